Source: an optimization exercise on an open RTL-to-GDS flow (aim: small area, a short achievable clock period and few clock cycles per item). Production flows keep margins and buffers that such runs may drop.
At most, simulation tests tie the RTL to the original design; equivalence was not proved.
Runs are listed by start time; runs that overlapped did not see each other's results, and the first one shown may already differ from the original design.
The series may have gaps, and a smaller design here may also do less where the tests do not look.
Only the layout flow was run in runs 2 to 5, 10 to 12, 15 to 17, 19 and 22; the RTL was not checked for function there.
Power figures rest on the tool's default switching activity, not on a simulated workload.

File: flow/run.sh
#!/bin/bash
# synth_recipe.tcl (not shown) runs the flow's synth.tcl, then flattens the netlist and writes it again
# the make line also repeats each setting of config.mk as NAME=value (left out here)
make -C /OpenROAD-flow-scripts/flow DESIGN_CONFIG=/design/flow/config.mk WORK_HOME=/design/flow/orfs CLKGATE_MAP_FILE= SYNTH_SCRIPT=/design/flow/synth_recipe.tcl finish
File: flow/config.mk
export PLATFORM = sky130hd
export DESIGN_NAME = fp_add_unit
export DESIGN_NICKNAME = fp_add_unit
export VERILOG_FILES = /design/flow/design.v
export SDC_FILE = /design/flow/constraint.sdc
export NUM_CORES = 4
export LEC_CHECK = 0
export CAP_MARGIN = 20
export CORE_MARGIN = 2
export CORE_UTILIZATION = 40
export SLEW_MARGIN = 20
File: flow/constraint.sdc
create_clock -name core_clock -period 5.5 [get_ports {clk_i}]
set_input_delay 1.1000 -clock core_clock [delete_from_list [all_inputs] [get_ports {clk_i}]]
set_output_delay 1.1000 -clock core_clock [all_outputs]
set_load 0.01 [all_outputs]
File: flow/design.v
`timescale 1ns/10ps
package fp_add_pkg;
  localparam int EXP_W  = 8;
  localparam int FRAC_W = 23;
  localparam int MANT_W = FRAC_W + 1;    
  localparam int EXP_MAX = 255;          
  localparam int EXT_BITS_DEF = 24;
  localparam int ALIGN_W      = MANT_W + EXT_BITS_DEF;
  localparam logic [31:0] P_INF = 32'h7F80_0000;
  localparam logic [31:0] N_INF = 32'hFF80_0000;
  localparam logic [31:0] QNAN  = 32'h7FC0_0000;
  typedef enum logic {
    FP_ADD = 1'b0,
    FP_SUB = 1'b1
  } fp_op_e;
  typedef struct packed {
    logic              sign;
    logic [EXP_W-1:0]  exponent;
    logic [FRAC_W-1:0] fraction;
  } float_fields_t;
  typedef union packed {
    logic [31:0]   bits;
    float_fields_t fields;
  } float_u;
  typedef struct packed {
    logic   is_special;    
    float_u value;
    logic   invalid;
  } special_t;
  typedef struct packed {
    logic               valid;
    logic               sign;         
    logic [EXP_W-1:0]   exponent;
    logic               eff_sub;
    logic [ALIGN_W-1:0] mant_big;
    logic [ALIGN_W-1:0] mant_small;   
    special_t           special;
  } aligned_t;
  typedef struct packed {
    logic             valid;
    logic             sign;
    logic [EXP_W-1:0] exponent;
    logic             eff_sub;
    logic [ALIGN_W:0] sum;            
    special_t         special;
  } sum_t;
  typedef struct packed {
    logic   valid;
    float_u value;
    logic   overflow;
    logic   underflow;
    logic   invalid;
  } result_t;
endpackage
`timescale 1ns/10ps
module fp_align_stage
#(
  parameter int EXT_BITS = fp_add_pkg::EXT_BITS_DEF
)
(
  input  logic                 clk_i,
  input  logic                 rst_n_i,
  input  fp_add_pkg::float_u   op_a_i,
  input  fp_add_pkg::float_u   op_b_i,
  input  fp_add_pkg::fp_op_e   op_i,
  input  logic                 valid_i,
  output fp_add_pkg::aligned_t aligned_o
);
  localparam int AW = fp_add_pkg::MANT_W + EXT_BITS;
  fp_add_pkg::float_u           b_eff;               
  fp_add_pkg::float_u           big_op;
  fp_add_pkg::float_u           small_op;
  logic             a_is_big;
  logic [fp_add_pkg::EXP_W-1:0] exp_diff;
  logic [AW-1:0]    mant_big;
  logic [AW-1:0]    mant_small;
  logic             a_nan, b_nan;
  logic             a_inf, b_inf;
  fp_add_pkg::special_t         special;
  fp_add_pkg::aligned_t         aligned_d;
  always_comb
  begin
    b_eff = op_b_i;
    if (op_i == fp_add_pkg::FP_SUB)
      b_eff.fields.sign = ~op_b_i.fields.sign;
  end
  assign a_is_big = {op_a_i.fields.exponent, op_a_i.fields.fraction} >=
                    {b_eff.fields.exponent, b_eff.fields.fraction};
  assign big_op   = a_is_big ? op_a_i : b_eff;
  assign small_op = a_is_big ? b_eff : op_a_i;
  assign exp_diff = big_op.fields.exponent - small_op.fields.exponent;
  assign mant_big   = {|big_op.fields.exponent, big_op.fields.fraction, {EXT_BITS{1'b0}}};
  assign mant_small = {|small_op.fields.exponent, small_op.fields.fraction,
                       {EXT_BITS{1'b0}}} >> exp_diff;
  assign a_nan = (op_a_i.fields.exponent == fp_add_pkg::EXP_W'(fp_add_pkg::EXP_MAX)) && (|op_a_i.fields.fraction);
  assign b_nan = (b_eff.fields.exponent == fp_add_pkg::EXP_W'(fp_add_pkg::EXP_MAX)) && (|b_eff.fields.fraction);
  assign a_inf = op_a_i.bits[30:0] == fp_add_pkg::P_INF[30:0];    
  assign b_inf = b_eff.bits[30:0] == fp_add_pkg::P_INF[30:0];
  always_comb
  begin
    special = '0;
    if (a_nan || b_nan)
    begin
      special.is_special = 1'b1;
      special.value.bits = fp_add_pkg::QNAN;
      special.invalid    = 1'b1;
    end
    else if (a_inf && b_inf && (op_a_i.fields.sign != b_eff.fields.sign))
    begin
      special.is_special = 1'b1;    
      special.value.bits = fp_add_pkg::QNAN;
      special.invalid    = 1'b1;
    end
    else if (a_inf)
    begin
      special.is_special = 1'b1;
      special.value.bits = op_a_i.fields.sign ? fp_add_pkg::N_INF : fp_add_pkg::P_INF;
    end
    else if (b_inf)
    begin
      special.is_special = 1'b1;
      special.value.bits = b_eff.fields.sign ? fp_add_pkg::N_INF : fp_add_pkg::P_INF;
    end
  end
  always_comb
  begin
    aligned_d            = '0;
    aligned_d.valid      = valid_i;
    aligned_d.sign       = big_op.fields.sign;
    aligned_d.exponent   = big_op.fields.exponent;
    aligned_d.eff_sub    = op_a_i.fields.sign ^ b_eff.fields.sign;
    aligned_d.mant_big   = mant_big;
    aligned_d.mant_small = mant_small;
    aligned_d.special    = special;
  end
  always_ff @(posedge clk_i)
  begin
    if (!rst_n_i)
      aligned_o <= '0;
    else
      aligned_o <= aligned_d;
  end
endmodule
`timescale 1ns/10ps
module fp_sum_stage
#(
  parameter int EXT_BITS = fp_add_pkg::EXT_BITS_DEF
)
(
  input  logic                 clk_i,
  input  logic                 rst_n_i,
  input  fp_add_pkg::aligned_t aligned_i,
  output fp_add_pkg::sum_t     sum_o
);
  localparam int AW = fp_add_pkg::MANT_W + EXT_BITS;
  logic [AW-1:0] mant_big;
  logic [AW-1:0] mant_small;
  logic [AW:0]   sum_d;
  fp_add_pkg::sum_t          sum_rec;
  assign mant_big   = aligned_i.mant_big;
  assign mant_small = aligned_i.mant_small;
  always_comb
  begin
    if (aligned_i.eff_sub)
      sum_d = {1'b0, mant_big} - {1'b0, mant_small};
    else
      sum_d = {1'b0, mant_big} + {1'b0, mant_small};    
  end
  always_comb
  begin
    sum_rec          = '0;
    sum_rec.valid    = aligned_i.valid;
    sum_rec.sign     = aligned_i.sign;
    sum_rec.exponent = aligned_i.exponent;
    sum_rec.eff_sub  = aligned_i.eff_sub;
    sum_rec.sum      = sum_d;
    sum_rec.special  = aligned_i.special;
  end
  always_ff @(posedge clk_i)
  begin
    if (!rst_n_i)
      sum_o <= '0;
    else
      sum_o <= sum_rec;
  end
endmodule
`timescale 1ns/10ps
module fp_normalize_stage
#(
  parameter int EXT_BITS = fp_add_pkg::EXT_BITS_DEF
)
(
  input  logic                clk_i,
  input  logic                rst_n_i,
  input  fp_add_pkg::sum_t    sum_i,
  output fp_add_pkg::result_t result_o
);
  localparam int AW   = fp_add_pkg::MANT_W + EXT_BITS;
  localparam int LZ_W = $clog2(AW + 1);
  logic              carry;
  logic [AW-1:0]     sum_mag;         
  logic [LZ_W-1:0]   lz_cnt;
  logic [AW-1:0]     norm_mant;
  logic [fp_add_pkg::FRAC_W-1:0] norm_frac;
  logic              sum_zero;
  int                exp_calc;        
  fp_add_pkg::result_t           res_d;
  assign carry    = sum_i.sum[AW];
  assign sum_mag  = sum_i.sum[AW-1:0];
  assign sum_zero = sum_i.sum == '0;
  always_comb
  begin
    lz_cnt = LZ_W'(AW);
    for (int i = 0; i < AW; i++)
    begin
      if (sum_mag[i])
        lz_cnt = LZ_W'(AW - 1 - i);
    end
  end
  always_comb
  begin
    if (carry)
    begin
      norm_mant = sum_i.sum[AW:1];                   
      exp_calc  = int'(sum_i.exponent) + 1;
    end
    else
    begin
      norm_mant = sum_mag << lz_cnt;
      exp_calc  = int'(sum_i.exponent) - int'(lz_cnt);
    end
  end
  assign norm_frac = norm_mant[AW-2 -: fp_add_pkg::FRAC_W];
  always_comb
  begin
    res_d       = '0;
    res_d.valid = sum_i.valid;
    if (sum_i.special.is_special)
    begin
      res_d.value   = sum_i.special.value;
      res_d.invalid = sum_i.special.invalid;
    end
    else if (sum_zero)
    begin
      res_d.value.bits = '0;                         
    end
    else if (exp_calc >= fp_add_pkg::EXP_MAX)
    begin
      res_d.value.bits = sum_i.sign ? fp_add_pkg::N_INF : fp_add_pkg::P_INF;
      res_d.overflow   = 1'b1;
    end
    else if (exp_calc < 1)
    begin
      res_d.value.fields.sign = sum_i.sign;          
      res_d.underflow         = 1'b1;
    end
    else
    begin
      res_d.value.fields.sign     = sum_i.sign;
      res_d.value.fields.exponent = exp_calc[fp_add_pkg::EXP_W-1:0];
      res_d.value.fields.fraction = norm_frac;
    end
  end
  always_ff @(posedge clk_i)
  begin
    if (!rst_n_i)
      result_o <= '0;
    else
      result_o <= res_d;
  end
endmodule
`timescale 1ns/10ps
module fp_add_unit
#(
  parameter int EXT_BITS = fp_add_pkg::EXT_BITS_DEF
)
(
  input  logic        clk_i,
  input  logic        rst_n_i,
  input  logic [31:0] op_a_i,      
  input  logic [31:0] op_b_i,      
  input  logic        op_i,        
  input  logic        valid_i,
  output logic [35:0] result_o     
);
  fp_add_pkg::aligned_t aligned;    
  fp_add_pkg::sum_t     summed;     
  fp_add_pkg::result_t  result;     
  if (fp_add_pkg::MANT_W + EXT_BITS != fp_add_pkg::ALIGN_W)
  begin : g_ext_check
    $error("EXT_BITS does not match the stage record width");
  end
  fp_align_stage #(
    .EXT_BITS (EXT_BITS)
  ) align0 (
    .clk_i     (clk_i),
    .rst_n_i   (rst_n_i),
    .op_a_i    (fp_add_pkg::float_u'(op_a_i)),
    .op_b_i    (fp_add_pkg::float_u'(op_b_i)),
    .op_i      (fp_add_pkg::fp_op_e'(op_i)),
    .valid_i   (valid_i),
    .aligned_o (aligned)
  );
  fp_sum_stage #(
    .EXT_BITS (EXT_BITS)
  ) sum0 (
    .clk_i     (clk_i),
    .rst_n_i   (rst_n_i),
    .aligned_i (aligned),
    .sum_o     (summed)
  );
  fp_normalize_stage #(
    .EXT_BITS (EXT_BITS)
  ) norm0 (
    .clk_i    (clk_i),
    .rst_n_i  (rst_n_i),
    .sum_i    (summed),
    .result_o (result)
  );
  assign result_o = result;
endmodule
==> flow_metrics.tcl, run 1 <==
set metrics [dict create \
    worst_setup_path_end_kind "flip-flop" \
    hpwlAfterDp_um 43500 \
    htree_levels 4 \
    vias 15800 \
    required_ps 5850 \
    die_area_um2 40200 \
    hold_buffers 0 \
    grt_max_degree 82 \
    start_util_pct 40.8 \
    hold-path-cell-count 1 \
    yosys.area.top_type_share_pct 23.8 \
    power_density_nw_per_um2 414 \
    slowest_delay_ps 480 \
    hold_class "flip-flop to flip-flop" \
    grt_setup_unrepaired "false" \
    peakVddDrop_v 0.000275 \
    syn_inst 1984 \
    syn_area_um2 15500 \
    drt-total-wl_um 54500 \
    die_w_um 201 \
    numCtsBuffers 17 \
    yosysTopAreaCell "dfxtp_1" \
    crit_path_start_kind "input port" \
    tns_ps 0 \
    period_needed_ps 5250 \
    min_period_over_period_pct 95.4 \
    vias_per_cell 5.91 \
    leakagePower_nw 7.81 \
    drive_above_1_share_pct 12.4 \
    grt_overflow_total 0 \
    drc 0 \
    cp_top_family "compound AO/OA/AOI/OAI gates" \
    track_usage_pct 26.8 \
    hp-start "align0.aligned_o[134]$_SDFF_PN0_" \
    finalPower_mw 7.66 \
    crit_arrival_ps 5600 \
    ys_async_sr_fraction_pct 0 \
    io_buffers 103 \
    fmax_ghz 0.191 \
    nFillCells 3810 \
    rr_worst_depth 22 \
    final_nets 2305 \
    cp_num_buf_inv 3 \
    wire_per_inst_um 20.4 \
    relSlewSlack_pct 25.3 \
    ys.flop_type "dfxtp_1" \
    synth_area_leaders "dfxtp_1 24%, mux2i_1 10%, ha_1 7.2%, nand2_1 5.0%, a21oi_1 4.0%" \
    worstMarginPinSlew_ps 1120 \
    gp_congestion 0.972 \
    clock_path_buffers 2 \
    std_cell_rows 71 \
    synth_seq_cells 184 \
    syn_to_final_growth_pct 19.8 \
    whs_endpoint "sum0.sum_o[87]$_SDFF_PN0_" \
    cts_root_buffer "clkbuf_16" \
    crit_fanout 22 \
    final-setup-viol-count 0 \
    critPathSlowestCell "clkdlybuf4s50_1" \
    finalHoldViolations 0 \
    r2r_start "sum0.sum_o[67]$_SDFF_PN0_" \
    synth_edf_count 0 \
    grt_pass1_wl_um 86500 \
    status "complete, no violations" \
    antenna_found_initial 0 \
    syn_area_per_cell_um2 7.79 \
    yosysUniqueCellTypes 105 \
    drtPass1Iterations 6 \
    ys_top_cells_by_count "204 x nand2_1, 184 x dfxtp_1, 162 x mux2i_1" \
    maxCapViolCount 0 \
    syn-num-nets 2143 \
    final.setup_skew_ps 24.5 \
    reg2reg_setup_slack_ps 310 \
    rr_endpoint "norm0.result_o[13]$_SDFF_PP0_" \
    drv_slew 0 \
    synth_most_common_cell "nand2_1" \
    ant_nets 0 \
    ys_seq_area_share_pct 23.8 \
    path_common_cell "mux2i_1" \
    die_h_um 201 \
    core_um2 37800 \
    clkTransAtPathRegs_ps 80 \
    yosys_warnings 3 \
    ios 104 \
    grt_pass1_vias 15500 \
    clk_latency_ps 470 \
    postCtsSetupBuffers 0 \
    cts_tree "built" \
    cts_resized 0 \
    crit_path_cell_trace "clkdlybuf4s50_1 -> inv_1 -> ha_1 -> and3_1 -> a221o_1 -> a221oi_4 -> o21ai_2 -> a2111oi_2 -> a21oi_1 -> ha_1 -> a2111o_1 -> o21a_1 -> xnor2_2 -> buf_12 -> mux2i_1 -> mux2i_1 -> mux2i_1 -> nor2_1 -> a22o_1" \
    clock_sinks 184 \
    drt_iter0_drc 1223 \
    critical_path_class "input port to flip-flop" \
]
-- metrics by stage --
| stage | instances | util, % | area, um^2 | hold slack, ps | setup slack [ps] |
|---|---|---|---|---|---|
| after detailed placement | 2638 | 47.2 | 17900 | 422 | -181 |
| final | 2671 | 48.9 | 18500 | 437 | 254 |
| after global routing | 2670 | 48.9 | 18500 | 457 | 39.4 |
| after floorplan | 1984 | - | 15500 | 412 | 434 |
| after CTS | 2670 | 48.9 | 18500 | 441 | 296 |
| after global placement | 2638 | 47.2 | 17900 | 417 | -62.4 |
-- power by group --
group	total, mW	internal (mW)	leakage [nW]	switching (mW)
logic	4.56	1.86	6.01	2.70
clock network	1.31	0.663	0.305	0.652
registers	1.78	1.53	1.50	0.248
-- how the worst max path moves through the flow --
stage	start	end	slack [ps]	depth (start not counted)
after global routing	sum0.sum_o[54]$_SDFF_PN0_	norm0.result_o[13]$_SDFF_PP0_	40	21
after CTS	op_b_i[18]	align0.aligned_o[54]$_SDFF_PP0_	300	19
after floorplan	op_b_i[19]	align0.aligned_o[40]$_SDFF_PP0_	430	19
after global placement	op_b_i[19]	align0.aligned_o[62]$_SDFF_PP0_	-60	18
after detailed placement	op_b_i[18]	align0.aligned_o[54]$_SDFF_PP0_	-180	19
final	op_b_i[19]	align0.aligned_o[54]$_SDFF_PP0_	250	19
-- kinds of logic after synthesis --
logic type / count (synthesis) / synth area share, %
adder cells (fa/ha/maj): 91 / 7.47
multiplexers: 192 / 13.4
AO/OA/AOI/OAI: 526 / 23.7
buffers and inverters: 232 / 6.02
XOR/XNOR: 56 / 3.27
flip-flops: 184 / 23.8
AND/OR/NAND/NOR: 703 / 22.3
-- layout by cell type, fill, tap and decap left out, types with 8 or more instances in the layout --
master	netlist	layout
nand2_1	204	204
dfxtp_1	184	183
mux2i_1	162	162
nor2_1	158	157
buf_4	6	152
a21oi_1	124	124
inv_1	111	111
clkdlybuf4s50_1	0	102
ha_1	89	89
and2_1	69	69
nor3_1	67	67
o21ai_0	66	66
xnor2_1	46	45
nand3_1	38	38
nor4_1	35	35
a21boi_0	33	33
o22ai_1	29	29
a211oi_1	26	25
a31oi_1	24	24
a21o_1	21	21
nor2b_1	20	20
mux2_2	20	20
clkbuf_16	0	17
o31ai_1	16	16
o211ai_1	16	16
nand2b_1	16	16
and3_1	16	16
nand4_1	16	16
or3_1	16	16
a22oi_1	15	15
or4_1	13	13
a221oi_1	13	13
o41ai_1	12	12
o221ai_1	12	12
o21a_1	10	10
mux4_2	10	10
xor2_1	8	8
-- flip-flops by register name, summed over array words and instances (netlist names) --
signal,flops
align0.aligned_o,86
sum0.sum_o,62
norm0.result_o,36
-- layer usage --
layer / share of wire, % / global-route usage, % / vias up
met4: 2.6 / 8.10 / 0
met3: 5.9 / 3.69 / 102
met2: 48 / 46.5 / 616
li1: - / - / 7547
met1: 44 / 34.3 / 7525
met5: 0 / 0 / -
-- area by class of cell --
class | count | area, um^2 | area share (%)
inverter | 116 | 435 | 2.35
multi-input combinational | 1568 | 10900 | 58.7
antenna | 1 | 2.50 | 0.0135
clock inverter | 15 | 200 | 1.08
sequential | 184 | 3680 | 19.9
timing repair buffer | 259 | 2250 | 12.1
tap | 511 | 639 | 3.46
clock buffer | 17 | 425 | 2.30
Testbench counts, summed over its fixed seeds: cycles 16,016, items 16,000.
==> inputs of run 2 (changes only) <==
==> flow/design.v (replaced) <==
`timescale 1ns/10ps
`timescale 1ns/10ps
`timescale 1ns/10ps
`timescale 1ns/10ps
`timescale 1ns/10ps
module fp_add_unit
(
  input  logic        clk_i,
  input  logic        rst_n_i,
  input  logic [31:0] op_a_i,
  input  logic [31:0] op_b_i,
  input  logic        op_i,
  input  logic        valid_i,
  output logic [35:0] result_o
);
  logic        sa, sb;
  logic [7:0]  ea, eb;
  logic        a_ge, a_max, b_max, e_lt;
  logic [7:0]  d_ab, d_ba;
  assign sa = op_a_i[31];
  assign sb = op_b_i[31] ^ op_i;
  assign ea = op_a_i[30:23];
  assign eb = op_b_i[30:23];
  assign a_ge  = op_a_i[30:0] >= op_b_i[30:0];
  assign a_max = &ea;
  assign b_max = &eb;
  assign {e_lt, d_ab} = {1'b0, ea} - {1'b0, eb};
  assign d_ba         = eb - ea;
  logic        v1q, nan1q, inf1q, sign1q, sub1q, age1q, ha1q, hb1q;
  logic [7:0]  e1q, d1q;
  logic [22:0] fa1q, fb1q;
  always_ff @(posedge clk_i) begin
    if (!rst_n_i) v1q <= 1'b0;
    else          v1q <= valid_i;
    nan1q  <= (a_max & |op_a_i[22:0]) | (b_max & |op_b_i[22:0]) |
              (a_max & b_max & (sa ^ sb));
    inf1q  <= a_max | b_max;
    sign1q <= a_ge ? sa : sb;
    sub1q  <= sa ^ sb;
    age1q  <= a_ge;
    e1q    <= e_lt ? eb : ea;
    d1q    <= e_lt ? d_ba : d_ab;
    ha1q   <= |ea;
    hb1q   <= |eb;
    fa1q   <= op_a_i[22:0];
    fb1q   <= op_b_i[22:0];
  end
  logic [23:0] mb, ms;
  logic [24:0] y2;
  logic        sticky2;
  assign mb = age1q ? {ha1q, fa1q} : {hb1q, fb1q};
  assign ms = age1q ? {hb1q, fb1q} : {ha1q, fa1q};
  assign y2 = (d1q > 8'd24) ? 25'd0 : ({ms, 1'b0} >> d1q[4:0]);
  always_comb begin
    sticky2 = 1'b0;
    for (int j = 0; j < 24; j++)
      if (ms[j] && (d1q >= 8'(j + 2)) && (d1q <= 8'(j + 24)))
        sticky2 = 1'b1;
  end
  logic        v2q, nan2q, inf2q, sign2q, sub2q, cin2q;
  logic [7:0]  e2q;
  logic [23:0] mb2q;
  logic [24:0] y2q;
  always_ff @(posedge clk_i) begin
    if (!rst_n_i) v2q <= 1'b0;
    else          v2q <= v1q;
    nan2q  <= nan1q;
    inf2q  <= inf1q;
    sign2q <= sign1q;
    sub2q  <= sub1q;
    e2q    <= e1q;
    mb2q   <= mb;
    y2q    <= y2 ^ {25{sub1q}};
    cin2q  <= sub1q & ~sticky2;
  end
  logic [25:0] r3;
  assign r3 = {1'b0, mb2q, 1'b0} + {sub2q, y2q} + {25'd0, cin2q};
  logic        v3q, nan3q, inf3q, sign3q;
  logic [7:0]  e3q;
  logic [25:0] r3q;
  always_ff @(posedge clk_i) begin
    if (!rst_n_i) v3q <= 1'b0;
    else          v3q <= v2q;
    nan3q  <= nan2q;
    inf3q  <= inf2q;
    sign3q <= sign2q;
    e3q    <= e2q;
    r3q    <= r3;
  end
  logic [4:0]  lz;
  logic        carry;
  logic [24:0] nsh;
  always_comb begin
    lz = 5'd0;
    for (int i = 0; i < 25; i++)
      if (r3q[i])
        lz = 5'(24 - i);
  end
  assign carry = r3q[25];
  assign nsh   = r3q[24:0] << lz;
  logic        v4q, nan4q, inf4q, sign4q, zero4q, ovf4q, unf4q;
  logic [7:0]  e4q;
  logic [22:0] f4q;
  always_ff @(posedge clk_i) begin
    if (!rst_n_i) v4q <= 1'b0;
    else          v4q <= v3q;
    nan4q  <= nan3q;
    inf4q  <= inf3q;
    sign4q <= sign3q;
    zero4q <= r3q == 26'd0;
    ovf4q  <= carry & (e3q == 8'd254);
    unf4q  <= ~carry & ({3'd0, lz} >= e3q);
    e4q    <= carry ? e3q + 8'd1 : e3q - {3'd0, lz};
    f4q    <= carry ? r3q[24:2] : nsh[23:1];
  end
  logic [34:0] res;
  always_comb begin
    if (nan4q)
      res = {32'h7FC0_0000, 3'b001};
    else if (inf4q)
      res = {sign4q, 8'hFF, 23'd0, 3'b000};
    else if (zero4q)
      res = {32'd0, 3'b000};
    else if (ovf4q)
      res = {sign4q, 8'hFF, 23'd0, 3'b100};
    else if (unf4q)
      res = {sign4q, 31'd0, 3'b010};
    else
      res = {sign4q, e4q, f4q, 3'b000};
  end
  logic        v5q;
  logic [34:0] res5q;
  always_ff @(posedge clk_i) begin
    if (!rst_n_i) v5q <= 1'b0;
    else          v5q <= v4q;
    res5q <= res;
  end
  assign result_o = {v5q, res5q};
endmodule
--- a/flow/config.mk
+++ b/flow/config.mk
@@ -5,7 +5,9 @@
 export SDC_FILE = /design/flow/constraint.sdc
 export NUM_CORES = 4
 export LEC_CHECK = 0
+export ABC_CLOCK_PERIOD_IN_PS = 2500
 export CAP_MARGIN = 20
 export CORE_MARGIN = 2
 export CORE_UTILIZATION = 40
+export SETUP_SLACK_MARGIN = 3.0
 export SLEW_MARGIN = 20
==> run 2 against run 1 <==
Against the previous run: sequential share of layout area rose by 8.2 points; still clean; clock power increased by 47%; non-clock buffer count shrank 40; die area decreased by 15%; critical endpoint is now e4q[7]$_DFF_P_; wire length down 30%; hold slack worse by 110 ps; global-route usage fell by 6.1 points.
==> flow_metrics.tcl, run 2 <==
set metrics [dict create \
    status "complete, no violations" \
    drt_iter0_drc 798 \
    peakVddDrop_v 0.000304 \
    die_h_um 184 \
    largest_reg_flops 35 \
    ant_nets 0 \
    start_util_pct 40.3 \
    syn-num-nets 1556 \
    grt_setup_unrepaired "true" \
    final-setup-viol-count 0 \
    clock_path_buffers 3 \
    worst_setup_path_end_kind "flip-flop" \
    vias_per_cell 5.52 \
    hpwlAfterDp_um 25500 \
    yosysTopAreaCell "dfxtp_1" \
    wire_per_inst_um 18.6 \
    syn_area_um2 13000 \
    fmax_ghz 0.354 \
    syn_inst 1414 \
    yosysUniqueCellTypes 80 \
    cts_tree "built" \
    synth_most_common_cell "dfxtp_1" \
    required_ps 5980 \
    use_met3_pct 3.34 \
    ys.flop_type "dfxtp_1" \
    clock_sinks 245 \
    finalHoldViolations 0 \
    largest-register "res5q" \
    final_nets 1727 \
    yosys_warnings 1 \
    io_buffers 103 \
    final.setup_skew_ps 21.9 \
    grt_pass1_wl_um 56200 \
    tns_ps 0 \
    layout_common_cells "220 x dfxtp_1, 131 x nand2_1, 92 x buf_4" \
    htree_levels 1 \
    die_area_um2 34000 \
    drt-total-wl_um 38100 \
    min_period_over_period_pct 51.3 \
    drive_above_1_share_pct 30.6 \
    finalPower_mw 9.51 \
    hold_class "flip-flop to flip-flop" \
    yosys.area.top_type_share_pct 37.7 \
    syn_to_final_growth_pct 36.2 \
    critical_path_class "flip-flop to flip-flop" \
    power_density_nw_per_um2 537 \
    final_common_cell "dfxtp_1" \
    track_usage_pct 20.7 \
    dpl.cell_count 1888 \
    ys_async_sr_fraction_pct 0 \
    placed_area_um2 14500 \
    fin_cells 2045 \
    grt_overflow_total 0 \
    period_needed_ps 2820 \
    worstMarginPinSlew_ps 1040 \
    crit_arrival_ps 3300 \
    maxCapViolCount 0 \
    drc 0 \
    final_area_um2 17700 \
    drv_slew 0 \
    largestRegisters "res5q: 35 flops, r3q: 26 flops, y2q: 25 flops" \
    top_usage_layer "met2" \
    synth_edf_count 0 \
    synth_seq_cells 245 \
    cts_root_buffer "clkbuf_16" \
    antenna_cells 0 \
    core_um2 32300 \
    clk_latency_ps 550 \
    synth_area_leaders "dfxtp_1 38%, mux2i_1 6.9%, ha_1 6.7%, mux2_2 4.7%, nand2_1 4.0%" \
    vias 11300 \
    grtUsageMet2_pct 35.1 \
    drtPass1Iterations 5 \
    grt_max_degree 51 \
    numCtsBuffers 27 \
    antenna_found_initial 0 \
    crit_path_start_kind "flip-flop" \
    grt_use_met1_pct 26.3 \
    std_cell_rows 66 \
    grt_pass1_vias 10600 \
    gp_congestion 0.924 \
    die_w_um 184 \
    syn_area_per_cell_um2 9.20 \
    clkTransAtPathRegs_ps 60 \
    ios 104 \
    relSlewSlack_pct 29.8 \
    hold_buffers 0 \
    leakagePower_nw 7.32 \
    ys_seq_area_share_pct 37.7 \
    crit_fanout 11 \
    ys_top_cells_by_count "245 x dfxtp_1, 140 x nand2_1, 90 x mux2i_1" \
]
run 2: layer usage:
metal | part of all wire (%) | wire (um)
met4 | 3.8 | 1460
met5 | 0 | 0
met3 | 6.8 | 2580
met2 | 48 | 18300
met1 | 41 | 15700
run 2: cell type report:
class                      instances  area [um^2]
fill                            2808        14600
multi-input combinational       1009         8760
sequential                       245         4980
timing repair buffer             219         2070
clock buffer                      34          742
tap                              442          553
inverter                          78          354
clock inverter                    13          221
timing repair inverter             5         40.0
run 2: path summary, 6_finish.rpt:
| check | to | slack [ps] | start | cells after the start |
|---|---|---|---|---|
| max | e4q[7]$_DFF_P_ | 2680 | r3q[9]$_DFF_P_ | 10 |
| min | e3q[0]$_DFF_P_ | 320 | e2q[0]$_DFF_P_ | 0 |
| max reg2reg | e4q[7]$_DFF_P_ | 2680 | r3q[9]$_DFF_P_ | 10 |
| min reg2reg | e3q[0]$_DFF_P_ | 320 | e2q[0]$_DFF_P_ | 0 |
run 2: stage by stage:
stage	hold WS, ps	worst slack [ps]	util [%]
2_1_floorplan	310	2620	-
3_3_place_gp	312	1630	44.8
3_5_place_dp	312	1520	44.8
4_1_cts	326	2740	51.2
5_1_grt	329	2580	54.9
6_report	325	2680	54.9
run 2: worst max-delay path, stage by stage (launching register included):
cell,delay (ps)
dfxtp_4,360
buf_4,160
buf_4,140
nor4_4,310
and2_4,220
and3_4,310
inv_1,160
ha_2,340
a211o_1,350
o32ai_2,250
xor2_1,160
run 2: timing repair:
item                       in CTS  in global routing
pin swaps                      60                 68
gates resized for setup       287                190
setup buffers                  49                 51
gates cloned                    7                  3
setup endpoints to repair     114                 51
run 2: kinds of logic after synthesis:
family          synth area share [%]
simple gates                    14.3
xor+xnor                        4.17
compound gates                  17.2
flops                           37.7
buf+inv                         5.50
fa+ha+maj                       7.35
mux                             13.8
run 2: power by group:
part           leakage, nW  switching (mW)  internal [mW]
Sequential            2.06           0.451           2.31
Clock                0.472           0.731           1.19
Combinational         4.78            2.57           2.25
==> inputs of run 3 (changes only) <==
--- a/flow/config.mk
+++ b/flow/config.mk
@@ -5,9 +5,9 @@
 export SDC_FILE = /design/flow/constraint.sdc
 export NUM_CORES = 4
 export LEC_CHECK = 0
-export ABC_CLOCK_PERIOD_IN_PS = 2500
+export ABC_CLOCK_PERIOD_IN_PS = 2200
 export CAP_MARGIN = 20
 export CORE_MARGIN = 2
 export CORE_UTILIZATION = 40
-export SETUP_SLACK_MARGIN = 3.0
+export SETUP_SLACK_MARGIN = 3.3
 export SLEW_MARGIN = 20
==> run 3 against run 2 <==
Against the previous run: synthesized cell count unchanged; critical endpoint unchanged; combinational power up 14%; die area unchanged.
==> flow_metrics.tcl, run 3 <==
set metrics [dict create \
    status "complete, no violations" \
    numCtsBuffers 27 \
    worstMarginPinSlew_ps 614 \
    die_w_um 184 \
    htree_levels 1 \
    power_frac_clock_pct 19.0 \
    seqCellArea_um2 5000 \
    final-setup-viol-count 0 \
    period_needed_ps 2760 \
    largestRegisters "res5q: 35 flops, r3q: 26 flops, y2q: 25 flops" \
    synth_most_common_cell "dfxtp_1" \
    hpwlAfterDp_um 25600 \
    yosysTopAreaCell "dfxtp_1" \
    power_switching_mw 4.04 \
    wire_per_inst_um 19.5 \
    multiInputGateArea_um2 9270 \
    peakVddDrop_v 0.000372 \
    leakagePower_nw 7.65 \
    grt_pass1_wl_um 59300 \
    synth_seq_cells 245 \
    whs_endpoint "e3q[3]$_DFF_P_" \
    r2r_start "r3q[5]$_DFF_P_" \
    maxCapViolCount 0 \
    grt_max_degree 51 \
    yosysUniqueCellTypes 80 \
    synth_edf_count 0 \
    drt-total-wl_um 40900 \
    hold-path-cell-count 0 \
    critPathSlowestCell "a2111oi_4" \
    layout_common_cells "211 x dfxtp_1, 120 x nand2_1, 114 x buf_4" \
    rr_worst_depth 14 \
    critical_path_class "flip-flop to flip-flop" \
    ys_seq_area_share_pct 37.7 \
    tns_ps 0 \
    clock_path_buffers 3 \
    die_area_um2 34000 \
    syn-num-nets 1556 \
    rr_endpoint "e4q[7]$_DFF_P_" \
    crit_path_cell_trace "buf_6 -> nor2_4 -> a2111oi_4 -> o32a_4 -> nand2_8 -> inv_12 -> ha_4 -> nor2b_1 -> o21ai_1 -> nand2b_1 -> a21o_1 -> a211o_1 -> o32ai_2 -> xor2_1" \
    vias 11800 \
    met2_length_um 19400 \
    grt_overflow_total 0 \
    yosys.area.top_type_share_pct 37.7 \
    drv_slew 0 \
    ys.flop_type "dfxtp_1" \
    drtPass1Iterations 6 \
    track_usage_pct 22.1 \
    hold_buffers 0 \
    worst_setup_path_end_kind "flip-flop" \
    syn_inst 1414 \
    timing.hold.ws_ps 324 \
    finalHoldViolations 0 \
    synth_area_leaders "dfxtp_1 38%, mux2i_1 6.9%, ha_1 6.7%, mux2_2 4.7%, nand2_1 4.0%" \
    swShare_pct 39.6 \
    comb_power_share_pct 53.9 \
    final_common_cell "dfxtp_1" \
    cts_tree "built" \
    clock_sinks 245 \
    syn_area_per_cell_um2 9.20 \
    fmax_ghz 0.363 \
    power_density_nw_per_um2 544 \
    clkTransAtPathRegs_ps 60 \
    pwr-share-seq_pct 27.1 \
    crit_path_start_kind "flip-flop" \
    slowest_delay_ps 440 \
    drt_iter0_drc 1091 \
    largest-register "res5q" \
    ys_top_cells_by_count "245 x dfxtp_1, 140 x nand2_1, 90 x mux2i_1" \
    hold_class "flip-flop to flip-flop" \
    drive_above_1_share_pct 40.0 \
    reg2reg_setup_slack_ps 2740 \
    clk_latency_ps 550 \
    std_cell_rows 66 \
    yosys_warnings 1 \
    finalPower_mw 10.2 \
    gp_congestion 0.908 \
    relSlewSlack_pct 58.5 \
    ant_nets 0 \
    required_ps 5980 \
    highest_layer "met4" \
    core_um2 32300 \
    crit_fanout 4 \
    grt_setup_unrepaired "true" \
    start_util_pct 40.3 \
    dpl.cell_count 1886 \
    fin_util_pct 58.0 \
    syn_area_um2 13000 \
    ys_async_sr_fraction_pct 0 \
    crit_arrival_ps 3230 \
    antenna_found_initial 1 \
    min_period_over_period_pct 50.1 \
    fin_cells 2094 \
    ios 104 \
    dr_wl_met3_um 2730 \
    syn_to_final_growth_pct 43.9 \
    die_h_um 184 \
    grt_pass1_vias 11100 \
    nFillCells 2709 \
    cts_root_buffer "clkbuf_16" \
    drc 0 \
    io_buffers 103 \
    final_nets 1774 \
    largest_reg_flops 35 \
    final.setup_skew_ps 15.0 \
    p_int_mw 6.16 \
    hp-start "e2q[3]$_DFF_P_" \
    drt-met1-wl_um 16500 \
    vias_per_cell 5.63 \
]
run 3: kinds of logic (layout without fill, tap and decap cells):
kind of cell | count (synthesis) | count (layout) | share of synthesized area, %
buf+inv | 162 | 397 | 5.50
xor+xnor | 62 | 62 | 4.17
fa+ha+maj | 74 | 74 | 7.35
other cells | 0 | 1 | 0
mux | 157 | 157 | 13.8
simple gates | 386 | 387 | 14.3
flops | 245 | 245 | 37.7
compound gates | 328 | 329 | 17.2
run 3: final cells by class:
class	count	area share (%)
multi-input cells	1009	49.5
diodes	1	0.0134
well taps	442	2.95
inverters	78	1.95
repair buffers	267	13.5
clock buffers	33	4.00
flip-flops and latches	245	26.7
repair inverters	4	0.200
clock inverters	15	1.21
run 3: worst max path at each step:
| stage | slack, ps | end | cells after the start | from |
|---|---|---|---|---|
| 2_1_floorplan | 2620 | sign1q$_DFF_P_ | 10 | op_b_i[1] |
| 3_3_place_gp | 1610 | sign1q$_DFF_P_ | 11 | op_b_i[1] |
| 3_5_place_dp | 1560 | sign1q$_DFF_P_ | 11 | op_b_i[1] |
| 4_1_cts | 2790 | sign1q$_DFF_P_ | 11 | op_b_i[1] |
| 5_1_grt | 2670 | e4q[7]$_DFF_P_ | 14 | r3q[21]$_DFF_P_ |
| 6_report | 2740 | e4q[7]$_DFF_P_ | 14 | r3q[5]$_DFF_P_ |
run 3: through the flow:
step / instance area, um^2 / setup slack [ps]
2_1_floorplan: 13300 / 2620
3_3_place_gp: 14500 / 1610
3_5_place_dp: 14500 / 1560
4_1_cts: 17500 / 2790
5_1_grt: 18700 / 2670
6_report: 18700 / 2740
run 3: metal layers:
metal / vias up / global-route usage (%)
met3: 184 / 3.64
met1: 5504 / 27.2
li1: 5545 / -
met5: - / 0
met2: 557 / 37.8
met4: 0 / 9.79
run 3: worst max-delay path, delay by kind of cell, from the launching register on:
kind / cells / cell delay, ps
flops: 1 / 390
xor+xnor: 1 / 160
simple gates: 4 / 260
buf+inv: 2 / 190
fa+ha+maj: 1 / 130
compound gates: 6 / 1540
run 3: timing repair:
item / CTS / global route
setup buffers: 84 / 62
pin swaps: 98 / 117
setup endpoints to repair: 126 / 111
gates cloned: 9 / 4
resized for setup: 494 / 264
run 3: power groups by stage:
| stage | clock [mW] | sequential [mW] | combinational, mW |
|---|---|---|---|
| floorplan | 0 | 2.51 | 2.71 |
| global placement | 0 | 2.75 | 3.44 |
| detailed placement | 0 | 2.76 | 3.44 |
| CTS | 1.98 | 2.76 | 4.66 |
| global route | 2.06 | 2.81 | 5.79 |
| finish | 1.93 | 2.76 | 5.50 |
==> inputs of run 4 (changes only) <==
==> flow/config.mk (replaced) <==
export PLATFORM = sky130hd
export DESIGN_NAME = fp_add_unit
export DESIGN_NICKNAME = fp_add_unit
export VERILOG_FILES = /design/flow/design.v
export SDC_FILE = /design/flow/constraint.sdc
export NUM_CORES = 4
export LEC_CHECK = 0
export ABC_CLOCK_PERIOD_IN_PS = 2500
export CAP_MARGIN = 0
export CORE_MARGIN = 2
export CORE_UTILIZATION = 40
export SETUP_SLACK_MARGIN = 3.0
export SLEW_MARGIN = 0
==> run 4 against run 3 <==
Against the previous run: still clean on timing, DRC and antenna; non-clock buffer count down 48; wire length shrank 6.9%; die area is the same; count of clock-buffer cells in the layout grew 1; area after synthesis unchanged; via count shrank 4.3%; core utilization decreased by 3.1 points; worst setup slack got worse by 66 ps; critical endpoint unchanged; largest cell class unchanged; largest power group unchanged.
==> flow_metrics.tcl, run 4 <==
set metrics [dict create \
    status "complete, no violations" \
    timing.hold.ws_ps 325 \
    top_usage_layer "met2" \
    maxCapViolCount 0 \
    io_buffers 103 \
    ios 104 \
    syn_to_final_growth_pct 36.2 \
    clock_sinks 245 \
    fmax_ghz 0.354 \
    crit_fanout 11 \
    vias_per_cell 5.52 \
    die_area_um2 34000 \
    gp_congestion 0.924 \
    grt_overflow_total 0 \
    clkTransAtPathRegs_ps 60 \
    hold_class "flip-flop to flip-flop" \
    drv_slew 0 \
    synth-compound-area-share_pct 17.2 \
    synth-simple-area-share_pct 14.3 \
    antenna_found_initial 0 \
    synth_comb_area_leader "compound AO/OA/AOI/OAI gates" \
    synth_seq_cells 245 \
    wire_per_inst_um 18.6 \
    required_ps 5980 \
    grt_pass1_vias 10600 \
    grt_use_met1_pct 26.3 \
    synth_most_common_cell "dfxtp_1" \
    synth_edf_count 0 \
    worstMarginPinSlew_ps 1040 \
    yosys.area.top_type_share_pct 37.7 \
    cts_root_buffer "clkbuf_16" \
    yosysTopAreaCell "dfxtp_1" \
    finalHoldViolations 0 \
    start_util_pct 40.3 \
    yosys.area_share.adder_pct 7.35 \
    die_h_um 184 \
    drc 0 \
    ant_nets 0 \
    syn_area_um2 13000 \
    synth_area_leaders "dfxtp_1 38%, mux2i_1 6.9%, ha_1 6.7%, mux2_2 4.7%, nand2_1 4.0%" \
    largest-register "res5q" \
    grtUsageMet2_pct 35.1 \
    drt-total-wl_um 38100 \
    core_um2 32300 \
    drtPass1Iterations 5 \
    largest_reg_flops 35 \
    ys_top_cells_by_count "245 x dfxtp_1, 140 x nand2_1, 90 x mux2i_1" \
    ys_seq_area_share_pct 37.7 \
    syn_inst 1414 \
    cts_tree "built" \
    critical_path_class "flip-flop to flip-flop" \
    synth_xor_xnor_area_share_pct 4.17 \
    min_period_over_period_pct 51.3 \
    layout_common_cells "220 x dfxtp_1, 131 x nand2_1, 92 x buf_4" \
    hold_buffers 0 \
    final_common_cell "dfxtp_1" \
    drt_iter0_drc 798 \
    hpwlAfterDp_um 25500 \
    grt_max_degree 51 \
    track_usage_pct 20.7 \
    final_nets 1727 \
    grt_setup_unrepaired "true" \
    final-setup-viol-count 0 \
    final.setup_skew_ps 21.9 \
    clock_path_buffers 3 \
    std_cell_rows 66 \
    numCtsBuffers 27 \
    period_needed_ps 2820 \
    yosysUniqueCellTypes 80 \
    ys_async_sr_fraction_pct 0 \
    syn_area_per_cell_um2 9.20 \
    drive_above_1_share_pct 30.6 \
    die_w_um 184 \
    leakagePower_nw 7.32 \
    vias 11300 \
    clk_latency_ps 550 \
    ys.flop_type "dfxtp_1" \
    htree_levels 1 \
    peakVddDrop_v 0.000304 \
    yosys_warnings 1 \
    worst_setup_path_end_kind "flip-flop" \
    use_met3_pct 3.34 \
    crit_arrival_ps 3300 \
    power_density_nw_per_um2 537 \
    finalPower_mw 9.51 \
    crit_path_start_kind "flip-flop" \
    synthMuxAreaShare_pct 13.8 \
    relSlewSlack_pct 29.8 \
    largestRegisters "res5q: 35 flops, r3q: 26 flops, y2q: 25 flops" \
    syn-num-nets 1556 \
    grt_pass1_wl_um 56200 \
    antenna_cells 0 \
    tns_ps 0 \
]
==> run 4: changes by cell type in the layout (fill, tap and decap cells not counted), moves of 12 or more <==
cell | previous run | this run
buf_4 | 114 | 92
dlygate4sd2_1 | 10 | 47
buf_2 | 28 | 4
mux2i_1 | 58 | 71
buf_6 | 25 | 13
o21ai_0 | 33 | 55
o21ai_2 | 22 | 7
==> run 4: path summary, 6_finish.rpt <==
| path | from | endpoint | slack [ps] | depth (start not counted) |
|---|---|---|---|---|
| worst min-delay path | e2q[0]$_DFF_P_ | e3q[0]$_DFF_P_ | 320 | 0 |
| worst min register to register | e2q[0]$_DFF_P_ | e3q[0]$_DFF_P_ | 320 | 0 |
| worst max register to register | r3q[9]$_DFF_P_ | e4q[7]$_DFF_P_ | 2680 | 10 |
| worst max-delay path | r3q[9]$_DFF_P_ | e4q[7]$_DFF_P_ | 2680 | 10 |
==> run 4: cell families after synthesis <==
kind of cell               Yosys count
muxes                              157
AOI/OAI and AO/OA                  328
xor gates and xnor gates            62
DFF                                245
adders and majority gates           74
buffers and inverters              162
and+or+nand+nor                    386
==> run 4: per-layer routing <==
| layer | up-vias | share of wire, % |
|---|---|---|
| met5 | - | 0 |
| li1 | 5443 | - |
| met1 | 5279 | 41 |
| met4 | 0 | 3.8 |
| met3 | 109 | 6.8 |
| met2 | 450 | 48 |
==> run 4: power breakdown <==
part           internal, mW  switching, mW
logic                  2.25           2.57
clock network          1.19          0.731
registers              2.31          0.451
==> run 4: per-stage QoR <==
stage,instance area [um^2],instances,utilization [%],worst slack (ps)
floorplan,13200,1414,-,2620
global placement,14500,1888,44.8,1630
detailed placement,14500,1888,44.8,1520
CTS,16500,1991,51.2,2740
global route,17700,2045,54.9,2580
finish,17700,2045,54.9,2680
==> run 4: area by class of cell <==
cell class	count	area, um^2
tap	442	553
inverter	78	354
timing repair buffer	219	2070
sequential	245	4980
multi-input combinational	1009	8760
clock inverter	13	221
clock buffer	34	742
timing repair inverter	5	40.0
fill	2808	14600
==> run 4: repair_timing <==
item,4_1_cts,5_1_grt
gates cloned,7,3
gates resized for setup,287,190
setup buffers,49,51
pin swaps,60,68
endpoints found under the setup margin,114,51
==> run 4: worst max-delay path: stages, from the launching register on <==
cell	delay, ps
dfxtp_4	360
buf_4	160
buf_4	140
nor4_4	310
and2_4	220
and3_4	310
inv_1	160
ha_2	340
a211o_1	350
o32ai_2	250
xor2_1	160
==> inputs of run 5 (changes only) <==
--- a/flow/config.mk
+++ b/flow/config.mk
@@ -6,8 +6,10 @@
 export NUM_CORES = 4
 export LEC_CHECK = 0
 export ABC_CLOCK_PERIOD_IN_PS = 2500
-export CAP_MARGIN = 0
+export CAP_MARGIN = 20
 export CORE_MARGIN = 2
 export CORE_UTILIZATION = 40
+export CTS_BUF_LIST = sky130_fd_sc_hd__clkbuf_4 sky130_fd_sc_hd__clkbuf_8
+export CTS_CLUSTER_SIZE = 30
 export SETUP_SLACK_MARGIN = 3.0
-export SLEW_MARGIN = 0
+export SLEW_MARGIN = 20
==> run 5 against run 4 <==
Against the previous run: core utilization decreased by 0.17 points; global-route usage rose by 0.15 points; cell count rose by 1.1%; via count rose by 1.6%; non-clock buffer count is 2 lower; die area did not move.
==> flow_metrics.tcl, run 5 <==
set metrics [dict create \
    reg2reg_setup_slack_ps 2710 \
    fmax_ghz 0.358 \
    min_period_over_period_pct 50.7 \
    cts_tree "built" \
    grt_pass1_wl_um 56300 \
    yosysTopAreaCell "dfxtp_1" \
    crit_path_start_kind "flip-flop" \
    gp_congestion 0.924 \
    syn-num-nets 1556 \
    yosys_warnings 1 \
    yosysUniqueCellTypes 80 \
    drv_slew 0 \
    maxCapViolCount 0 \
    final_common_cell "dfxtp_1" \
    drive_above_1_share_pct 31.8 \
    clock_path_buffers 3 \
    synth-compound-area-share_pct 17.2 \
    largest_reg_flops 35 \
    ys_seq_area_share_pct 37.7 \
    final-setup-viol-count 0 \
    track_usage_pct 20.8 \
    cts_root_buffer "clkbuf_8" \
    drt-total-wl_um 38500 \
    antenna_found_initial 0 \
    worst_setup_path_end_kind "flip-flop" \
    final.setup_skew_ps 35.0 \
    drt_iter0_drc 1137 \
    syn_inst 1414 \
    grt_setup_unrepaired "true" \
    final_nets 1740 \
    drc 0 \
    synth_most_common_cell "dfxtp_1" \
    relSlewSlack_pct 42.8 \
    ys_top_cells_by_count "245 x dfxtp_1, 140 x nand2_1, 90 x mux2i_1" \
    synth_xor_xnor_area_share_pct 4.17 \
    ant_nets 0 \
    synth_area_leaders "dfxtp_1 38%, mux2i_1 6.9%, ha_1 6.7%, mux2_2 4.7%, nand2_1 4.0%" \
    htree_levels 2 \
    syn_area_um2 13000 \
    finalHoldViolations 0 \
    syn_to_final_growth_pct 35.8 \
    tns_ps 0 \
    critical_path_class "flip-flop to flip-flop" \
    grt_overflow_total 0 \
    die_h_um 184 \
    hold_class "flip-flop to flip-flop" \
    die_area_um2 34000 \
    layout_common_cells "214 x dfxtp_1, 131 x nand2_1, 89 x buf_4" \
    antenna_cells 0 \
    crit_fanout 4 \
    vias 11500 \
    ys.flop_type "dfxtp_1" \
    vias_per_cell 5.54 \
    synth_edf_count 0 \
    yosys.area_share.adder_pct 7.35 \
    grt_pass1_vias 10700 \
    leakagePower_nw 7.36 \
    core_um2 32300 \
    fin_util_pct 54.7 \
    clock_sinks 245 \
    period_needed_ps 2790 \
    synthMuxAreaShare_pct 13.8 \
    required_ps 5970 \
    grt_max_degree 51 \
    largestRegisters "res5q: 35 flops, r3q: 26 flops, y2q: 25 flops" \
    hpwlAfterDp_um 25500 \
    hold_buffers 0 \
    io_buffers 103 \
    start_util_pct 40.3 \
    peakVddDrop_v 0.000229 \
    numCtsBuffers 41 \
    clk_latency_ps 550 \
    status "complete, no violations" \
    ios 104 \
    wire_per_inst_um 18.6 \
    drtPass1Iterations 6 \
    std_cell_rows 66 \
    largest-register "res5q" \
    crit_arrival_ps 3260 \
    synth_comb_area_leader "compound AO/OA/AOI/OAI gates" \
    syn_area_per_cell_um2 9.20 \
    synth_seq_cells 245 \
    die_w_um 184 \
    worstMarginPinSlew_ps 850 \
    power_density_nw_per_um2 529 \
    clkTransAtPathRegs_ps 60 \
    ys_async_sr_fraction_pct 0 \
    synth-simple-area-share_pct 14.3 \
    yosys.area.top_type_share_pct 37.7 \
]
[run 5: cell counts after synthesis]
Identical to the previous run, type by type.
[run 5: repair_timing]
action	in CTS	in global routing
setup buffers	49	46
cloned	8	6
pin swaps	58	66
gates resized for setup	265	220
endpoints found under the setup margin	113	56
[run 5: routing by layer]
metal  global-route usage [%]  wire (um)  vias to the layer above
li1                         -          -                     5479
met1                     26.0      16200                     5393
met2                     35.4      18400                      449
met3                     3.30       2250                      136
met4                     9.28       1710                        0
met5                        0          0                        -
[run 5: cells by family after synthesis]
family | after synthesis
AO/OA/AOI/OAI | 328
XOR/XNOR | 62
adder cells (fa/ha/maj) | 74
buffers and inverters | 162
flip-flops | 245
multiplexers | 157
AND/OR/NAND/NOR | 386
[run 5: final cells by class]
cell class	instances	area, um^2
timing repair inverter	5	37.5
clock inverter	16	154
fill	2817	14600
tap	442	553
timing repair buffer	217	2100
clock buffer	55	707
multi-input combinational	1010	8770
sequential	245	4990
inverter	78	352
[run 5: final timing paths]
path / to / start / cells past startpoint
setup / recovery: e4q[7]$_DFF_P_ / r3q[9]$_DFF_P_ / 14
hold / removal: e3q[0]$_DFF_P_ / e2q[0]$_DFF_P_ / 0
setup reg to reg: e4q[7]$_DFF_P_ / r3q[9]$_DFF_P_ / 14
hold reg to reg: e3q[0]$_DFF_P_ / e2q[0]$_DFF_P_ / 0
[run 5: critical path, cell delays in order (launching register included)]
cell	delay (ps)
dfxtp_4	370
nor4_4	370
o31ai_4	130
a21oi_2	200
nor3_4	60
buf_12	140
clkinvlp_4	80
ha_4	200
nor2b_4	120
o21ai_2	100
nand2b_1	90
a21o_1	160
a211o_1	290
o32ai_2	250
xor2_1	160
[run 5: where the power goes]
| group | switching [mW] | internal, mW | total, mW |
|---|---|---|---|
| Combinational | 2.60 | 2.29 | 4.89 |
| Sequential | 0.494 | 2.31 | 2.81 |
| Clock | 0.714 | 0.941 | 1.65 |
| Total | 3.80 | 5.55 | 9.35 |
[run 5: per-stage QoR]
| step | std cells | power (mW) | cell area (um^2) | hold slack (ps) | setup WS (ps) |
|---|---|---|---|---|---|
| 6_report | 2068 | 9.35 | 17700 | 325 | 2710 |
| 2_1_floorplan | 1414 | 5.16 | 13200 | 310 | 2620 |
| 4_1_cts | 2016 | 8.46 | 16400 | 325 | 2740 |
| 3_5_place_dp | 1888 | 6.15 | 14500 | 312 | 1520 |
| 3_3_place_gp | 1888 | 6.15 | 14500 | 312 | 1630 |
| 5_1_grt | 2068 | 9.82 | 17700 | 330 | 2600 |
==> inputs of run 6 (changes only) <==
--- a/flow/design.v
+++ b/flow/design.v
@@ -74,7 +74,7 @@
     cin2q  <= sub1q & ~sticky2;
   end
   logic [25:0] r3;
-  assign r3 = {1'b0, mb2q, 1'b0} + {sub2q, y2q} + {25'd0, cin2q};
+  assign r3 = {1'b0, mb2q, cin2q} + {sub2q, y2q};
   logic        v3q, nan3q, inf3q, sign3q;
   logic [7:0]  e3q;
   logic [25:0] r3q;
@@ -87,33 +87,57 @@
     e3q    <= e2q;
     r3q    <= r3;
   end
+  logic [31:0] lzin;
   logic [4:0]  lz;
   logic        carry;
-  logic [24:0] nsh;
+  logic [24:0] n0, n1, n2, n3, n4;
+  assign lzin  = {r3q[24:0], 7'h7F};
+  assign carry = r3q[25];
   always_comb begin
-    lz = 5'd0;
-    for (int i = 0; i < 25; i++)
-      if (r3q[i])
-        lz = 5'(24 - i);
+    logic [1:0] z2 [16];
+    logic [2:0] z4 [8];
+    logic [3:0] z8 [4];
+    logic [4:0] z16 [2];
+    for (int i = 0; i < 16; i++)
+      z2[i] = lzin[2*i+1] ? 2'd0 : lzin[2*i] ? 2'd1 : 2'd2;
+    for (int i = 0; i < 8; i++)
+      z4[i] = z2[2*i+1][1] ? {z2[2*i][1], ~z2[2*i][1], z2[2*i][0]}
+                           : {1'b0, z2[2*i+1]};
+    for (int i = 0; i < 4; i++)
+      z8[i] = z4[2*i+1][2] ? {z4[2*i][2], ~z4[2*i][2], z4[2*i][1:0]}
+                           : {1'b0, z4[2*i+1]};
+    for (int i = 0; i < 2; i++)
+      z16[i] = z8[2*i+1][3] ? {z8[2*i][3], ~z8[2*i][3], z8[2*i][2:0]}
+                            : {1'b0, z8[2*i+1]};
+    lz = z16[1][4] ? {1'b1, z16[0][3:0]} : z16[1][4:0];
   end
-  assign carry = r3q[25];
-  assign nsh   = r3q[24:0] << lz;
-  logic        v4q, nan4q, inf4q, sign4q, zero4q, ovf4q, unf4q;
+  assign n0 = lz[4] ? {r3q[8:0], 16'd0} : r3q[24:0];
+  assign n1 = lz[3] ? {n0[16:0], 8'd0} : n0;
+  assign n2 = lz[2] ? {n1[20:0], 4'd0} : n1;
+  assign n3 = lz[1] ? {n2[22:0], 2'd0} : n2;
+  assign n4 = lz[0] ? {n3[23:0], 1'd0} : n3;
+  logic        v4q, nan4q, inf4q, sign4q, zero4q, carry4q;
+  logic [4:0]  lz4q;
   logic [7:0]  e4q;
   logic [22:0] f4q;
   always_ff @(posedge clk_i) begin
     if (!rst_n_i) v4q <= 1'b0;
     else          v4q <= v3q;
-    nan4q  <= nan3q;
-    inf4q  <= inf3q;
-    sign4q <= sign3q;
-    zero4q <= r3q == 26'd0;
-    ovf4q  <= carry & (e3q == 8'd254);
-    unf4q  <= ~carry & ({3'd0, lz} >= e3q);
-    e4q    <= carry ? e3q + 8'd1 : e3q - {3'd0, lz};
-    f4q    <= carry ? r3q[24:2] : nsh[23:1];
+    nan4q   <= nan3q;
+    inf4q   <= inf3q;
+    sign4q  <= sign3q;
+    zero4q  <= r3q == 26'd0;
+    carry4q <= carry;
+    lz4q    <= lz;
+    e4q     <= e3q;
+    f4q     <= carry ? r3q[24:2] : n4[23:1];
   end
+  logic        ovf, unf;
+  logic [7:0]  e5;
   logic [34:0] res;
+  assign ovf = carry4q & (e4q == 8'd254);
+  assign unf = ~carry4q & ({3'd0, lz4q} >= e4q);
+  assign e5  = carry4q ? e4q + 8'd1 : e4q - {3'd0, lz4q};
   always_comb begin
     if (nan4q)
       res = {32'h7FC0_0000, 3'b001};
@@ -121,12 +145,12 @@
       res = {sign4q, 8'hFF, 23'd0, 3'b000};
     else if (zero4q)
       res = {32'd0, 3'b000};
-    else if (ovf4q)
+    else if (ovf)
       res = {sign4q, 8'hFF, 23'd0, 3'b100};
-    else if (unf4q)
+    else if (unf)
       res = {sign4q, 31'd0, 3'b010};
     else
-      res = {sign4q, e4q, f4q, 3'b000};
+      res = {sign4q, e5, f4q, 3'b000};
   end
   logic        v5q;
   logic [34:0] res5q;
==> flow/config.mk (replaced) <==
export PLATFORM = sky130hd
export DESIGN_NAME = fp_add_unit
export DESIGN_NICKNAME = fp_add_unit
export VERILOG_FILES = /design/flow/design.v
export SDC_FILE = /design/flow/constraint.sdc
export NUM_CORES = 4
export LEC_CHECK = 0
export ABC_CLOCK_PERIOD_IN_PS = 2800
export CAP_MARGIN = 20
export CORE_MARGIN = 2
export CORE_UTILIZATION = 40
export SETUP_SLACK_MARGIN = 2.7
export SLEW_MARGIN = 20
==> run 6 against run 5 <==
Against the previous run: sequential power decreased by 4%; worst setup slack improved by 69 ps; via count decreased by 12%; wire length decreased by 16%; first-iteration DRC count decreased by 29%; still clean on timing, DRC and antenna; fmax increased by 2.5%; flip-flop and latch count increased by 4; critical path depth decreased by 4; core utilization decreased by 5.4 points.
==> flow_metrics.tcl, run 6 <==
set metrics [dict create \
    final_nets 1605 \
    final.setup_skew_ps 28.1 \
    vias 10100 \
    yosys_warnings 5 \
    critPathSlowestCell "clkdlybuf4s50_1" \
    clock_sinks 249 \
    rr_worst_depth 9 \
    ys_top_cells_by_count "249 x dfxtp_1, 143 x nand2_1, 92 x o21ai_0" \
    pwr-share-seq_pct 36.6 \
    clkTransAtPathRegs_ps 60 \
    syn_to_final_growth_pct 21.1 \
    cts_root_buffer "clkbuf_16" \
    drive_above_1_share_pct 14.5 \
    numCtsBuffers 26 \
    ant_nets 0 \
    p_int_mw 4.68 \
    drc 0 \
    synth_most_common_cell "dfxtp_1" \
    largest_reg_flops 35 \
    crit_fanout 3 \
    die_area_um2 32600 \
    clock_path_buffers 3 \
    relSlewSlack_pct 58.9 \
    die_w_um 181 \
    finalHoldViolations 0 \
    crit_start "op_a_i[6]" \
    syn-num-nets 1508 \
    r2r_start "mb2q[5]$_DFF_P_" \
    maxCapViolCount 0 \
    peakVddDrop_v 0.000237 \
    critical_path_class "input port to flip-flop" \
    worst_setup_path_end_kind "flip-flop" \
    swShare_pct 36.8 \
    yosysTopAreaCell "dfxtp_1" \
    synth_area_leaders "dfxtp_1 40%, ha_1 7.0%, mux2i_1 5.1%, mux2_2 4.6%, nand2_1 4.3%" \
    syn_inst 1366 \
    drv_slew 0 \
    worstMarginPinSlew_ps 612 \
    crit_cells 10 \
    gp_congestion 0.908 \
    ys_async_sr_fraction_pct 0 \
    syn_area_um2 12500 \
    wire_per_inst_um 17.3 \
    die_h_um 181 \
    largest-register "res5q" \
    vias_per_cell 5.39 \
    grt_max_degree 50 \
    io_buffers 103 \
    cp_num_buf_inv 1 \
    ios 104 \
    finalPower_mw 7.40 \
    cts_tree "built" \
    clk_latency_ps 550 \
    layout_common_cells "239 x dfxtp_1, 143 x nand2_1, 84 x nor2_1" \
    core_um2 30700 \
    comb_power_share_pct 39.2 \
    final-setup-viol-count 0 \
    grt_pass1_vias 9690 \
    grt_pass1_wl_um 51300 \
    yosys.area.top_type_share_pct 40.0 \
    grt_setup_unrepaired "true" \
    syn_area_per_cell_um2 9.13 \
    crit_path_start_kind "input port" \
    status "complete, no violations" \
    timing.hold.ws_ps 326 \
    antenna_found_initial 1 \
    slowest_delay_ps 460 \
    power_density_nw_per_um2 490 \
    cp_top_family "compound AO/OA/AOI/OAI gates" \
    antenna_cells 0 \
    std_cell_rows 64 \
    fmax_ghz 0.367 \
    largestRegisters "res5q: 35 flops, r3q: 26 flops, y2q: 25 flops" \
    drtPass1Iterations 6 \
    rr_endpoint "r3q[25]$_DFF_P_" \
    crit_arrival_ps 3160 \
    track_usage_pct 19.3 \
    drt-total-wl_um 32500 \
    drt_iter0_drc 806 \
    synth_edf_count 0 \
    power_switching_mw 2.73 \
    hold-path-cell-count 0 \
    required_ps 5940 \
    reg2reg_setup_slack_ps 2800 \
    power_frac_clock_pct 24.2 \
    start_util_pct 40.7 \
    leakagePower_nw 6.36 \
    period_needed_ps 2720 \
    yosysUniqueCellTypes 91 \
    final_common_cell "dfxtp_1" \
    worstSetupEndpoint "sign1q$_DFF_P_" \
    grt_overflow_total 0 \
    hpwlAfterDp_um 24700 \
    synth_seq_cells 249 \
    crit_path_cell_trace "clkdlybuf4s50_1 -> ha_1 -> nand3_1 -> nor2_1 -> a21oi_1 -> o211ai_1 -> a21oi_2 -> o31ai_2 -> a211o_1 -> mux2_4" \
    htree_levels 1 \
    min_period_over_period_pct 49.5 \
    hold_class "flip-flop to flip-flop" \
    ys_seq_area_share_pct 40.0 \
    tns_ps 0 \
    ys.flop_type "dfxtp_1" \
]
run 6: repair_timing:
| item | 4_1_cts | 5_1_grt |
|---|---|---|
| hold buffers | 0 | 0 |
| resized for setup | 80 | 68 |
| pin swaps | 21 | 17 |
| setup buffers | 7 | 5 |
| endpoints found under the setup margin | 52 | 38 |
| gates cloned | 2 | 0 |
run 6: per-layer routing:
layer | vias to the layer above | track usage [%] | wire length [um]
met1 | 4668 | 24.6 | 14300
met5 | - | 0 | 0
met3 | 72 | 2.63 | 1610
met4 | 0 | 6.58 | 1030
li1 | 5074 | - | -
met2 | 310 | 33.4 | 15600
run 6: worst register-to-register path: stages (launching register included):
cell	delay, ps
dfxtp_1	310
ha_1	360
o21ai_0	360
nor4_1	140
a32oi_2	260
a31oi_1	180
o41a_1	440
a211o_1	270
a21oi_1	170
xnor2_1	130
run 6: how the worst min path moves through the flow:
stage / start / end / slack, ps
after floorplan: e1q[0]$_DFF_P_ / e2q[0]$_DFF_P_ / 310
after global placement: inf1q$_DFF_P_ / inf2q$_DFF_P_ / 310
after detailed placement: e1q[3]$_DFF_P_ / e2q[3]$_DFF_P_ / 310
after CTS: e3q[4]$_DFF_P_ / e4q[4]$_DFF_P_ / 330
after global routing: e1q[1]$_DFF_P_ / e2q[1]$_DFF_P_ / 330
final: e3q[4]$_DFF_P_ / e4q[4]$_DFF_P_ / 330
run 6: stage by stage:
step,worst slack (ps),instances,area [um^2],utilization (%)
3_5_place_dp,1610,1817,13800,45.0
5_1_grt,2640,1878,15100,49.3
6_report,2780,1878,15100,49.3
3_3_place_gp,1660,1817,13800,45.0
2_1_floorplan,2560,1366,12500,-
4_1_cts,2680,1873,14800,48.4
run 6: layout make-up:
type                       instances  area (um^2)
clock inverter                    19          203
inverter                          78          333
tap                              396          495
clock buffer                      28          689
timing repair inverter             1         5.00
fill                            2919        15600
sequential                       249         5000
timing repair buffer             126         1220
multi-input combinational        981         7160
run 6: power groups by stage:
stage	Clock, mW	Combinational (mW)	Sequential (mW)
finish	1.79	2.90	2.71
global route	1.91	3.19	2.77
CTS	1.83	2.83	2.69
detailed placement	0	2.78	2.72
global placement	0	2.77	2.72
floorplan	0	2.06	2.59
run 6: kinds of logic (layout without fill, tap and decap cells):
| kind of cell | count (synthesis) | in the layout | share of synthesized area (%) |
|---|---|---|---|
| compound gates | 343 | 343 | 17.6 |
| xor+xnor | 62 | 62 | 4.35 |
| fa+ha+maj | 74 | 74 | 7.66 |
| buf+inv | 137 | 252 | 4.87 |
| flops | 249 | 249 | 40.0 |
| mux | 121 | 121 | 10.9 |
| simple gates | 380 | 381 | 14.7 |
Testbench counts for the RTL of run 6, summed over its fixed seeds: cycles 16,032, items 16,000.
==> inputs of run 7 (changes only) <==
--- a/flow/config.mk
+++ b/flow/config.mk
@@ -5,9 +5,9 @@
 export SDC_FILE = /design/flow/constraint.sdc
 export NUM_CORES = 4
 export LEC_CHECK = 0
-export ABC_CLOCK_PERIOD_IN_PS = 2800
+export ABC_CLOCK_PERIOD_IN_PS = 2500
 export CAP_MARGIN = 20
 export CORE_MARGIN = 2
 export CORE_UTILIZATION = 40
-export SETUP_SLACK_MARGIN = 2.7
+export SETUP_SLACK_MARGIN = 3.0
 export SLEW_MARGIN = 20
==> run 7 against run 6 <==
Against the previous run: still clean on timing, DRC and antenna; worst setup slack improved by 4.9 ps; hold slack about the same; fmax is 0.18% higher; global-route usage is 0.83 points higher; first-iteration DRC count decreased by 15%; core utilization rose by 3.2 points; cell count rose by 2.8%; count of clock-buffer cells in the layout unchanged; largest cell class unchanged; largest power group unchanged.
==> flow_metrics.tcl, run 7 <==
set metrics [dict create \
    status "complete, no violations" \
    antenna_cells 0 \
    ys.flop_type "dfxtp_1" \
    die_area_um2 32600 \
    crit_path_start_kind "input port" \
    top_usage_layer "met2" \
    drt_iter0_drc 687 \
    ios 104 \
    pre_cts_ws_ps 1640 \
    grt_use_met1_pct 25.3 \
    drive_above_1_share_pct 23.8 \
    power_frac_clock_pct 22.8 \
    htree_levels 1 \
    drc 0 \
    p_int_mw 5.01 \
    use_met3_pct 2.77 \
    multiInputGateArea_um2 7640 \
    crit_arrival_ps 3150 \
    clkTransAtPathRegs_ps 70 \
    syn_area_per_cell_um2 9.13 \
    synth_seq_cells 249 \
    syn_to_final_growth_pct 29.1 \
    numCtsBuffers 27 \
    maxCapViolCount 0 \
    grt_pass1_wl_um 53300 \
    io_buffers 103 \
    layout_common_cells "219 x dfxtp_1, 140 x nand2_1, 79 x nor2_1" \
    ys_top_cells_by_count "249 x dfxtp_1, 143 x nand2_1, 92 x o21ai_0" \
    ant_nets 0 \
    peakVddDrop_v 0.000241 \
    largest_reg_flops 35 \
    yosys.area.top_type_share_pct 40.0 \
    period_needed_ps 2720 \
    final.setup_skew_ps 18.2 \
    required_ps 5930 \
    yosys_warnings 5 \
    largestRegisters "res5q: 35 flops, r3q: 26 flops, y2q: 25 flops" \
    largest-register "res5q" \
    crit_fanout 3 \
    cts_tree "built" \
    gp_congestion 0.901 \
    comb_power_share_pct 42.7 \
    clock_sinks 249 \
    clk_latency_ps 540 \
    relSlewSlack_pct 60.9 \
    ys_seq_area_share_pct 40.0 \
    yosysUniqueCellTypes 91 \
    ys_async_sr_fraction_pct 0 \
    setup_ws_ps 2780 \
    vias_per_cell 5.45 \
    final-setup-viol-count 0 \
    antenna_found_initial 1 \
    yosysTopAreaCell "dfxtp_1" \
    track_usage_pct 20.1 \
    pwr-share-seq_pct 34.5 \
    finalPower_mw 7.98 \
    hold_buffers 0 \
    reg2reg_setup_slack_ps 2980 \
    grt_setup_unrepaired "true" \
    fmax_ghz 0.368 \
    core_um2 30700 \
    grt_overflow_total 0 \
    cts_root_buffer "clkbuf_16" \
    syn_area_um2 12500 \
    swShare_pct 37.2 \
    std_cell_rows 64 \
    min_period_over_period_pct 49.4 \
    finalHoldViolations 0 \
    drt-total-wl_um 34500 \
    worstMarginPinSlew_ps 583 \
    nFillCells 2821 \
    syn-num-nets 1508 \
    power_density_nw_per_um2 495 \
    synth_most_common_cell "dfxtp_1" \
    vias 10500 \
    drtPass1Iterations 6 \
    grt_pass1_vias 10100 \
    critical_path_class "input port to flip-flop" \
    die_w_um 181 \
    hold_class "flip-flop to flip-flop" \
    start_util_pct 40.7 \
    dpl.cell_count 1815 \
    syn_inst 1366 \
    hpwlAfterDp_um 24700 \
    wire_per_inst_um 17.9 \
    grtUsageMet2_pct 34.7 \
    drv_slew 0 \
    final_nets 1656 \
    seqCellArea_um2 5050 \
    final_common_cell "dfxtp_1" \
    power_switching_mw 2.97 \
    fin_cells 1930 \
    clock_path_buffers 3 \
    tns_ps 0 \
    die_h_um 181 \
    synth_edf_count 0 \
    leakagePower_nw 6.79 \
    worst_setup_path_end_kind "flip-flop" \
    grt_max_degree 35 \
    synth_area_leaders "dfxtp_1 40%, ha_1 7.0%, mux2i_1 5.1%, mux2_2 4.6%, nand2_1 4.3%" \
]
-- run 7: cell counts after synthesis --
Identical to the previous run, type by type.
-- run 7: path summary, 6_finish.rpt --
kind | startpoint | end | cells after the start
setup / recovery | op_a_i[1] | sign1q$_DFF_P_ | 11
hold / removal | e1q[1]$_DFF_P_ | e2q[1]$_DFF_P_ | 0
setup reg to reg | r3q[6]$_DFF_P_ | f4q[15]$_DFF_P_ | 9
hold reg to reg | e1q[1]$_DFF_P_ | e2q[1]$_DFF_P_ | 0
-- run 7: per-stage QoR --
stage,hold slack (ps),utilization [%],cell area [um^2]
2_1_floorplan,310,-,12600
3_3_place_gp,311,45.1,13800
3_5_place_dp,312,45.1,13800
4_1_cts,326,50.3,15400
5_1_grt,326,52.5,16100
6_report,325,52.5,16100
-- run 7: what timing repair did --
action                                  4_1_cts  5_1_grt
resized for setup                           180      158
endpoints found under the setup margin       72       71
setup buffers                                34       27
pin swaps                                    45       65
cloned                                        4        1
-- run 7: power by group through the flow --
stage / combinational, mW / sequential, mW / clock [mW]
5_1_grt: 3.71 / 2.81 / 1.94
3_5_place_dp: 2.77 / 2.74 / 0
2_1_floorplan: 2.06 / 2.59 / 0
4_1_cts: 3.03 / 2.73 / 1.87
6_report: 3.41 / 2.75 / 1.82
3_3_place_gp: 2.75 / 2.73 / 0
-- run 7: layout make-up --
type                            instances  share of cell area, %
Tap cell                              396                   3.08
Multi-Input combinational cell        981                   47.4
Clock buffer                           28                   4.28
Timing Repair inverter                  2                 0.0854
Sequential cell                       249                   31.4
Timing Repair Buffer                  175                   10.3
Clock inverter                         21                   1.34
Inverter                               78                   2.17
-- run 7: critical path, stage by stage --
cell	delay (ps)
buf_8	100
ha_4	230
nor2b_4	110
o21a_1	190
o21ai_2	120
a21oi_2	70
or3_1	330
a21oi_2	200
o31ai_2	90
a211o_1	300
mux2_4	300
-- run 7: logic make-up after synthesis --
| kind of cell | count (synthesis) | synth area share, % |
|---|---|---|
| AND/OR/NAND/NOR | 380 | 14.7 |
| AO/OA/AOI/OAI | 343 | 17.6 |
| flip-flops | 249 | 40.0 |
| buffers and inverters | 137 | 4.87 |
| multiplexers | 121 | 10.9 |
| adder cells (fa/ha/maj) | 74 | 7.66 |
| XOR/XNOR | 62 | 4.35 |
-- run 7: metal layers --
layer	routed length [um]	share of wire, %
met2	16500	48
met1	15000	43
met3	1620	4.7
met5	0	0
met4	1450	4.2
==> inputs of run 8 (changes only) <==
==> flow/flow/run.sh (new file) <==
#!/bin/bash
# The standard layout, with two changes passed to the ORFS scripts through
# their environment: port buffers are plain buffers instead of the resizer's
# default pick (a delay cell), and clock tree synthesis adds no dummy loads.
set -euo pipefail
export BUFFER_PORTS_ARGS="-buffer_cell sky130_fd_sc_hd__buf_2"
export CTS_ARGS="-sink_clustering_enable -repair_clock_nets -dont_use_dummy_load"
bash standard.sh > standard.log 2>&1
==> flow/standard.sh (new file) <==
#!/bin/bash
# synth_recipe.tcl (not shown) runs the flow's synth.tcl, then flattens the netlist and writes it again
# the make line also repeats each setting of config.mk as NAME=value (left out here)
make -C /OpenROAD-flow-scripts/flow DESIGN_CONFIG=/design/flow/config.mk WORK_HOME=/design/flow/orfs CLKGATE_MAP_FILE= SYNTH_SCRIPT=/design/flow/synth_recipe.tcl "${@:-finish}"
--- a/flow/config.mk
+++ b/flow/config.mk
@@ -5,9 +5,9 @@
 export SDC_FILE = /design/flow/constraint.sdc
 export NUM_CORES = 4
 export LEC_CHECK = 0
-export ABC_CLOCK_PERIOD_IN_PS = 2500
+export ABC_CLOCK_PERIOD_IN_PS = 2800
 export CAP_MARGIN = 20
 export CORE_MARGIN = 2
 export CORE_UTILIZATION = 40
-export SETUP_SLACK_MARGIN = 3.0
+export SETUP_SLACK_MARGIN = 2.7
 export SLEW_MARGIN = 20
removed: flow/run.sh
==> run 8 against run 7 <==
Against the previous run: combinational power is 18% lower; still clean; highest routed layer unchanged; fmax is 1.3% lower; register-to-register slack worse by 190 ps; largest cell class unchanged; global-route usage down 0.78 points; largest power group unchanged; critical path type unchanged.
==> flow_metrics.tcl, run 8 <==
set metrics [dict create \
    status "complete, no violations" \
    maxCapViolCount 0 \
    cts_tree "built" \
    finalHoldViolations 0 \
    die_w_um 181 \
    io_buffers 103 \
    r2r_start "r3q[6]$_DFF_P_" \
    cts_root_buffer "clkbuf_16" \
    hp-start "inf1q$_DFF_P_" \
    hpwlAfterDp_um 24800 \
    track_usage_pct 19.3 \
    syn_to_final_growth_pct 13.9 \
    final-setup-viol-count 0 \
    drv_slew 0 \
    leakagePower_nw 6.09 \
    critPathSlowestCell "or3_1" \
    gp_congestion 0.916 \
    drc 0 \
    ios 104 \
    largest_reg_flops 35 \
    yosys.area.top_type_share_pct 40.0 \
    grt_setup_unrepaired "true" \
    nFillCells 2979 \
    vias_per_cell 5.43 \
    final_area_um2 14200 \
    grt_pass1_vias 9382 \
    die_area_um2 32600 \
    syn_inst 1366 \
    placed_area_um2 13300 \
    crit_arrival_ps 3170 \
    multiInputGateArea_um2 7000 \
    peakVddDrop_v 0.000249 \
    die_h_um 181 \
    min_period_over_period_pct 50.1 \
    syn-num-nets 1508 \
    synth_area_leaders "dfxtp_1 40%, ha_1 7.0%, mux2i_1 5.1%, mux2_2 4.6%, nand2_1 4.3%" \
    clkTransAtPathRegs_ps 60 \
    wire_per_inst_um 17.6 \
    drt_iter0_drc 853 \
    drt-total-wl_um 32800 \
    grt_overflow_total 0 \
    crit_fanout 3 \
    final_nets 1609 \
    dpl.cell_count 1817 \
    fin_cells 1861 \
    timing.hold.ws_ps 310 \
    final.setup_skew_ps 29.0 \
    crit_start "op_a_i[1]" \
    crit_path_start_kind "input port" \
    std_cell_rows 64 \
    worst_setup_path_end_kind "flip-flop" \
    syn_area_per_cell_um2 9.13 \
    grt_pass1_wl_um 51300 \
    ys_seq_area_share_pct 40.0 \
    htree_levels 1 \
    yosysUniqueCellTypes 91 \
    pre_cts_ws_ps 2130 \
    relSlewSlack_pct 44.3 \
    ys_async_sr_fraction_pct 0 \
    antenna_cells 0 \
    cp_num_buf_inv 1 \
    hold_class "flip-flop to flip-flop" \
    seqCellArea_um2 5000 \
    final_common_cell "dfxtp_1" \
    fmax_ghz 0.363 \
    synth_edf_count 0 \
    yosysTopAreaCell "dfxtp_1" \
    ys.flop_type "dfxtp_1" \
    clk_latency_ps 530 \
    setup_ws_ps 2750 \
    drive_above_1_share_pct 18.6 \
    synth_seq_cells 249 \
    tns_ps 0 \
    antenna_found_initial 0 \
    start_util_pct 40.7 \
    layout_common_cells "239 x dfxtp_1, 143 x nand2_1, 102 x buf_2" \
    worstMarginPinSlew_ps 833 \
    vias 10100 \
    critical_path_class "input port to flip-flop" \
    largest-register "res5q" \
    ys_top_cells_by_count "249 x dfxtp_1, 143 x nand2_1, 92 x o21ai_0" \
    numCtsBuffers 26 \
    clock_path_buffers 3 \
    syn_area_um2 12500 \
    cp_top_family "compound AO/OA/AOI/OAI gates" \
    core_um2 30700 \
    ant_nets 0 \
    required_ps 5920 \
    synth_most_common_cell "dfxtp_1" \
    largestRegisters "res5q: 35 flops, r3q: 26 flops, y2q: 25 flops" \
    drtPass1Iterations 5 \
    slowest_delay_ps 330 \
    grt_max_degree 50 \
    power_density_nw_per_um2 488 \
    yosys_warnings 5 \
    clock_sinks 249 \
    period_needed_ps 2750 \
    crit_path_cell_trace "buf_2 -> ha_4 -> nor2b_1 -> o21a_1 -> o21ai_1 -> a21oi_1 -> or3_1 -> a21oi_2 -> o31ai_2 -> a211o_1 -> mux2_4" \
]
## run 8: layer usage
metal / wire length [um] / track usage (%)
met5: 0 / 0
met4: 1210 / 7.13
met3: 1560 / 2.41
met2: 15100 / 32.1
met1: 14900 / 25.8
## run 8: cells by family after synthesis
logic type,synth area share [%]
buf+inv,4.87
compound gates,17.6
fa+ha+maj,7.66
xor+xnor,4.35
flops,40.0
simple gates,14.7
mux,10.9
## run 8: path summary, 6_finish.rpt
path,to,slack (ps),cells after the start
max reg2reg,f4q[9]$_DFF_P_,2790,10
min reg2reg,inf2q$_DFF_P_,310,0
min,inf2q$_DFF_P_,310,0
max,sign1q$_DFF_P_,2750,11
## run 8: where the power goes
part	total [mW]	leakage (nW)	switching [mW]	internal [mW]
clock	1.45	0.320	0.626	0.823
sequential	2.68	2.09	0.390	2.29
combinational	2.80	3.68	1.60	1.19
total	6.93	6.09	2.62	4.31
## run 8: timing repair
action                                  in CTS  in global routing
setup buffers                                3                 12
endpoints found under the hold margin        0                  0
resized for setup                           15                 32
pin swaps                                    3                  9
cloned                                       0                  3
hold buffers                                 0                  0
endpoints found under the setup margin      25                 43
## run 8: layout make-up
| cell class | instances | share of cell area (%) |
|---|---|---|
| Multi-Input combinational cell | 981 | 49.2 |
| Sequential cell | 249 | 35.2 |
| Timing Repair Buffer | 129 | 5.13 |
| Clock buffer | 26 | 4.58 |
| Tap cell | 396 | 3.49 |
| Inverter | 78 | 2.31 |
| Timing Repair inverter | 2 | 0.0704 |
## run 8: worst register-to-register path, delay by kind of cell, from the launching register on
| family | cells | cell delay (ps) |
|---|---|---|
| AO/OA/AOI/OAI | 4 | 550 |
| multiplexers | 3 | 790 |
| flip-flops | 1 | 360 |
| buffers and inverters | 1 | 170 |
| AND/OR/NAND/NOR | 2 | 720 |
## run 8: through the flow
step	util (%)	total power, mW
finish	46.3	6.93
global route	46.3	7.39
CTS	45.7	6.88
detailed placement	43.4	5.37
global placement	43.4	5.37
floorplan	-	4.65
==> inputs of run 9 (changes only) <==
==> flow/run.sh (new file) <==
#!/bin/bash
# synth_recipe.tcl (not shown) runs the flow's synth.tcl, then flattens the netlist and writes it again
# the make line also repeats each setting of config.mk as NAME=value (left out here)
make -C /OpenROAD-flow-scripts/flow DESIGN_CONFIG=/design/flow/config.mk WORK_HOME=/design/flow/orfs CLKGATE_MAP_FILE= SYNTH_SCRIPT=/design/flow/synth_recipe.tcl finish
--- a/flow/config.mk
+++ b/flow/config.mk
@@ -5,6 +5,7 @@
 export SDC_FILE = /design/flow/constraint.sdc
 export NUM_CORES = 4
 export LEC_CHECK = 0
+export ABC_AREA = 1
 export ABC_CLOCK_PERIOD_IN_PS = 2800
 export CAP_MARGIN = 20
 export CORE_MARGIN = 2
removed: flow/flow/run.sh
removed: flow/standard.sh
==> run 9 against run 8 <==
Against the previous run: count of clock-buffer cells in the layout up 10; still clean; synthesized cell count up 37%; first-iteration DRC count up 8.2%; register-to-register slack about the same; global-route usage up 2.7 points; fmax up 0.40%.
==> flow_metrics.tcl, run 9 <==
set metrics [dict create \
    peakVddDrop_v 0.000264 \
    synth_xor_xnor_area_share_pct 3.27 \
    hold_buffers 0 \
    layout_common_cells "537 x nand2_1, 264 x nand3_1, 249 x dfxtp_1" \
    largestRegisters "res5q: 35 flops, r3q: 26 flops, y2q: 25 flops" \
    ant_nets 0 \
    final.setup_skew_ps 7.20 \
    synth_seq_cells 249 \
    synth-simple-area-share_pct 33.8 \
    hpwlAfterDp_um 29400 \
    ys.flop_type "dfxtp_1" \
    ys_top_cells_by_count "541 x nand2_1, 265 x nand3_1, 249 x dfxtp_1" \
    syn-num-nets 2017 \
    ys_seq_area_share_pct 38.0 \
    synth_most_common_cell "nand2_1" \
    synthMuxAreaShare_pct 0 \
    hold-path-cell-count 0 \
    hold_class "flip-flop to flip-flop" \
    syn_area_um2 13100 \
    min_period_over_period_pct 49.9 \
    pre_cts_ws_ps 1370 \
    rr_endpoint "cin2q$_DFF_P_" \
    drc 0 \
    yosys_warnings 5 \
    yosysUniqueCellTypes 50 \
    period_needed_ps 2740 \
    syn_inst 1875 \
    rr_worst_depth 8 \
    largest-register "res5q" \
    tns_ps 0 \
    core_um2 32500 \
    ios 104 \
    leakagePower_nw 7.47 \
    clkTransAtPathRegs_ps 60 \
    worstMarginPinSlew_ps 1120 \
    wire_per_inst_um 15.5 \
    crit_arrival_ps 3170 \
    multiInputGateArea_um2 7180 \
    status "complete, no violations" \
    grt_pass1_vias 11500 \
    fin_cells 2424 \
    ys_async_sr_fraction_pct 0 \
    yosys.area.top_type_share_pct 38.0 \
    drt_iter0_drc 923 \
    whs_endpoint "e3q[7]$_DFF_P_" \
    io_buffers 103 \
    syn_area_per_cell_um2 7.00 \
    vias 12400 \
    required_ps 5920 \
    nFillCells 3328 \
    cts_tree "built" \
    synth_area_leaders "dfxtp_1 38%, nand2_1 15%, nand3_1 10%, ha_1 6.7%, inv_1 5.1%" \
    relSlewSlack_pct 24.5 \
    hp-start "e2q[7]$_DFF_P_" \
    drt-total-wl_um 37500 \
    clock_path_buffers 3 \
    finalHoldViolations 0 \
    gp_congestion 0.944 \
    final_nets 2102 \
    final-setup-viol-count 0 \
    syn_to_final_growth_pct 18.6 \
    die_w_um 185 \
    crit_path_start_kind "input port" \
    yosysTopAreaCell "dfxtp_1" \
    grt_pass1_wl_um 59900 \
    final_common_cell "nand2_1" \
    grt_setup_unrepaired "false" \
    maxCapViolCount 0 \
    drv_slew 0 \
    yosys.area_share.adder_pct 7.29 \
    htree_levels 1 \
    antenna_found_initial 0 \
    die_area_um2 34300 \
    critical_path_class "input port to flip-flop" \
    crit_fanout 7 \
    seqCellArea_um2 4980 \
    synth_edf_count 0 \
    drtPass1Iterations 6 \
    r2r_start "d1q[1]$_DFF_P_" \
    vias_per_cell 5.11 \
    crit_start "op_b_i[23]" \
    grt_overflow_total 0 \
    fmax_ghz 0.365 \
    cts_root_buffer "clkbuf_16" \
    clock_sinks 249 \
    numCtsBuffers 28 \
    std_cell_rows 66 \
    setup_ws_ps 2760 \
    track_usage_pct 22.0 \
    synth_comb_area_leader "simple AND/OR/NAND/NOR gates" \
    fin_util_pct 47.9 \
    grt_max_degree 56 \
    reg2reg_setup_slack_ps 2800 \
    synth-compound-area-share_pct 9.67 \
    power_density_nw_per_um2 495 \
    dpl.cell_count 2366 \
    largest_reg_flops 35 \
    drive_above_1_share_pct 5.75 \
    start_util_pct 40.4 \
    die_h_um 185 \
    worst_setup_path_end_kind "flip-flop" \
    clk_latency_ps 530 \
]
run 9: cell types whose count changed in the layout (fill, tap and decap cells not counted), sizes merged, moves of 21 or more:
cell	delta
and2	-21
nand3	+258
xnor2	-31
mux2i	-63
nor2	+34
clkdlybuf4s50	+99
mux2	-52
inv	+115
buf	-114
nand2	+401
run 9: timing repair:
action | 4_1_cts | 5_1_grt
resized for setup | 14 | 16
hold endpoints to repair | 0 | 0
endpoints found under the setup margin | 15 | 50
pin swaps | 2 | 2
gates cloned | 1 | 0
setup buffers | 4 | 1
run 9: report_power, final:
part	leakage [nW]	internal, mW	switching [mW]
sequential	2.09	2.29	0.281
combinational	4.91	1.20	2.05
clock	0.469	1.16	0.715
total	7.47	4.65	3.05
run 9: cell type report:
class | count | area share (%)
tap | 442 | 3.55
antenna | 1 | 0.0161
clock inverter | 15 | 1.09
timing repair buffer | 118 | 7.39
multi-input combinational | 1370 | 46.1
clock buffer | 36 | 5.09
inverter | 193 | 4.70
sequential | 249 | 32.0
run 9: how the worst max path moves through the flow:
stage | end | slack [ps] | cells after the start
after global routing | sign1q$_DFF_P_ | 2660 | 13
after global placement | d1q[2]$_DFF_P_ | 1410 | 10
after detailed placement | d1q[2]$_DFF_P_ | 1370 | 10
after CTS | sign1q$_DFF_P_ | 2730 | 12
after floorplan | d1q[3]$_DFF_P_ | 2800 | 9
final | d1q[2]$_DFF_P_ | 2760 | 10
run 9: cell families (layout without fill, tap and decap cells):
| group | Yosys count | in the layout |
|---|---|---|
| adders and majority gates | 74 | 74 |
| other | 0 | 1 |
| xor gates and xnor gates | 49 | 49 |
| AOI/OAI and AO/OA | 230 | 230 |
| buffers and inverters | 257 | 362 |
| and+or+nand+nor | 1016 | 1017 |
| DFF | 249 | 249 |
run 9: worst max-delay path: stages:
cell	delay, ps
clkdlybuf4s50_1	450
ha_1	260
fa_1	430
o21ai_2	210
nand2_1	150
nand2_4	120
clkinvlp_4	150
nand2_1	80
o21ai_1	70
xor2_1	140
run 9: metal layers:
metal	vias up	routed length, um	track usage [%]	part of all wire [%]
met5	-	0	0	0
met4	0	1500	8.48	4.0
met3	88	2210	3.40	5.9
met2	405	17100	36.5	45
met1	5592	16800	28.7	45
li1	6294	-	-	-
run 9: through the flow:
| step | hold WS [ps] | total power [mW] | instance area [um^2] |
|---|---|---|---|
| after floorplan | 310 | 4.83 | 13100 |
| after global placement | 310 | 5.82 | 14500 |
| after detailed placement | 312 | 5.82 | 14500 |
| after CTS | 322 | 7.73 | 15500 |
| after global routing | 329 | 8.30 | 15600 |
| final | 321 | 7.70 | 15600 |
==> inputs of run 10 (changes only) <==
--- a/flow/design.v
+++ b/flow/design.v
@@ -15,31 +15,28 @@
 );
   logic        sa, sb;
   logic [7:0]  ea, eb;
-  logic        a_ge, a_max, b_max, e_lt;
-  logic [7:0]  d_ab, d_ba;
+  logic        a_ge, e_lt;
+  logic [7:0]  d_ab, d_ba, d;
   assign sa = op_a_i[31];
   assign sb = op_b_i[31] ^ op_i;
   assign ea = op_a_i[30:23];
   assign eb = op_b_i[30:23];
-  assign a_ge  = op_a_i[30:0] >= op_b_i[30:0];
-  assign a_max = &ea;
-  assign b_max = &eb;
+  assign a_ge = op_a_i[30:0] >= op_b_i[30:0];
   assign {e_lt, d_ab} = {1'b0, ea} - {1'b0, eb};
   assign d_ba         = eb - ea;
-  logic        v1q, nan1q, inf1q, sign1q, sub1q, age1q, ha1q, hb1q;
-  logic [7:0]  e1q, d1q;
+  assign d            = e_lt ? d_ba : d_ab;
+  logic        v1q, sign1q, sub1q, age1q, ha1q, hb1q;
+  logic [7:0]  e1q;
+  logic [5:0]  d1q;
   logic [22:0] fa1q, fb1q;
   always_ff @(posedge clk_i) begin
     if (!rst_n_i) v1q <= 1'b0;
     else          v1q <= valid_i;
-    nan1q  <= (a_max & |op_a_i[22:0]) | (b_max & |op_b_i[22:0]) |
-              (a_max & b_max & (sa ^ sb));
-    inf1q  <= a_max | b_max;
     sign1q <= a_ge ? sa : sb;
     sub1q  <= sa ^ sb;
     age1q  <= a_ge;
     e1q    <= e_lt ? eb : ea;
-    d1q    <= e_lt ? d_ba : d_ab;
+    d1q    <= (|d[7:6]) ? 6'h3F : d[5:0];
     ha1q   <= |ea;
     hb1q   <= |eb;
     fa1q   <= op_a_i[22:0];
@@ -50,22 +47,21 @@
   logic        sticky2;
   assign mb = age1q ? {ha1q, fa1q} : {hb1q, fb1q};
   assign ms = age1q ? {hb1q, fb1q} : {ha1q, fa1q};
-  assign y2 = (d1q > 8'd24) ? 25'd0 : ({ms, 1'b0} >> d1q[4:0]);
+  assign y2 = (d1q > 6'd24) ? 25'd0 : ({ms, 1'b0} >> d1q[4:0]);
   always_comb begin
     sticky2 = 1'b0;
     for (int j = 0; j < 24; j++)
-      if (ms[j] && (d1q >= 8'(j + 2)) && (d1q <= 8'(j + 24)))
+      if (ms[j] && (d1q >= 6'(j + 2)) && (d1q <= 6'(j + 24)))
         sticky2 = 1'b1;
   end
-  logic        v2q, nan2q, inf2q, sign2q, sub2q, cin2q;
+  logic        v2q, nan2q, sign2q, sub2q, cin2q;
   logic [7:0]  e2q;
   logic [23:0] mb2q;
   logic [24:0] y2q;
   always_ff @(posedge clk_i) begin
     if (!rst_n_i) v2q <= 1'b0;
     else          v2q <= v1q;
-    nan2q  <= nan1q;
-    inf2q  <= inf1q;
+    nan2q  <= (&e1q) & ((|mb[22:0]) | ((d1q == 6'd0) & sub1q));
     sign2q <= sign1q;
     sub2q  <= sub1q;
     e2q    <= e1q;
@@ -75,14 +71,13 @@
   end
   logic [25:0] r3;
   assign r3 = {1'b0, mb2q, cin2q} + {sub2q, y2q};
-  logic        v3q, nan3q, inf3q, sign3q;
+  logic        v3q, nan3q, sign3q;
   logic [7:0]  e3q;
   logic [25:0] r3q;
   always_ff @(posedge clk_i) begin
     if (!rst_n_i) v3q <= 1'b0;
     else          v3q <= v2q;
     nan3q  <= nan2q;
-    inf3q  <= inf2q;
     sign3q <= sign2q;
     e3q    <= e2q;
     r3q    <= r3;
@@ -116,7 +111,7 @@
   assign n2 = lz[2] ? {n1[20:0], 4'd0} : n1;
   assign n3 = lz[1] ? {n2[22:0], 2'd0} : n2;
   assign n4 = lz[0] ? {n3[23:0], 1'd0} : n3;
-  logic        v4q, nan4q, inf4q, sign4q, zero4q, carry4q;
+  logic        v4q, nan4q, sign4q, carry4q;
   logic [4:0]  lz4q;
   logic [7:0]  e4q;
   logic [22:0] f4q;
@@ -124,26 +119,26 @@
     if (!rst_n_i) v4q <= 1'b0;
     else          v4q <= v3q;
     nan4q   <= nan3q;
-    inf4q   <= inf3q;
     sign4q  <= sign3q;
-    zero4q  <= r3q == 26'd0;
     carry4q <= carry;
     lz4q    <= lz;
     e4q     <= e3q;
     f4q     <= carry ? r3q[24:2] : n4[23:1];
   end
-  logic        ovf, unf;
+  logic        special, zero, ovf, unf;
   logic [7:0]  e5;
   logic [34:0] res;
-  assign ovf = carry4q & (e4q == 8'd254);
-  assign unf = ~carry4q & ({3'd0, lz4q} >= e4q);
-  assign e5  = carry4q ? e4q + 8'd1 : e4q - {3'd0, lz4q};
+  assign special = &e4q;
+  assign zero    = ~carry4q & (lz4q == 5'd25);
+  assign ovf     = carry4q & (e4q == 8'd254);
+  assign unf     = ~carry4q & ({3'd0, lz4q} >= e4q);
+  assign e5      = carry4q ? e4q + 8'd1 : e4q - {3'd0, lz4q};
   always_comb begin
     if (nan4q)
       res = {32'h7FC0_0000, 3'b001};
-    else if (inf4q)
+    else if (special)
       res = {sign4q, 8'hFF, 23'd0, 3'b000};
-    else if (zero4q)
+    else if (zero)
       res = {32'd0, 3'b000};
     else if (ovf)
       res = {sign4q, 8'hFF, 23'd0, 3'b100};
==> flow/flow/run.sh (new file) <==
#!/bin/bash
# The standard layout, with two changes passed to the ORFS scripts through
# their environment: port buffers are plain buffers instead of the resizer's
# default pick (a delay cell), and clock tree synthesis adds no dummy loads.
set -euo pipefail
export BUFFER_PORTS_ARGS="-buffer_cell sky130_fd_sc_hd__buf_2"
export CTS_ARGS="-sink_clustering_enable -repair_clock_nets -dont_use_dummy_load"
bash standard.sh > standard.log 2>&1
==> flow/standard.sh (new file) <==
#!/bin/bash
# synth_recipe.tcl (not shown) runs the flow's synth.tcl, then flattens the netlist and writes it again
# the make line also repeats each setting of config.mk as NAME=value (left out here)
make -C /OpenROAD-flow-scripts/flow DESIGN_CONFIG=/design/flow/config.mk WORK_HOME=/design/flow/orfs CLKGATE_MAP_FILE= SYNTH_SCRIPT=/design/flow/synth_recipe.tcl "${@:-finish}"
--- a/flow/config.mk
+++ b/flow/config.mk
@@ -5,7 +5,6 @@
 export SDC_FILE = /design/flow/constraint.sdc
 export NUM_CORES = 4
 export LEC_CHECK = 0
-export ABC_AREA = 1
 export ABC_CLOCK_PERIOD_IN_PS = 2800
 export CAP_MARGIN = 20
 export CORE_MARGIN = 2
removed: flow/run.sh
==> run 10 against run 9 <==
Against the previous run: cell count is 25% lower; clock skew grew 19 ps; synthesized cell count is 29% lower; total power shrank 13%; critical path depth up 2; clock power shrank 22%; sequential share of layout area is 1.6 points higher; critical endpoint is now d1q[2]$_SDFF_PP1_; largest cell class unchanged.
==> flow_metrics.tcl, run 10 <==
set metrics [dict create \
    core_um2 30600 \
    placed_area_um2 13300 \
    htree_levels 1 \
    rr_worst_depth 7 \
    required_ps 5910 \
    ios 104 \
    largest_reg_flops 35 \
    tns_ps 0 \
    ys_async_sr_fraction_pct 0 \
    yosysUniqueCellTypes 81 \
    dr_wl_met3_um 1210 \
    final_common_cell "dfxtp_1" \
    finalHoldViolations 0 \
    gp_congestion 0.968 \
    layout_common_cells "239 x dfxtp_1, 101 x buf_2, 99 x nand2_1" \
    ys_top_cells_by_count "241 x dfxtp_1, 100 x nand2_1, 94 x mux2i_1" \
    die_h_um 180 \
    clkTransAtPathRegs_ps 60 \
    grt_overflow_total 0 \
    fin_util_pct 47.0 \
    clock_sinks 241 \
    antenna_found_initial 0 \
    status "complete, no violations" \
    drive_above_1_share_pct 19.8 \
    clk_latency_ps 520 \
    drt-total-wl_um 30200 \
    wire_per_inst_um 16.6 \
    hp-start "e3q[4]$_DFF_P_" \
    critical_path_class "input port to flip-flop" \
    drc 0 \
    yosysTopAreaCell "dfxtp_1" \
    whs_endpoint "e4q[4]$_DFF_P_" \
    synth_most_common_cell "dfxtp_1" \
    yosys.area.top_type_share_pct 38.8 \
    drt-met1-wl_um 13800 \
    power_density_nw_per_um2 466 \
    hold-path-cell-count 0 \
    drv_slew 0 \
    met2_length_um 14100 \
    relSlewSlack_pct 56.1 \
    hold_class "flip-flop to flip-flop" \
    peakVddDrop_v 0.000253 \
    hold_buffers 0 \
    fmax_ghz 0.308 \
    min_period_over_period_pct 59.1 \
    vias_per_cell 5.38 \
    ant_nets 0 \
    finalPower_mw 6.70 \
    r2r_start "d1q[4]$_SDFF_PP1_" \
    highest_layer "met4" \
    syn_inst 1322 \
    final_area_um2 14400 \
    cts_root_buffer "clkbuf_16" \
    ys_seq_area_share_pct 38.8 \
    hpwlAfterDp_um 22600 \
    drt_iter0_drc 698 \
    synth_seq_cells 241 \
    leakagePower_nw 6.14 \
    grt_pass1_vias 9183 \
    final.setup_skew_ps 26.2 \
    reg2reg_setup_slack_ps 2730 \
    yosys_warnings 5 \
    ys.flop_type "dfxtp_1" \
    clock_path_buffers 3 \
    maxCapViolCount 0 \
    grt_setup_unrepaired "true" \
    die_area_um2 32600 \
    synth_edf_count 0 \
    syn_to_final_growth_pct 15.4 \
    syn_area_um2 12400 \
    rr_endpoint "cin2q$_DFF_P_" \
    largestRegisters "res5q: 35 flops, r3q: 26 flops, y2q: 25 flops" \
    syn_area_per_cell_um2 9.42 \
    drtPass1Iterations 5 \
    cts_tree "built" \
    crit_path_start_kind "input port" \
    final-setup-viol-count 0 \
    io_buffers 103 \
    vias 9767 \
    pre_cts_ws_ps 1260 \
    setup_ws_ps 2250 \
    final_nets 1565 \
    worstMarginPinSlew_ps 654 \
    period_needed_ps 3250 \
    grt_max_degree 54 \
    std_cell_rows 64 \
    numCtsBuffers 27 \
    grt_pass1_wl_um 48400 \
    crit_fanout 6 \
    syn-num-nets 1464 \
    largest-register "res5q" \
    synth_area_leaders "dfxtp_1 39%, mux2i_1 7.6%, ha_1 7.0%, mux2_2 4.5%, a21oi_1 3.1%" \
    track_usage_pct 17.8 \
    die_w_um 180 \
    crit_arrival_ps 3660 \
    worst_setup_path_end_kind "flip-flop" \
    antenna_cells 0 \
    start_util_pct 40.7 \
]
-- run 10: cell count changes after synthesis, sizes merged, moves of 17 or more --
cell / change
inv: -125
clkbuf: +17
nand2: -445
nor2: -41
nand3: -258
xnor2: +28
mux2: +55
xor2: -17
mux2i: +94
and2: +22
-- run 10: worst max-delay path by stage --
| stage | start | to | slack, ps | cells past startpoint |
|---|---|---|---|---|
| floorplan | op_a_i[23] | d1q[0]$_SDFF_PP1_ | 1970 | 11 |
| global placement | op_a_i[26] | d1q[0]$_SDFF_PP1_ | 1370 | 11 |
| detailed placement | op_a_i[26] | d1q[3]$_SDFF_PP1_ | 1260 | 11 |
| CTS | op_a_i[23] | d1q[3]$_SDFF_PP1_ | 2270 | 12 |
| global route | op_a_i[23] | d1q[2]$_SDFF_PP1_ | 2140 | 12 |
| finish | op_a_i[23] | d1q[2]$_SDFF_PP1_ | 2250 | 12 |
-- run 10: timing repair --
item / in CTS / in global routing
gates cloned: 1 / 0
hold endpoints to repair: 0 / 0
gates resized for setup: 23 / 25
setup buffers: 10 / 12
endpoints found under the setup margin: 45 / 65
pin swaps: 17 / 8
-- run 10: final cells by class --
| type | instances | area [um^2] |
|---|---|---|
| Tap cell | 396 | 495 |
| Clock buffer | 27 | 676 |
| Inverter | 67 | 273 |
| Timing Repair Buffer | 139 | 828 |
| Sequential cell | 241 | 4830 |
| Multi-Input combinational cell | 947 | 7270 |
| Fill cell | 2948 | 16200 |
-- run 10: cell families after synthesis --
kind of cell             after synthesis  synth area share (%)
adder cells (fa/ha/maj)               74                  7.68
flip-flops                           241                  38.8
multiplexers                         164                  15.3
buffers and inverters                135                  4.55
XOR/XNOR                              60                  4.22
AND/OR/NAND/NOR                      334                  13.4
AO/OA/AOI/OAI                        314                  16.1
-- run 10: routing by layer --
layer | track usage [%] | up-vias
li1 | - | 4921
met1 | 23.8 | 4494
met2 | 29.4 | 276
met3 | 2.38 | 76
met4 | 6.39 | 0
met5 | 0 | -
-- run 10: worst max-delay path: stages --
cell      delay [ps]
buf_12           100
inv_12            30
ha_4             150
fa_2             330
nand3b_1         220
a21oi_2          240
nor2_4           100
mux2_4           330
a221o_1          340
or4_4            500
o211ai_4         120
o21ai_1           90
-- run 10: power breakdown --
group	total (mW)	switching [mW]	internal, mW
logic	2.63	1.44	1.18
registers	2.62	0.413	2.20
clock network	1.46	0.606	0.851
-- run 10: stage by stage --
stage / std cells / hold slack (ps)
global route: 1817 / 329
global placement: 1767 / 312
detailed placement: 1767 / 312
finish: 1817 / 325
CTS: 1805 / 326
floorplan: 1322 / 310
==> inputs of run 11 (changes only) <==
--- a/flow/design.v
+++ b/flow/design.v
@@ -25,9 +25,9 @@
   assign {e_lt, d_ab} = {1'b0, ea} - {1'b0, eb};
   assign d_ba         = eb - ea;
   assign d            = e_lt ? d_ba : d_ab;
-  logic        v1q, sign1q, sub1q, age1q, ha1q, hb1q;
+  logic        v1q, sign1q, sub1q, age1q, ha1q, hb1q, near1q, far1q;
   logic [7:0]  e1q;
-  logic [5:0]  d1q;
+  logic [4:0]  s1q;
   logic [22:0] fa1q, fb1q;
   always_ff @(posedge clk_i) begin
     if (!rst_n_i) v1q <= 1'b0;
@@ -36,7 +36,9 @@
     sub1q  <= sa ^ sb;
     age1q  <= a_ge;
     e1q    <= e_lt ? eb : ea;
-    d1q    <= (|d[7:6]) ? 6'h3F : d[5:0];
+    near1q <= d <= 8'd24;
+    far1q  <= d >= 8'd48;
+    s1q    <= (d <= 8'd24) ? d[4:0] : 5'(d - 8'd23);
     ha1q   <= |ea;
     hb1q   <= |eb;
     fa1q   <= op_a_i[22:0];
@@ -47,13 +49,21 @@
   logic        sticky2;
   assign mb = age1q ? {ha1q, fa1q} : {hb1q, fb1q};
   assign ms = age1q ? {hb1q, fb1q} : {ha1q, fa1q};
-  assign y2 = (d1q > 6'd24) ? 25'd0 : ({ms, 1'b0} >> d1q[4:0]);
-  always_comb begin
-    sticky2 = 1'b0;
-    for (int j = 0; j < 24; j++)
-      if (ms[j] && (d1q >= 6'(j + 2)) && (d1q <= 6'(j + 24)))
-        sticky2 = 1'b1;
-  end
+  logic [24:0] t0, t1, t2, t3, t4, t5;
+  logic [4:0]  out;
+  assign t0     = {ms, 1'b0};
+  assign out[4] = s1q[4] & |t0[15:0];
+  assign t1     = s1q[4] ? {16'd0, t0[24:16]} : t0;
+  assign out[3] = s1q[3] & |t1[7:0];
+  assign t2     = s1q[3] ? {8'd0, t1[24:8]} : t1;
+  assign out[2] = s1q[2] & |t2[3:0];
+  assign t3     = s1q[2] ? {4'd0, t2[24:4]} : t2;
+  assign out[1] = s1q[1] & |t3[1:0];
+  assign t4     = s1q[1] ? {2'd0, t3[24:2]} : t3;
+  assign out[0] = s1q[0] & t4[0];
+  assign t5     = s1q[0] ? {1'd0, t4[24:1]} : t4;
+  assign y2 = near1q ? t5 : 25'd0;
+  assign sticky2 = near1q ? |out : ~far1q & |t5;
   logic        v2q, nan2q, sign2q, sub2q, cin2q;
   logic [7:0]  e2q;
   logic [23:0] mb2q;
@@ -61,7 +71,7 @@
   always_ff @(posedge clk_i) begin
     if (!rst_n_i) v2q <= 1'b0;
     else          v2q <= v1q;
-    nan2q  <= (&e1q) & ((|mb[22:0]) | ((d1q == 6'd0) & sub1q));
+    nan2q  <= (&e1q) & ((|mb[22:0]) | ((s1q == 5'd0) & near1q & sub1q));
     sign2q <= sign1q;
     sub2q  <= sub1q;
     e2q    <= e1q;
@@ -125,14 +135,15 @@
     e4q     <= e3q;
     f4q     <= carry ? r3q[24:2] : n4[23:1];
   end
-  logic        special, zero, ovf, unf;
-  logic [7:0]  e5;
+  logic        special, zero, ovf, unf, bw;
+  logic [7:0]  e5, el;
   logic [34:0] res;
   assign special = &e4q;
   assign zero    = ~carry4q & (lz4q == 5'd25);
   assign ovf     = carry4q & (e4q == 8'd254);
-  assign unf     = ~carry4q & ({3'd0, lz4q} >= e4q);
-  assign e5      = carry4q ? e4q + 8'd1 : e4q - {3'd0, lz4q};
+  assign {bw, el} = {1'b0, e4q} - {4'd0, lz4q};
+  assign unf     = ~carry4q & (bw | (el == 8'd0));
+  assign e5      = carry4q ? e4q + 8'd1 : el;
   always_comb begin
     if (nan4q)
       res = {32'h7FC0_0000, 3'b001};
==> run 11 against run 10 <==
Against the previous run: still clean; sequential share of layout area fell by 1.8 points; flip-flop and latch count rose by 1; area after synthesis rose by 1.8%; clock skew fell by 4.5 ps; die area rose by 1.7%; core utilization rose by 1.7 points; critical path depth fell by 1; hold slack barely moved; via count rose by 7.0%; sequential power rose by 3%.
==> flow_metrics.tcl, run 11 <==
set metrics [dict create \
    final_common_cell "dfxtp_1" \
    syn_inst 1373 \
    whs_endpoint "e4q[6]$_DFF_P_" \
    antenna_found_initial 0 \
    setup_ws_ps 2630 \
    drive_above_1_share_pct 25.2 \
    clkTransAtPathRegs_ps 50 \
    synth_most_common_cell "dfxtp_1" \
    ys_top_cells_by_count "242 x dfxtp_1, 93 x nand2_1, 87 x inv_1" \
    crit_path_start_kind "input port" \
    fmax_ghz 0.348 \
    hold_buffers 0 \
    drt_iter0_drc 715 \
    pre_cts_ws_ps 1520 \
    critPathSlowestCell "mux2_4" \
    synth_seq_cells 242 \
    slowest_delay_ps 310 \
    p_int_mw 4.66 \
    crit_path_cell_trace "buf_4 -> ha_4 -> nand4_1 -> buf_4 -> a21oi_4 -> o21ai_1 -> a21bo_1 -> a31oi_4 -> o22ai_4 -> nor2_4 -> mux2_4" \
    final.setup_skew_ps 21.7 \
    swShare_pct 39.2 \
    placed_area_um2 13600 \
    drt-total-wl_um 33400 \
    fin_cells 1900 \
    largest_reg_flops 35 \
    drv_slew 0 \
    comb_power_share_pct 46.0 \
    clk_latency_ps 520 \
    cp_top_family "compound AO/OA/AOI/OAI gates" \
    critical_path_class "input port to flip-flop" \
    min_period_over_period_pct 52.2 \
    synth_edf_count 0 \
    syn-num-nets 1517 \
    largest-register "res5q" \
    die_area_um2 33100 \
    wire_per_inst_um 17.6 \
    cts_root_buffer "clkbuf_16" \
    die_h_um 182 \
    cts_tree "built" \
    maxCapViolCount 0 \
    track_usage_pct 19.5 \
    yosysTopAreaCell "dfxtp_1" \
    hold_class "flip-flop to flip-flop" \
    final_area_um2 15300 \
    power_density_nw_per_um2 501 \
    worst_setup_path_end_kind "flip-flop" \
    antenna_cells 0 \
    power_switching_mw 3.00 \
    clock_sinks 242 \
    nFillCells 2963 \
    std_cell_rows 65 \
    ant_nets 0 \
    r2r_start "e4q[0]$_DFF_P_" \
    yosysUniqueCellTypes 81 \
    core_um2 31400 \
    grt_max_degree 37 \
    grt_pass1_vias 9859 \
    ys_async_sr_fraction_pct 0 \
    hp-start "e3q[6]$_DFF_P_" \
    crit_fanout 5 \
    syn_area_um2 12700 \
    grt_pass1_wl_um 52300 \
    crit_arrival_ps 3270 \
    hold-path-cell-count 0 \
    syn_to_final_growth_pct 20.7 \
    period_needed_ps 2870 \
    peakVddDrop_v 0.000255 \
    rr_worst_depth 12 \
    grt_setup_unrepaired "true" \
    yosys.area.top_type_share_pct 38.2 \
    reg2reg_setup_slack_ps 2780 \
    io_buffers 103 \
    tns_ps 0 \
    dpl.cell_count 1821 \
    final-setup-viol-count 0 \
    largestRegisters "res5q: 35 flops, r3q: 26 flops, y2q: 25 flops" \
    crit_start "op_b_i[29]" \
    final_nets 1644 \
    synth_area_leaders "dfxtp_1 38%, ha_1 7.1%, mux2i_1 4.7%, mux2_2 3.6%, xnor2_1 3.4%" \
    leakagePower_nw 6.40 \
    layout_common_cells "235 x dfxtp_1, 93 x buf_2, 89 x nand2_1" \
    fin_util_pct 48.7 \
    gp_congestion 0.908 \
    clock_path_buffers 3 \
    start_util_pct 40.4 \
    syn_area_per_cell_um2 9.23 \
    power_frac_clock_pct 18.6 \
    hpwlAfterDp_um 24700 \
    die_w_um 182 \
    cp_num_buf_inv 2 \
    relSlewSlack_pct 32.7 \
    ys.flop_type "dfxtp_1" \
    finalHoldViolations 0 \
    numCtsBuffers 26 \
    yosys_warnings 5 \
    vias_per_cell 5.50 \
    rr_endpoint "res5q[25]$_SDFF_PP1_" \
    seqCellArea_um2 4860 \
    ys_seq_area_share_pct 38.2 \
    status "complete, no violations" \
    ios 104 \
    htree_levels 1 \
    grt_overflow_total 0 \
    path_common_cell "buf_4" \
    required_ps 5900 \
    worstMarginPinSlew_ps 994 \
    drc 0 \
    pwr-share-seq_pct 35.4 \
    multiInputGateArea_um2 7850 \
    drtPass1Iterations 8 \
    vias 10400 \
]
==> run 11: worst max path at each step <==
stage                          end  slack (ps)  cells after the start
floorplan           s1q[1]$_DFF_P_        2310                     12
global placement    s1q[1]$_DFF_P_        1550                     13
detailed placement  s1q[1]$_DFF_P_        1520                     13
CTS                 s1q[1]$_DFF_P_        2610                     13
global route        s1q[1]$_DFF_P_        2580                     11
finish              s1q[1]$_DFF_P_        2630                     11
==> run 11: repair_timing <==
| item | in CTS | in global routing |
|---|---|---|
| setup buffers | 16 | 34 |
| endpoints found under the setup margin | 75 | 69 |
| gates cloned | 2 | 1 |
| pin swaps | 25 | 54 |
| resized for setup | 49 | 98 |
==> run 11: power groups by stage <==
stage                     Clock (mW)  Combinational [mW]  Sequential, mW
final                           1.42                3.52            2.71
after global routing            1.53                3.88            2.76
after CTS                       1.47                3.27            2.67
after detailed placement           0                3.16            2.69
after global placement             0                3.15            2.69
after floorplan                    0                2.49            2.54
==> run 11: layout make-up <==
| class | instances | area share [%] |
|---|---|---|
| clock buffer | 26 | 4.26 |
| inverter | 92 | 2.50 |
| multi-input combinational | 977 | 51.3 |
| sequential | 242 | 31.8 |
| timing repair buffer | 161 | 6.84 |
| tap | 402 | 3.29 |
==> run 11: logic make-up (layout without fill, tap and decap cells) <==
family / after synthesis / after routing / synth area share, %
AO/OA/AOI/OAI: 330 / 333 / 17.3
multiplexers: 122 / 122 / 11.9
buffers and inverters: 157 / 279 / 5.04
adder cells (fa/ha/maj): 76 / 76 / 7.74
XOR/XNOR: 62 / 62 / 4.29
AND/OR/NAND/NOR: 384 / 384 / 15.5
flip-flops: 242 / 242 / 38.2
==> run 11: through the flow <==
step / hold WS, ps / power [mW]
after global placement: 311 / 5.84
after floorplan: 310 / 5.02
after global routing: 334 / 8.17
final: 324 / 7.66
after CTS: 325 / 7.41
after detailed placement: 312 / 5.85
==> run 11: routing by layer <==
layer,global-route usage [%],part of all wire (%)
met5,0,0
met1,24.7,44
met3,2.21,4.4
met2,33.8,48
met4,7.81,4.2
==> inputs of run 12 (changes only) <==
--- a/flow/design.v
+++ b/flow/design.v
@@ -16,7 +16,9 @@
   logic        sa, sb;
   logic [7:0]  ea, eb;
   logic        a_ge, e_lt;
-  logic [7:0]  d_ab, d_ba, d;
+  logic [7:0]  d_ab, d_ba;
+  logic        near_ab, near_ba, far_ab, far_ba;
+  logic [4:0]  s_ab, s_ba;
   assign sa = op_a_i[31];
   assign sb = op_b_i[31] ^ op_i;
   assign ea = op_a_i[30:23];
@@ -24,7 +26,12 @@
   assign a_ge = op_a_i[30:0] >= op_b_i[30:0];
   assign {e_lt, d_ab} = {1'b0, ea} - {1'b0, eb};
   assign d_ba         = eb - ea;
-  assign d            = e_lt ? d_ba : d_ab;
+  assign near_ab = d_ab <= 8'd24;
+  assign near_ba = d_ba <= 8'd24;
+  assign far_ab  = d_ab >= 8'd48;
+  assign far_ba  = d_ba >= 8'd48;
+  assign s_ab    = near_ab ? d_ab[4:0] : d_ab[4:0] + 5'd9;
+  assign s_ba    = near_ba ? d_ba[4:0] : d_ba[4:0] + 5'd9;
   logic        v1q, sign1q, sub1q, age1q, ha1q, hb1q, near1q, far1q;
   logic [7:0]  e1q;
   logic [4:0]  s1q;
@@ -36,9 +43,9 @@
     sub1q  <= sa ^ sb;
     age1q  <= a_ge;
     e1q    <= e_lt ? eb : ea;
-    near1q <= d <= 8'd24;
-    far1q  <= d >= 8'd48;
-    s1q    <= (d <= 8'd24) ? d[4:0] : 5'(d - 8'd23);
+    near1q <= e_lt ? near_ba : near_ab;
+    far1q  <= e_lt ? far_ba : far_ab;
+    s1q    <= e_lt ? s_ba : s_ab;
     ha1q   <= |ea;
     hb1q   <= |eb;
     fa1q   <= op_a_i[22:0];
==> run 12 against run 11 <==
Against the previous run: clock power barely moved; hold slack got worse by 11 ps; synthesized cell count rose by 0.80%; sequential share of layout area fell by 0.16 points; fmax fell by 1.9%; wire length rose by 0.97%; via count rose by 1.7%; worst setup slack got worse by 55 ps; register-to-register slack got worse by 130 ps; cell area rose by 0.52%; flip-flop and latch count did not move; sequential power fell by 1%; critical path type unchanged; largest cell class unchanged; largest power group unchanged.
==> flow_metrics.tcl, run 12 <==
set metrics [dict create \
    min_period_over_period_pct 53.2 \
    die_w_um 184 \
    leakagePower_nw 6.46 \
    syn_inst 1384 \
    placed_area_um2 13900 \
    fin_util_pct 48.3 \
    wire_per_inst_um 17.4 \
    final_nets 1647 \
    grt_setup_unrepaired "true" \
    antenna_cells 0 \
    ys.flop_type "dfxtp_1" \
    die_h_um 184 \
    ys_top_cells_by_count "242 x dfxtp_1, 96 x nand2_1, 87 x nor2_1" \
    start_util_pct 40.8 \
    hold_buffers 0 \
    hpwlAfterDp_um 24500 \
    crit_path_start_kind "input port" \
    drv_slew 0 \
    yosysTopAreaCell "dfxtp_1" \
    crit_arrival_ps 3390 \
    cts_root_buffer "clkbuf_16" \
    synth_edf_count 0 \
    vias_per_cell 5.50 \
    critPathSlowestCell "or4_4" \
    htree_levels 1 \
    ant_nets 0 \
    synth_most_common_cell "dfxtp_1" \
    layout_common_cells "234 x dfxtp_1, 99 x buf_2, 92 x nand2_1" \
    final_area_um2 15400 \
    tns_ps 0 \
    fmax_ghz 0.342 \
    synth_area_leaders "dfxtp_1 37%, ha_1 7.2%, mux2_2 5.1%, mux2i_1 4.8%, xnor2_1 3.3%" \
    critical_path_class "input port to flip-flop" \
    die_area_um2 33900 \
    yosysUniqueCellTypes 87 \
    clk_latency_ps 530 \
    ys_seq_area_share_pct 37.3 \
    grt_pass1_vias 10100 \
    timing.hold.ws_ps 313 \
    cp_num_buf_inv 3 \
    track_usage_pct 19.5 \
    drc 0 \
    core_um2 31800 \
    slowest_delay_ps 420 \
    final.setup_skew_ps 29.4 \
    io_buffers 103 \
    hold_class "flip-flop to flip-flop" \
    yosys_warnings 5 \
    syn-num-nets 1531 \
    largest_reg_flops 35 \
    cp_top_family "compound AO/OA/AOI/OAI gates" \
    std_cell_rows 65 \
    numCtsBuffers 26 \
    finalHoldViolations 0 \
    cts_tree "built" \
    synth_seq_cells 242 \
    peakVddDrop_v 0.000242 \
    ys_async_sr_fraction_pct 0 \
    ios 104 \
    grt_max_degree 47 \
    relSlewSlack_pct 47.8 \
    grt_overflow_total 0 \
    status "complete, no violations" \
    drtPass1Iterations 5 \
    syn_area_per_cell_um2 9.38 \
    antenna_found_initial 0 \
    drt-total-wl_um 33700 \
    vias 10600 \
    power_density_nw_per_um2 485 \
    syn_area_um2 13000 \
    clock_path_buffers 3 \
    crit_path_cell_trace "buf_12 -> inv_12 -> ha_4 -> nor2b_4 -> o21a_1 -> o21a_1 -> or4_4 -> a211o_1 -> a21o_1 -> buf_4 -> a21o_1 -> nand3b_1" \
    final_common_cell "dfxtp_1" \
    period_needed_ps 2930 \
    maxCapViolCount 0 \
    largestRegisters "res5q: 35 flops, r3q: 26 flops, y2q: 25 flops" \
    worstMarginPinSlew_ps 782 \
    gp_congestion 0.920 \
    crit_fanout 5 \
    largest-register "res5q" \
    grt_pass1_wl_um 53300 \
    yosys.area.top_type_share_pct 37.3 \
    drt_iter0_drc 732 \
    required_ps 5960 \
    syn_to_final_growth_pct 18.4 \
    worst_setup_path_end_kind "flip-flop" \
    final-setup-viol-count 0 \
    drive_above_1_share_pct 25.0 \
    clock_sinks 242 \
    clkTransAtPathRegs_ps 60 \
]
[run 12: cell types whose count changed after synthesis, moves of 9 or more]
cell / change
mux2_2: +18
o31ai_1: +9
nor2_1: +9
o21ai_1: -21
nand3_1: -17
[run 12: area by class of cell]
cell class	instances	area [um^2]
Fill cell	2990	16400
Multi-Input combinational cell	996	8030
Clock buffer	26	651
Inverter	83	340
Timing Repair Buffer	151	948
Tap cell	435	544
Sequential cell	242	4860
[run 12: worst reg2reg max path: stages, from the launching register on]
cell and delay (ps):
dfxtp_4 460, buf_4 180, mux2_4 340, a222oi_1 520, mux2_1 280, nor4b_1 250, o21ai_1 130, nor4b_2 280
nand4_1 150, o211ai_2 190
[run 12: cells by family (layout without fill, tap and decap cells)]
group           count (synthesis)  in the layout  share of synthesized area, %
xor+xnor                       65             65                          4.38
simple gates                  390            390                          15.6
flops                         242            242                          37.3
buf+inv                       149            260                          4.88
mux                           141            141                          13.2
compound gates                318            321                          16.9
fa+ha+maj                      79             79                          7.84
[run 12: stage by stage]
step | instances | power, mW | setup WS, ps
finish | 1933 | 7.45 | 2570
global route | 1933 | 7.96 | 2520
CTS | 1910 | 7.29 | 2580
detailed placement | 1868 | 5.74 | 1900
global placement | 1868 | 5.73 | 1870
floorplan | 1384 | 4.97 | 2340
[run 12: timing repair]
item	4_1_cts	5_1_grt
cloned	2	1
endpoints found under the setup margin	72	63
resized for setup	46	83
setup buffers	14	22
pin swaps	18	53
[run 12: path summary, 6_finish.rpt]
path	startpoint	to	slack [ps]	depth (start not counted)
setup reg to reg	age1q$_DFF_P_	cin2q$_DFF_P_	2650	9
hold reg to reg	sign2q$_DFF_P_	sign3q$_DFF_P_	310	0
hold / removal	sign2q$_DFF_P_	sign3q$_DFF_P_	310	0
setup / recovery	op_a_i[24]	s1q[4]$_DFF_P_	2570	12
[run 12: per-layer routing]
metal / vias up / share of wire, % / GRT usage, %
met5: - / 0 / 0
met2: 336 / 47 / 33.0
met3: 72 / 4.9 / 2.79
met1: 4983 / 45 / 25.4
li1: 5232 / - / -
met4: 0 / 3.0 / 6.78
[run 12: power by group]
part	switching (mW)	internal, mW	leakage [nW]	total, mW
registers	0.429	2.24	2.04	2.67
clock network	0.608	0.822	0.320	1.43
logic	1.78	1.57	4.10	3.35
total	2.82	4.63	6.46	7.45
==> inputs of run 13 (changes only) <==
==> flow/design.v: back to that of run 6 <==
==> flow/flow/run.sh (replaced) <==
#!/bin/bash
# The standard layout, with two changes passed to the ORFS scripts through
# their environment: port buffers are plain buffers instead of the resizer's
# default pick (a delay cell), and clock tree synthesis adds no dummy loads.
set -euo pipefail
export BUFFER_PORTS_ARGS="-buffer_cell sky130_fd_sc_hd__buf_1"
export CTS_ARGS="-sink_clustering_enable -repair_clock_nets -dont_use_dummy_load"
bash standard.sh > standard.log 2>&1
==> run 13 against run 12 <==
Against the previous run: still clean on timing, DRC and antenna; wire length is 3.3% lower; sequential share of layout area is 3.9 points higher; combinational power is 18% lower; clock power hardly changed; worst setup slack better by 170 ps; register-to-register slack better by 150 ps; sequential power hardly changed; highest routed layer unchanged.
==> flow_metrics.tcl, run 13 <==
set metrics [dict create \
    cts_tree "built" \
    drtPass1Iterations 6 \
    ys_async_sr_fraction_pct 0 \
    hold_class "flip-flop to flip-flop" \
    leakagePower_nw 5.79 \
    syn_area_um2 12500 \
    placed_area_um2 13200 \
    antenna_cells 0 \
    cp_num_buf_inv 2 \
    final.setup_skew_ps 16.3 \
    ios 104 \
    vias_per_cell 5.47 \
    wire_per_inst_um 17.5 \
    largest_reg_flops 35 \
    yosysTopAreaCell "dfxtp_1" \
    synthMuxAreaShare_pct 10.9 \
    drive_above_1_share_pct 11.4 \
    track_usage_pct 19.1 \
    timing.hold.ws_ps 324 \
    relSlewSlack_pct 42.5 \
    fin_cells 1858 \
    crit_arrival_ps 3160 \
    ys_top_cells_by_count "249 x dfxtp_1, 143 x nand2_1, 92 x o21ai_0" \
    fmax_ghz 0.363 \
    grt_pass1_vias 9504 \
    status "complete, no violations" \
    ys_seq_area_share_pct 40.0 \
    drv_slew 0 \
    synth_xor_xnor_area_share_pct 4.35 \
    slowest_delay_ps 330 \
    maxCapViolCount 0 \
    drt-total-wl_um 32600 \
    fin_util_pct 45.9 \
    gp_congestion 0.895 \
    finalHoldViolations 0 \
    syn_inst 1366 \
    synth-simple-area-share_pct 14.7 \
    required_ps 5910 \
    ys.flop_type "dfxtp_1" \
    grt_pass1_wl_um 50900 \
    power_density_nw_per_um2 489 \
    synth_comb_area_leader "compound AO/OA/AOI/OAI gates" \
    clk_latency_ps 520 \
    syn_area_per_cell_um2 9.13 \
    io_buffers 103 \
    hpwlAfterDp_um 24500 \
    numCtsBuffers 26 \
    syn_to_final_growth_pct 12.8 \
    final_area_um2 14100 \
    worst_setup_path_end_kind "flip-flop" \
    die_area_um2 32600 \
    clkTransAtPathRegs_ps 60 \
    crit_path_start_kind "input port" \
    grt_max_degree 50 \
    pre_cts_ws_ps 2030 \
    yosys_warnings 5 \
    tns_ps 0 \
    cp_top_family "compound AO/OA/AOI/OAI gates" \
    drc 0 \
    critPathSlowestCell "a211o_1" \
    grt_overflow_total 0 \
    finalPower_mw 6.88 \
    dpl.cell_count 1816 \
    yosysUniqueCellTypes 91 \
    vias 10200 \
    syn-num-nets 1508 \
    synth_edf_count 0 \
    yosys.area.top_type_share_pct 40.0 \
    largestRegisters "res5q: 35 flops, r3q: 26 flops, y2q: 25 flops" \
    crit_fanout 3 \
    core_um2 30700 \
    clock_path_buffers 3 \
    peakVddDrop_v 0.000247 \
    antenna_found_initial 0 \
    drt_iter0_drc 821 \
    yosys.area_share.adder_pct 7.66 \
    ant_nets 0 \
    final_common_cell "dfxtp_1" \
    setup_ws_ps 2750 \
    synth-compound-area-share_pct 17.6 \
    crit_path_cell_trace "buf_1 -> inv_1 -> ha_1 -> a21o_1 -> a21oi_1 -> nor2b_1 -> o21ai_0 -> a21oi_1 -> a211oi_2 -> o31ai_2 -> a211o_1 -> mux2_4" \
    largest-register "res5q" \
    die_w_um 181 \
    synth_seq_cells 249 \
    final-setup-viol-count 0 \
    worstMarginPinSlew_ps 859 \
    synth_area_leaders "dfxtp_1 40%, ha_1 7.0%, mux2i_1 5.1%, mux2_2 4.6%, nand2_1 4.3%" \
    final_nets 1606 \
    grt_setup_unrepaired "true" \
    path_common_cell "a21oi_1" \
    period_needed_ps 2750 \
    htree_levels 1 \
    clock_sinks 249 \
    layout_common_cells "242 x dfxtp_1, 143 x nand2_1, 101 x buf_1" \
    hold_buffers 0 \
    min_period_over_period_pct 50.1 \
    die_h_um 181 \
    std_cell_rows 64 \
    cts_root_buffer "clkbuf_16" \
    synth_most_common_cell "dfxtp_1" \
    critical_path_class "input port to flip-flop" \
    start_util_pct 40.7 \
]
## run 13: changes by cell type after synthesis, moves of 9 or more
cell	delta
nand3_1	-14
buf_2	-9
o21ai_0	+27
o31ai_1	-10
nor2b_1	-10
nor3b_1	-9
a21oi_1	+15
o22ai_1	+15
a211oi_1	+11
nand2_1	+47
## run 13: kinds of logic after synthesis
group	after synthesis
fa+ha+maj	74
xor+xnor	62
mux	121
compound gates	343
flops	249
buf+inv	137
simple gates	380
## run 13: area by class of cell
class                      instances  area, um^2
tap                              396         495
clock buffer                      26         651
inverter                          78         330
timing repair buffer             124         562
multi-input combinational        982        7020
timing repair inverter             3        18.8
fill                            2987       16600
sequential                       249        5000
## run 13: path summary, 6_finish.rpt
| path | slack [ps] | to | start | cells past startpoint |
|---|---|---|---|---|
| hold reg to reg | 320 | e2q[7]$_DFF_P_ | e1q[7]$_DFF_P_ | 0 |
| setup reg to reg | 2800 | y2q[0]$_DFF_P_ | age1q$_DFF_P_ | 8 |
| hold / removal | 320 | e2q[7]$_DFF_P_ | e1q[7]$_DFF_P_ | 0 |
| setup / recovery | 2750 | sign1q$_DFF_P_ | op_b_i[16] | 12 |
## run 13: timing repair
action | CTS | global route
gates resized for setup | 18 | 31
setup endpoints to repair | 30 | 45
setup buffers | 2 | 9
endpoints found under the hold margin | 0 | 0
pin swaps | 4 | 10
cloned | 1 | 4
## run 13: power by group
part           switching, mW  internal, mW  leakage [nW]
Sequential             0.384          2.29          2.09
Clock                  0.627         0.823         0.320
Combinational           1.61          1.15          3.38
Total                   2.62          4.26          5.79
## run 13: worst register-to-register path, stage by stage (launching register included)
cell     delay, ps
dfxtp_4        500
buf_12         270
mux2_2         470
mux2i_1        280
mux2i_1        180
mux4_2         490
nand2_1         80
o21ai_0        120
xor2_1         180
## run 13: layer usage
metal | track usage, % | part of all wire (%)
met2 | 31.9 | 46
met1 | 25.7 | 45
met4 | 6.39 | 3.5
met3 | 2.30 | 5.2
met5 | 0 | 0
Testbench counts for the RTL of run 13, summed over its fixed seeds: cycles 16,032, items 16,000.
==> inputs of run 14 (changes only) <==
==> flow/flow/run.sh (replaced) <==
#!/bin/bash
# The standard layout, with two changes passed to the ORFS scripts through
# their environment: port buffers are plain buffers instead of the resizer's
# default pick (a delay cell), and clock tree synthesis adds no dummy loads.
set -euo pipefail
export BUFFER_PORTS_ARGS="-buffer_cell sky130_fd_sc_hd__buf_2"
export CTS_ARGS="-sink_clustering_enable -repair_clock_nets -dont_use_dummy_load -sink_clustering_size 40 -buf_list \"sky130_fd_sc_hd__clkbuf_8\""
bash standard.sh > standard.log 2>&1
==> run 14 against run 13 <==
Against the previous run: still clean on timing, DRC and antenna; sequential power barely moved; synthesized cell count did not move; count of clock-buffer cells in the layout rose by 16; fmax barely moved; critical endpoint unchanged; highest routed layer unchanged.
==> flow_metrics.tcl, run 14 <==
set metrics [dict create \
    die_area_um2 32600 \
    hold-path-cell-count 0 \
    core_um2 30700 \
    die_w_um 181 \
    hp-start "inf1q$_DFF_P_" \
    grt_setup_unrepaired "true" \
    synth_comb_area_leader "compound AO/OA/AOI/OAI gates" \
    largestRegisters "res5q: 35 flops, r3q: 26 flops, y2q: 25 flops" \
    largest-register "res5q" \
    placed_area_um2 13300 \
    ys_top_cells_by_count "249 x dfxtp_1, 143 x nand2_1, 92 x o21ai_0" \
    maxCapViolCount 0 \
    drive_above_1_share_pct 19.1 \
    io_buffers 103 \
    hold_buffers 0 \
    power_density_nw_per_um2 479 \
    yosys.area_share.adder_pct 7.66 \
    rr_endpoint "f4q[9]$_DFF_P_" \
    syn_area_um2 12500 \
    crit_start "op_a_i[1]" \
    synth_area_leaders "dfxtp_1 40%, ha_1 7.0%, mux2i_1 5.1%, mux2_2 4.6%, nand2_1 4.3%" \
    crit_path_start_kind "input port" \
    ys_async_sr_fraction_pct 0 \
    wire_per_inst_um 17.5 \
    synth_seq_cells 249 \
    synth_most_common_cell "dfxtp_1" \
    drv_slew 0 \
    critical_path_class "input port to flip-flop" \
    cts_root_buffer "clkbuf_8" \
    ys.flop_type "dfxtp_1" \
    status "complete, no violations" \
    die_h_um 181 \
    antenna_found_initial 0 \
    fmax_ghz 0.363 \
    clock_path_buffers 3 \
    finalHoldViolations 0 \
    clkTransAtPathRegs_ps 60 \
    ios 104 \
    peakVddDrop_v 0.000182 \
    vias 10200 \
    synth_edf_count 0 \
    final.setup_skew_ps 52.6 \
    ys_seq_area_share_pct 40.0 \
    tns_ps 0 \
    grt_pass1_wl_um 51600 \
    hold_class "flip-flop to flip-flop" \
    clk_latency_ps 560 \
    drt_iter0_drc 856 \
    layout_common_cells "239 x dfxtp_1, 143 x nand2_1, 102 x buf_2" \
    numCtsBuffers 42 \
    worst_setup_path_end_kind "flip-flop" \
    syn_to_final_growth_pct 13.0 \
    drc 0 \
    crit_fanout 3 \
    antenna_cells 0 \
    grt_max_degree 50 \
    drt-total-wl_um 32700 \
    largest_reg_flops 35 \
    rr_worst_depth 10 \
    syn-num-nets 1508 \
    synth-simple-area-share_pct 14.7 \
    final_area_um2 14100 \
    r2r_start "r3q[6]$_DFF_P_" \
    final_common_cell "dfxtp_1" \
    period_needed_ps 2750 \
    drtPass1Iterations 5 \
    clock_sinks 249 \
    cts_tree "built" \
    relSlewSlack_pct 44.6 \
    synth-compound-area-share_pct 17.6 \
    synth_xor_xnor_area_share_pct 4.35 \
    syn_area_per_cell_um2 9.13 \
    track_usage_pct 19.6 \
    gp_congestion 0.916 \
    grt_overflow_total 0 \
    final-setup-viol-count 0 \
    required_ps 5920 \
    syn_inst 1366 \
    worstMarginPinSlew_ps 829 \
    hpwlAfterDp_um 24800 \
    whs_endpoint "inf2q$_DFF_P_" \
    yosysTopAreaCell "dfxtp_1" \
    leakagePower_nw 6.05 \
    grt_pass1_vias 9530 \
    vias_per_cell 5.43 \
    synthMuxAreaShare_pct 10.9 \
    htree_levels 2 \
    yosys.area.top_type_share_pct 40.0 \
    min_period_over_period_pct 50.0 \
    ant_nets 0 \
    std_cell_rows 64 \
    yosysUniqueCellTypes 91 \
    start_util_pct 40.7 \
    crit_arrival_ps 3170 \
    final_nets 1619 \
    reg2reg_setup_slack_ps 2800 \
    yosys_warnings 5 \
]
## run 14: changes by cell type in the layout (fill, tap and decap cells not counted), sizes merged
cell    change
clkinv      -2
nor2        -1
clkbuf     +16
inv         +1
buf         -1
## run 14: logic make-up (layout without fill, tap and decap cells)
group,after synthesis,in the layout
AND/OR/NAND/NOR,380,381
AO/OA/AOI/OAI,343,343
flip-flops,249,249
buffers and inverters,137,245
multiplexers,121,121
adder cells (fa/ha/maj),74,74
XOR/XNOR,62,62
## run 14: worst max-delay path by stage
stage / endpoint / slack (ps)
6_report: sign1q$_DFF_P_ / 2750
5_1_grt: f4q[5]$_DFF_P_ / 2650
4_1_cts: f4q[6]$_DFF_P_ / 2650
3_5_place_dp: sign1q$_DFF_P_ / 2130
3_3_place_gp: sign1q$_DFF_P_ / 2130
2_1_floorplan: sign1q$_DFF_P_ / 2560
## run 14: report_power, final
group	internal (mW)	total (mW)	leakage, nW	switching (mW)
clock network	0.669	1.29	0.302	0.624
registers	2.30	2.70	2.09	0.400
logic	1.18	2.76	3.65	1.58
total	4.15	6.75	6.05	2.61
## run 14: layout make-up
| class | count | area [um^2] |
|---|---|---|
| Tap cell | 396 | 495 |
| Clock buffer | 42 | 578 |
| Timing Repair Buffer | 123 | 697 |
| Multi-Input combinational cell | 981 | 6990 |
| Timing Repair inverter | 2 | 10.0 |
| Fill cell | 3007 | 16600 |
| Inverter | 78 | 325 |
| Sequential cell | 249 | 5000 |
## run 14: metal layers
metal	vias to the layer above	track usage (%)	wire (um)
met2	377	32.2	15000
met3	90	2.89	1820
met5	-	0	0
met1	4612	25.8	14700
met4	0	7.87	1230
li1	5072	-	-
## run 14: metrics by stage
step / total power, mW / hold WS [ps] / std cells / utilization, % / worst slack, ps
3_5_place_dp: 5.37 / 312 / 1817 / 43.4 / 2130
5_1_grt: 7.24 / 311 / 1871 / 46.0 / 2650
6_report: 6.75 / 303 / 1871 / 46.0 / 2750
4_1_cts: 6.73 / 306 / 1864 / 45.5 / 2650
2_1_floorplan: 4.65 / 310 / 1366 / - / 2560
3_3_place_gp: 5.37 / 311 / 1817 / 43.4 / 2130
## run 14: repair_timing
item | CTS | global route
resized for setup | 13 | 30
endpoints found under the hold margin | 0 | 0
endpoints found under the setup margin | 26 | 35
pin swaps | 4 | 7
cloned | 0 | 3
setup buffers | 5 | 4
## run 14: worst max-delay path, cell delays in order
cell	delay, ps
buf_2	130
ha_4	240
nor2b_1	120
o21a_1	160
o21ai_1	120
a21oi_1	70
or3_1	330
a21oi_2	190
o31ai_2	90
a211o_1	330
mux2_4	300
==> inputs of run 15 (changes only) <==
--- a/flow/design.v
+++ b/flow/design.v
@@ -15,26 +15,21 @@
 );
   logic        sa, sb;
   logic [7:0]  ea, eb;
-  logic        a_ge, a_max, b_max, e_lt;
+  logic        a_ge, e_lt;
   logic [7:0]  d_ab, d_ba;
   assign sa = op_a_i[31];
   assign sb = op_b_i[31] ^ op_i;
   assign ea = op_a_i[30:23];
   assign eb = op_b_i[30:23];
-  assign a_ge  = op_a_i[30:0] >= op_b_i[30:0];
-  assign a_max = &ea;
-  assign b_max = &eb;
+  assign a_ge = op_a_i[30:0] >= op_b_i[30:0];
   assign {e_lt, d_ab} = {1'b0, ea} - {1'b0, eb};
   assign d_ba         = eb - ea;
-  logic        v1q, nan1q, inf1q, sign1q, sub1q, age1q, ha1q, hb1q;
+  logic        v1q, sign1q, sub1q, age1q, ha1q, hb1q;
   logic [7:0]  e1q, d1q;
   logic [22:0] fa1q, fb1q;
   always_ff @(posedge clk_i) begin
     if (!rst_n_i) v1q <= 1'b0;
     else          v1q <= valid_i;
-    nan1q  <= (a_max & |op_a_i[22:0]) | (b_max & |op_b_i[22:0]) |
-              (a_max & b_max & (sa ^ sb));
-    inf1q  <= a_max | b_max;
     sign1q <= a_ge ? sa : sb;
     sub1q  <= sa ^ sb;
     age1q  <= a_ge;
@@ -57,15 +52,14 @@
       if (ms[j] && (d1q >= 8'(j + 2)) && (d1q <= 8'(j + 24)))
         sticky2 = 1'b1;
   end
-  logic        v2q, nan2q, inf2q, sign2q, sub2q, cin2q;
+  logic        v2q, nan2q, sign2q, sub2q, cin2q;
   logic [7:0]  e2q;
   logic [23:0] mb2q;
   logic [24:0] y2q;
   always_ff @(posedge clk_i) begin
     if (!rst_n_i) v2q <= 1'b0;
     else          v2q <= v1q;
-    nan2q  <= nan1q;
-    inf2q  <= inf1q;
+    nan2q  <= (&e1q) & ((|mb[22:0]) | ((d1q == 8'd0) & sub1q));
     sign2q <= sign1q;
     sub2q  <= sub1q;
     e2q    <= e1q;
@@ -75,14 +69,13 @@
   end
   logic [25:0] r3;
   assign r3 = {1'b0, mb2q, cin2q} + {sub2q, y2q};
-  logic        v3q, nan3q, inf3q, sign3q;
+  logic        v3q, nan3q, sign3q;
   logic [7:0]  e3q;
   logic [25:0] r3q;
   always_ff @(posedge clk_i) begin
     if (!rst_n_i) v3q <= 1'b0;
     else          v3q <= v2q;
     nan3q  <= nan2q;
-    inf3q  <= inf2q;
     sign3q <= sign2q;
     e3q    <= e2q;
     r3q    <= r3;
@@ -116,48 +109,32 @@
   assign n2 = lz[2] ? {n1[20:0], 4'd0} : n1;
   assign n3 = lz[1] ? {n2[22:0], 2'd0} : n2;
   assign n4 = lz[0] ? {n3[23:0], 1'd0} : n3;
-  logic        v4q, nan4q, inf4q, sign4q, zero4q, carry4q;
-  logic [4:0]  lz4q;
+  logic        special, zero, ovf, unf, bw;
+  logic [7:0]  el;
+  assign special  = &e3q;
+  assign zero     = r3q == 26'd0;
+  assign ovf      = carry & (e3q == 8'd254);
+  assign {bw, el} = {1'b0, e3q} - {4'd0, lz};
+  assign unf      = ~carry & (bw | (el == 8'd0));
+  logic        v4q, sign4q, nan4q, ovf4q, unf4q, eone4q, ezero4q, fkill4q;
   logic [7:0]  e4q;
   logic [22:0] f4q;
   always_ff @(posedge clk_i) begin
     if (!rst_n_i) v4q <= 1'b0;
     else          v4q <= v3q;
+    sign4q  <= sign3q & ~nan3q & (special | ~zero);
     nan4q   <= nan3q;
-    inf4q   <= inf3q;
-    sign4q  <= sign3q;
-    zero4q  <= r3q == 26'd0;
-    carry4q <= carry;
-    lz4q    <= lz;
-    e4q     <= e3q;
+    ovf4q   <= ~special & ~zero & ovf;
+    unf4q   <= ~special & ~zero & unf;
+    eone4q  <= special | (~zero & ovf);
+    ezero4q <= ~special & (zero | unf);
+    fkill4q <= special | zero | ovf | unf;
+    e4q     <= carry ? e3q + 8'd1 : el;
     f4q     <= carry ? r3q[24:2] : n4[23:1];
   end
-  logic        ovf, unf;
-  logic [7:0]  e5;
-  logic [34:0] res;
-  assign ovf = carry4q & (e4q == 8'd254);
-  assign unf = ~carry4q & ({3'd0, lz4q} >= e4q);
-  assign e5  = carry4q ? e4q + 8'd1 : e4q - {3'd0, lz4q};
-  always_comb begin
-    if (nan4q)
-      res = {32'h7FC0_0000, 3'b001};
-    else if (inf4q)
-      res = {sign4q, 8'hFF, 23'd0, 3'b000};
-    else if (zero4q)
-      res = {32'd0, 3'b000};
-    else if (ovf)
-      res = {sign4q, 8'hFF, 23'd0, 3'b100};
-    else if (unf)
-      res = {sign4q, 31'd0, 3'b010};
-    else
-      res = {sign4q, e5, f4q, 3'b000};
-  end
-  logic        v5q;
-  logic [34:0] res5q;
-  always_ff @(posedge clk_i) begin
-    if (!rst_n_i) v5q <= 1'b0;
-    else          v5q <= v4q;
-    res5q <= res;
-  end
-  assign result_o = {v5q, res5q};
+  logic [7:0]  e_o;
+  logic [22:0] f_o;
+  assign e_o = eone4q ? 8'hFF : ezero4q ? 8'h00 : e4q;
+  assign f_o = {nan4q | (~fkill4q & f4q[22]), fkill4q ? 22'd0 : f4q[21:0]};
+  assign result_o = {v4q, sign4q, e_o, f_o, ovf4q, unf4q, nan4q};
 endmodule
==> flow/flow/run.sh (replaced) <==
#!/bin/bash
# The standard layout, with two changes passed to the ORFS scripts through
# their environment: port buffers are plain buffers instead of the resizer's
# default pick (a delay cell), and clock tree synthesis adds no dummy loads.
set -euo pipefail
export BUFFER_PORTS_ARGS="-buffer_cell sky130_fd_sc_hd__buf_2"
export CTS_ARGS="-sink_clustering_enable -repair_clock_nets -dont_use_dummy_load"
bash standard.sh > standard.log 2>&1
==> run 15 against run 14 <==
Against the previous run: still clean; fmax shrank 15%; first-iteration DRC count shrank 5.5%; global-route usage grew 1.5 points; combinational power grew 23%; sequential power shrank 14%; clock power is essentially flat; total power grew 3.4%; via count shrank 3.7%; cell count shrank 5.3%; non-clock buffer count grew 48; wire length grew 1.1%; worst setup slack lost 470 ps; critical path type is now flip-flop to flip-flop.
==> flow_metrics.tcl, run 15 <==
set metrics [dict create \
    largest_reg_flops 26 \
    vias 9780 \
    largest-register "r3q" \
    fmax_ghz 0.310 \
    slowest_delay_ps 560 \
    critPathSlowestCell "or4_4" \
    nFillCells 2768 \
    std_cell_rows 62 \
    critical_path_class "flip-flop to flip-flop" \
    yosysTopAreaCell "dfxtp_1" \
    drive_above_1_share_pct 25.8 \
    die_w_um 174 \
    grt_pass1_vias 9505 \
    clock_path_buffers 3 \
    final.setup_skew_ps 60.8 \
    finalHoldViolations 0 \
    worst_setup_path_end_kind "flip-flop" \
    grt_overflow_total 0 \
    ys_seq_area_share_pct 35.6 \
    drt-total-wl_um 33100 \
    hold_buffers 0 \
    maxCapViolCount 0 \
    drtPass1Iterations 5 \
    crit_start "r3q[20]$_DFF_P_" \
    start_util_pct 40.5 \
    hpwlAfterDp_um 24700 \
    ys.flop_type "dfxtp_1" \
    cp_num_buf_inv 3 \
    rr_worst_depth 14 \
    hp-start "sign1q$_DFF_P_" \
    grt_max_degree 57 \
    crit_fanout 10 \
    wire_per_inst_um 18.7 \
    grt_setup_unrepaired "true" \
    gp_congestion 0.950 \
    drt_iter0_drc 809 \
    yosys_warnings 5 \
    htree_levels 1 \
    ys_async_sr_fraction_pct 0 \
    crit_path_cell_trace "or4_4 -> nor2_4 -> buf_4 -> a2111oi_4 -> buf_12 -> ha_4 -> fa_2 -> inv_1 -> a21oi_1 -> o21bai_1 -> xnor2_1 -> nand4bb_1 -> a2111o_1 -> nor2_1" \
    reg2reg_setup_slack_ps 2280 \
    clkTransAtPathRegs_ps 60 \
    worstMarginPinSlew_ps 1060 \
    syn_area_um2 11600 \
    vias_per_cell 5.52 \
    syn_inst 1260 \
    leakagePower_nw 6.02 \
    final_nets 1530 \
    period_needed_ps 3220 \
    crit_arrival_ps 3640 \
    crit_path_start_kind "flip-flop" \
    antenna_found_initial 2 \
    cts_tree "built" \
    drc 0 \
    drv_slew 0 \
    hold_class "flip-flop to flip-flop" \
    tns_ps 0 \
    core_um2 28600 \
    synth_edf_count 0 \
    min_period_over_period_pct 58.6 \
    die_h_um 174 \
    ios 104 \
    final_common_cell "dfxtp_1" \
    required_ps 5920 \
    status "complete, no violations" \
    numCtsBuffers 23 \
    worstSetupEndpoint "unf4q$_DFF_P_" \
    ys_top_cells_by_count "206 x dfxtp_1, 89 x mux2i_1, 84 x nand2_1" \
    synth_area_leaders "dfxtp_1 36%, mux2i_1 7.7%, ha_1 7.6%, mux2_2 5.2%, o21ai_0 3.2%" \
    die_area_um2 30300 \
    final-setup-viol-count 0 \
    cp_top_family "simple AND/OR/NAND/NOR gates" \
    yosysUniqueCellTypes 80 \
    largestRegisters "r3q: 26 flops, y2q: 25 flops, mb2q: 24 flops" \
    power_density_nw_per_um2 504 \
    synth_seq_cells 206 \
    syn-num-nets 1402 \
    fin_util_pct 48.5 \
    syn_to_final_growth_pct 19.7 \
    crit_cells 14 \
    relSlewSlack_pct 29.0 \
    clock_sinks 206 \
    synth_most_common_cell "dfxtp_1" \
    syn_area_per_cell_um2 9.19 \
    peakVddDrop_v 0.000209 \
    layout_common_cells "178 x dfxtp_1, 103 x buf_2, 86 x mux2i_1" \
    io_buffers 103 \
    ant_nets 0 \
    cts_root_buffer "clkbuf_16" \
    rr_endpoint "unf4q$_DFF_P_" \
    clk_latency_ps 530 \
    grt_pass1_wl_um 51300 \
    track_usage_pct 21.1 \
    r2r_start "r3q[20]$_DFF_P_" \
    yosys.area.top_type_share_pct 35.6 \
]
==> run 15: cell types whose count changed after synthesis, moves of 18 or more <==
cell	change
mux2i_1	+26
o21ai_0	-19
dfxtp_1	-43
and2_1	-23
nor2b_1	+18
nand2_1	-59
==> run 15: logic make-up (layout without fill, tap and decap cells) <==
group,Yosys count,after routing,share of synthesized area (%)
muxes,151,151,14.5
xor gates and xnor gates,60,60,4.54
buffers and inverters,137,261,5.23
adders and majority gates,74,74,8.25
and+or+nand+nor,315,315,13.8
AOI/OAI and AO/OA,317,319,18.1
DFF,206,206,35.6
other,0,2,0
==> run 15: worst min path at each step <==
stage                     end  slack [ps]  cells after the start
2_1_floorplan  e3q[0]$_DFF_P_         310                      0
3_5_place_dp    nan3q$_DFF_P_         310                      0
3_3_place_gp   sign3q$_DFF_P_         310                      0
4_1_cts         nan3q$_DFF_P_         330                      0
6_report       sign2q$_DFF_P_         320                      0
5_1_grt        sign3q$_DFF_P_         330                      0
==> run 15: worst reg2reg max path, cell delays in order, from the launching register on <==
cell	delay [ps]
dfxtp_4	340
or4_4	560
nor2_4	160
buf_4	200
a2111oi_4	110
buf_12	140
ha_4	150
fa_2	340
inv_1	60
a21oi_1	60
o21bai_1	210
xnor2_1	180
nand4bb_1	150
a2111o_1	420
nor2_1	90
==> run 15: final cells by class <==
cell class,instances,area [um^2],share of cell area (%)
Sequential cell,206,4200,30.3
Inverter,67,254,1.83
Tap cell,384,480,3.46
Clock buffer,23,576,4.15
Timing Repair Buffer,171,1130,8.15
Antenna cell,2,5.00,0.0361
Multi-Input combinational cell,919,7230,52.1
==> run 15: power by group <==
| part | leakage (nW) | internal [mW] | total (mW) | switching [mW] |
|---|---|---|---|---|
| Sequential | 1.74 | 1.91 | 2.31 | 0.395 |
| Clock | 0.283 | 0.728 | 1.27 | 0.543 |
| Combinational | 4.00 | 1.57 | 3.40 | 1.83 |
==> run 15: what timing repair did <==
action | 4_1_cts | 5_1_grt
pin swaps | 30 | 18
cloned | 2 | 1
endpoints found under the setup margin | 49 | 40
setup buffers | 47 | 10
gates resized for setup | 76 | 30
==> run 15: per-stage QoR <==
step	cell area, um^2	worst slack, ps	power (mW)	hold WS, ps	std cells
after global routing	13900	2180	7.39	334	1772
after global placement	12400	1600	5.13	311	1687
final	13900	2280	6.98	323	1772
after CTS	13600	2310	6.85	327	1759
after detailed placement	12400	1420	5.13	313	1687
after floorplan	11700	2360	4.33	310	1260
==> run 15: metal layers <==
layer	GRT usage, %	part of all wire (%)	vias up	wire [um]
li1	-	-	4775	-
met1	26.1	43	4565	14200
met2	36.2	48	338	15800
met3	2.84	4.3	102	1420
met4	9.98	5.0	0	1670
met5	0	0	-	0
==> inputs of run 16 (changes only) <==
==> flow/flow/run.sh (replaced) <==
#!/bin/bash
# The standard layout, with two changes passed to the ORFS scripts through
# their environment: port buffers are plain buffers instead of the resizer's
# default pick (a delay cell), and clock tree synthesis adds no dummy loads.
set -euo pipefail
export BUFFER_PORTS_ARGS="-buffer_cell sky130_fd_sc_hd__buf_1"
export CTS_ARGS="-sink_clustering_enable -repair_clock_nets -dont_use_dummy_load -sink_clustering_size 40 -buf_list \"sky130_fd_sc_hd__clkbuf_8\""
bash standard.sh > standard.log 2>&1
==> run 16 against run 15 <==
Against the previous run: still clean; global-route usage increased by 0.34 points; synthesized cell count unchanged; cell count decreased by 0.11%; non-clock buffer count decreased by 14; worst setup slack improved by 44 ps; sequential share of layout area increased by 0.50 points; critical endpoint unchanged; highest routed layer unchanged.
==> flow_metrics.tcl, run 16 <==
set metrics [dict create \
    clkTransAtPathRegs_ps 60 \
    fin_cells 1770 \
    io_buffers 103 \
    yosysUniqueCellTypes 80 \
    std_cell_rows 62 \
    seqCellArea_um2 4200 \
    synth_most_common_cell "dfxtp_1" \
    yosys_warnings 5 \
    critical_path_class "flip-flop to flip-flop" \
    setup_ws_ps 2320 \
    clock_sinks 206 \
    peakVddDrop_v 0.000191 \
    yosys.area.top_type_share_pct 35.6 \
    synth_seq_cells 206 \
    antenna_cells 0 \
    core_um2 28600 \
    slowest_delay_ps 450 \
    crit_arrival_ps 3630 \
    fmax_ghz 0.315 \
    whs_endpoint "e3q[6]$_DFF_P_" \
    ant_nets 0 \
    nFillCells 2796 \
    cp_num_buf_inv 3 \
    syn_area_per_cell_um2 9.19 \
    layout_common_cells "179 x dfxtp_1, 103 x buf_1, 84 x mux2i_1" \
    multiInputGateArea_um2 7270 \
    clock_path_buffers 3 \
    final.setup_skew_ps 41.7 \
    ios 104 \
    largest-register "r3q" \
    cts_root_buffer "clkbuf_8" \
    track_usage_pct 21.4 \
    timing.hold.ws_ps 324 \
    rr_endpoint "unf4q$_DFF_P_" \
    grt_setup_unrepaired "true" \
    grt_max_degree 57 \
    final_nets 1530 \
    crit_fanout 7 \
    yosysTopAreaCell "dfxtp_1" \
    worstMarginPinSlew_ps 1010 \
    wire_per_inst_um 18.9 \
    drive_above_1_share_pct 18.5 \
    largest_reg_flops 26 \
    syn-num-nets 1402 \
    dpl.cell_count 1687 \
    syn_inst 1260 \
    ys_top_cells_by_count "206 x dfxtp_1, 89 x mux2i_1, 84 x nand2_1" \
    synth_area_leaders "dfxtp_1 36%, mux2i_1 7.7%, ha_1 7.6%, mux2_2 5.2%, o21ai_0 3.2%" \
    leakagePower_nw 5.65 \
    grt_overflow_total 0 \
    worst_setup_path_end_kind "flip-flop" \
    start_util_pct 40.5 \
    tns_ps 0 \
    syn_to_final_growth_pct 17.7 \
    final-setup-viol-count 0 \
    hold_class "flip-flop to flip-flop" \
    period_needed_ps 3180 \
    required_ps 5950 \
    drv_slew 0 \
    syn_area_um2 11600 \
    relSlewSlack_pct 32.7 \
    drtPass1Iterations 5 \
    numCtsBuffers 37 \
    vias 9688 \
    die_w_um 174 \
    min_period_over_period_pct 57.8 \
    grt_pass1_wl_um 51700 \
    cts_tree "built" \
    ys_async_sr_fraction_pct 0 \
    drc 0 \
    vias_per_cell 5.47 \
    hold-path-cell-count 0 \
    status "complete, no violations" \
    power_density_nw_per_um2 498 \
    crit_path_cell_trace "nor4_4 -> and2_4 -> a21oi_2 -> a21oi_4 -> a2111oi_4 -> buf_12 -> ha_4 -> fa_2 -> inv_2 -> a21oi_1 -> o21bai_2 -> buf_4 -> a211o_1 -> a2111o_1 -> nor2_1" \
    clk_latency_ps 530 \
    hpwlAfterDp_um 24900 \
    htree_levels 2 \
    critPathSlowestCell "a2111o_1" \
    cp_top_family "compound AO/OA/AOI/OAI gates" \
    largestRegisters "r3q: 26 flops, y2q: 25 flops, mb2q: 24 flops" \
    final_common_cell "dfxtp_1" \
    reg2reg_setup_slack_ps 2320 \
    fin_util_pct 47.6 \
    drt_iter0_drc 692 \
    die_h_um 174 \
    r2r_start "r3q[8]$_DFF_P_" \
    antenna_found_initial 0 \
    crit_path_start_kind "flip-flop" \
    ys.flop_type "dfxtp_1" \
    finalHoldViolations 0 \
    pre_cts_ws_ps 1530 \
    die_area_um2 30300 \
    ys_seq_area_share_pct 35.6 \
    hp-start "e2q[6]$_DFF_P_" \
    rr_worst_depth 15 \
    gp_congestion 0.919 \
    maxCapViolCount 0 \
    drt-total-wl_um 33400 \
    grt_pass1_vias 9495 \
    synth_edf_count 0 \
]
## run 16: logic make-up after synthesis
group	share of synthesized area, %
DFF	35.6
and+or+nand+nor	13.8
xor gates and xnor gates	4.54
buffers and inverters	5.23
AOI/OAI and AO/OA	18.1
adders and majority gates	8.25
muxes	14.5
## run 16: how the worst max path moves through the flow
stage | from | slack (ps) | end | cells after the start
2_1_floorplan | r3q[22]$_DFF_P_ | 2360 | unf4q$_DFF_P_ | 16
3_3_place_gp | r3q[2]$_DFF_P_ | 1580 | unf4q$_DFF_P_ | 14
3_5_place_dp | r3q[1]$_DFF_P_ | 1530 | unf4q$_DFF_P_ | 14
4_1_cts | r3q[20]$_DFF_P_ | 2340 | unf4q$_DFF_P_ | 15
5_1_grt | r3q[22]$_DFF_P_ | 2190 | unf4q$_DFF_P_ | 15
6_report | r3q[8]$_DFF_P_ | 2320 | unf4q$_DFF_P_ | 15
## run 16: repair_timing
action                     4_1_cts  5_1_grt
pin swaps                       16       19
hold buffers                     0        0
setup buffers                   28       14
resized for setup               61       53
cloned                           3        1
setup endpoints to repair       40       26
## run 16: final cells by class
class | count | area share, %
Inverter | 67 | 1.86
Multi-Input combinational cell | 919 | 53.3
Tap cell | 384 | 3.52
Clock buffer | 37 | 3.74
Sequential cell | 206 | 30.8
Timing Repair Buffer | 157 | 6.76
## run 16: power breakdown
group	leakage [nW]	total (mW)	internal (mW)	switching [mW]
registers	1.74	2.33	1.91	0.413
logic	3.65	3.33	1.49	1.83
clock network	0.266	1.14	0.591	0.545
total	5.65	6.79	4.00	2.79
## run 16: metal layers
metal	vias up	GRT usage [%]	share of wire [%]
li1	4757	-	-
met3	85	3.98	4.7
met2	317	36.7	49
met5	-	0	0
met4	0	8.82	4.0
met1	4529	26.4	43
## run 16: metrics by stage
step | area [um^2] | power [mW]
6_report | 13600 | 6.79
5_1_grt | 13600 | 7.23
4_1_cts | 13200 | 6.58
3_5_place_dp | 12300 | 5.10
3_3_place_gp | 12300 | 5.11
2_1_floorplan | 11700 | 4.33
==> inputs of run 17 (changes only) <==
--- a/flow/design.v
+++ b/flow/design.v
@@ -109,13 +109,17 @@
   assign n2 = lz[2] ? {n1[20:0], 4'd0} : n1;
   assign n3 = lz[1] ? {n2[22:0], 2'd0} : n2;
   assign n4 = lz[0] ? {n3[23:0], 1'd0} : n3;
-  logic        special, zero, ovf, unf, bw;
+  logic        special, zero, ovf, unf;
   logic [7:0]  el;
+  logic [24:0] emask;
   assign special  = &e3q;
   assign zero     = r3q == 26'd0;
   assign ovf      = carry & (e3q == 8'd254);
-  assign {bw, el} = {1'b0, e3q} - {4'd0, lz};
-  assign unf      = ~carry & (bw | (el == 8'd0));
+  assign el       = e3q - {3'd0, lz};
+  always_comb
+    for (int i = 0; i < 25; i++)
+      emask[i] = e3q >= 8'(25 - i);
+  assign unf = ~carry & ~|(r3q[24:0] & emask);
   logic        v4q, sign4q, nan4q, ovf4q, unf4q, eone4q, ezero4q, fkill4q;
   logic [7:0]  e4q;
   logic [22:0] f4q;
==> run 17 against run 16 <==
Against the previous run: cell area is 0.67% higher; first-iteration DRC count increased by 12%; cell count up 4.5%; largest power group unchanged; wire length is 2.3% lower; clock power decreased by 4%; highest routed layer unchanged; combinational power is 7.8% higher; sequential power about the same; core utilization down 0.95 points; sequential share of layout area decreased by 0.41 points; register-to-register slack lost 70 ps; area after synthesis is 2.5% higher; synthesized cell count rose by 7.6%.
==> flow_metrics.tcl, run 17 <==
set metrics [dict create \
    drc 0 \
    yosys.area.top_type_share_pct 34.7 \
    tns_ps 0 \
    required_ps 5920 \
    std_cell_rows 63 \
    synth_edf_count 0 \
    min_period_over_period_pct 59.1 \
    grt_setup_unrepaired "true" \
    hold_class "flip-flop to flip-flop" \
    die_area_um2 31100 \
    hold-path-cell-count 0 \
    layout_common_cells "186 x dfxtp_1, 116 x nand2_1, 101 x buf_1" \
    period_needed_ps 3250 \
    wire_per_inst_um 17.7 \
    synth_xor_xnor_area_share_pct 4.65 \
    grt_pass1_vias 9582 \
    cp_top_family "simple AND/OR/NAND/NOR gates" \
    syn_inst 1356 \
    final-setup-viol-count 0 \
    hold_buffers 0 \
    critical_path_class "flip-flop to flip-flop" \
    die_w_um 176 \
    final.setup_skew_ps 43.1 \
    synth_seq_cells 206 \
    worstMarginPinSlew_ps 824 \
    antenna_cells 0 \
    drive_above_1_share_pct 16.8 \
    vias 10100 \
    fmax_ghz 0.308 \
    grt_pass1_wl_um 51300 \
    final_common_cell "dfxtp_1" \
    yosysUniqueCellTypes 71 \
    drt_iter0_drc 776 \
    yosys.area_share.adder_pct 8.15 \
    clkTransAtPathRegs_ps 50 \
    die_h_um 176 \
    start_util_pct 40.4 \
    largest_reg_flops 26 \
    drt-total-wl_um 32600 \
    largestRegisters "r3q: 26 flops, y2q: 25 flops, mb2q: 24 flops" \
    hpwlAfterDp_um 24000 \
    timing.hold.ws_ps 324 \
    io_buffers 103 \
    crit_path_start_kind "flip-flop" \
    grt_max_degree 54 \
    hp-start "sign1q$_DFF_P_" \
    syn_area_um2 11900 \
    largest-register "r3q" \
    ys_top_cells_by_count "206 x dfxtp_1, 116 x nand2_1, 91 x o21ai_0" \
    track_usage_pct 20.7 \
    cts_tree "built" \
    ios 104 \
    grt_overflow_total 0 \
    leakagePower_nw 5.71 \
    synth_area_leaders "dfxtp_1 35%, ha_1 7.5%, mux2i_1 6.2%, mux2_2 5.6%, o21ai_0 3.8%" \
    rr_endpoint "e4q[7]$_DFF_P_" \
    drv_slew 0 \
    numCtsBuffers 36 \
    cp_num_buf_inv 1 \
    synth_most_common_cell "dfxtp_1" \
    synth-simple-area-share_pct 15.0 \
    reg2reg_setup_slack_ps 2250 \
    crit_fanout 6 \
    peakVddDrop_v 0.000204 \
    ys.flop_type "dfxtp_1" \
    core_um2 29400 \
    antenna_found_initial 0 \
    clk_latency_ps 520 \
    vias_per_cell 5.45 \
    crit_arrival_ps 3670 \
    gp_congestion 0.959 \
    crit_path_cell_trace "or4_4 -> nor2_8 -> nand2_4 -> a311oi_2 -> nand2_1 -> nand3_4 -> inv_4 -> ha_4 -> xor2_1 -> nor2_1 -> ha_1 -> a21oi_2 -> o21bai_1 -> a21oi_2 -> o21bai_1 -> a21oi_1 -> xnor2_1" \
    yosys_warnings 5 \
    slowest_delay_ps 580 \
    ys_seq_area_share_pct 34.7 \
    power_density_nw_per_um2 510 \
    status "complete, no violations" \
    syn_to_final_growth_pct 15.6 \
    final_nets 1604 \
    syn_area_per_cell_um2 8.76 \
    clock_sinks 206 \
    maxCapViolCount 0 \
    htree_levels 2 \
    ys_async_sr_fraction_pct 0 \
    finalHoldViolations 0 \
    synthMuxAreaShare_pct 13.3 \
    rr_worst_depth 17 \
    synth_comb_area_leader "compound AO/OA/AOI/OAI gates" \
    syn-num-nets 1499 \
    ant_nets 0 \
    critPathSlowestCell "or4_4" \
    cts_root_buffer "clkbuf_8" \
    synth-compound-area-share_pct 18.7 \
    relSlewSlack_pct 45.0 \
    clock_path_buffers 3 \
    r2r_start "r3q[18]$_DFF_P_" \
    drtPass1Iterations 5 \
    worst_setup_path_end_kind "flip-flop" \
    yosysTopAreaCell "dfxtp_1" \
    whs_endpoint "sign2q$_DFF_P_" \
]
==> run 17: cell types whose count changed after synthesis, moves of 8 or more <==
| cell | previous run | this run |
|---|---|---|
| nor2_1 | 80 | 90 |
| clkbuf_1 | 27 | 61 |
| o21ai_0 | 73 | 91 |
| mux2i_1 | 89 | 74 |
| o21ai_1 | 11 | 3 |
| a211oi_1 | 5 | 13 |
| buf_2 | 19 | 8 |
| a21oi_1 | 69 | 83 |
| xnor2_1 | 39 | 48 |
| nor2b_1 | 29 | 37 |
| nand2_1 | 84 | 116 |
==> run 17: per-stage QoR <==
stage                     std cells  area, um^2  setup WS, ps  power [mW]  util, %
after floorplan                1356       12000          2160        4.58        -
after global placement         1773       12500          1930        5.40     42.6
after detailed placement       1773       12500          1870        5.40     42.6
after CTS                      1831       13400          2220        6.77     45.4
after global routing           1849       13700          2060        7.49     46.7
final                          1849       13700          2250        6.99     46.7
==> run 17: cells by family after synthesis <==
kind of cell / count (synthesis)
XOR/XNOR: 63
AO/OA/AOI/OAI: 350
adder cells (fa/ha/maj): 75
AND/OR/NAND/NOR: 363
multiplexers: 141
buffers and inverters: 158
flip-flops: 206
==> run 17: per-layer routing <==
metal | part of all wire (%) | wire [um] | track usage, % | vias up
met5 | 0 | 0 | 0 | -
met4 | 3.8 | 1250 | 9.26 | 0
li1 | - | - | - | 5000
met2 | 48 | 15700 | 35.2 | 321
met3 | 4.4 | 1420 | 2.65 | 80
met1 | 44 | 14300 | 26.1 | 4676
==> run 17: cell type report <==
type                    count  area, um^2
clock buffers              36         495
fillers                  2885       15700
inverters                  71         275
multi-input cells         993        7470
flip-flops and latches    206        4170
well taps                 390         488
repair buffers            152         823
repair inverters            1        7.51
==> run 17: worst max-delay path by stage <==
| stage | endpoint | cells after the start | startpoint | slack [ps] |
|---|---|---|---|---|
| floorplan | e4q[7]$_DFF_P_ | 21 | r3q[22]$_DFF_P_ | 2160 |
| global placement | e4q[7]$_DFF_P_ | 18 | r3q[22]$_DFF_P_ | 1930 |
| detailed placement | e4q[7]$_DFF_P_ | 17 | r3q[21]$_DFF_P_ | 1870 |
| CTS | e4q[7]$_DFF_P_ | 17 | r3q[24]$_DFF_P_ | 2220 |
| global route | e4q[7]$_DFF_P_ | 17 | r3q[18]$_DFF_P_ | 2060 |
| finish | e4q[7]$_DFF_P_ | 17 | r3q[18]$_DFF_P_ | 2250 |
==> run 17: what timing repair did <==
action | CTS | global route
resized for setup | 47 | 64
pin swaps | 22 | 28
endpoints found under the setup margin | 38 | 37
setup buffers | 21 | 17
gates cloned | 1 | 1
==> run 17: power breakdown <==
| part | switching (mW) | internal, mW | leakage, nW |
|---|---|---|---|
| Combinational | 1.96 | 1.63 | 3.72 |
| Clock | 0.528 | 0.575 | 0.259 |
| Sequential | 0.397 | 1.91 | 1.74 |
| Total | 2.89 | 4.11 | 5.71 |
==> inputs of run 18 (changes only) <==
==> flow/design.v: back to that of run 6 <==
==> run 18 against run 17 <==
Against the previous run: still clean; clock power rose by 16%; combinational power fell by 23%; fmax rose by 19%; sequential share of layout area rose by 5.4 points; die area rose by 4.9%; total power fell by 3.7%; register-to-register slack improved by 550 ps; via count rose by 2.3%; global-route usage fell by 1.3 points; area after synthesis rose by 5.1%; critical endpoint is now sign1q$_DFF_P_.
==> flow_metrics.tcl, run 18 <==
set metrics [dict create \
    largest-register "res5q" \
    ys_seq_area_share_pct 40.0 \
    status "complete, no violations" \
    min_period_over_period_pct 49.8 \
    final.setup_skew_ps 36.9 \
    vias_per_cell 5.51 \
    start_util_pct 40.7 \
    critical_path_class "input port to flip-flop" \
    layout_common_cells "241 x dfxtp_1, 143 x nand2_1, 101 x buf_1" \
    ys_async_sr_fraction_pct 0 \
    peakVddDrop_v 0.000179 \
    whs_endpoint "e2q[6]$_DFF_P_" \
    critPathSlowestCell "a211o_1" \
    placed_area_um2 13200 \
    hold-path-cell-count 0 \
    maxCapViolCount 0 \
    pwr-share-seq_pct 39.9 \
    drive_above_1_share_pct 12.4 \
    power_density_nw_per_um2 482 \
    comb_power_share_pct 41.1 \
    rr_worst_depth 8 \
    syn_to_final_growth_pct 12.1 \
    finalHoldViolations 0 \
    synth_seq_cells 249 \
    p_int_mw 4.10 \
    final_common_cell "dfxtp_1" \
    ant_nets 0 \
    period_needed_ps 2740 \
    final_nets 1619 \
    synth_edf_count 0 \
    power_switching_mw 2.63 \
    track_usage_pct 19.4 \
    die_w_um 181 \
    final-setup-viol-count 0 \
    worstMarginPinSlew_ps 903 \
    required_ps 5940 \
    synth_most_common_cell "dfxtp_1" \
    wire_per_inst_um 17.6 \
    grt_pass1_wl_um 51200 \
    htree_levels 2 \
    cts_root_buffer "clkbuf_8" \
    syn-num-nets 1508 \
    leakagePower_nw 5.76 \
    grt_setup_unrepaired "true" \
    swShare_pct 39.1 \
    crit_arrival_ps 3180 \
    drc 0 \
    grt_overflow_total 0 \
    cp_num_buf_inv 1 \
    die_area_um2 32600 \
    r2r_start "age1q$_DFF_P_" \
    yosys.area.top_type_share_pct 40.0 \
    rr_endpoint "y2q[0]$_DFF_P_" \
    hold_class "flip-flop to flip-flop" \
    syn_area_um2 12500 \
    io_buffers 103 \
    antenna_cells 0 \
    drtPass1Iterations 5 \
    synth_area_leaders "dfxtp_1 40%, ha_1 7.0%, mux2i_1 5.1%, mux2_2 4.6%, nand2_1 4.3%" \
    drt_iter0_drc 878 \
    grt_max_degree 50 \
    grt_pass1_vias 9660 \
    ios 104 \
    slowest_delay_ps 340 \
    antenna_found_initial 0 \
    power_frac_clock_pct 19.0 \
    final_area_um2 14000 \
    syn_inst 1366 \
    crit_path_cell_trace "clkbuf_2 -> ha_4 -> nor2b_1 -> o21a_1 -> o21ai_1 -> a21oi_1 -> or3_1 -> a21oi_2 -> o31ai_2 -> a211o_1 -> mux2_4" \
    drt-total-wl_um 32900 \
    crit_fanout 3 \
    timing.hold.ws_ps 314 \
    yosys_warnings 5 \
    largestRegisters "res5q: 35 flops, r3q: 26 flops, y2q: 25 flops" \
    clk_latency_ps 540 \
    numCtsBuffers 41 \
    yosysUniqueCellTypes 91 \
    largest_reg_flops 35 \
    fmax_ghz 0.365 \
    relSlewSlack_pct 39.6 \
    yosysTopAreaCell "dfxtp_1" \
    clock_path_buffers 3 \
    clock_sinks 249 \
    worst_setup_path_end_kind "flip-flop" \
    clkTransAtPathRegs_ps 60 \
    tns_ps 0 \
    cp_top_family "compound AO/OA/AOI/OAI gates" \
    reg2reg_setup_slack_ps 2800 \
    ys_top_cells_by_count "249 x dfxtp_1, 143 x nand2_1, 92 x o21ai_0" \
    syn_area_per_cell_um2 9.13 \
    core_um2 30700 \
    gp_congestion 0.895 \
    ys.flop_type "dfxtp_1" \
    drv_slew 0 \
    crit_path_start_kind "input port" \
    vias 10300 \
    hp-start "e1q[6]$_DFF_P_" \
    cts_tree "built" \
    hpwlAfterDp_um 24500 \
    die_h_um 181 \
    std_cell_rows 64 \
]
==> run 18: cell types whose count changed in the layout (fill, tap and decap cells not counted), sizes merged, moves of 11 or more <==
cell    before  now
nand2      117  145
buf        150  122
mux2i       74   63
nor2b       37   11
nand2b      19    7
a21o        40   26
and2         6   32
dfxtp      206  249
==> run 18: layout make-up <==
class	instances	area, um^2
clock buffer	41	564
fill	2990	16700
inverter	78	323
multi-input combinational	981	7020
sequential	249	5000
tap	396	495
timing repair buffer	123	567
timing repair inverter	3	16.3
==> run 18: worst max-delay path by stage <==
stage,start,endpoint,slack [ps],cells past startpoint
floorplan,op_a_i[1],sign1q$_DFF_P_,2560,10
global placement,op_b_i[1],sign1q$_DFF_P_,2050,12
detailed placement,op_b_i[1],sign1q$_DFF_P_,2030,12
CTS,r3q[3]$_DFF_P_,f4q[6]$_DFF_P_,2660,9
global route,r3q[4]$_DFF_P_,f4q[6]$_DFF_P_,2680,9
finish,op_a_i[1],sign1q$_DFF_P_,2760,11
==> run 18: layer usage <==
metal	routed length, um	vias up	global-route usage (%)
li1	-	5066	-
met1	14800	4779	25.3
met2	15100	378	31.9
met3	1790	88	2.91
met4	1120	0	8.16
met5	0	-	0
==> run 18: per-stage QoR <==
step / util (%) / std cells / total power [mW] / setup WS, ps
after global routing: 45.6 / 1871 / 7.19 / 2680
after detailed placement: 42.9 / 1816 / 5.33 / 2030
final: 45.6 / 1871 / 6.74 / 2760
after floorplan: - / 1366 / 4.65 / 2560
after global placement: 42.9 / 1816 / 5.32 / 2050
after CTS: 44.9 / 1860 / 6.67 / 2660
==> run 18: worst reg2reg max path: stages, from the launching register on <==
cell	delay, ps
dfxtp_4	500
buf_12	270
mux2_2	470
mux2i_1	280
mux2i_1	180
mux4_2	500
nand2_1	80
o21ai_0	120
xor2_1	180
==> run 18: what timing repair did <==
item	CTS	global route
gates resized for setup	17	33
pin swaps	5	11
hold buffers	0	0
endpoints found under the setup margin	30	43
setup buffers	2	8
gates cloned	1	3
==> run 18: kinds of logic after synthesis <==
| logic type | after synthesis | synth area share, % |
|---|---|---|
| AND/OR/NAND/NOR | 380 | 14.7 |
| AO/OA/AOI/OAI | 343 | 17.6 |
| flip-flops | 249 | 40.0 |
| buffers and inverters | 137 | 4.87 |
| multiplexers | 121 | 10.9 |
| adder cells (fa/ha/maj) | 74 | 7.66 |
| XOR/XNOR | 62 | 4.35 |
==> run 18: power by group through the flow <==
stage / clock network, mW / logic [mW] / registers, mW
after floorplan: 0 / 2.06 / 2.59
after global placement: 0 / 2.63 / 2.70
after detailed placement: 0 / 2.63 / 2.70
after CTS: 1.33 / 2.67 / 2.66
after global routing: 1.40 / 3.05 / 2.74
final: 1.28 / 2.77 / 2.69
Testbench counts for the RTL of run 18, summed over its fixed seeds: cycles 16,032, items 16,000.
==> inputs of run 19 (changes only) <==
==> flow/design.v (replaced) <==
`timescale 1ns/10ps
`timescale 1ns/10ps
`timescale 1ns/10ps
`timescale 1ns/10ps
`timescale 1ns/10ps
module fp_add_unit
(
  input  logic        clk_i,
  input  logic        rst_n_i,
  input  logic [31:0] op_a_i,
  input  logic [31:0] op_b_i,
  input  logic        op_i,
  input  logic        valid_i,
  output logic [35:0] result_o
);
  logic        sa, sb;
  logic [7:0]  ea, eb;
  logic        a_ge, e_lt;
  logic [7:0]  d_ab, d_ba;
  assign sa = op_a_i[31];
  assign sb = op_b_i[31] ^ op_i;
  assign ea = op_a_i[30:23];
  assign eb = op_b_i[30:23];
  assign a_ge = op_a_i[30:0] >= op_b_i[30:0];
  assign {e_lt, d_ab} = {1'b0, ea} - {1'b0, eb};
  assign d_ba         = eb - ea;
  logic        v1q, sign1q, sub1q, age1q, ha1q, hb1q;
  logic [7:0]  e1q, d1q;
  logic [22:0] fa1q, fb1q;
  always_ff @(posedge clk_i) begin
    if (!rst_n_i) v1q <= 1'b0;
    else          v1q <= valid_i;
    sign1q <= a_ge ? sa : sb;
    sub1q  <= sa ^ sb;
    age1q  <= a_ge;
    e1q    <= e_lt ? eb : ea;
    d1q    <= e_lt ? d_ba : d_ab;
    ha1q   <= |ea;
    hb1q   <= |eb;
    fa1q   <= op_a_i[22:0];
    fb1q   <= op_b_i[22:0];
  end
  logic [23:0] mb, ms;
  logic [24:0] y2;
  logic        sticky2;
  assign mb = age1q ? {ha1q, fa1q} : {hb1q, fb1q};
  assign ms = age1q ? {hb1q, fb1q} : {ha1q, fa1q};
  assign y2 = (d1q > 8'd24) ? 25'd0 : ({ms, 1'b0} >> d1q[4:0]);
  always_comb begin
    sticky2 = 1'b0;
    for (int j = 0; j < 24; j++)
      if (ms[j] && (d1q >= 8'(j + 2)) && (d1q <= 8'(j + 24)))
        sticky2 = 1'b1;
  end
  logic        v2q, nan2q, sign2q, sub2q, cin2q;
  logic [7:0]  e2q;
  logic [23:0] mb2q;
  logic [24:0] y2q;
  always_ff @(posedge clk_i) begin
    if (!rst_n_i) v2q <= 1'b0;
    else          v2q <= v1q;
    nan2q  <= (&e1q) & ((|mb[22:0]) | ((d1q == 8'd0) & sub1q));
    sign2q <= sign1q;
    sub2q  <= sub1q;
    e2q    <= e1q;
    mb2q   <= mb;
    y2q    <= y2 ^ {25{sub1q}};
    cin2q  <= sub1q & ~sticky2;
  end
  logic [25:0] r3;
  logic [24:0] xa, xb, lt, lk, lh;
  logic [31:0] lzin;
  logic [4:0]  lzh;
  assign xa = {mb2q, cin2q};
  assign xb = y2q;
  assign r3 = {1'b0, xa} + {sub2q, xb};
  assign lt = xa ^ xb;
  assign lk = ~(xa | xb);
  assign lh = ~(lt ^ {lk[23:0], 1'b0});
  assign lzin = {lh, 7'h7F};
  always_comb begin
    logic [1:0] z2 [16];
    logic [2:0] z4 [8];
    logic [3:0] z8 [4];
    logic [4:0] z16 [2];
    for (int i = 0; i < 16; i++)
      z2[i] = lzin[2*i+1] ? 2'd0 : lzin[2*i] ? 2'd1 : 2'd2;
    for (int i = 0; i < 8; i++)
      z4[i] = z2[2*i+1][1] ? {z2[2*i][1], ~z2[2*i][1], z2[2*i][0]}
                           : {1'b0, z2[2*i+1]};
    for (int i = 0; i < 4; i++)
      z8[i] = z4[2*i+1][2] ? {z4[2*i][2], ~z4[2*i][2], z4[2*i][1:0]}
                           : {1'b0, z4[2*i+1]};
    for (int i = 0; i < 2; i++)
      z16[i] = z8[2*i+1][3] ? {z8[2*i][3], ~z8[2*i][3], z8[2*i][2:0]}
                            : {1'b0, z8[2*i+1]};
    lzh = z16[1][4] ? {1'b1, z16[0][3:0]} : z16[1][4:0];
  end
  logic        v3q, nan3q, sign3q;
  logic [7:0]  e3q;
  logic [25:0] r3q;
  logic [4:0]  lz3q;
  always_ff @(posedge clk_i) begin
    if (!rst_n_i) v3q <= 1'b0;
    else          v3q <= v2q;
    nan3q  <= nan2q;
    sign3q <= sign2q;
    e3q    <= e2q;
    r3q    <= r3;
    lz3q   <= sub2q ? lzh : 5'd0;
  end
  logic        carry, fix;
  logic [24:0] n0, n1, n2, n3, n4;
  assign carry = r3q[25];
  assign n0 = lz3q[4] ? {r3q[8:0], 16'd0} : r3q[24:0];
  assign n1 = lz3q[3] ? {n0[16:0], 8'd0} : n0;
  assign n2 = lz3q[2] ? {n1[20:0], 4'd0} : n1;
  assign n3 = lz3q[1] ? {n2[22:0], 2'd0} : n2;
  assign n4 = lz3q[0] ? {n3[23:0], 1'd0} : n3;
  assign fix = ~n4[24];
  logic        special, zero, ovf, unf;
  logic [7:0]  el, el1;
  logic [24:0] emask;
  assign special = &e3q;
  assign zero    = r3q == 26'd0;
  assign ovf     = carry & (e3q == 8'd254);
  assign el      = e3q - {3'd0, lz3q};
  assign el1     = e3q - {3'd0, lz3q} - 8'd1;
  always_comb
    for (int i = 0; i < 25; i++)
      emask[i] = e3q >= 8'(25 - i);
  assign unf = ~carry & ~|(r3q[24:0] & emask);
  logic        v4q, sign4q, nan4q, ovf4q, unf4q, eone4q, ezero4q, fkill4q;
  logic [7:0]  e4q;
  logic [22:0] f4q;
  always_ff @(posedge clk_i) begin
    if (!rst_n_i) v4q <= 1'b0;
    else          v4q <= v3q;
    sign4q  <= sign3q & ~nan3q & (special | ~zero);
    nan4q   <= nan3q;
    ovf4q   <= ~special & ~zero & ovf;
    unf4q   <= ~special & ~zero & unf;
    eone4q  <= special | (~zero & ovf);
    ezero4q <= ~special & (zero | unf);
    fkill4q <= special | zero | ovf | unf;
    e4q     <= carry ? e3q + 8'd1 : fix ? el1 : el;
    f4q     <= carry ? r3q[24:2] : fix ? n4[22:0] : n4[23:1];
  end
  logic [7:0]  e_o;
  logic [22:0] f_o;
  assign e_o = eone4q ? 8'hFF : ezero4q ? 8'h00 : e4q;
  assign f_o = {nan4q | (~fkill4q & f4q[22]), fkill4q ? 22'd0 : f4q[21:0]};
  assign result_o = {v4q, sign4q, e_o, f_o, ovf4q, unf4q, nan4q};
endmodule
==> run 19 against run 18 <==
Against the previous run: still clean on timing, DRC and antenna; global-route usage up 0.079 points; clock skew is 9.2 ps higher; core utilization is 0.44 points higher; largest power group unchanged; flip-flop and latch count is 38 lower.
==> flow_metrics.tcl, run 19 <==
set metrics [dict create \
    use_met3_pct 2.88 \
    seqCellArea_um2 4240 \
    largest_reg_flops 26 \
    ys_seq_area_share_pct 31.7 \
    critical_path_class "flip-flop to flip-flop" \
    final.setup_skew_ps 46.0 \
    ys.flop_type "dfxtp_1" \
    p_int_mw 4.12 \
    clock_sinks 211 \
    io_buffers 103 \
    fin_util_pct 46.0 \
    hold_buffers 0 \
    final-setup-viol-count 0 \
    yosys_warnings 5 \
    critPathSlowestCell "mux4_2" \
    syn-num-nets 1731 \
    die_w_um 186 \
    required_ps 5890 \
    peakVddDrop_v 0.000193 \
    clock_path_buffers 3 \
    top_usage_layer "met2" \
    drive_above_1_share_pct 12.4 \
    min_period_over_period_pct 49.8 \
    crit_fanout 10 \
    numCtsBuffers 39 \
    final_nets 1822 \
    grt_max_degree 59 \
    die_area_um2 34800 \
    fmax_ghz 0.365 \
    vias_per_cell 5.40 \
    leakagePower_nw 6.38 \
    crit_path_start_kind "flip-flop" \
    syn_area_per_cell_um2 8.53 \
    grt_overflow_total 0 \
    grt_pass1_vias 10800 \
    synth_most_common_cell "dfxtp_1" \
    drt_iter0_drc 891 \
    period_needed_ps 2740 \
    clk_latency_ps 540 \
    antenna_found_initial 0 \
    multiInputGateArea_um2 8420 \
    synth_edf_count 0 \
    drtPass1Iterations 6 \
    vias 11300 \
    power_frac_clock_pct 16.7 \
    synth_area_leaders "dfxtp_1 32%, ha_1 9.2%, mux2i_1 7.1%, mux2_2 6.3%, o21ai_0 4.5%" \
    htree_levels 2 \
    comb_power_share_pct 50.6 \
    ant_nets 0 \
    cp_num_buf_inv 2 \
    synth_seq_cells 211 \
    power_switching_mw 2.91 \
    pwr-share-seq_pct 32.7 \
    syn_to_final_growth_pct 13.0 \
    status "complete, no violations" \
    cts_root_buffer "clkbuf_8" \
    slowest_delay_ps 530 \
    std_cell_rows 66 \
    cp_top_family "multiplexers" \
    drc 0 \
    power_density_nw_per_um2 467 \
    hold_class "flip-flop to flip-flop" \
    gp_congestion 0.972 \
    nFillCells 3304 \
    yosysTopAreaCell "dfxtp_1" \
    die_h_um 186 \
    yosysUniqueCellTypes 68 \
    final_common_cell "dfxtp_1" \
    worstMarginPinSlew_ps 1030 \
    drv_slew 0 \
    syn_inst 1561 \
    largest-register "r3q" \
    pre_cts_ws_ps 2040 \
    maxCapViolCount 0 \
    track_usage_pct 19.4 \
    hpwlAfterDp_um 26200 \
    yosys.area.top_type_share_pct 31.7 \
    grtUsageMet2_pct 32.2 \
    finalHoldViolations 0 \
    grt_use_met1_pct 25.7 \
    drt-total-wl_um 35200 \
    ys_async_sr_fraction_pct 0 \
    largestRegisters "r3q: 26 flops, y2q: 25 flops, mb2q: 24 flops" \
    ys_top_cells_by_count "211 x dfxtp_1, 135 x nand2_1, 120 x inv_1, 120 x o21ai_0, 98 x ha_1" \
    grt_pass1_wl_um 55800 \
    start_util_pct 40.7 \
    ios 104 \
    wire_per_inst_um 16.8 \
    clkTransAtPathRegs_ps 50 \
    setup_ws_ps 2760 \
    relSlewSlack_pct 29.8 \
    layout_common_cells "203 x dfxtp_1, 134 x nand2_1, 116 x inv_1, 116 x o21ai_0, 103 x buf_1" \
    antenna_cells 0 \
    cts_tree "built" \
    swShare_pct 41.4 \
    crit_path_cell_trace "buf_12 -> mux2_2 -> mux4_2 -> a2bb2oi_2 -> o311a_4 -> buf_12 -> nor4_4 -> xor2_1 -> o21ai_1 -> xor2_1" \
    worst_setup_path_end_kind "flip-flop" \
    tns_ps 0 \
    grt_setup_unrepaired "true" \
    crit_arrival_ps 3130 \
    syn_area_um2 13300 \
    core_um2 32700 \
]
## run 19: cell types whose count changed after synthesis, moves of 23 or more
cell      delta
dfxtp_1     -38
inv_1       +48
mux2i_1     +31
mux2_2      +23
o21ai_0     +28
ha_1        +28
clkbuf_1    +28
nand2b_1    +23
## run 19: kinds of logic after synthesis
family	share of synthesized area (%)
buffers and inverters	6.40
xor gates and xnor gates	6.38
adders and majority gates	9.81
AOI/OAI and AO/OA	15.8
DFF	31.7
and+or+nand+nor	14.9
muxes	15.0
## run 19: path summary, 6_finish.rpt
path | from | endpoint | slack [ps] | cells after the start
worst max-delay path | lz3q[4]$_SDFF_PN0_ | e4q[5]$_DFF_P_ | 2760 | 10
worst min register to register | e2q[0]$_DFF_P_ | e3q[0]$_DFF_P_ | 320 | 0
worst min-delay path | e2q[0]$_DFF_P_ | e3q[0]$_DFF_P_ | 320 | 0
worst max register to register | lz3q[4]$_SDFF_PN0_ | e4q[5]$_DFF_P_ | 2760 | 10
## run 19: metrics by stage
stage / cell area, um^2 / instances / total power, mW / hold WS (ps)
2_1_floorplan: 13400 / 1561 / 4.72 / 310
6_report: 15100 / 2092 / 7.03 / 320
4_1_cts: 14700 / 2076 / 6.81 / 319
3_5_place_dp: 14000 / 2032 / 5.55 / 313
5_1_grt: 15100 / 2092 / 7.55 / 323
3_3_place_gp: 14000 / 2032 / 5.51 / 315
## run 19: repair_timing
item | 4_1_cts | 5_1_grt
hold endpoints to repair | 0 | 0
gates resized for setup | 29 | 43
pin swaps | 0 | 6
setup buffers | 4 | 12
cloned | 1 | 4
endpoints found under the setup margin | 50 | 27
## run 19: final cells by class
cell class | count | share of cell area [%]
well taps | 442 | 3.67
inverters | 122 | 3.12
repair inverters | 1 | 0.0332
flip-flops and latches | 211 | 28.2
repair buffers | 139 | 5.48
multi-input cells | 1138 | 55.9
clock buffers | 39 | 3.57
## run 19: per-layer routing
metal / share of wire, % / routed length (um)
met4: 3.3 / 1150
met5: 0 / 0
met2: 46 / 16100
met3: 5.6 / 1970
met1: 45 / 16000
## run 19: power groups by stage
stage / Sequential [mW] / Clock, mW / Combinational, mW
2_1_floorplan: 2.09 / 0 / 2.63
3_3_place_gp: 2.31 / 0 / 3.20
3_5_place_dp: 2.31 / 0 / 3.24
4_1_cts: 2.28 / 1.23 / 3.29
5_1_grt: 2.33 / 1.30 / 3.92
6_report: 2.30 / 1.17 / 3.55
==> inputs of run 20 (changes only) <==
==> flow/design.v: back to that of run 6 <==
--- a/flow/config.mk
+++ b/flow/config.mk
@@ -5,9 +5,8 @@
 export SDC_FILE = /design/flow/constraint.sdc
 export NUM_CORES = 4
 export LEC_CHECK = 0
-export ABC_CLOCK_PERIOD_IN_PS = 2800
 export CAP_MARGIN = 20
 export CORE_MARGIN = 2
 export CORE_UTILIZATION = 40
-export SETUP_SLACK_MARGIN = 2.7
+export SETUP_SLACK_MARGIN = 2.9
 export SLEW_MARGIN = 20
==> run 20 against run 19 <==
Against the previous run: area after synthesis shrank 6.3%; fmax rose by 1.2%; sequential power rose by 19%; clock skew increased by 4.9 ps; synthesized cell count is 12% lower; critical path type is now input port to flip-flop; worst setup slack improved by 33 ps; clock power grew 7%; largest power group unchanged; core utilization grew 2.0 points; global-route usage grew 0.086 points; total power rose by 1.3%; non-clock buffer count rose by 29; wire length shrank 4.5%.
==> flow_metrics.tcl, run 20 <==
set metrics [dict create \
    crit_arrival_ps 3100 \
    seqCellArea_um2 5030 \
    cp_num_buf_inv 1 \
    drc 0 \
    synth_area_leaders "dfxtp_1 40%, ha_1 7.0%, mux2i_1 5.1%, mux2_2 4.6%, nand2_1 4.3%" \
    hpwlAfterDp_um 24400 \
    crit_fanout 2 \
    ys_seq_area_share_pct 40.0 \
    synth-simple-area-share_pct 14.7 \
    drt-total-wl_um 33600 \
    clock_sinks 249 \
    drv_slew 0 \
    numCtsBuffers 40 \
    yosys_warnings 5 \
    synth_comb_area_leader "compound AO/OA/AOI/OAI gates" \
    nFillCells 2995 \
    htree_levels 2 \
    grt_pass1_vias 9832 \
    r2r_start "r3q[1]$_DFF_P_" \
    rr_endpoint "f4q[6]$_DFF_P_" \
    gp_congestion 0.917 \
    track_usage_pct 19.5 \
    die_h_um 181 \
    ys_top_cells_by_count "249 x dfxtp_1, 143 x nand2_1, 92 x o21ai_0" \
    largest_reg_flops 35 \
    cp_top_family "compound AO/OA/AOI/OAI gates" \
    synth_most_common_cell "dfxtp_1" \
    clock_path_buffers 3 \
    final-setup-viol-count 0 \
    crit_start "op_a_i[1]" \
    fmax_ghz 0.370 \
    antenna_found_initial 0 \
    critical_path_class "input port to flip-flop" \
    start_util_pct 40.7 \
    largestRegisters "res5q: 35 flops, r3q: 26 flops, y2q: 25 flops" \
    leakagePower_nw 6.07 \
    die_w_um 181 \
    finalHoldViolations 0 \
    syn_area_um2 12500 \
    hold_class "flip-flop to flip-flop" \
    yosys.area_share.adder_pct 7.66 \
    drive_above_1_share_pct 18.7 \
    die_area_um2 32600 \
    worstMarginPinSlew_ps 624 \
    pre_cts_ws_ps 2020 \
    drtPass1Iterations 8 \
    status "complete, no violations" \
    ys_async_sr_fraction_pct 0 \
    ys.flop_type "dfxtp_1" \
    syn_to_final_growth_pct 18.1 \
    required_ps 5900 \
    syn-num-nets 1508 \
    reg2reg_setup_slack_ps 2920 \
    drt_iter0_drc 860 \
    yosys.area.top_type_share_pct 40.0 \
    synthMuxAreaShare_pct 10.9 \
    vias 10500 \
    grt_pass1_wl_um 51700 \
    worst_setup_path_end_kind "flip-flop" \
    antenna_cells 0 \
    ant_nets 0 \
    yosysUniqueCellTypes 91 \
    crit_path_cell_trace "buf_8 -> ha_4 -> nor2b_4 -> o21a_1 -> o21ai_1 -> a21oi_1 -> or3_1 -> a21oi_2 -> o31ai_2 -> a211o_1 -> mux2_4" \
    final.setup_skew_ps 50.9 \
    clkTransAtPathRegs_ps 60 \
    cts_root_buffer "clkbuf_8" \
    layout_common_cells "233 x dfxtp_1, 142 x nand2_1, 95 x buf_1" \
    grt_setup_unrepaired "true" \
    power_density_nw_per_um2 483 \
    whs_endpoint "nan3q$_DFF_P_" \
    hold_buffers 0 \
    largest-register "res5q" \
    critPathSlowestCell "or3_1" \
    tns_ps 0 \
    crit_path_start_kind "input port" \
    cts_tree "built" \
    std_cell_rows 64 \
    vias_per_cell 5.46 \
    peakVddDrop_v 0.000190 \
    maxCapViolCount 0 \
    grt_overflow_total 0 \
    synth_edf_count 0 \
    min_period_over_period_pct 49.2 \
    syn_inst 1366 \
    syn_area_per_cell_um2 9.13 \
    hold-path-cell-count 0 \
    synth_seq_cells 249 \
    yosysTopAreaCell "dfxtp_1" \
    multiInputGateArea_um2 7310 \
    rr_worst_depth 11 \
    final_nets 1663 \
    grt_max_degree 50 \
    final_common_cell "dfxtp_1" \
    io_buffers 103 \
    ios 104 \
    wire_per_inst_um 17.6 \
    setup_ws_ps 2790 \
    synth_xor_xnor_area_share_pct 4.35 \
    slowest_delay_ps 330 \
    hp-start "nan2q$_DFF_P_" \
    core_um2 30700 \
    clk_latency_ps 540 \
    period_needed_ps 2710 \
    relSlewSlack_pct 58.2 \
    synth-compound-area-share_pct 17.6 \
]
## run 20: cell count changes after synthesis, sizes merged, moves of 12 or more
| cell | delta |
|---|---|
| o21ai | -23 |
| ha | -28 |
| nand2b | -23 |
| clkbuf | -27 |
| dfxtp | +38 |
| nor2b | -21 |
| nand3 | -20 |
| xnor2 | -19 |
| xor2 | -16 |
| inv | -44 |
| mux2i | -31 |
| mux2 | -22 |
| and2 | +21 |
| a211oi | +12 |
## run 20: where the power goes
part	switching (mW)	internal (mW)
clock network	0.610	0.640
registers	0.417	2.31
logic	1.73	1.42
## run 20: repair_timing
item	4_1_cts	5_1_grt
gates cloned	4	2
setup buffers	17	37
pin swaps	15	36
endpoints found under the setup margin	60	55
resized for setup	54	88
## run 20: layout make-up
class                           count  area share [%]
Sequential cell                   249            34.1
Timing Repair inverter              3           0.127
Tap cell                          396            3.36
Clock buffer                       40            3.74
Timing Repair Buffer              168            6.73
Multi-Input combinational cell    981            49.6
Inverter                           78            2.28
## run 20: worst max path at each step
stage | slack [ps] | end | depth (start not counted)
6_report | 2790 | sign1q$_DFF_P_ | 11
5_1_grt | 2740 | sign1q$_DFF_P_ | 12
4_1_cts | 2800 | sign1q$_DFF_P_ | 12
3_5_place_dp | 2020 | sign1q$_DFF_P_ | 12
3_3_place_gp | 2060 | sign1q$_DFF_P_ | 12
2_1_floorplan | 2560 | sign1q$_DFF_P_ | 10
## run 20: cell families (layout without fill, tap and decap cells)
| family | after synthesis | in the layout |
|---|---|---|
| buffers and inverters | 137 | 289 |
| multiplexers | 121 | 121 |
| flip-flops | 249 | 249 |
| AND/OR/NAND/NOR | 380 | 381 |
| XOR/XNOR | 62 | 62 |
| AO/OA/AOI/OAI | 343 | 343 |
| adder cells (fa/ha/maj) | 74 | 74 |
## run 20: per-stage QoR
| stage | instances | cell area (um^2) | util (%) | total power [mW] | hold slack (ps) |
|---|---|---|---|---|---|
| floorplan | 1366 | 12500 | - | 4.65 | 310 |
| global placement | 1815 | 13200 | 43.0 | 5.33 | 313 |
| detailed placement | 1815 | 13200 | 43.0 | 5.33 | 312 |
| CTS | 1876 | 14100 | 45.8 | 6.73 | 290 |
| global route | 1915 | 14700 | 48.0 | 7.59 | 306 |
| finish | 1915 | 14700 | 48.0 | 7.12 | 303 |
## run 20: per-layer routing
metal  track usage, %  share of wire (%)
met3             2.81                5.0
met2             33.2                 47
met5                0                  0
met4             7.45                4.1
met1             25.1                 44
Testbench counts for the RTL of run 20, summed over its fixed seeds: cycles 16,032, items 16,000.
==> inputs of run 21 (changes only) <==
--- a/flow/config.mk
+++ b/flow/config.mk
@@ -8,5 +8,5 @@
 export CAP_MARGIN = 20
 export CORE_MARGIN = 2
 export CORE_UTILIZATION = 40
-export SETUP_SLACK_MARGIN = 2.9
+export SETUP_SLACK_MARGIN = 2.3
 export SLEW_MARGIN = 20
==> run 21 against run 20 <==
Against the previous run: global-route usage down 0.20 points; clock power is 3% higher; area after synthesis is the same; first-iteration DRC count fell by 20%; cell count shrank 2.8%; critical path type is now flip-flop to flip-flop; highest routed layer unchanged; worst setup slack worse by 290 ps; total power down 6.9%; sequential power about the same.
==> flow_metrics.tcl, run 21 <==
set metrics [dict create \
    hp-start "e2q[4]$_DFF_P_" \
    core_um2 30700 \
    maxCapViolCount 0 \
    drt_iter0_drc 692 \
    layout_common_cells "247 x dfxtp_1, 143 x nand2_1, 103 x buf_1" \
    ant_nets 0 \
    worst_setup_path_end_kind "flip-flop" \
    placed_area_um2 13100 \
    min_period_over_period_pct 54.5 \
    worstMarginPinSlew_ps 915 \
    grt_setup_unrepaired "true" \
    syn_to_final_growth_pct 10.2 \
    clk_latency_ps 550 \
    period_needed_ps 3000 \
    whs_endpoint "e3q[4]$_DFF_P_" \
    hold-path-cell-count 0 \
    antenna_found_initial 0 \
    syn_area_per_cell_um2 9.13 \
    numCtsBuffers 42 \
    drc 0 \
    dpl.cell_count 1817 \
    final_area_um2 13800 \
    fmax_ghz 0.334 \
    synth_comb_area_leader "compound AO/OA/AOI/OAI gates" \
    crit_arrival_ps 3390 \
    final.setup_skew_ps 55.3 \
    clkTransAtPathRegs_ps 60 \
    grt_overflow_total 0 \
    largest-register "res5q" \
    rr_endpoint "f4q[6]$_DFF_P_" \
    reg2reg_setup_slack_ps 2500 \
    hold_buffers 0 \
    synth_area_leaders "dfxtp_1 40%, ha_1 7.0%, mux2i_1 5.1%, mux2_2 4.6%, nand2_1 4.3%" \
    wire_per_inst_um 17.2 \
    track_usage_pct 19.3 \
    largest_reg_flops 35 \
    grt_max_degree 50 \
    vias_per_cell 5.37 \
    largestRegisters "res5q: 35 flops, r3q: 26 flops, y2q: 25 flops" \
    final-setup-viol-count 0 \
    ys_top_cells_by_count "249 x dfxtp_1, 143 x nand2_1, 92 x o21ai_0" \
    required_ps 5890 \
    yosys_warnings 5 \
    peakVddDrop_v 0.000177 \
    status "complete, no violations" \
    synth-simple-area-share_pct 14.7 \
    fin_cells 1861 \
    clock_sinks 249 \
    start_util_pct 40.7 \
    die_h_um 181 \
    std_cell_rows 64 \
    synth_most_common_cell "dfxtp_1" \
    grt_pass1_vias 9576 \
    tns_ps 0 \
    crit_fanout 18 \
    cts_root_buffer "clkbuf_8" \
    die_w_um 181 \
    synth_seq_cells 249 \
    synthMuxAreaShare_pct 10.9 \
    clock_path_buffers 3 \
    io_buffers 103 \
    drt-total-wl_um 32000 \
    ios 104 \
    hold_class "flip-flop to flip-flop" \
    ys.flop_type "dfxtp_1" \
    leakagePower_nw 5.68 \
    syn_inst 1366 \
    drive_above_1_share_pct 9.83 \
    final_nets 1609 \
    ys_async_sr_fraction_pct 0 \
    relSlewSlack_pct 38.9 \
    critical_path_class "flip-flop to flip-flop" \
    yosys.area_share.adder_pct 7.66 \
    hpwlAfterDp_um 24400 \
    vias 9996 \
    drtPass1Iterations 5 \
    ys_seq_area_share_pct 40.0 \
    crit_path_start_kind "flip-flop" \
    synth_xor_xnor_area_share_pct 4.35 \
    grt_pass1_wl_um 51100 \
    final_common_cell "dfxtp_1" \
    yosysTopAreaCell "dfxtp_1" \
    die_area_um2 32600 \
    antenna_cells 0 \
    power_density_nw_per_um2 482 \
    drv_slew 0 \
    finalHoldViolations 0 \
    syn-num-nets 1508 \
    htree_levels 2 \
    r2r_start "r3q[17]$_DFF_P_" \
    synth_edf_count 0 \
    rr_worst_depth 10 \
    cts_tree "built" \
    yosys.area.top_type_share_pct 40.0 \
    syn_area_um2 12500 \
    synth-compound-area-share_pct 17.6 \
    gp_congestion 0.931 \
    yosysUniqueCellTypes 91 \
]
## run 21: critical path, cell delays in order, from the launching register on
cell      delay (ps)
dfxtp_1          390
nor4_2           450
o21ai_0          190
o311ai_1         260
or2_1            190
buf_4            250
clkinv_4         210
mux2i_1          360
mux2i_1          160
a222oi_1         350
inv_1             70
## run 21: per-layer routing
| layer | vias to the layer above | wire length [um] | global-route usage, % |
|---|---|---|---|
| met5 | - | 0 | 0 |
| met4 | 0 | 1120 | 7.42 |
| met3 | 84 | 1390 | 2.73 |
| met2 | 283 | 14900 | 32.4 |
| met1 | 4582 | 14600 | 25.2 |
| li1 | 5047 | - | - |
## run 21: how the worst max path moves through the flow
stage               startpoint             end  slack (ps)
6_report       r3q[17]$_DFF_P_  f4q[6]$_DFF_P_        2500
5_1_grt        r3q[17]$_DFF_P_  f4q[6]$_DFF_P_        2290
4_1_cts          age1q$_DFF_P_  y2q[4]$_DFF_P_        2380
3_5_place_dp         op_b_i[1]  sign1q$_DFF_P_        2060
3_3_place_gp         op_b_i[1]  sign1q$_DFF_P_        2060
2_1_floorplan       op_a_i[28]  e1q[7]$_DFF_P_        2350
## run 21: kinds of logic after synthesis
group                    after synthesis
XOR/XNOR                              62
multiplexers                         121
AO/OA/AOI/OAI                        343
buffers and inverters                137
AND/OR/NAND/NOR                      380
flip-flops                           249
adder cells (fa/ha/maj)               74
## run 21: per-stage QoR
stage | total power, mW | setup slack [ps] | utilization, % | hold WS [ps]
after floorplan | 4.64 | 2350 | - | 310
after global placement | 5.32 | 2060 | 42.8 | 312
after detailed placement | 5.33 | 2060 | 42.8 | 312
after CTS | 6.66 | 2380 | 44.7 | 279
after global routing | 7.11 | 2290 | 44.8 | 290
final | 6.63 | 2500 | 44.8 | 289
## run 21: layout make-up
cell class	count	area, um^2
clock buffers	42	578
fillers	3091	16900
inverters	78	313
multi-input cells	980	6890
flip-flops and latches	249	4990
well taps	396	495
repair buffers	116	484
## run 21: power by group
| group | switching [mW] | leakage [nW] | internal, mW |
|---|---|---|---|
| Combinational | 1.54 | 3.29 | 1.10 |
| Sequential | 0.414 | 2.09 | 2.29 |
| Clock | 0.617 | 0.302 | 0.669 |
## run 21: what timing repair did
item / CTS / global route
resized for setup: 1 / 4
pin swaps: 0 / 1
setup buffers: 0 / 2
setup endpoints to repair: 1 / 7
==> inputs of run 22 (changes only) <==
--- a/flow/design.v
+++ b/flow/design.v
@@ -15,26 +15,21 @@
 );
   logic        sa, sb;
   logic [7:0]  ea, eb;
-  logic        a_ge, a_max, b_max, e_lt;
+  logic        a_ge, e_lt;
   logic [7:0]  d_ab, d_ba;
   assign sa = op_a_i[31];
   assign sb = op_b_i[31] ^ op_i;
   assign ea = op_a_i[30:23];
   assign eb = op_b_i[30:23];
-  assign a_ge  = op_a_i[30:0] >= op_b_i[30:0];
-  assign a_max = &ea;
-  assign b_max = &eb;
+  assign a_ge = op_a_i[30:0] >= op_b_i[30:0];
   assign {e_lt, d_ab} = {1'b0, ea} - {1'b0, eb};
   assign d_ba         = eb - ea;
-  logic        v1q, nan1q, inf1q, sign1q, sub1q, age1q, ha1q, hb1q;
+  logic        v1q, sign1q, sub1q, age1q, ha1q, hb1q;
   logic [7:0]  e1q, d1q;
   logic [22:0] fa1q, fb1q;
   always_ff @(posedge clk_i) begin
     if (!rst_n_i) v1q <= 1'b0;
     else          v1q <= valid_i;
-    nan1q  <= (a_max & |op_a_i[22:0]) | (b_max & |op_b_i[22:0]) |
-              (a_max & b_max & (sa ^ sb));
-    inf1q  <= a_max | b_max;
     sign1q <= a_ge ? sa : sb;
     sub1q  <= sa ^ sb;
     age1q  <= a_ge;
@@ -57,15 +52,14 @@
       if (ms[j] && (d1q >= 8'(j + 2)) && (d1q <= 8'(j + 24)))
         sticky2 = 1'b1;
   end
-  logic        v2q, nan2q, inf2q, sign2q, sub2q, cin2q;
+  logic        v2q, nan2q, sign2q, sub2q, cin2q;
   logic [7:0]  e2q;
   logic [23:0] mb2q;
   logic [24:0] y2q;
   always_ff @(posedge clk_i) begin
     if (!rst_n_i) v2q <= 1'b0;
     else          v2q <= v1q;
-    nan2q  <= nan1q;
-    inf2q  <= inf1q;
+    nan2q  <= (&e1q) & ((|mb[22:0]) | ((d1q == 8'd0) & sub1q));
     sign2q <= sign1q;
     sub2q  <= sub1q;
     e2q    <= e1q;
@@ -75,14 +69,13 @@
   end
   logic [25:0] r3;
   assign r3 = {1'b0, mb2q, cin2q} + {sub2q, y2q};
-  logic        v3q, nan3q, inf3q, sign3q;
+  logic        v3q, nan3q, sign3q;
   logic [7:0]  e3q;
   logic [25:0] r3q;
   always_ff @(posedge clk_i) begin
     if (!rst_n_i) v3q <= 1'b0;
     else          v3q <= v2q;
     nan3q  <= nan2q;
-    inf3q  <= inf2q;
     sign3q <= sign2q;
     e3q    <= e2q;
     r3q    <= r3;
@@ -116,48 +109,44 @@
   assign n2 = lz[2] ? {n1[20:0], 4'd0} : n1;
   assign n3 = lz[1] ? {n2[22:0], 2'd0} : n2;
   assign n4 = lz[0] ? {n3[23:0], 1'd0} : n3;
-  logic        v4q, nan4q, inf4q, sign4q, zero4q, carry4q;
-  logic [4:0]  lz4q;
+  logic        special, zero, ovf, unf;
+  logic [7:0]  el;
+  logic [3:0]  ello;
+  logic [2:0]  elk;
+  logic [4:0]  elhi [5];
+  logic [24:0] emask;
+  assign special  = &e3q;
+  assign zero     = r3q == 26'd0;
+  assign ovf      = carry & (e3q == 8'd254);
+  assign ello = {1'b0, e3q[2:0]} - {1'b0, lz[2:0]};
+  assign elk  = {1'b0, lz[4:3]} + {2'd0, ello[3]};
+  always_comb
+    for (int j = 0; j < 5; j++)
+      elhi[j] = e3q[7:3] - 5'(j);
+  assign el = {elhi[elk], ello[2:0]};
+  always_comb
+    for (int i = 0; i < 25; i++)
+      emask[i] = e3q >= 8'(25 - i);
+  assign unf = ~carry & ~|(r3q[24:0] & emask);
+  logic        v4q, sign4q, nan4q, ovf4q, unf4q, eone4q, ezero4q, fkill4q;
   logic [7:0]  e4q;
   logic [22:0] f4q;
   always_ff @(posedge clk_i) begin
     if (!rst_n_i) v4q <= 1'b0;
     else          v4q <= v3q;
+    sign4q  <= sign3q & ~nan3q & (special | ~zero);
     nan4q   <= nan3q;
-    inf4q   <= inf3q;
-    sign4q  <= sign3q;
-    zero4q  <= r3q == 26'd0;
-    carry4q <= carry;
-    lz4q    <= lz;
-    e4q     <= e3q;
+    ovf4q   <= ~special & ~zero & ovf;
+    unf4q   <= ~special & ~zero & unf;
+    eone4q  <= special | (~zero & ovf);
+    ezero4q <= ~special & (zero | unf);
+    fkill4q <= special | zero | ovf | unf;
+    e4q     <= carry ? e3q + 8'd1 : el;
     f4q     <= carry ? r3q[24:2] : n4[23:1];
   end
-  logic        ovf, unf;
-  logic [7:0]  e5;
-  logic [34:0] res;
-  assign ovf = carry4q & (e4q == 8'd254);
-  assign unf = ~carry4q & ({3'd0, lz4q} >= e4q);
-  assign e5  = carry4q ? e4q + 8'd1 : e4q - {3'd0, lz4q};
-  always_comb begin
-    if (nan4q)
-      res = {32'h7FC0_0000, 3'b001};
-    else if (inf4q)
-      res = {sign4q, 8'hFF, 23'd0, 3'b000};
-    else if (zero4q)
-      res = {32'd0, 3'b000};
-    else if (ovf)
-      res = {sign4q, 8'hFF, 23'd0, 3'b100};
-    else if (unf)
-      res = {sign4q, 31'd0, 3'b010};
-    else
-      res = {sign4q, e5, f4q, 3'b000};
-  end
-  logic        v5q;
-  logic [34:0] res5q;
-  always_ff @(posedge clk_i) begin
-    if (!rst_n_i) v5q <= 1'b0;
-    else          v5q <= v4q;
-    res5q <= res;
-  end
-  assign result_o = {v5q, res5q};
+  logic [7:0]  e_o;
+  logic [22:0] f_o;
+  assign e_o = eone4q ? 8'hFF : ezero4q ? 8'h00 : e4q;
+  assign f_o = {nan4q | (~fkill4q & f4q[22]), fkill4q ? 22'd0 : f4q[21:0]};
+  assign result_o = {v4q, sign4q, e_o, f_o, ovf4q, unf4q, nan4q};
 endmodule
--- a/flow/config.mk
+++ b/flow/config.mk
@@ -5,8 +5,9 @@
 export SDC_FILE = /design/flow/constraint.sdc
 export NUM_CORES = 4
 export LEC_CHECK = 0
+export ABC_CLOCK_PERIOD_IN_PS = 2800
 export CAP_MARGIN = 20
 export CORE_MARGIN = 2
 export CORE_UTILIZATION = 40
-export SETUP_SLACK_MARGIN = 2.3
+export SETUP_SLACK_MARGIN = 2.7
 export SLEW_MARGIN = 20
==> run 22 against run 21 <==
Against the previous run: still clean; clock power fell by 16%; first-iteration DRC count rose by 28%; area after synthesis decreased by 1.4%; worst setup slack worse by 340 ps; sequential power is 14% lower; largest cell class unchanged.
==> flow_metrics.tcl, run 22 <==
set metrics [dict create \
    status "complete, no violations" \
    gp_congestion 0.944 \
    hpwlAfterDp_um 24900 \
    grt_pass1_wl_um 54000 \
    required_ps 5900 \
    die_area_um2 32200 \
    ys_top_cells_by_count "206 x dfxtp_1, 124 x nand2_1, 116 x o21ai_0" \
    numCtsBuffers 35 \
    crit_path_start_kind "flip-flop" \
    synthMuxAreaShare_pct 12.2 \
    yosys.area_share.adder_pct 9.28 \
    fmax_ghz 0.300 \
    hold_class "flip-flop to flip-flop" \
    drive_above_1_share_pct 20.2 \
    grt_overflow_total 0 \
    dpl.cell_count 1850 \
    clk_latency_ps 540 \
    slowest_delay_ps 400 \
    timing.hold.ws_ps 321 \
    hold_buffers 0 \
    largest_reg_flops 26 \
    crit_path_cell_trace "nor2_4 -> o31ai_2 -> a211oi_2 -> o311ai_2 -> a311oi_2 -> nand2b_4 -> ha_4 -> a21o_1 -> a21oi_2 -> ha_4 -> ha_4 -> inv_4 -> nand4_1 -> o21ai_1 -> nand2b_1 -> a21oi_2 -> nor2_1 -> a211o_1" \
    final.setup_skew_ps 58.7 \
    fin_cells 1947 \
    clock_path_buffers 3 \
    worstMarginPinSlew_ps 767 \
    core_um2 30400 \
    layout_common_cells "181 x dfxtp_1, 121 x nand2_1, 104 x o21ai_0" \
    power_density_nw_per_um2 463 \
    ys_async_sr_fraction_pct 0 \
    peakVddDrop_v 0.000162 \
    ys_seq_area_share_pct 33.5 \
    relSlewSlack_pct 48.5 \
    syn_inst 1421 \
    final_common_cell "dfxtp_1" \
    drv_slew 0 \
    synth_comb_area_leader "compound AO/OA/AOI/OAI gates" \
    yosysUniqueCellTypes 80 \
    io_buffers 103 \
    tns_ps 0 \
    syn_area_um2 12300 \
    antenna_cells 0 \
    period_needed_ps 3330 \
    yosys.area.top_type_share_pct 33.5 \
    nFillCells 2959 \
    vias 10900 \
    std_cell_rows 64 \
    yosys_warnings 6 \
    start_util_pct 40.4 \
    clkTransAtPathRegs_ps 50 \
    grt_pass1_vias 10400 \
    drtPass1Iterations 8 \
    syn_to_final_growth_pct 19.5 \
    crit_fanout 7 \
    ys.flop_type "dfxtp_1" \
    final-setup-viol-count 0 \
    synth-compound-area-share_pct 19.3 \
    min_period_over_period_pct 60.6 \
    synth_edf_count 0 \
    syn_area_per_cell_um2 8.66 \
    crit_arrival_ps 3730 \
    cts_tree "built" \
    clock_sinks 206 \
    finalHoldViolations 0 \
    synth_area_leaders "dfxtp_1 34%, ha_1 8.5%, mux2i_1 5.8%, mux2_2 5.4%, o21ai_0 4.7%" \
    largest-register "r3q" \
    worst_setup_path_end_kind "flip-flop" \
    syn-num-nets 1577 \
    vias_per_cell 5.59 \
    ant_nets 0 \
    largestRegisters "r3q: 26 flops, y2q: 25 flops, mb2q: 24 flops" \
    drt_iter0_drc 884 \
    leakagePower_nw 6.06 \
    critPathSlowestCell "a311oi_2" \
    drt-total-wl_um 34500 \
    die_h_um 179 \
    cts_root_buffer "clkbuf_8" \
    maxCapViolCount 0 \
    die_w_um 179 \
    path_common_cell "ha_4" \
    synth_most_common_cell "dfxtp_1" \
    fin_util_pct 48.3 \
    track_usage_pct 21.0 \
    synth-simple-area-share_pct 15.8 \
    grt_setup_unrepaired "true" \
    synth_seq_cells 206 \
    wire_per_inst_um 17.7 \
    synth_xor_xnor_area_share_pct 4.20 \
    yosysTopAreaCell "dfxtp_1" \
    final_nets 1709 \
    ios 104 \
    critical_path_class "flip-flop to flip-flop" \
    antenna_found_initial 0 \
    drc 0 \
    grt_max_degree 60 \
    htree_levels 2 \
]
-- run 22: cell types whose count changed after synthesis, sizes merged, moves of 9 or more --
| cell | delta |
|---|---|
| ha | +14 |
| nand2b | +9 |
| buf | +13 |
| nand2 | -20 |
| dfxtp | -43 |
| and2 | -21 |
| nand3 | +12 |
| o21ai | +19 |
| clkbuf | +11 |
| nor2b | +25 |
-- run 22: final cells by class --
class                      instances  area, um^2  area share [%]
multi-input combinational       1053        8050            54.7
tap                              396         495            3.37
clock buffer                      35         482            3.28
sequential                       206        4180            28.5
timing repair buffer             176        1160            7.86
inverter                          81         339            2.31
-- run 22: power by group --
group	leakage [nW]	switching, mW	internal (mW)	total [mW]
Combinational	4.07	1.87	1.52	3.39
Clock	0.252	0.530	0.561	1.09
Sequential	1.74	0.425	1.90	2.32
-- run 22: through the flow --
step           area, um^2  power, mW  worst slack [ps]
3_3_place_gp        13100       5.13              1750
6_report            14700       6.81              2170
2_1_floorplan       12500       4.39              2170
3_5_place_dp        13100       5.14              1720
4_1_cts             14200       6.59              2220
5_1_grt             14700       7.27              2020
-- run 22: worst paths after layout --
kind             startpoint              to  slack [ps]  cells after the start
max          r3q[6]$_DFF_P_  e4q[6]$_DFF_P_        2170                     18
min          e2q[0]$_DFF_P_  e3q[0]$_DFF_P_         320                      0
min reg2reg  e2q[0]$_DFF_P_  e3q[0]$_DFF_P_         320                      0
max reg2reg  r3q[6]$_DFF_P_  e4q[6]$_DFF_P_        2170                     18
-- run 22: critical path: cells and delay by family (launching register included) --
family | cells | cell delay, ps
buffers and inverters | 1 | 80
adders and majority gates | 3 | 570
AOI/OAI and AO/OA | 9 | 1650
and+or+nand+nor | 5 | 560
DFF | 1 | 370
-- run 22: routing by layer --
metal	GRT usage, %	part of all wire (%)
met4	9.58	4.4
met1	26.2	43
met2	35.6	47
met3	3.23	5.9
met5	0	0
-- run 22: cell families (layout without fill, tap and decap cells) --
| group | count (synthesis) | in the layout |
|---|---|---|
| multiplexers | 136 | 136 |
| buffers and inverters | 163 | 292 |
| XOR/XNOR | 59 | 59 |
| AND/OR/NAND/NOR | 393 | 393 |
| adder cells (fa/ha/maj) | 89 | 89 |
| flip-flops | 206 | 206 |
| AO/OA/AOI/OAI | 375 | 376 |
-- run 22: what timing repair did --
item / 4_1_cts / 5_1_grt
resized for setup: 89 / 91
endpoints found under the setup margin: 34 / 48
setup buffers: 40 / 19
gates cloned: 2 / 1
pin swaps: 24 / 30
==> inputs of run 23 (changes only) <==
--- a/flow/design.v
+++ b/flow/design.v
@@ -111,19 +111,26 @@
   assign n4 = lz[0] ? {n3[23:0], 1'd0} : n3;
   logic        special, zero, ovf, unf;
   logic [7:0]  el;
-  logic [3:0]  ello;
-  logic [2:0]  elk;
-  logic [4:0]  elhi [5];
+  logic [2:0]  ello [8];
+  logic [7:0]  elbw;
+  logic [4:0]  elhi [4];
+  logic [4:0]  elhi1 [4];
   logic [24:0] emask;
   assign special  = &e3q;
   assign zero     = r3q == 26'd0;
   assign ovf      = carry & (e3q == 8'd254);
-  assign ello = {1'b0, e3q[2:0]} - {1'b0, lz[2:0]};
-  assign elk  = {1'b0, lz[4:3]} + {2'd0, ello[3]};
-  always_comb
-    for (int j = 0; j < 5; j++)
-      elhi[j] = e3q[7:3] - 5'(j);
-  assign el = {elhi[elk], ello[2:0]};
+  always_comb begin
+    for (int k = 0; k < 8; k++) begin
+      ello[k] = e3q[2:0] - 3'(k);
+      elbw[k] = e3q[2:0] < 3'(k);
+    end
+    for (int j = 0; j < 4; j++) begin
+      elhi[j]  = e3q[7:3] - 5'(j);
+      elhi1[j] = e3q[7:3] - 5'(j + 1);
+    end
+  end
+  assign el[2:0] = ello[lz[2:0]];
+  assign el[7:3] = elbw[lz[2:0]] ? elhi1[lz[4:3]] : elhi[lz[4:3]];
   always_comb
     for (int i = 0; i < 25; i++)
       emask[i] = e3q >= 8'(25 - i);
==> run 23 against run 22 <==
Against the previous run: via count is 5.6% higher; cell area fell by 0.49%; die area up 3.4%; first-iteration DRC count rose by 18%; still clean; highest routed layer unchanged; sequential share of layout area barely moved; wire length increased by 5.5%; fmax grew 15%.
==> flow_metrics.tcl, run 23 <==
set metrics [dict create \
    grt_setup_unrepaired "true" \
    die_area_um2 33300 \
    io_buffers 103 \
    drc 0 \
    cts_root_buffer "clkbuf_8" \
    yosysTopAreaCell "dfxtp_1" \
    ios 104 \
    tns_ps 0 \
    peakVddDrop_v 0.000202 \
    power_switching_mw 2.90 \
    drive_above_1_share_pct 15.5 \
    synth_seq_cells 206 \
    drt-total-wl_um 36400 \
    largest-register "r3q" \
    leakagePower_nw 6.18 \
    die_h_um 182 \
    comb_power_share_pct 49.9 \
    relSlewSlack_pct 51.2 \
    grt_pass1_vias 10700 \
    numCtsBuffers 36 \
    final_nets 1774 \
    gp_congestion 0.997 \
    crit_fanout 6 \
    ys_seq_area_share_pct 32.4 \
    htree_levels 2 \
    maxCapViolCount 0 \
    power_frac_clock_pct 16.0 \
    yosys_warnings 8 \
    largest_reg_flops 26 \
    syn-num-nets 1671 \
    top_usage_layer "met2" \
    final-setup-viol-count 0 \
    hpwlAfterDp_um 26900 \
    crit_path_start_kind "flip-flop" \
    reg2reg_setup_slack_ps 2590 \
    worstSetupEndpoint "e4q[4]$_DFF_P_" \
    antenna_cells 0 \
    die_w_um 182 \
    drv_slew 0 \
    critical_path_class "flip-flop to flip-flop" \
    std_cell_rows 65 \
    start_util_pct 40.4 \
    status "complete, no violations" \
    synth_most_common_cell "dfxtp_1" \
    track_usage_pct 21.1 \
    final_common_cell "dfxtp_1" \
    finalPower_mw 6.89 \
    syn_area_um2 12700 \
    worst_setup_path_end_kind "flip-flop" \
    rr_endpoint "e4q[4]$_DFF_P_" \
    syn_to_final_growth_pct 15.0 \
    antenna_found_initial 0 \
    clock_sinks 206 \
    p_int_mw 3.99 \
    r2r_start "r3q[19]$_DFF_P_" \
    pwr-share-seq_pct 34.0 \
    grt_max_degree 67 \
    ys_top_cells_by_count "206 x dfxtp_1, 137 x nand2_1, 122 x nor2_1" \
    yosys.area.top_type_share_pct 32.4 \
    syn_area_per_cell_um2 8.39 \
    grt_use_met1_pct 26.8 \
    syn_inst 1517 \
    power_density_nw_per_um2 471 \
    fmax_ghz 0.344 \
    hold_class "flip-flop to flip-flop" \
    finalHoldViolations 0 \
    vias 11500 \
    yosysUniqueCellTypes 85 \
    rr_worst_depth 9 \
    period_needed_ps 2910 \
    synth_edf_count 0 \
    cts_tree "built" \
    largestRegisters "r3q: 26 flops, y2q: 25 flops, mb2q: 24 flops" \
    drt_iter0_drc 1044 \
    ys_async_sr_fraction_pct 0 \
    core_um2 31500 \
    grt_pass1_wl_um 56800 \
    ys.flop_type "dfxtp_1" \
    required_ps 5930 \
    drtPass1Iterations 6 \
    grtUsageMet2_pct 35.3 \
    crit_arrival_ps 3330 \
    final.setup_skew_ps 59.7 \
    clkTransAtPathRegs_ps 60 \
    use_met3_pct 3.37 \
    synth_area_leaders "dfxtp_1 32%, ha_1 8.2%, mux2_2 5.9%, mux2i_1 4.7%, o21ai_0 4.2%" \
    worstMarginPinSlew_ps 726 \
    grt_overflow_total 0 \
    min_period_over_period_pct 52.8 \
    crit_start "r3q[19]$_DFF_P_" \
    vias_per_cell 5.68 \
    clk_latency_ps 540 \
    ant_nets 0 \
    wire_per_inst_um 18.0 \
    swShare_pct 42.1 \
    clock_path_buffers 3 \
    layout_common_cells "185 x dfxtp_1, 136 x nand2_1, 116 x nor2_1" \
]
[run 23: changes by cell type after synthesis, moves of 6 or more]
cell      delta
nor2_1      +35
clkbuf_1    +30
a21oi_1     +19
nand2_1     +13
mux2i_1     -11
a22o_1      +10
buf_2       -10
o211ai_1    -10
o21ai_0     -10
a21o_1       +9
mux2_2       +8
o21ai_1      +8
a211oi_1     -6
o21a_1       -6
[run 23: area by class of cell]
type,instances,area (um^2)
Fill cell,3123,16800
Sequential cell,206,4160
Timing Repair Buffer,158,882
Inverter,80,318
Multi-Input combinational cell,1138,8270
Tap cell,402,503
Clock buffer,36,495
[run 23: per-layer routing]
layer  vias to the layer above  routed length, um
met2                       508              16800
met5                         -                  0
met3                       132               2260
li1                       5586                  -
met1                      5255              15600
met4                         0               1730
[run 23: what timing repair did]
action / 4_1_cts / 5_1_grt
setup endpoints to repair: 43 / 47
gates resized for setup: 54 / 52
setup buffers: 17 / 26
pin swaps: 14 / 27
hold buffers: 0 / 0
cloned: 1 / 1
[run 23: worst min-delay path by stage]
stage                           endpoint      startpoint  slack (ps)  cells past startpoint
after global placement     nan3q$_DFF_P_   nan2q$_DFF_P_         310                      0
after global routing      e3q[6]$_DFF_P_  e2q[6]$_DFF_P_         330                      0
after detailed placement  e3q[2]$_DFF_P_  e2q[2]$_DFF_P_         310                      0
final                      nan3q$_DFF_P_   nan2q$_DFF_P_         320                      0
after floorplan           e3q[0]$_DFF_P_  e2q[0]$_DFF_P_         310                      0
after CTS                  nan3q$_DFF_P_   nan2q$_DFF_P_         320                      0
[run 23: power groups by stage]
stage	logic, mW	clock network, mW	registers, mW
global placement	3.04	0	2.29
detailed placement	3.01	0	2.30
finish	3.44	1.11	2.35
CTS	3.21	1.15	2.31
floorplan	2.49	0	2.03
global route	3.75	1.20	2.38
[run 23: logic make-up after synthesis]
kind of cell,synth area share (%)
AND/OR/NAND/NOR,16.9
buffers and inverters,5.54
flip-flops,32.4
multiplexers,11.4
XOR/XNOR,4.34
adder cells (fa/ha/maj),8.71
AO/OA/AOI/OAI,20.7
[run 23: critical path, stage by stage, from the launching register on]
cell	delay, ps
dfxtp_4	370
or4_4	590
nor2_8	160
nand2_8	70
o311a_4	410
a311oi_4	370
nand2_2	130
a41o_1	200
a2111o_1	400
a2bb2oi_2	140
[run 23: through the flow]
stage               hold WS [ps]  cells  cell area, um^2  util, %  worst slack, ps
CTS                          321   1993            14300     45.3             2600
finish                       318   2020            14600     46.5             2590
global placement             313   1939            13400     42.5             1850
floorplan                    310   1517            12800        -             2520
detailed placement           313   1939            13400     42.5             1770
global route                 326   2020            14600     46.5             2530
==> inputs of run 24 (changes only) <==
==> flow/design.v: back to that of run 6 <==
--- a/flow/config.mk
+++ b/flow/config.mk
@@ -5,9 +5,8 @@
 export SDC_FILE = /design/flow/constraint.sdc
 export NUM_CORES = 4
 export LEC_CHECK = 0
-export ABC_CLOCK_PERIOD_IN_PS = 2800
 export CAP_MARGIN = 20
 export CORE_MARGIN = 2
-export CORE_UTILIZATION = 40
+export CORE_UTILIZATION = 60
 export SETUP_SLACK_MARGIN = 2.7
 export SLEW_MARGIN = 20
==> run 24 against run 23 <==
Against the previous run: clock skew increased by 7.9 ps; critical path depth grew 2; clock power grew 11%; still clean on timing, DRC and antenna; highest routed layer unchanged.
==> flow_metrics.tcl, run 24 <==
set metrics [dict create \
    status "complete, no violations" \
    crit_path_start_kind "input port" \
    crit_path_cell_trace "clkbuf_2 -> ha_4 -> nor2b_1 -> o21a_1 -> o21ai_2 -> a21oi_1 -> or3_1 -> a21oi_2 -> o31ai_1 -> a211o_1 -> mux2_4" \
    ys_top_cells_by_count "249 x dfxtp_1, 143 x nand2_1, 92 x o21ai_0" \
    drv_slew 0 \
    final_area_um2 13900 \
    yosys_warnings 5 \
    fin_util_pct 68.3 \
    clkTransAtPathRegs_ps 50 \
    synth_most_common_cell "dfxtp_1" \
    htree_levels 2 \
    fmax_ghz 0.359 \
    critPathSlowestCell "or3_1" \
    ios 104 \
    start_util_pct 61.5 \
    die_h_um 148 \
    cts_tree "built" \
    final-setup-viol-count 0 \
    clk_latency_ps 530 \
    drt-total-wl_um 31000 \
    dpl.cell_count 1687 \
    peakVddDrop_v 0.000214 \
    worstMarginPinSlew_ps 904 \
    r2r_start "d1q[6]$_DFF_P_" \
    required_ps 5910 \
    cp_top_family "compound AO/OA/AOI/OAI gates" \
    drtPass1Iterations 5 \
    slowest_delay_ps 330 \
    ys_seq_area_share_pct 40.0 \
    grt_pass1_vias 9762 \
    hp-start "e1q[0]$_DFF_P_" \
    min_period_over_period_pct 50.6 \
    tns_ps 0 \
    io_buffers 103 \
    numCtsBuffers 40 \
    period_needed_ps 2790 \
    yosysTopAreaCell "dfxtp_1" \
    ant_nets 0 \
    hold_buffers 0 \
    gp_congestion 0.980 \
    maxCapViolCount 0 \
    synth-compound-area-share_pct 17.6 \
    yosys.area_share.adder_pct 7.66 \
    synth_comb_area_leader "compound AO/OA/AOI/OAI gates" \
    critical_path_class "input port to flip-flop" \
    syn_area_um2 12500 \
    finalPower_mw 6.67 \
    clock_path_buffers 3 \
    synth_edf_count 0 \
    crit_fanout 3 \
    grt_max_degree 50 \
    die_area_um2 22000 \
    largestRegisters "res5q: 35 flops, r3q: 26 flops, y2q: 25 flops" \
    final.setup_skew_ps 67.6 \
    hpwlAfterDp_um 23200 \
    syn_inst 1366 \
    cp_num_buf_inv 1 \
    hold_class "flip-flop to flip-flop" \
    syn-num-nets 1508 \
    layout_common_cells "240 x dfxtp_1, 143 x nand2_1, 99 x buf_1" \
    final_common_cell "dfxtp_1" \
    std_cell_rows 52 \
    vias 10400 \
    synth_area_leaders "dfxtp_1 40%, ha_1 7.0%, mux2i_1 5.1%, mux2_2 4.6%, nand2_1 4.3%" \
    yosys.area.top_type_share_pct 40.0 \
    power_density_nw_per_um2 481 \
    largest-register "res5q" \
    core_um2 20300 \
    finalHoldViolations 0 \
    grt_overflow_total 0 \
    syn_area_per_cell_um2 9.13 \
    synthMuxAreaShare_pct 10.9 \
    die_w_um 148 \
    crit_arrival_ps 3200 \
    antenna_found_initial 0 \
    worst_setup_path_end_kind "flip-flop" \
    crit_start "op_a_i[1]" \
    yosysUniqueCellTypes 91 \
    ys_async_sr_fraction_pct 0 \
    synth_seq_cells 249 \
    placed_area_um2 13000 \
    drc 0 \
    syn_to_final_growth_pct 11.1 \
    drive_above_1_share_pct 12.6 \
    wire_per_inst_um 17.7 \
    antenna_cells 0 \
    grt_pass1_wl_um 48900 \
    vias_per_cell 5.93 \
    clock_sinks 249 \
    synth-simple-area-share_pct 14.7 \
    final_nets 1628 \
    cts_root_buffer "clkbuf_8" \
    ys.flop_type "dfxtp_1" \
    relSlewSlack_pct 39.5 \
    grt_setup_unrepaired "true" \
    track_usage_pct 27.9 \
    leakagePower_nw 5.80 \
    largest_reg_flops 35 \
    fin_cells 1754 \
    drt_iter0_drc 617 \
    synth_xor_xnor_area_share_pct 4.35 \
]
-- run 24: cell count changes after synthesis, sizes merged, moves of 13 or more --
cell	previous run	this run
dfxtp	206	249
clkbuf	70	30
o21ai	115	100
a21o	41	26
nor2b	31	11
nand3	27	14
mux2	67	52
and2	12	32
nor2	123	90
ha	83	70
a21oi	104	82
-- run 24: power by group --
part	internal (mW)	leakage [nW]	switching, mW	total [mW]
clock network	0.639	0.288	0.590	1.23
logic	1.15	3.42	1.58	2.74
registers	2.29	2.09	0.410	2.70
total	4.09	5.80	2.58	6.67
-- run 24: cell families (layout without fill, tap and decap cells) --
logic type,Yosys count,count (layout)
simple gates,380,381
buf+inv,137,254
mux,121,121
fa+ha+maj,74,74
flops,249,249
compound gates,343,343
xor+xnor,62,62
-- run 24: path summary, 6_finish.rpt --
path	cells past startpoint	to	slack (ps)
setup / recovery	11	sign1q$_DFF_P_	2710
hold / removal	0	e2q[0]$_DFF_P_	310
setup reg to reg	9	cin2q$_DFF_P_	2750
hold reg to reg	0	e2q[0]$_DFF_P_	310
-- run 24: what timing repair did --
action                                  in CTS  in global routing
pin swaps                                    3                 10
resized for setup                           18                 27
setup buffers                                3                 20
endpoints found under the setup margin      35                 44
cloned                                       3                  1
-- run 24: per-stage QoR --
stage | hold slack, ps | setup slack, ps
floorplan | 310 | 2560
global placement | 312 | 2070
detailed placement | 312 | 2040
CTS | 303 | 2640
global route | 307 | 2630
finish | 305 | 2710
-- run 24: final cells by class --
class	instances	area [um^2]
Sequential cell	249	5000
Fill cell	1705	6440
Tap cell	270	338
Timing Repair inverter	3	18.8
Inverter	78	323
Timing Repair Buffer	133	643
Multi-Input combinational cell	981	6990
Clock buffer	40	551
-- run 24: routing by layer --
layer / global-route usage, % / routed length (um) / vias up
li1: - / - / 5096
met5: 0 / 0 / -
met3: 3.87 / 2060 / 97
met2: 48.7 / 15000 / 456
met1: 35.0 / 12800 / 4758
met4: 11.1 / 1090 / 0
-- run 24: worst register-to-register path, delay by kind of cell (launching register included) --
kind,cells,cell delay (ps)
and+or+nand+nor,5,1450
AOI/OAI and AO/OA,4,820
DFF,1,330
Testbench counts for the RTL of run 24, summed over its fixed seeds: cycles 16,032, items 16,000.

## separate check: timing with driven ports
How much do the figures lean on ideal ports? The routed layouts below were timed once more, with nothing changed but the port constraints.
Step 1 (the two cells are an assumption about what drives the block):
set clk [get_ports {clk_i}]
set_driving_cell -lib_cell sky130_fd_sc_hd__clkbuf_16 $clk
set_driving_cell -lib_cell sky130_fd_sc_hd__buf_2 [delete_from_list [all_inputs] $clk]
Step 2, shift: input delay + t, output delay - t, t = (earliest + latest rising clock arrival at the registers) / 2. This alone moves slack from input paths to output paths.
Three values: ideal, step 1, step 2; two values: the first two.
run | shift t [ns] | slack for setup (ns) | hold slack, ns | worst setup path after step 2 | worst register clock-pin slew, ns
run 1 | 0.509 | 0.254 / 0.286 / -0.223 | 0.437 / 0.437 / 0.437 | input to register | 0.10 / 0.10
run 2 | 0.596 | 2.679 / 2.679 / 2.279 | 0.325 / 0.325 / 0.325 | input to register | 0.06 / 0.06
run 3 | 0.597 | 2.745 / 2.745 / 2.248 | 0.324 / 0.324 / 0.324 | input to register | 0.07 / 0.07
run 4 | 0.596 | 2.679 / 2.679 / 2.279 | 0.325 / 0.325 / 0.325 | input to register | 0.06 / 0.06
run 5 | 0.585 | 2.709 / 2.709 / 2.251 | 0.325 / 0.325 / 0.325 | input to register | 0.07 / 0.07
run 6 | 0.582 | 2.778 / 2.795 / 2.214 | 0.326 / 0.326 / 0.326 | input to register | 0.07 / 0.07
run 7 | 0.575 | 2.783 / 2.790 / 2.215 | 0.325 / 0.325 / 0.325 | input to register | 0.07 / 0.07
run 8 | 0.566 | 2.746 / 2.774 / 2.208 | 0.310 / 0.310 / 0.310 | input to register | 0.06 / 0.06
run 9 | 0.585 | 2.757 / 2.786 / 2.201 | 0.321 / 0.321 / 0.321 | input to register | 0.06 / 0.06
run 10 | 0.558 | 2.252 / 2.227 / 1.669 | 0.325 / 0.325 / 0.325 | input to register | 0.06 / 0.06
run 11 | 0.560 | 2.627 / 2.632 / 2.072 | 0.324 / 0.324 / 0.324 | input to register | 0.06 / 0.06
run 12 | 0.561 | 2.572 / 2.545 / 1.983 | 0.313 / 0.313 / 0.313 | input to register | 0.06 / 0.06
run 13 | 0.568 | 2.747 / 2.778 / 2.211 | 0.324 / 0.324 / 0.324 | input to register | 0.06 / 0.06
run 14 | 0.573 | 2.748 / 2.773 / 2.200 | 0.303 / 0.303 / 0.303 | input to register | 0.06 / 0.06
run 15 | 0.550 | 2.279 / 2.279 / 2.279 | 0.323 / 0.323 / 0.323 | register to register | 0.06 / 0.06
run 16 | 0.552 | 2.323 / 2.323 / 2.309 | 0.324 / 0.324 / 0.324 | input to register | 0.06 / 0.06
run 17 | 0.551 | 2.250 / 2.250 / 2.250 | 0.324 / 0.324 / 0.324 | register to register | 0.06 / 0.06
run 18 | 0.571 | 2.762 / 2.784 / 2.213 | 0.314 / 0.314 / 0.314 | input to register | 0.06 / 0.06
run 19 | 0.558 | 2.760 / 2.760 / 2.335 | 0.320 / 0.320 / 0.320 | input to register | 0.06 / 0.06
run 20 | 0.559 | 2.794 / 2.795 / 2.235 | 0.303 / 0.303 / 0.303 | input to register | 0.06 / 0.06
run 21 | 0.569 | 2.503 / 2.503 / 2.091 | 0.289 / 0.289 / 0.289 | input to register | 0.06 / 0.06
run 22 | 0.555 | 2.167 / 2.167 / 2.102 | 0.321 / 0.321 / 0.321 | input to register | 0.06 / 0.06
run 23 | 0.555 | 2.594 / 2.594 / 2.236 | 0.318 / 0.318 / 0.318 | input to register | 0.06 / 0.06
run 24 | 0.542 | 2.715 / 2.735 / 2.193 | 0.305 / 0.305 / 0.305 | input to register | 0.06 / 0.06
Met with ideal ports but missed after step 2: setup timing in run 1. For run 12, which loses most, drivers alone change the setup slack by -0.027 ns; drivers and shift together by -0.589 ns.
